What follows belongs to an exercise in optimizing a design on an open flow for small area, a short achievable clock period and few clock cycles; a production flow would make more cautious choices.
Where RTL was checked, it was by simulation tests only, not by an equivalence proof against the original.
The runs stand in the order in which they began. Some may have run side by side, so a run need not build on the results above it, and the first need not be the original design.
The series may have gaps, and a smaller design here may also do less where the tests do not look.
No functional check of the RTL was part of runs 4 to 8, 10, 13 and 15.

[config.mk]
export PLATFORM = sky130hd
export DESIGN_NAME = lpmr_top
export DESIGN_NICKNAME = lpmr_top
export VERILOG_FILES = /design/flow/design.v
export SDC_FILE = /design/flow/constraint.sdc
export NUM_CORES = 4
export LEC_CHECK = 0
export CAP_MARGIN = 20
export CORE_MARGIN = 2
export CORE_UTILIZATION = 40
export SLEW_MARGIN = 20
[constraint.sdc]
create_clock -name core_clock -period 8.0 [get_ports {clk}]
set_input_delay 1.6000 -clock core_clock [delete_from_list [all_inputs] [get_ports {clk}]]
set_output_delay 1.6000 -clock core_clock [all_outputs]
set_load 0.01 [all_outputs]
[design.v]
package lpmr_pkg;
  localparam int LEN_W  = 7;
  localparam int BYTE_W = 8;
  typedef enum logic {
    REQ_WRITE = 1'b0,
    REQ_READ  = 1'b1
  } req_kind_t;
  typedef enum logic [2:0] {
    ST_WRITE_OK       = 3'd0,
    ST_WRITE_FULL     = 3'd1,
    ST_READ_OK        = 3'd2,
    ST_READ_EMPTY     = 3'd3,
    ST_READ_TOO_SMALL = 3'd4
  } status_t;
  typedef struct packed {
    req_kind_t          req_type;
    logic               first;
    logic               last;
    logic [LEN_W-1:0]   msg_len;
    logic [BYTE_W-1:0]  data_byte;
    logic [BYTE_W-1:0]  read_capacity;
  } req_t;
  typedef struct packed {
    status_t            status;
    logic [LEN_W-1:0]   out_len;
    logic [BYTE_W-1:0]  out_byte;
    logic               byte_valid;
    logic               last_out;
  } result_t;
endpackage
module lpmr_ram #(
  parameter int WIDTH = 8,
  parameter int DEPTH = 1024
) (
  input  logic                     clk,
  input  logic                     we,
  input  logic [$clog2(DEPTH)-1:0] waddr,
  input  logic [WIDTH-1:0]         wdata,
  input  logic                     re,
  input  logic [$clog2(DEPTH)-1:0] raddr,
  output logic [WIDTH-1:0]         rdata
);
  logic [WIDTH-1:0] mem [DEPTH];
  always_ff @(posedge clk) begin
    if (we) begin
      mem[waddr] <= wdata;
    end
    if (re) begin
      rdata <= mem[raddr];
    end
  end
endmodule
module lpmr_wr #(
  parameter int RING_BYTES    = 1024,
  parameter int HEADER_BYTES  = 8,
  parameter int MAX_MSG_BYTES = 64
) (
  input  logic                          clk,
  input  logic                          rst,
  input  logic                          go,
  input  lpmr_pkg::req_t                req,
  input  logic [$clog2(RING_BYTES)-1:0] head,
  output logic [$clog2(RING_BYTES)-1:0] tail,
  output logic                          busy,
  output logic                          we,
  output logic [$clog2(RING_BYTES)-1:0] waddr,
  output logic [7:0]                    wdata,
  output lpmr_pkg::result_t             res,
  output logic                          res_valid
);
  localparam int AW  = $clog2(RING_BYTES);
  localparam int FW  = AW + 1;
  localparam int CW  = (FW > 8) ? FW : 8;
  localparam int HCW = $clog2(HEADER_BYTES + 1);
  localparam logic [lpmr_pkg::LEN_W-1:0] MAXL = lpmr_pkg::LEN_W'(MAX_MSG_BYTES);
  typedef enum logic [1:0] {
    W_IDLE   = 2'b01,
    W_COMMIT = 2'b10
  } wstate_t;
  wstate_t            state;
  logic [AW-1:0]      wptr;
  logic [AW-1:0]      cptr;
  logic               wopen;
  logic               wrefused;
  logic [lpmr_pkg::LEN_W-1:0]   brecv;
  logic [lpmr_pkg::LEN_W-1:0]   decl;
  logic [HCW-1:0]     cnt;
  logic [FW-1:0]      sum_h;
  logic [AW-1:0]      tail_h;
  logic [FW-1:0]      free_sp;
  logic [CW-1:0]      need;
  logic               refuse_f;
  logic               open_e;
  logic               refused_e;
  logic [lpmr_pkg::LEN_W-1:0]   br_e;
  logic [lpmr_pkg::LEN_W-1:0]   decl_e;
  logic [AW-1:0]      wptr_e;
  logic               store;
  function automatic logic [AW-1:0] ptr_inc(input logic [AW-1:0] p);
    if (p == AW'(RING_BYTES - 1)) ptr_inc = '0;
    else                          ptr_inc = p + AW'(1);
  endfunction
  always_comb begin
    sum_h  = {1'b0, tail} + FW'(HEADER_BYTES);
    tail_h = (sum_h >= FW'(RING_BYTES)) ? AW'(sum_h - FW'(RING_BYTES)) : sum_h[AW-1:0];
    if (head <= tail) free_sp = FW'(RING_BYTES) - ({1'b0, tail} - {1'b0, head});
    else              free_sp = {1'b0, head} - {1'b0, tail};
    need     = CW'(HEADER_BYTES) + CW'(req.msg_len);
    refuse_f = (req.msg_len > MAXL) || (need >= CW'(free_sp));
  end
  always_comb begin
    open_e    = req.first | wopen;
    refused_e = req.first ? refuse_f : wrefused;
    br_e      = req.first ? '0 : brecv;
    decl_e    = req.first ? req.msg_len : decl;
    wptr_e    = req.first ? tail_h : wptr;
    store     = go && (state == W_IDLE) && open_e && !refused_e && (br_e < decl_e);
  end
  always_comb begin
    if (state == W_COMMIT) begin
      we    = 1'b1;
      waddr = cptr;
      wdata = (cnt == '0) ? {1'b0, brecv} : 8'h00;
    end else begin
      we    = store;
      waddr = wptr_e;
      wdata = req.data_byte;
    end
  end
  assign busy = (state == W_COMMIT);
  always_ff @(posedge clk) begin
    if (rst) begin
      state     <= W_IDLE;
      tail      <= '0;
      wptr      <= '0;
      wopen     <= 1'b0;
      wrefused  <= 1'b0;
      brecv     <= '0;
      decl      <= '0;
      res_valid <= 1'b0;
    end else begin
      res_valid <= 1'b0;
      unique case (state)
        W_IDLE: begin
          if (go && open_e) begin
            wopen    <= 1'b1;
            wrefused <= refused_e;
            decl     <= decl_e;
            wptr     <= store ? ptr_inc(wptr_e) : wptr_e;
            brecv    <= br_e + lpmr_pkg::LEN_W'(store);
            if (req.last) begin
              if (refused_e) begin
                res.status     <= lpmr_pkg::ST_WRITE_FULL;
                res.out_len    <= decl_e;
                res.out_byte   <= '0;
                res.byte_valid <= 1'b0;
                res.last_out   <= 1'b1;
                res_valid      <= 1'b1;
                wopen          <= 1'b0;
                wrefused       <= 1'b0;
              end else begin
                state <= W_COMMIT;
                cptr  <= tail;
                cnt   <= '0;
              end
            end
          end
        end
        W_COMMIT: begin
          cptr <= ptr_inc(cptr);
          cnt  <= cnt + HCW'(1);
          if (cnt == HCW'(HEADER_BYTES - 1)) begin
            tail           <= wptr;
            wopen          <= 1'b0;
            res.status     <= lpmr_pkg::ST_WRITE_OK;
            res.out_len    <= brecv;
            res.out_byte   <= '0;
            res.byte_valid <= 1'b0;
            res.last_out   <= 1'b1;
            res_valid      <= 1'b1;
            state          <= W_IDLE;
          end
        end
        default: state <= W_IDLE;
      endcase
    end
  end
endmodule
module lpmr_rd #(
  parameter int RING_BYTES    = 1024,
  parameter int HEADER_BYTES  = 8,
  parameter int MAX_MSG_BYTES = 64
) (
  input  logic                          clk,
  input  logic                          rst,
  input  logic                          go,
  input  logic [7:0]                    capacity,
  input  logic [$clog2(RING_BYTES)-1:0] tail,
  output logic [$clog2(RING_BYTES)-1:0] head,
  output logic                          busy,
  output logic                          re,
  output logic [$clog2(RING_BYTES)-1:0] raddr,
  input  logic [7:0]                    rdata,
  output lpmr_pkg::result_t             res,
  output logic                          res_valid
);
  localparam int AW  = $clog2(RING_BYTES);
  localparam int HCW = $clog2(HEADER_BYTES + 1);
  localparam logic [lpmr_pkg::LEN_W-1:0] MAXL = lpmr_pkg::LEN_W'(MAX_MSG_BYTES);
  typedef enum logic [4:0] {
    R_IDLE   = 5'b00001,
    R_HDR    = 5'b00010,
    R_HWAIT  = 5'b00100,
    R_STREAM = 5'b01000,
    R_DRAIN  = 5'b10000
  } rstate_t;
  rstate_t           state;
  logic [AW-1:0]     rptr;
  logic [HCW-1:0]    hcnt;
  logic [lpmr_pkg::LEN_W-1:0]  scnt;
  logic [lpmr_pkg::LEN_W-1:0]  len;
  logic [7:0]        cap;
  logic [7:0]        len_lo;
  logic              upper_nz;
  logic              hdr_first;
  logic              rvld;
  logic              rlast;
  logic [7:0]        lo_full;
  logic              up_full;
  logic [lpmr_pkg::LEN_W-1:0]  len_c;
  logic              stream_end;
  function automatic logic [AW-1:0] ptr_inc(input logic [AW-1:0] p);
    if (p == AW'(RING_BYTES - 1)) ptr_inc = '0;
    else                          ptr_inc = p + AW'(1);
  endfunction
  always_comb begin
    lo_full = hdr_first ? rdata : len_lo;
    up_full = upper_nz | (!hdr_first && (rdata != 8'h00));
    len_c   = (up_full || (lo_full > {1'b0, MAXL})) ? MAXL : lo_full[lpmr_pkg::LEN_W-1:0];
  end
  assign stream_end = (scnt == len - lpmr_pkg::LEN_W'(1));
  assign re         = (state == R_HDR) || (state == R_STREAM);
  assign raddr      = rptr;
  assign busy       = (state != R_IDLE);
  always_ff @(posedge clk) begin
    if (rst) begin
      state     <= R_IDLE;
      head      <= '0;
      rvld      <= 1'b0;
      res_valid <= 1'b0;
    end else begin
      res_valid <= 1'b0;
      rvld      <= re;
      rlast     <= (state == R_STREAM) && stream_end;
      unique case (state)
        R_IDLE: begin
          if (go) begin
            if (head == tail) begin
              res.status     <= lpmr_pkg::ST_READ_EMPTY;
              res.out_len    <= '0;
              res.out_byte   <= '0;
              res.byte_valid <= 1'b0;
              res.last_out   <= 1'b1;
              res_valid      <= 1'b1;
            end else begin
              state     <= R_HDR;
              rptr      <= head;
              hcnt      <= '0;
              cap       <= capacity;
              hdr_first <= 1'b1;
              upper_nz  <= 1'b0;
            end
          end
        end
        R_HDR: begin
          rptr <= ptr_inc(rptr);
          hcnt <= hcnt + HCW'(1);
          if (rvld) begin
            if (hdr_first) begin
              len_lo    <= rdata;
              hdr_first <= 1'b0;
            end else begin
              upper_nz <= upper_nz | (rdata != 8'h00);
            end
          end
          if (hcnt == HCW'(HEADER_BYTES - 1)) begin
            state <= R_HWAIT;
          end
        end
        R_HWAIT: begin
          if (cap < {1'b0, len_c}) begin
            res.status     <= lpmr_pkg::ST_READ_TOO_SMALL;
            res.out_len    <= len_c;
            res.out_byte   <= '0;
            res.byte_valid <= 1'b0;
            res.last_out   <= 1'b1;
            res_valid      <= 1'b1;
            state          <= R_IDLE;
          end else if (len_c == '0) begin
            res.status     <= lpmr_pkg::ST_READ_OK;
            res.out_len    <= '0;
            res.out_byte   <= '0;
            res.byte_valid <= 1'b0;
            res.last_out   <= 1'b1;
            res_valid      <= 1'b1;
            head           <= rptr;
            state          <= R_IDLE;
          end else begin
            len   <= len_c;
            scnt  <= '0;
            state <= R_STREAM;
          end
        end
        R_STREAM: begin
          rptr <= ptr_inc(rptr);
          scnt <= scnt + lpmr_pkg::LEN_W'(1);
          if (stream_end) begin
            head  <= ptr_inc(rptr);
            state <= R_DRAIN;
          end
        end
        R_DRAIN: begin
          state <= R_IDLE;
        end
        default: state <= R_IDLE;
      endcase
      if (((state == R_STREAM) || (state == R_DRAIN)) && rvld) begin
        res.status     <= lpmr_pkg::ST_READ_OK;
        res.out_len    <= len;
        res.out_byte   <= rdata;
        res.byte_valid <= 1'b1;
        res.last_out   <= rlast;
        res_valid      <= 1'b1;
      end
    end
  end
endmodule
module length_prefixed_message_ring #(
  parameter int RING_BYTES    = 1024,
  parameter int HEADER_BYTES  = 8,
  parameter int MAX_MSG_BYTES = 64
) (
  input  logic              clk,
  input  logic              rst,
  input  logic              start,
  input  lpmr_pkg::req_t    req,
  output logic              busy,
  output logic              result_valid,
  output lpmr_pkg::result_t result
);
  localparam int AW = $clog2(RING_BYTES);
  logic          accept;
  logic          wr_go;
  logic          rd_go;
  logic          wr_busy;
  logic          rd_busy;
  logic [AW-1:0] head;
  logic [AW-1:0] tail;
  logic          we;
  logic [AW-1:0] waddr;
  logic [7:0]    wdata;
  logic          re;
  logic [AW-1:0] raddr;
  logic [7:0]    rdata;
  lpmr_pkg::result_t wr_res;
  lpmr_pkg::result_t rd_res;
  logic          wr_valid;
  logic          rd_valid;
  assign accept = start && !busy;
  assign wr_go  = accept && (req.req_type == lpmr_pkg::REQ_WRITE);
  assign rd_go  = accept && (req.req_type == lpmr_pkg::REQ_READ);
  assign busy   = wr_busy | rd_busy;
  lpmr_ram #(
    .WIDTH (8),
    .DEPTH (RING_BYTES)
  ) u_ram (
    .clk   (clk),
    .we    (we),
    .waddr (waddr),
    .wdata (wdata),
    .re    (re),
    .raddr (raddr),
    .rdata (rdata)
  );
  lpmr_wr #(
    .RING_BYTES    (RING_BYTES),
    .HEADER_BYTES  (HEADER_BYTES),
    .MAX_MSG_BYTES (MAX_MSG_BYTES)
  ) u_wr (
    .clk       (clk),
    .rst       (rst),
    .go        (wr_go),
    .req       (req),
    .head      (head),
    .tail      (tail),
    .busy      (wr_busy),
    .we        (we),
    .waddr     (waddr),
    .wdata     (wdata),
    .res       (wr_res),
    .res_valid (wr_valid)
  );
  lpmr_rd #(
    .RING_BYTES    (RING_BYTES),
    .HEADER_BYTES  (HEADER_BYTES),
    .MAX_MSG_BYTES (MAX_MSG_BYTES)
  ) u_rd (
    .clk       (clk),
    .rst       (rst),
    .go        (rd_go),
    .capacity  (req.read_capacity),
    .tail      (tail),
    .head      (head),
    .busy      (rd_busy),
    .re        (re),
    .raddr     (raddr),
    .rdata     (rdata),
    .res       (rd_res),
    .res_valid (rd_valid)
  );
  assign result_valid = wr_valid | rd_valid;
  assign result       = rd_valid ? rd_res : wr_res;
endmodule
module lpmr_top (
  input  logic       clk,
  input  logic       rst,
  input  logic       start,
  input  logic       req_type,
  input  logic       first,
  input  logic       last,
  input  logic [6:0] msg_len,
  input  logic [7:0] data_byte,
  input  logic [7:0] read_capacity,
  output logic       busy,
  output logic       result_valid,
  output logic [2:0] status,
  output logic [6:0] out_len,
  output logic [7:0] out_byte,
  output logic       byte_valid,
  output logic       last_out
);
  lpmr_pkg::req_t    req;
  lpmr_pkg::result_t result;
  assign req.req_type      = lpmr_pkg::req_kind_t'(req_type);
  assign req.first         = first;
  assign req.last          = last;
  assign req.msg_len       = msg_len;
  assign req.data_byte     = data_byte;
  assign req.read_capacity = read_capacity;
  length_prefixed_message_ring #(
    .RING_BYTES    (512),
    .HEADER_BYTES  (8),
    .MAX_MSG_BYTES (64)
  ) u_ring (
    .clk          (clk),
    .rst          (rst),
    .start        (start),
    .req          (req),
    .busy         (busy),
    .result_valid (result_valid),
    .result       (result)
  );
  assign status     = result.status;
  assign out_len    = result.out_len;
  assign out_byte   = result.out_byte;
  assign byte_valid = result.byte_valid;
  assign last_out   = result.last_out;
endmodule
[run.sh]
#!/bin/bash
# synth_recipe.tcl (not shown) runs the flow's synth.tcl, then flattens the netlist and writes it again
# the make line also repeats each setting of config.mk as NAME=value (left out here)
make -C /OpenROAD-flow-scripts/flow DESIGN_CONFIG=/design/flow/config.mk WORK_HOME=/design/flow/orfs CLKGATE_MAP_FILE= SYNTH_SCRIPT=/design/flow/synth_recipe.tcl finish
==> run notes, run 1 <==
- Setup repair after global routing left no endpoint under its margin.
- The area growth from synthesis to layout is 13.7%.
- The area of the mapped netlist is 169000 µm².
- The most used flip-flop cell after synthesis is sky130_fd_sc_hd__edfxtp_1.
- In the layout the commonest cells are 4191 x sky130_fd_sc_hd__edfxtp_1, 775 x sky130_fd_sc_hd__mux4_2, 648 x sky130_fd_sc_hd__mux2i_1, 473 x sky130_fd_sc_hd__nor3_1, 423 x sky130_fd_sc_hd__clkbuf_16.
- The number of setup violations in the final report is 0.
- The floorplan step set the die width to between 600 and 700 µm.
- The area inside the core boundary is between 400000 and 500000 µm².
- When the netlist entered floorplanning its net count stood at a little under 9000.
- At the end of the flow, the number of nets in the layout was a little over 9000.
- The area after detailed placement is 178000 µm².
- For the pin with the worst max-slew slack, the measured transition is 1.26 ns.
- Buffers inserted during clock tree synthesis total ~420.
- In this run the count of I/O pins placed on the die edge is between 50 and 60.
- The count of buffers added on input and output ports is 50.
- The synthesized design spends more area on one cell type than any other, namely sky130_fd_sc_hd__edfxtp_1.
- Detailed placement finished with a half-perimeter wire length of roughly 320000 µm.
- Of all nets on the critical path, the largest fanout is 87.
- The count of nets left with antenna violations once routing finished came out at 0.
- Yosys attributes the largest share of cell area to sky130_fd_sc_hd__edfxtp_1 74%, sky130_fd_sc_hd__mux4_2 10%, sky130_fd_sc_hd__mux2i_1 3.8%.
- The routed design could run at a clock period as short as around 6.3 ns.
- The sequential standard cell area is approximately 130000 µm².
- The count of standard-cell rows is 238.
- The clock input transition at the sequential cells of the worst setup and hold paths is roughly 0.07 ns.
- Counting flops and latches in the post-synthesis netlist gives 4244.
- The die is ~650 µm tall.
- For this run, the top clock speed supported by timing is between 150 and 200 MHz.
- Leaving out fill and tap cells, the most frequent cell in the layout is sky130_fd_sc_hd__edfxtp_1.
- Buffers added to address setup during post-CTS repair amount to 0.
- Cells with a size suffix above 1 make up ~22% of the layout.
- The area of the die is approximately 430000 µm².
- The all-layer global routing usage is about a quarter.
- The number of resized instances in the post-cts repair step is 0.
- The number of max-slew violations in the final report was 0.
- For this run, the number of Yosys warnings is 3.
- The number of clock sinks is about 4200.
- The worst max-slew margin expressed relative to the limit is between 10% and 20%.
- The flow ran to the end and the layout has no timing, DRC or antenna violations.
- The per-cell routed wire length is between 30 and 40 µm.
- The max-capacitance violation count is 0.
- TritonCTS built the clock tree.
- The number of global-route vias before repair is slightly above 90000.
- The multi-input combinational cell area is 40100 µm².
- For this block, the routed nets add up to 528000 µm of wire.
- The maximum level of the CTS H-tree is 5.
- The fill cell total of the finished layout is about 35000.
- The kind of launch point of the worst setup path is an input pin.
- The first global-routing pass estimated ~730000 µm of wire.
- The first routing iteration left between 10000 and 15000 violations.
- The worst endpoint required time is around 8.6 ns.
- The insertion delay to the later sink of the worst-skew pair is about 1.0 ns.
- The via count is between 90000 and 100k.
- The number of antenna violations at the first check in global routing was slightly above 40.
- For this configuration, the core starts out at a cell density of 40.2%.
- Buffers inserted to repair hold after CTS numbered 0.
- The critical path arrival is 6.85 ns.
- Counting every instance in the synthesized netlist gives 8786.
- Synthesis instantiated 91 different standard cells from the library.
- For this run, asynchronously set or reset flops after synthesis account for 0%.
- Counting along the longest clock path gives a buffer depth of 4.
- The maximum clock skew at final layout is about 0.042 ns.
- The root buffer cell is sky130_fd_sc_hd__clkbuf_16.
- The type of the worst min-delay path is register to register.
- The portion of synthesized cell area occupied by the leading cell type is 74.3%.
- The congestion estimate from routability-driven global placement came to 0.907.
- The per-instance average area after synthesis is 19.3 µm².
- For this run the aggregate overflow at the end of global routing stands at 0.
- The part of the Yosys area used for sequential elements is between 70% and 80%.
- The type of the setup path with the least slack is input pin to register.
- The first detailed-routing pass ran for 8 iterations.
- The worst setup path is captured at a register.
- The finished cells cover just under 200000 µm².
- Hold timing on the final database bottoms out at a slack of between 0.4 and 0.5 ns.
- The synthesized design contains 4191 enable-type register cells.
- Entering global routing, the biggest net connects 185 pins.
- The number of hold-slack violations in the final timing report is 0.
- After detailed routing, the number of vias per cell comes to just over 6.
- The DRC violation count after routing is 0.
- After layout, the worst path uses approximately 78% of the clock period.
==> final cells by class <==
class                           count  share of cell area (%)
Clock buffer                      488                    5.63
Multi-Input combinational cell   3893                    20.8
Timing Repair Buffer              455                    2.25
Tap cell                         5640                    3.66
Clock inverter                    282                    1.58
Sequential cell                  4244                    65.9
Inverter                           55                   0.116
Antenna cell                       23                  0.0299
==> registers in the layout, summed over array words and instances, names as in the netlist, 5 cells and up <==
signal and flops:
u_ring.u_rd.len 7, u_ring.u_wr.tail 9, u_ring.u_rd.head 9, u_ring.u_wr.res 8, u_ring.u_wr.decl 7, u_ring.u_ram.mem 4096, u_ring.u_rd.state 5, u_ring.u_ram.rdata 8
u_ring.u_rd.scnt 7, u_ring.u_rd.cap 8, u_ring.u_wr.brecv 7, u_ring.u_rd.res 20, u_ring.u_wr.cptr 9, u_ring.u_rd.rptr 9, u_ring.u_wr.wptr 9, u_ring.u_rd.len_lo 8
==> metal layers <==
layer  vias to the layer above  share of wire, %  track usage (%)
met2                      6150                46             37.0
met3                      1025                11             5.87
met5                         -             0.029                0
li1                      37134                 -                -
met4                        22               4.9             10.8
met1                     49176                38             32.7
==> stage by stage <==
step                setup slack (ns)  utilization [%]  std cells   TNS, ns
floorplan                      -1.79                -       8786  -1834.53
global placement               0.779             42.2      14265         0
detailed placement             0.762             42.2      14267         0
CTS                             1.57             45.5      15037         0
global route                    1.56             45.7      15064         0
finish                          1.75             45.7      15080         0
==> synth_stat cells, types with 9 or more instances <==
cell type / n
sky130_fd_sc_hd__buf_6: 107
sky130_fd_sc_hd__dfxtp_1: 53
sky130_fd_sc_hd__mux4_2: 775
sky130_fd_sc_hd__nand2_1: 246
sky130_fd_sc_hd__nor4_1: 19
sky130_fd_sc_hd__a31oi_1: 26
sky130_fd_sc_hd__o221ai_1: 248
sky130_fd_sc_hd__o211ai_1: 13
sky130_fd_sc_hd__a2111oi_0: 12
sky130_fd_sc_hd__nor3_1: 635
sky130_fd_sc_hd__o21a_1: 13
sky130_fd_sc_hd__a21o_1: 23
sky130_fd_sc_hd__mux2_2: 30
sky130_fd_sc_hd__and3_1: 13
sky130_fd_sc_hd__o21ai_1: 10
sky130_fd_sc_hd__buf_2: 122
sky130_fd_sc_hd__a211o_1: 11
sky130_fd_sc_hd__nand2b_1: 18
sky130_fd_sc_hd__o31ai_1: 16
sky130_fd_sc_hd__and2_1: 49
sky130_fd_sc_hd__xor2_1: 15
sky130_fd_sc_hd__a22oi_1: 22
sky130_fd_sc_hd__buf_4: 49
sky130_fd_sc_hd__clkbuf_1: 274
sky130_fd_sc_hd__o22ai_1: 161
sky130_fd_sc_hd__a211oi_1: 41
sky130_fd_sc_hd__a21oi_1: 222
sky130_fd_sc_hd__nor2_1: 158
sky130_fd_sc_hd__mux2i_1: 648
sky130_fd_sc_hd__buf_1: 36
sky130_fd_sc_hd__xnor2_1: 28
sky130_fd_sc_hd__edfxtp_1: 4191
sky130_fd_sc_hd__a221oi_1: 17
sky130_fd_sc_hd__inv_1: 49
sky130_fd_sc_hd__ha_1: 46
sky130_fd_sc_hd__nand3_1: 81
sky130_fd_sc_hd__or3_1: 9
sky130_fd_sc_hd__nor2b_1: 19
sky130_fd_sc_hd__a22o_1: 18
sky130_fd_sc_hd__o21ai_0: 122
==> cell families (layout without fill, tap and decap cells) <==
family,after synthesis,count (layout),synth area share (%)
flops,4244,4244,74.9
buf+inv,649,1280,2.14
mux,1456,1456,14.4
other cells,0,23,0
xor+xnor,43,43,0.222
fa+ha+maj,47,47,0.352
compound gates,1052,1052,4.31
simple gates,1295,1295,3.69
==> critical path: stages <==
cell	delay, ns
sky130_fd_sc_hd__clkdlybuf4s50_1	0.46
sky130_fd_sc_hd__buf_4	0.43
sky130_fd_sc_hd__mux2i_1	0.37
sky130_fd_sc_hd__ha_1	0.30
sky130_fd_sc_hd__a31o_2	0.21
sky130_fd_sc_hd__a21o_1	0.18
sky130_fd_sc_hd__a21oi_1	0.15
sky130_fd_sc_hd__o211ai_1	0.19
sky130_fd_sc_hd__nor2_2	0.61
sky130_fd_sc_hd__a21oi_4	0.34
sky130_fd_sc_hd__buf_8	0.27
sky130_fd_sc_hd__buf_12	0.20
sky130_fd_sc_hd__buf_12	0.30
sky130_fd_sc_hd__nor3_1	0.99
==> worst paths after layout <==
| kind | from | depth (start not counted) | end | slack, ns |
|---|---|---|---|---|
| min reg2reg | u_ring.u_wr.wptr[7] | 2 | u_ring.u_wr.tail[7] | 0.46 |
| min | u_ring.u_wr.wptr[7] | 2 | u_ring.u_wr.tail[7] | 0.46 |
| max reg2reg | u_ring.u_wr.tail[1] | 20 | u_ring.u_ram.mem[491][7] | 1.82 |
| max | first | 14 | u_ring.u_ram.mem[491][7] | 1.75 |
Testbench counts, summed over its fixed seeds: cycles 46,374.
Power of run 1 is not shown: the default activity estimate is doubtful for this run.
==> inputs of run 2 (changes only) <==
==> design.v (replaced) <==
package lpmr_pkg;
  localparam int LEN_W  = 7;
  localparam int BYTE_W = 8;
  typedef enum logic {
    REQ_WRITE = 1'b0,
    REQ_READ  = 1'b1
  } req_kind_t;
  typedef enum logic [2:0] {
    ST_WRITE_OK       = 3'd0,
    ST_WRITE_FULL     = 3'd1,
    ST_READ_OK        = 3'd2,
    ST_READ_EMPTY     = 3'd3,
    ST_READ_TOO_SMALL = 3'd4
  } status_t;
  typedef struct packed {
    req_kind_t          req_type;
    logic               first;
    logic               last;
    logic [LEN_W-1:0]   msg_len;
    logic [BYTE_W-1:0]  data_byte;
    logic [BYTE_W-1:0]  read_capacity;
  } req_t;
  typedef struct packed {
    status_t            status;
    logic [LEN_W-1:0]   out_len;
    logic [BYTE_W-1:0]  out_byte;
    logic               byte_valid;
    logic               last_out;
  } result_t;
endpackage
module length_prefixed_message_ring #(
  parameter int RING_BYTES    = 1024,
  parameter int HEADER_BYTES  = 8,
  parameter int MAX_MSG_BYTES = 64
) (
  input  logic              clk,
  input  logic              rst,
  input  logic              start,
  input  lpmr_pkg::req_t    req,
  output logic              busy,
  output logic              result_valid,
  output lpmr_pkg::result_t result
);
  localparam int LW  = lpmr_pkg::LEN_W;
  localparam int UW  = $clog2(RING_BYTES);                  
  localparam int MAXN = (RING_BYTES - 1) / HEADER_BYTES;
  localparam int NFIT = (RING_BYTES - 1) / (HEADER_BYTES + MAX_MSG_BYTES);
  localparam int DMAX1 = NFIT * MAX_MSG_BYTES;
  localparam int DMAX2 = (RING_BYTES - 1) - (NFIT + 1) * HEADER_BYTES;
  localparam int DMAX  = (DMAX1 > DMAX2) ? DMAX1 : DMAX2;
  localparam int DN   = DMAX + 2;                           
  localparam int DW   = $clog2(DN + 1);
  localparam int LFN  = 1 << $clog2(MAXN + 1);              
  localparam int LFW  = $clog2(LFN);
  localparam int CW   = $clog2(MAXN + 1);
  localparam int QN   = 16;                                 
  localparam int QW   = $clog2(QN);
  localparam logic [LW-1:0] MAXL = LW'(MAX_MSG_BYTES);
  function automatic logic [DW-1:0] dinc(input logic [DW-1:0] p);
    if (p == DW'(DN - 1)) dinc = '0;
    else                  dinc = p + DW'(1);
  endfunction
  logic          iv;
  lpmr_pkg::req_t iw;
  logic          busy_q;
  assign busy = busy_q;
  always_ff @(posedge clk) begin
    iw <= req;
    if (rst) iv <= 1'b0;
    else     iv <= start && !busy_q;
  end
  logic [UW-1:0]  lused;        
  logic [CW-1:0]  lcount;       
  logic [LFW-1:0] lf_rd, lf_wr;
  logic [LW-1:0]  lf [LFN];
  logic [LW-1:0]  hlen;         
  logic           wopen, wref;
  logic [LW-1:0]  decl, brecv;
  logic [DW-1:0]  ctail, wptr;  
  logic [DW-1:0]  pcount;       
  logic [7:0]     dmem [DN];
  logic           wq_we;
  logic [DW-1:0]  wq_addr;
  logic [7:0]     wq_data;
  logic [2:0]     q_st  [QN];
  logic [LW-1:0]  q_len [QN];
  logic [QW-1:0]  q_h, q_t;
  logic [QW:0]    q_cnt;
  logic           s_act;
  logic [LW-1:0]  s_rem, s_len;
  logic [DW-1:0]  rptr;
  logic           is_wr, is_rd;
  logic           refuse_f, open_e, refused_e, store, discard, commit, closef;
  logic [LW-1:0]  br_e, decl_e, blen;
  logic [DW-1:0]  wptr_e, wptr_n;
  logic           push, remove;
  logic [2:0]     push_st;
  logic [LW-1:0]  push_len;
  logic [UW:0]    need;
  always_comb begin
    is_wr     = iv && (iw.req_type == lpmr_pkg::REQ_WRITE);
    is_rd     = iv && (iw.req_type == lpmr_pkg::REQ_READ);
    need      = {1'b0, lused} + (UW+1)'(iw.msg_len) + (UW+1)'(HEADER_BYTES);
    refuse_f  = (iw.msg_len > MAXL) || (need >= (UW+1)'(RING_BYTES));
    open_e    = iw.first | wopen;
    refused_e = iw.first ? refuse_f : wref;
    br_e      = iw.first ? '0 : brecv;
    decl_e    = iw.first ? iw.msg_len : decl;
    wptr_e    = iw.first ? ctail : wptr;
    store     = is_wr && open_e && !refused_e && (br_e < decl_e);
    discard   = is_wr && iw.first && wopen;
    closef    = is_wr && open_e && iw.last;
    commit    = closef && !refused_e;
    blen      = br_e + LW'(store);
    wptr_n    = store ? dinc(wptr_e) : wptr_e;
    push      = closef || is_rd;
    remove    = 1'b0;
    push_st   = lpmr_pkg::ST_WRITE_OK;
    push_len  = blen;
    if (is_wr) begin
      push_st  = refused_e ? lpmr_pkg::ST_WRITE_FULL : lpmr_pkg::ST_WRITE_OK;
      push_len = refused_e ? decl_e : blen;
    end else if (lcount == '0) begin
      push_st  = lpmr_pkg::ST_READ_EMPTY;
      push_len = '0;
    end else if (iw.read_capacity < {1'b0, hlen}) begin
      push_st  = lpmr_pkg::ST_READ_TOO_SMALL;
      push_len = hlen;
    end else begin
      push_st  = lpmr_pkg::ST_READ_OK;
      push_len = hlen;
      remove   = is_rd;
    end
  end
  logic           pop, emit_byte, stream_rd;
  logic [2:0]     h_st;
  logic [LW-1:0]  h_len;
  logic [QW:0]    q_cnt_n;
  logic [DW-1:0]  pcount_n;
  logic [7:0]     rbyte;
  always_comb begin
    rbyte     = dmem[rptr];
    h_st      = q_st[q_h];
    h_len     = q_len[q_h];
    pop       = !s_act && (q_cnt != '0);
    emit_byte = s_act || (pop && (h_st == lpmr_pkg::ST_READ_OK) && (h_len != '0));
    stream_rd = emit_byte;
    q_cnt_n   = q_cnt + (QW+1)'(push) - (QW+1)'(pop);
    pcount_n  = pcount + DW'(store) - DW'(stream_rd) - (discard ? DW'(brecv) : '0);
  end
  always_ff @(posedge clk) begin
    if (wq_we) dmem[wq_addr] <= wq_data;
    wq_addr <= wptr_e;
    wq_data <= iw.data_byte;
    if (commit) lf[lf_wr] <= blen;
    if (push) begin
      q_st[q_t]  <= push_st;
      q_len[q_t] <= push_len;
    end
    if (remove) hlen <= lf[lf_rd + LFW'(1)];
    else if (commit && (lcount == '0)) hlen <= blen;
    if (s_act) begin
      result.status     <= lpmr_pkg::ST_READ_OK;
      result.out_len    <= s_len;
      result.out_byte   <= rbyte;
      result.byte_valid <= 1'b1;
      result.last_out   <= (s_rem == LW'(1));
    end else begin
      result.status     <= lpmr_pkg::status_t'(h_st);
      result.out_len    <= h_len;
      result.out_byte   <= emit_byte ? rbyte : 8'h00;
      result.byte_valid <= emit_byte;
      result.last_out   <= !emit_byte || (h_len == LW'(1));
    end
    if (s_act) begin
      s_rem <= s_rem - LW'(1);
    end else begin
      s_rem <= h_len - LW'(1);
      s_len <= h_len;
    end
    if (rst) begin
      busy_q       <= 1'b0;
      lused        <= '0;
      lcount       <= '0;
      lf_rd        <= '0;
      lf_wr        <= '0;
      wopen        <= 1'b0;
      wref         <= 1'b0;
      decl         <= '0;
      brecv        <= '0;
      ctail        <= '0;
      wptr         <= '0;
      pcount       <= '0;
      wq_we        <= 1'b0;
      q_h          <= '0;
      q_t          <= '0;
      q_cnt        <= '0;
      s_act        <= 1'b0;
      rptr         <= '0;
      result_valid <= 1'b0;
    end else begin
      busy_q <= ((QW+1)'(QN) - q_cnt_n < (QW+1)'(2)) || (DW'(DN) - pcount_n < DW'(2));
      wq_we  <= store;
      if (is_wr && open_e) begin
        wopen <= !iw.last;
        wref  <= refused_e;
        decl  <= decl_e;
        brecv <= blen;
        wptr  <= wptr_n;
      end
      if (commit) begin
        ctail  <= wptr_n;
        lf_wr  <= lf_wr + LFW'(1);
        lcount <= lcount + CW'(1);
        lused  <= lused + UW'(blen) + UW'(HEADER_BYTES);
      end
      if (remove) begin
        lf_rd  <= lf_rd + LFW'(1);
        lcount <= lcount - CW'(1);
        lused  <= lused - UW'(hlen) - UW'(HEADER_BYTES);
      end
      pcount <= pcount_n;
      if (push) q_t <= q_t + QW'(1);
      if (pop)  q_h <= q_h + QW'(1);
      q_cnt <= q_cnt_n;
      result_valid <= s_act || pop;
      if (stream_rd) rptr <= dinc(rptr);
      if (s_act) begin
        if (s_rem == LW'(1)) s_act <= 1'b0;
      end else if (pop && emit_byte && (h_len != LW'(1))) begin
        s_act <= 1'b1;
      end
    end
  end
endmodule
module lpmr_top (
  input  logic       clk,
  input  logic       rst,
  input  logic       start,
  input  logic       req_type,
  input  logic       first,
  input  logic       last,
  input  logic [6:0] msg_len,
  input  logic [7:0] data_byte,
  input  logic [7:0] read_capacity,
  output logic       busy,
  output logic       result_valid,
  output logic [2:0] status,
  output logic [6:0] out_len,
  output logic [7:0] out_byte,
  output logic       byte_valid,
  output logic       last_out
);
  lpmr_pkg::req_t    req;
  lpmr_pkg::result_t result;
  assign req.req_type      = lpmr_pkg::req_kind_t'(req_type);
  assign req.first         = first;
  assign req.last          = last;
  assign req.msg_len       = msg_len;
  assign req.data_byte     = data_byte;
  assign req.read_capacity = read_capacity;
  length_prefixed_message_ring #(
    .RING_BYTES    (512),
    .HEADER_BYTES  (8),
    .MAX_MSG_BYTES (64)
  ) u_ring (
    .clk          (clk),
    .rst          (rst),
    .start        (start),
    .req          (req),
    .busy         (busy),
    .result_valid (result_valid),
    .result       (result)
  );
  assign status     = result.status;
  assign out_len    = result.out_len;
  assign out_byte   = result.out_byte;
  assign byte_valid = result.byte_valid;
  assign last_out   = result.last_out;
endmodule
==> run 2 against run 1 <==
  * Still clean
  * Wire length down 18%
  * Hold slack worse by 0.14 ns
  * Design area rose by 0.68%
  * Highest routed layer is now met4
==> run notes, run 2 <==
- The worst max-slew margin expressed relative to the limit is 15.6% (+1.8 points).
- The period utilization is 76.3% (-1.8 points).
- The top cell types in the final layout, fill and taps aside, are 4222 x sky130_fd_sc_hd__edfxtp_1, 1026 x sky130_fd_sc_hd__mux4_2, 672 x sky130_fd_sc_hd__nor2_1, 442 x sky130_fd_sc_hd__clkbuf_16, 271 x sky130_fd_sc_hd__mux2i_1.
- The first-pass GRT wire length was 625000 µm (-15%).
- The initial core utilization is 40.2% (about the same).
- The per-cell routed wire length is 29.6 µm (-15%).
- The area of the mapped netlist is 172000 µm² (+1.6%).
- Traced cell by cell, the critical path runs through mux4_2 > a22oi_1 > nand2_1 > nor4_1 > a2bb2oi_4 > inv_2 > buf_4 > fa_1 > inv_1 > fa_1 > inv_1 > ha_1 > fa_1 > a21o_1 > a21oi_1 > o21bai_1 > a21oi_1 > xor2_1 > nor2_1 > a31o_2.
- The fill cell total of the finished layout is 35548 (+1.3%).
- The number of global-route vias before repair is 85705 (-5.9%).
- The worst path buffer plus inverter count is 4 (-1).
- The final period demand of the worst path was 6.11 ns (-0.145 ns).
- The per-instance average area after synthesis was 20.3 µm² (+5.5%).
- The via count is 84836 (-9.3%).
- The all-layer global routing usage is 19.7% (-4.4 points).
- The most used flip-flop cell after synthesis is sky130_fd_sc_hd__edfxtp_1.
- The number of hold-slack violations in the final timing report is 0 (unchanged).
- The worst endpoint required time is 8.86 ns (+0.26 ns).
- The number of setup buffers added after CTS came to 0 (unchanged).
- The number of buffers on the longest clock path is 4 (unchanged).
- Setup repair after global routing left no endpoint under its margin.
- The total nets after synthesis is 8596 (-3.0%).
- The type of the worst min-delay path is register to register.
- The estimated wirelength of the detail-placed design is 256000 µm (-19%).
- In this run the most critical hold path is launched from u_ring.iw[10].
- The part of the Yosys area used for sequential elements is 75.7% (+0.79 points).
- The area of the die came to 435000 µm² (+1.5%).
- The number of enable flip-flop cells after synthesis is 4222 (+0.74%).
- By instance count, the leading cell after synthesis is sky130_fd_sc_hd__edfxtp_1.
- The type of the setup path with the least slack is register to register.
- The commonest cells after synthesis are 4222 x sky130_fd_sc_hd__edfxtp_1, 1026 x sky130_fd_sc_hd__mux4_2, 680 x sky130_fd_sc_hd__nor2_1.
- The ratio of cells with drive above 1 in the final layout came to 22.1% (about the same).
- The post-route worst setup slack is 1.89 ns (+0.145 ns).
- The leading cell type in the layout, fill and taps excluded is sky130_fd_sc_hd__edfxtp_1.
- The DRC violation count after routing is 0 (unchanged).
- The via density per instance is 5.76 (-7.0%).
- The flop and latch count out of synthesis is 4395 (+3.6%).
- The number of hold buffers added after CTS is 0 (unchanged).
- The length of the first detailed-routing pass in iterations was 6 (-2).
- The maximum clock frequency is 164 MHz (+2.4%).
- The chip height is 660 µm (+0.77%).
- The quantity of I/O buffers inserted on ports is 50 (unchanged).
- The biggest area contributor in the post-synthesis netlist is sky130_fd_sc_hd__edfxtp_1.
- The number of antenna violations at the first check in global routing is 20 (-51%).
- The share of async-settable or async-resettable flops after synthesis came to 0% (unchanged).
- The insertion delay to the later sink of the worst-skew pair came to 1.01 ns (about the same).
- The portion of synthesized cell area occupied by the leading cell type is 73.7% (-0.60 points).
- The floorplan die width is 660 µm (+0.77%).
- The starting DRC count in detailed routing was 9831 (-33%).
- The total grt overflow was 0 (unchanged).
- The largest stage delay on the critical path is 0.89 ns (-0.10 ns).
- The final core utilization was 45.3% (-0.43 points).
- The number of resized instances in the post-cts repair step is 0 (unchanged).
- The flip-flop count of the largest register after layout is 3600 (-12%).
- The root buffer cell is sky130_fd_sc_hd__clkbuf_16.
- The critical path arrival is 6.97 ns (+0.12 ns).
- The number of max-slew violations in the final report is 0 (unchanged).
- The total negative slack is 0 ns (unchanged).
- STA classifies the critical path endpoint as a register.
- The area inside the core boundary came to 428000 µm² (+1.6%).
- The number of clock sinks came to 4395 (+3.6%).
- The largest fanout on the critical path is 32 (-63%).
- The run finished with no timing, DRC or antenna violations.
- TritonCTS built the clock tree.
- The signed area change from the synthesized netlist to the final layout is 12.7%.
- The transition time at the pin with the least slew margin is 1.27 ns (+0.00871 ns).
- The layout net count is 8776 (-4.0%).
- The number of cells produced by synthesis is 8458 (-3.7%).
- Counting stages on the worst path, the most repeated cell is sky130_fd_sc_hd__fa_1.
- The final-layout worst hold slack is 0.324 ns (-0.141 ns).
- After synthesis, the cell types taking the most area are sky130_fd_sc_hd__edfxtp_1 74%, sky130_fd_sc_hd__mux4_2 13%, sky130_fd_sc_hd__dfxtp_1 2.0%.
- The number of nets still failing antenna checks after routing is 0 (unchanged).
- The number of distinct library cells after synthesis is 81 (-11%).
- The pin count of the biggest net entering global routing was 218 (+18%).
- The count of boundary I/O pins is 51 (unchanged).
- The maximum level of the CTS H-tree is 5 (unchanged).
- STA classifies the critical path startpoint as a register.
- The clock input transition at the sequential cells of the worst setup and hold paths was 0.06 ns (about the same).
- The slowest stage of the critical path belongs to the cell sky130_fd_sc_hd__nor4_1.
- The clock buffer count from CTS is 437 (+4.3%).
- The count of standard-cell rows came to 240 (+0.84%).
- The number of setup violations in the final report is 0 (unchanged).
- The maximum clock skew at final layout came to 0.0753 ns (+0.0329 ns).
- The Yosys warning count is 1 (-2).
- The post-placement setup slack is 1.92 ns (+1.16 ns).
- The max-capacitance violation count was 0 (unchanged).
- The family with the most delay on the worst path is adder cells.
- The weighted congestion at the end of routability-driven global placement is 0.816 (-10%).
- The routed wire length came to 436000 µm (-18%).
==> run 2: changes by cell type in the layout (fill, tap and decap cells not counted), sizes merged, moves of 185 or more <==
cell	change
mux2i	-377
o221ai	-185
buf	-211
mux4	+264
nor2	+520
nor3	-599
==> run 2: cells by family after synthesis <==
logic type,count (synthesis),synth area share [%]
buf+inv,587,1.69
xor+xnor,70,0.361
simple gates,1255,3.20
mux,1353,15.5
compound gates,689,2.72
fa+ha+maj,109,0.828
flops,4395,75.7
==> run 2: final cells by class <==
type	instances	area [µm²]	area share [%]
inverter	95	362	0.187
clock buffer	531	11500	5.91
antenna	10	25.0	0.0129
timing repair buffer	233	2220	1.14
clock inverter	291	3210	1.66
multi-input combinational	3476	39200	20.2
sequential	4395	130000	67.2
tap	5687	7120	3.67
==> run 2: per-stage QoR <==
| step | cell area (µm²) | instances |
|---|---|---|
| final | 194000 | 14718 |
| after CTS | 194000 | 14708 |
| after floorplan | 172000 | 8458 |
| after global routing | 194000 | 14710 |
| after detailed placement | 179000 | 13886 |
| after global placement | 179000 | 13886 |
==> run 2: layer usage <==
| metal | vias up | track usage, % | wire length, µm |
|---|---|---|---|
| met5 | - | 0 | 0 |
| met4 | 0 | 5.22 | 11300 |
| met2 | 3552 | 31.8 | 211000 |
| met3 | 583 | 3.37 | 33200 |
| met1 | 45486 | 27.8 | 180000 |
| li1 | 35215 | - | - |
==> run 2: final timing paths <==
| check | endpoint | slack, ns | depth (start not counted) |
|---|---|---|---|
| setup reg to reg | u_ring.busy_q | 1.89 | 20 |
| hold reg to reg | u_ring.wq_data[2] | 0.32 | 0 |
| hold / removal | u_ring.wq_data[2] | 0.32 | 0 |
| setup / recovery | u_ring.busy_q | 1.89 | 20 |
Testbench counts for the RTL of run 2, summed over its fixed seeds: cycles 22,410.
Power of run 2 is not shown: the default activity estimate is doubtful for this run.
==> inputs of run 3 (changes only) <==
--- a/config.mk
+++ b/config.mk
@@ -5,7 +5,9 @@
 export SDC_FILE = /design/flow/constraint.sdc
 export NUM_CORES = 4
 export LEC_CHECK = 0
+export ABC_CLOCK_PERIOD_IN_PS = 3000
 export CAP_MARGIN = 20
 export CORE_MARGIN = 2
 export CORE_UTILIZATION = 40
+export SETUP_SLACK_MARGIN = 4.0
 export SLEW_MARGIN = 20
==> run 3 against run 2 <==
  * Die area unchanged
  * Non-clock buffer count up 122
  * Utilization up 0.50 points
  * Synthesized cell count unchanged
  * Via count up 1.8%
  * Register-to-register slack better by 1.2 ns
  * Hold slack worse by 0.00087 ns
  * Sequential share of layout area down 0.72 points
  * Clock skew down 0.014 ns
  * Area after synthesis unchanged
==> run notes, run 3 <==
- The total grt overflow is 0 (unchanged).
- The number of buffers on the longest clock path is 4 (unchanged).
- The xor/xnor cell area share of the yosys netlist is 0.361% (unchanged).
- The number of distinct library cells after synthesis is 81 (unchanged).
- The cell with the most instances on the worst path is sky130_fd_sc_hd__inv_2.
- The number of cells produced by synthesis is 8458 (unchanged).
- The part of the Yosys area used for sequential elements is 75.7% (unchanged).
- The fill cell total of the finished layout is 35391 (-0.44%).
- The number of antenna violations at the first check in global routing is 18 (-10%).
- The post-layout instance area is 196000 µm² (+1.1%).
- The run finished with no timing, DRC or antenna violations.
- The critical path arrival came to 5.78 ns (-1.19 ns).
- For this run, the leading register cell type out of synthesis is sky130_fd_sc_hd__edfxtp_1.
- The pin count of the biggest net entering global routing was 199 (-8.7%).
- The area of the mapped netlist is 172000 µm² (unchanged).
- The via density per instance was 5.82 (+0.95%).
- The CTS tree is done.
- The routed wire length is 448000 µm (+2.9%).
- The flop and latch count out of synthesis came to 4395 (unchanged).
- The number of setup violations in the final report is 0 (unchanged).
- The number of nets still failing antenna checks after routing was 0 (unchanged).
- The number of max-slew violations in the final report is 0 (unchanged).
- The family with the most delay on the worst path is adder cells.
- In the post-synthesis netlist, the biggest area contributors are sky130_fd_sc_hd__edfxtp_1 74%, sky130_fd_sc_hd__mux4_2 13%, sky130_fd_sc_hd__dfxtp_1 2.0%.
- The largest individual stage delay along the critical path comes from the cell sky130_fd_sc_hd__mux4_2.
- The transition time at the pin with the least slew margin is 1.25 ns (-0.0205 ns).
- The number of hold buffers added after CTS is 0 (unchanged).
- The type of the worst min-delay path is register to register.
- The via count came to 86372 (+1.8%).
- The per-instance average area after synthesis was 20.3 µm² (unchanged).
- Setup repair after global routing could not meet its margin everywhere.
- The quantity of I/O buffers inserted on ports is 50 (unchanged).
- The final core utilization came to 45.8% (+0.50 points).
- The period utilization was 61.7% (-15 points).
- The kind of launch point of the worst setup path is a register.
- The area growth from synthesis to layout is 13.9%.
- In the post-synthesis netlist, the cell with the most instances is sky130_fd_sc_hd__edfxtp_1.
- The type of the setup path with the least slack is register to register.
- The count of boundary I/O pins was 51 (unchanged).
- The chip height is 660 µm (unchanged).
- The weighted congestion at the end of routability-driven global placement is 0.806 (-1.2%).
- The clock buffer count from CTS is 440 (+0.69%).
- Sorting the synthesized cells by how often they occur yields 4222 x sky130_fd_sc_hd__edfxtp_1, 1026 x sky130_fd_sc_hd__mux4_2, 680 x sky130_fd_sc_hd__nor2_1.
- The ratio of cells with drive above 1 in the final layout is 24.7% (+2.6 points).
- The maximum clock frequency is 203 MHz (+24%).
- The number of placed instances with taps included is 13898 (+0.086%).
- The top cell types in the final layout, fill and taps aside, are 4222 x sky130_fd_sc_hd__edfxtp_1, 1026 x sky130_fd_sc_hd__mux4_2, 628 x sky130_fd_sc_hd__nor2_1, 449 x sky130_fd_sc_hd__clkbuf_16, 267 x sky130_fd_sc_hd__mux2i_1.
- The number of clock sinks was 4395 (unchanged).
- The simple logic cell fraction of the synthesized area came to 3.20% (unchanged).
- The maximum clock skew at final layout was 0.0616 ns (-0.0137 ns).
- The area of the die is 435000 µm² (unchanged).
- The max-capacitance violation count was 0 (unchanged).
- The worst endpoint required time is 8.84 ns (-0.02 ns).
- The worst max-slew margin expressed relative to the limit came to 17.0% (+1.4 points).
- The area inside the core boundary is 428000 µm² (unchanged).
- The number of global-route vias before repair was 86496 (+0.92%).
- The per-cell routed wire length is 30.2 µm (+2.0%).
- The largest stage delay on the critical path is 0.52 ns (-0.37 ns).
- Leaving out fill and tap cells, the most frequent cell in the layout is sky130_fd_sc_hd__edfxtp_1.
- The length of the first detailed-routing pass in iterations was 6 (unchanged).
- The DRC violation count after routing was 0 (unchanged).
- The layout net count is 8903 (+1.4%).
- The starting DRC count in detailed routing is 10316 (+4.9%).
- The clock input transition at the sequential cells of the worst setup and hold paths came to 0.06 ns (about the same).
- The total nets after synthesis is 8596 (unchanged).
- The final period demand of the worst path is 4.93 ns (-1.17 ns).
- The startpoint of the tightest hold check path is u_ring.iw[9].
- The biggest area contributor in the post-synthesis netlist is sky130_fd_sc_hd__edfxtp_1.
- The initial core utilization is 40.2% (unchanged).
- The sequential standard cell area is 130000 µm² (about the same).
- The Yosys warning count is 1 (unchanged).
- The multi-input combinational cell area came to 40000 µm² (+2.2%).
- The flip-flop count of the largest register after layout is 3600 (unchanged).
- Traced cell by cell, the critical path runs through buf_8 > mux4_2 > mux4_2 > inv_2 > ha_4 > nor3b_4 > a2bb2oi_4 > buf_12 > clkinv_8 > fa_2 > inv_2 > fa_1 > inv_2 > ha_4 > fa_2 > a21o_1 > a21oi_2 > o21bai_1 > a21oi_1 > xor2_1 > nor2_1 > a31o_2.
- The all-layer global routing usage is 20.1% (+0.46 points).
- The worst path buffer plus inverter count was 6 (+2).
- The number of hold-slack violations in the final timing report was 0 (unchanged).
- The total negative slack was 0 ns (unchanged).
- The portion of synthesized cell area occupied by the leading cell type was 73.7% (unchanged).
- The adder-cell area share of the yosys netlist is 0.828% (unchanged).
- The estimated wirelength of the detail-placed design is 260000 µm (+1.5%).
- The number of enable flip-flop cells after synthesis is 4222 (unchanged).
- The share of synthesized area spent on multiplexers is 15.5% (unchanged).
- The share of async-settable or async-resettable flops after synthesis is 0% (unchanged).
- The insertion delay to the later sink of the worst-skew pair came to 1.00 ns (about the same).
- The count of standard-cell rows was 240 (unchanged).
- The category of the worst setup path capture point is a register.
- The first-pass GRT wire length is 638000 µm (+2.2%).
- The maximum level of the CTS H-tree is 5 (unchanged).
- Clock tree synthesis selected as its root buffer the cell sky130_fd_sc_hd__clkbuf_16.
- The compound-gate portion of the synthesized area is 2.72% (unchanged).
- The dominant combinational cell family by area after synthesis is multiplexers.
- The area after detailed placement is 179000 µm² (+0.19%).
- The floorplan die width is 660 µm (unchanged).
- The final instance count without filler cells is 14843 (+0.85%).
- The largest fanout on the critical path was 6 (-81%).
run 3: cell counts after synthesis:
Identical to the previous run, type by type.
run 3: layout make-up:
| type | count | area share, % |
|---|---|---|
| flip-flops and latches | 4395 | 66.5 |
| multi-input cells | 3478 | 20.4 |
| inverters | 95 | 0.200 |
| clock inverters | 290 | 1.43 |
| repair buffers | 355 | 1.94 |
| clock buffers | 530 | 5.87 |
| diodes | 13 | 0.0166 |
| well taps | 5687 | 3.63 |
run 3: final timing paths:
kind | to | slack [ns] | cells past startpoint
hold / removal | u_ring.wq_data[1] | 0.32 | 0
setup reg to reg | u_ring.busy_q | 3.07 | 22
setup / recovery | u_ring.busy_q | 3.07 | 22
hold reg to reg | u_ring.wq_data[1] | 0.32 | 0
run 3: timing repair:
item                                    in CTS  in global routing
setup buffers                               72                 32
cloned                                       4                  3
pin swaps                                   37                 39
endpoints found under the setup margin    1016                381
gates resized for setup                    152                 80
run 3: logic make-up (layout without fill, tap and decap cells):
family | Yosys count | after routing
fa+ha+maj | 109 | 109
flops | 4395 | 4395
mux | 1353 | 1353
xor+xnor | 70 | 70
simple gates | 1255 | 1257
buf+inv | 587 | 1270
compound gates | 689 | 689
other cells | 0 | 13
run 3: per-stage QoR:
stage | setup WS, ns | hold slack, ns
after floorplan | 3.04 | 0.310
after global placement | 1.65 | 0.312
after detailed placement | 1.63 | 0.313
after CTS | 3.05 | 0.325
after global routing | 2.86 | 0.331
final | 3.07 | 0.323
run 3: worst reg2reg max path: cells and delay by family (launching register included):
family / cells / cell delay, ns
AOI/OAI and AO/OA: 6 / 0.93
xor gates and xnor gates: 1 / 0.21
adders and majority gates: 5 / 1.34
buffers and inverters: 6 / 0.55
DFF: 1 / 0.41
muxes: 2 / 1.04
and+or+nand+nor: 2 / 0.28
run 3: layer usage:
metal	up-vias	global-route usage, %	routed length (µm)
li1	35511	-	-
met1	46365	28.4	183000
met2	3851	32.7	217000
met3	641	3.42	36400
met4	4	5.17	11500
met5	-	0	21
Power of run 3 is not shown: the default activity estimate is doubtful for this run.
==> inputs of run 4 (changes only) <==
==> design.v (replaced) <==
package lpmr_pkg;
  localparam int LEN_W  = 7;
  localparam int BYTE_W = 8;
  typedef enum logic {
    REQ_WRITE = 1'b0,
    REQ_READ  = 1'b1
  } req_kind_t;
  typedef enum logic [2:0] {
    ST_WRITE_OK       = 3'd0,
    ST_WRITE_FULL     = 3'd1,
    ST_READ_OK        = 3'd2,
    ST_READ_EMPTY     = 3'd3,
    ST_READ_TOO_SMALL = 3'd4
  } status_t;
  typedef struct packed {
    req_kind_t          req_type;
    logic               first;
    logic               last;
    logic [LEN_W-1:0]   msg_len;
    logic [BYTE_W-1:0]  data_byte;
    logic [BYTE_W-1:0]  read_capacity;
  } req_t;
  typedef struct packed {
    status_t            status;
    logic [LEN_W-1:0]   out_len;
    logic [BYTE_W-1:0]  out_byte;
    logic               byte_valid;
    logic               last_out;
  } result_t;
endpackage
module length_prefixed_message_ring #(
  parameter int RING_BYTES    = 1024,
  parameter int HEADER_BYTES  = 8,
  parameter int MAX_MSG_BYTES = 64
) (
  input  logic              clk,
  input  logic              rst,
  input  logic              start,
  input  lpmr_pkg::req_t    req,
  output logic              busy,
  output logic              result_valid,
  output lpmr_pkg::result_t result
);
  localparam int LW  = lpmr_pkg::LEN_W;
  localparam int UW  = $clog2(RING_BYTES) + 1;              
  localparam int MAXN  = (RING_BYTES - 1) / HEADER_BYTES;
  localparam int NFIT  = (RING_BYTES - 1) / (HEADER_BYTES + MAX_MSG_BYTES);
  localparam int DMAX1 = NFIT * MAX_MSG_BYTES;
  localparam int DMAX2 = (RING_BYTES - 1) - (NFIT + 1) * HEADER_BYTES;
  localparam int DMAX  = (DMAX1 > DMAX2) ? DMAX1 : DMAX2;
  localparam int DSLK  = 4;                                 
  localparam int DN    = DMAX + DSLK;                       
  localparam int DW    = $clog2(DN + 1);
  localparam int LFN   = 1 << $clog2(MAXN + 1);             
  localparam int LFW   = $clog2(LFN);
  localparam int CW    = $clog2(MAXN + 1);
  localparam int QN    = 16;                                
  localparam int QW    = $clog2(QN);
  localparam int LIM0  = RING_BYTES - HEADER_BYTES - 1;
  localparam logic [LW-1:0] MAXL = LW'(MAX_MSG_BYTES);
  function automatic logic [DW-1:0] dinc(input logic [DW-1:0] p);
    if (p == DW'(DN - 1)) dinc = '0;
    else                  dinc = p + DW'(1);
  endfunction
  logic           iv;
  lpmr_pkg::req_t iw;
  logic           i_gt;         
  logic           busy_q;
  assign busy = busy_q;
  always_ff @(posedge clk) begin
    iw   <= req;
    i_gt <= (req.msg_len > MAXL);
    if (rst) iv <= 1'b0;
    else     iv <= start && !busy_q;
  end
  logic signed [UW-1:0] lim;    
  logic [CW-1:0]  lcount;       
  logic [LFW-1:0] lf_rd, lf_rd1, lf_wr;
  logic [LW-1:0]  lf [LFN];
  logic [LW-1:0]  hlen;         
  logic           wopen, wref;
  logic [LW-1:0]  decl, brecv;
  logic [DW-1:0]  ctail, wptr;  
  logic [DW-1:0]  pcount;       
  logic           e_store, e_strm;
  logic [LW-1:0]  e_disc;
  logic [7:0]     dmem [DN];
  logic           wq_we;
  logic [DW-1:0]  wq_addr;
  logic [7:0]     wq_data;
  localparam int QEW = 3 + LW + 2;
  logic [QEW-1:0] q [QN];
  logic [QW-1:0]  q_h, q_t;
  logic [QW:0]    q_cnt;
  logic           hd_v;
  logic [2:0]     hd_st;
  logic [LW-1:0]  hd_len;
  logic           hd_strm, hd_one;
  logic           s_act, s_last;
  logic [LW-1:0]  s_rem, s_len;
  logic [DW-1:0]  rptr;
  logic           m_v, m_bv, m_last;
  logic [2:0]     m_st;
  logic [LW-1:0]  m_len;
  logic [7:0]     rd_q;
  logic           is_wr, is_rd;
  logic           refuse_f, open_e, refused_e, lt, store, discard, commit, closef;
  logic [LW-1:0]  br_e, decl_e, blen;
  logic [DW-1:0]  wptr_e, wptr_n;
  logic           empty, too_small, push, remove;
  logic [2:0]     push_st;
  logic [LW-1:0]  push_len;
  logic           push_strm;
  always_comb begin
    is_wr     = iv && (iw.req_type == lpmr_pkg::REQ_WRITE);
    is_rd     = iv && (iw.req_type == lpmr_pkg::REQ_READ);
    refuse_f  = i_gt || ($signed({{(UW-LW){1'b0}}, iw.msg_len}) > lim);
    open_e    = iw.first | wopen;
    refused_e = iw.first ? refuse_f : wref;
    br_e      = iw.first ? '0 : brecv;
    decl_e    = iw.first ? iw.msg_len : decl;
    lt        = (br_e < decl_e);
    blen      = lt ? br_e + LW'(1) : br_e;
    store     = is_wr && open_e && !refused_e && lt;
    discard   = is_wr && iw.first && wopen;
    closef    = is_wr && open_e && iw.last;
    commit    = closef && !refused_e;
    wptr_e    = iw.first ? ctail : wptr;
    wptr_n    = store ? dinc(wptr_e) : wptr_e;
    empty     = (lcount == '0);
    too_small     = (iw.read_capacity < {1'b0, hlen});
    remove    = is_rd && !empty && !too_small;
    push      = closef || is_rd;
    if (!iw.req_type) begin
      push_st  = refused_e ? lpmr_pkg::ST_WRITE_FULL : lpmr_pkg::ST_WRITE_OK;
      push_len = refused_e ? decl_e : blen;
    end else begin
      push_st  = empty ? lpmr_pkg::ST_READ_EMPTY :
                 too_small ? lpmr_pkg::ST_READ_TOO_SMALL : lpmr_pkg::ST_READ_OK;
      push_len = empty ? '0 : hlen;
    end
    push_strm = iw.req_type && !empty && !too_small && (hlen != '0);
  end
  logic           take, consume, stream_rd;
  always_comb begin
    consume   = hd_v && !s_act;
    take      = !hd_v || consume;
    stream_rd = s_act || (consume && hd_strm);
  end
  always_ff @(posedge clk) begin
    if (wq_we) dmem[wq_addr] <= wq_data;
    wq_addr <= wptr_e;
    wq_data <= iw.data_byte;
    lf[lf_wr] <= blen;
    q[q_t]    <= {push_st, push_len, push_strm, (push_len == LW'(1))};
    if (remove) hlen <= lf[lf_rd1];
    else if (commit && (lcount == '0)) hlen <= blen;
    if (take) {hd_st, hd_len, hd_strm, hd_one} <= q[q_h];
    rd_q <= dmem[rptr];
    if (s_act) begin
      m_st   <= lpmr_pkg::ST_READ_OK;
      m_len  <= s_len;
      m_bv   <= 1'b1;
      m_last <= s_last;
      s_rem  <= s_rem - LW'(1);
      s_last <= (s_rem == LW'(2));
    end else begin
      m_st   <= hd_st;
      m_len  <= hd_len;
      m_bv   <= hd_strm;
      m_last <= !hd_strm || hd_one;
      s_rem  <= hd_len - LW'(1);
      s_last <= (hd_len == LW'(2));
      s_len  <= hd_len;
    end
    result.status     <= lpmr_pkg::status_t'(m_st);
    result.out_len    <= m_len;
    result.out_byte   <= m_bv ? rd_q : 8'h00;
    result.byte_valid <= m_bv;
    result.last_out   <= m_last;
    if (rst) begin
      busy_q       <= 1'b0;
      lim          <= UW'(LIM0);
      lcount       <= '0;
      lf_rd        <= '0;
      lf_rd1       <= LFW'(1);
      lf_wr        <= '0;
      wopen        <= 1'b0;
      wref         <= 1'b0;
      decl         <= '0;
      brecv        <= '0;
      ctail        <= '0;
      wptr         <= '0;
      pcount       <= '0;
      e_store      <= 1'b0;
      e_strm       <= 1'b0;
      e_disc       <= '0;
      wq_we        <= 1'b0;
      q_h          <= '0;
      q_t          <= '0;
      q_cnt        <= '0;
      hd_v         <= 1'b0;
      s_act        <= 1'b0;
      rptr         <= '0;
      m_v          <= 1'b0;
      result_valid <= 1'b0;
    end else begin
      busy_q <= (q_cnt >= (QW+1)'(QN - 3)) || (pcount >= DW'(DN - 3));
      wq_we  <= store;
      if (is_wr && open_e) begin
        wopen <= !iw.last;
        wref  <= refused_e;
        decl  <= decl_e;
        brecv <= blen;
        wptr  <= wptr_n;
      end
      if (commit) begin
        ctail  <= wptr_n;
        lf_wr  <= lf_wr + LFW'(1);
        lcount <= lcount + CW'(1);
        lim    <= lim - UW'(blen) - UW'(HEADER_BYTES);
      end
      if (remove) begin
        lf_rd  <= lf_rd1;
        lf_rd1 <= lf_rd1 + LFW'(1);
        lcount <= lcount - CW'(1);
        lim    <= lim + UW'(hlen) + UW'(HEADER_BYTES);
      end
      e_store <= store;
      e_strm  <= stream_rd;
      e_disc  <= (discard && !wref) ? brecv : '0;
      pcount  <= pcount + DW'(e_store) - DW'(e_strm) - DW'(e_disc);
      if (push) q_t <= q_t + QW'(1);
      if (take && (q_cnt != '0)) q_h <= q_h + QW'(1);
      q_cnt <= q_cnt + (QW+1)'(push) - (QW+1)'(take && (q_cnt != '0));
      if (take) hd_v <= (q_cnt != '0);
      m_v <= s_act || consume;
      if (stream_rd) rptr <= dinc(rptr);
      if (s_act) begin
        if (s_last) s_act <= 1'b0;
      end else if (consume && hd_strm && !hd_one) begin
        s_act <= 1'b1;
      end
      result_valid <= m_v;
    end
  end
endmodule
module lpmr_top (
  input  logic       clk,
  input  logic       rst,
  input  logic       start,
  input  logic       req_type,
  input  logic       first,
  input  logic       last,
  input  logic [6:0] msg_len,
  input  logic [7:0] data_byte,
  input  logic [7:0] read_capacity,
  output logic       busy,
  output logic       result_valid,
  output logic [2:0] status,
  output logic [6:0] out_len,
  output logic [7:0] out_byte,
  output logic       byte_valid,
  output logic       last_out
);
  lpmr_pkg::req_t    req;
  lpmr_pkg::result_t result;
  assign req.req_type      = lpmr_pkg::req_kind_t'(req_type);
  assign req.first         = first;
  assign req.last          = last;
  assign req.msg_len       = msg_len;
  assign req.data_byte     = data_byte;
  assign req.read_capacity = read_capacity;
  length_prefixed_message_ring #(
    .RING_BYTES    (512),
    .HEADER_BYTES  (8),
    .MAX_MSG_BYTES (64)
  ) u_ring (
    .clk          (clk),
    .rst          (rst),
    .start        (start),
    .req          (req),
    .busy         (busy),
    .result_valid (result_valid),
    .result       (result)
  );
  assign status     = result.status;
  assign out_len    = result.out_len;
  assign out_byte   = result.out_byte;
  assign byte_valid = result.byte_valid;
  assign last_out   = result.last_out;
endmodule
==> run 4 against run 3 <==
  * Still clean
  * Flip-flop and latch count up 86
  * Die area grew 1.2%
  * Register-to-register slack better by 0.64 ns
  * Maximum frequency up 15%
==> run notes, run 4 <==
- The flow ran to the end and the layout has no timing, DRC or antenna violations.
- In the layout the commonest cells are 4282 x sky130_fd_sc_hd__edfxtp_1, 1272 x sky130_fd_sc_hd__mux4_2, 638 x sky130_fd_sc_hd__nor2_1, 455 x sky130_fd_sc_hd__clkbuf_16, 175 x sky130_fd_sc_hd__dfxtp_1.
- By count the netlist is led by 4282 x sky130_fd_sc_hd__edfxtp_1, 1272 x sky130_fd_sc_hd__mux4_2, 643 x sky130_fd_sc_hd__nor2_1.
- The number of hold-slack violations in the final timing report is 0 (unchanged).
- The signed area change from the synthesized netlist to the final layout is 13.3%.
- The all-layer global routing usage was 19.5% (-0.69 points).
- The total nets after synthesis came to 8180 (-4.8%).
- The routed wire length is 439000 µm (-2.1%).
- The total negative slack is 0 ns (unchanged).
- The maximum clock skew at final layout is 0.0713 ns (+0.00971 ns).
- By startpoint and endpoint, the worst setup path is classified as register to register.
- The number of clock sinks is 4481 (+2.0%).
- The post-placement setup slack came to 2.06 ns (+0.425 ns).
- The worst max-slew margin expressed relative to the limit is 8.72% (-8.3 points).
- The maximum clock frequency is 233 MHz (+15%).
- The area inside the core boundary is 434000 µm² (+1.4%).
- By instance count, the leading cell after synthesis is sky130_fd_sc_hd__edfxtp_1.
- The layout net count is 8416 (-5.5%).
- The max-capacitance violation count is 0 (unchanged).
- The per-instance average area after synthesis is 21.6 µm² (+6.3%).
- The insertion delay to the later sink of the worst-skew pair is 1.01 ns (about the same).
- The setup slack of the worst register-to-register path is 3.71 ns (+0.64 ns).
- The number of hold buffers added after CTS is 0 (unchanged).
- The number of nets still failing antenna checks after routing is 0 (unchanged).
- The critical path arrival was 5.17 ns (-0.61 ns).
- The starting DRC count in detailed routing was 10156 (-1.6%).
- The initial core utilization is 40.1% (-0.065 points).
- The number of distinct library cells after synthesis is 68 (-16%).
- The count of standard-cell rows is 242 (+0.83%).
- The final period demand of the worst path is 4.29 ns (-0.641 ns).
- The endpoint of the worst hold path is u_ring.wq_data[6].
- The cell count of the worst hold path is 0 (unchanged).
- The chip height was 664 µm (+0.61%).
- The first-pass GRT wire length is 624000 µm (-2.3%).
- The cell with the biggest individual delay on the critical path is sky130_fd_sc_hd__dfxtp_4.
- The startpoint of the lowest-slack register-to-register path is u_ring.iw[24].
- The type of the worst min-delay path is register to register.
- The clock input transition at the sequential cells of the worst setup and hold paths is 0.06 ns (about the same).
- The Yosys warning count is 1 (unchanged).
- For this run, the leading register cell type out of synthesis is sky130_fd_sc_hd__edfxtp_1.
- The library cell used most frequently in the layout, excluding fill and tap cells, is sky130_fd_sc_hd__edfxtp_1.
- The period utilization is 53.6% (-8.0 points).
- The flop and latch count out of synthesis is 4481 (+2.0%).
- The number of max-slew violations in the final report is 0 (unchanged).
- The ratio of cells with drive above 1 in the final layout is 26.0% (+1.3 points).
- The portion of synthesized cell area occupied by the leading cell type came to 73.8% (+0.13 points).
- The quantity of I/O buffers inserted on ports is 50 (unchanged).
- Yosys attributes the largest share of cell area to sky130_fd_sc_hd__edfxtp_1 74%, sky130_fd_sc_hd__mux4_2 16%, sky130_fd_sc_hd__dfxtp_1 2.3%.
- The weighted congestion at the end of routability-driven global placement came to 0.828 (+2.7%).
- The pin count of the biggest net entering global routing is 205 (+3.0%).
- The part of the Yosys area used for sequential elements was 76.1% (+0.41 points).
- The worst endpoint required time is 8.88 ns (+0.04 ns).
- The via count was 82957 (-4.0%).
- The number of setup violations in the final report came to 0 (unchanged).
- The DRC violation count after routing came to 0 (unchanged).
- The clock buffer count from CTS is 445 (+1.1%).
- The area after detailed placement is 182000 µm² (+1.1%).
- The per-cell routed wire length is 30.4 µm (+0.83%).
- The number of cells on the worst reg-to-reg path is 19 (-14%).
- The category of the worst setup path capture point is a register.
- The number of antenna violations at the first check in global routing came to 18 (unchanged).
- The final core utilization came to 45.5% (-0.33 points).
- The length of the first detailed-routing pass in iterations is 7 (+1).
- The kind of launch point of the worst setup path is a register.
- The maximum level of the CTS H-tree came to 5 (unchanged).
- The total grt overflow is 0 (unchanged).
- The startpoint identified for the worst hold timing path is u_ring.iw[14].
- The largest fanout on the critical path is 6 (unchanged).
- TritonCTS built the clock tree.
- The post-route worst setup slack was 3.71 ns (+0.641 ns).
- Setup repair after global routing could not meet its margin everywhere.
- The flip-flop count of the largest register after layout came to 3616 (+0.44%).
- The via density per instance came to 5.76 (-1.1%).
- The number of buffers on the longest clock path is 4 (unchanged).
- The area of the die came to 441000 µm² (+1.2%).
- In this run the clock root is driven by a sky130_fd_sc_hd__clkbuf_16.
- In this run the critical register-to-register path is captured at u_ring.lim[9].
- The count of boundary I/O pins is 51 (unchanged).
- The number of enable flip-flop cells after synthesis is 4282 (+1.4%).
- Traced cell by cell, the critical path runs through mux2i_4 > ha_4 > a21o_1 > a21o_1 > a21o_4 > or4_4 > a21o_4 > ha_4 > ha_4 > inv_2 > fa_2 > nor2b_2 > o21ai_2 > a21boi_2 > o21ai_1 > nand2b_1 > a2111oi_4 > a31oi_1 > mux2_2.
- The library cell occupying the most area in the post-synthesis netlist is sky130_fd_sc_hd__edfxtp_1.
- The largest stage delay on the critical path is 0.43 ns (-0.09 ns).
- The floorplan die width was 664 µm (+0.61%).
- The post-layout instance area is 197000 µm² (+0.66%).
- The transition time at the pin with the least slew margin came to 1.37 ns (+0.124 ns).
- The area of the mapped netlist is 174000 µm² (+1.2%).
- The share of async-settable or async-resettable flops after synthesis is 0% (unchanged).
- The number of cells produced by synthesis is 8055 (-4.8%).
- The estimated wirelength of the detail-placed design is 252000 µm (-3.0%).
- The number of global-route vias before repair came to 83551 (-3.4%).
- The cell with the most instances on the worst path is sky130_fd_sc_hd__ha_4.
-- run 4: cell count changes in the layout (fill, tap and decap cells not counted), sizes merged, moves of 24 or more --
cell | before | now
mux4 | 1039 | 1272
mux2i | 271 | 130
buf | 300 | 191
a22oi | 140 | 33
nand2 | 236 | 174
edfxtp | 4222 | 4282
o221ai | 63 | 16
nand3 | 76 | 38
a21oi | 167 | 130
nor2 | 680 | 643
o22ai | 46 | 14
dfxtp | 173 | 199
a211oi | 53 | 29
mux2 | 43 | 19
-- run 4: worst max-delay path: cells and delay by family, from the launching register on --
kind / cells / cell delay [ns]
and+or+nand+nor: 3 / 0.70
muxes: 2 / 0.63
buffers and inverters: 1 / 0.04
adders and majority gates: 4 / 0.98
AOI/OAI and AO/OA: 9 / 1.37
DFF: 1 / 0.43
-- run 4: layer usage --
| layer | vias to the layer above | global-route usage, % | share of wire, % | wire length (µm) |
|---|---|---|---|---|
| met5 | - | 0 | 0.0030 | 13 |
| met4 | 2 | 5.25 | 2.9 | 12600 |
| met3 | 621 | 2.94 | 7.3 | 31900 |
| met2 | 3490 | 31.9 | 49 | 216000 |
| met1 | 44838 | 27.2 | 41 | 179000 |
| li1 | 34006 | - | - | - |
-- run 4: repair_timing --
item | in CTS | in global routing
pin swaps | 12 | 23
cloned | 5 | 2
resized for setup | 42 | 38
setup buffers | 31 | 14
setup endpoints to repair | 221 | 33
-- run 4: layout make-up --
cell class,instances,area [µm²]
fillers,35680,237000
flip-flops and latches,4481,133000
multi-input cells,3024,39700
clock buffers,547,11800
well taps,5734,7170
clock inverters,279,2830
repair buffers,244,2750
inverters,93,373
diodes,10,25.0
repair inverters,2,12.5
-- run 4: worst max path at each step --
stage                              from            end  slack [ns]  cells after the start
after floorplan           u_ring.iw[24]  u_ring.lim[9]        3.26                     25
after global placement    u_ring.iw[24]  u_ring.lim[9]        2.19                     21
after detailed placement  u_ring.iw[24]  u_ring.lim[9]        2.06                     21
after CTS                 u_ring.iw[24]  u_ring.lim[9]        3.69                     19
after global routing      u_ring.iw[24]  u_ring.lim[9]        3.62                     19
final                     u_ring.iw[24]  u_ring.lim[9]        3.71                     19
-- run 4: cell families (layout without fill, tap and decap cells) --
kind of cell	Yosys count	in the layout	synth area share, %
buffers and inverters	552	1165	1.49
and+or+nand+nor	1041	1041	2.55
other	0	10	0
adders and majority gates	96	96	0.720
AOI/OAI and AO/OA	408	410	1.52
muxes	1421	1421	17.3
DFF	4481	4481	76.1
xor gates and xnor gates	56	56	0.282
-- run 4: metrics by stage --
| step | hold slack [ns] | std cells |
|---|---|---|
| floorplan | 0.309 | 8055 |
| global placement | 0.314 | 13523 |
| detailed placement | 0.312 | 13524 |
| CTS | 0.325 | 14386 |
| global route | 0.330 | 14406 |
| finish | 0.324 | 14414 |
Power of run 4 is not shown: the default activity estimate is doubtful for this run.
==> inputs of run 5 (changes only) <==
--- a/design.v
+++ b/design.v
@@ -65,11 +65,16 @@
   logic           iv;
   lpmr_pkg::req_t iw;
   logic           i_gt;         
+  logic           i_nz, i_gt1;  
+  logic [LW-1:0]  i_lm1;        
   logic           busy_q;
   assign busy = busy_q;
   always_ff @(posedge clk) begin
     iw   <= req;
-    i_gt <= (req.msg_len > MAXL);
+    i_gt  <= (req.msg_len > MAXL);
+    i_nz  <= (req.msg_len != '0);
+    i_gt1 <= (req.msg_len > LW'(1));
+    i_lm1 <= (req.msg_len == '0) ? '0 : req.msg_len - LW'(1);
     if (rst) iv <= 1'b0;
     else     iv <= start && !busy_q;
   end
@@ -79,8 +84,12 @@
   logic [LW-1:0]  lf [LFN];
   logic [LW-1:0]  hlen;         
   logic           wopen, wref;
-  logic [LW-1:0]  decl, brecv;
+  logic [LW-1:0]  decl, brecv, brecv1;
+  logic [LW-1:0]  rem;          
+  logic           rem_nz, rem_gt1;
+  logic           lnz;          
   logic [DW-1:0]  ctail, wptr;  
+  logic [DW-1:0]  ctail1, wptr1;  
   logic [DW-1:0]  pcount;       
   logic           e_store, e_strm;
   logic [LW-1:0]  e_disc;
@@ -105,8 +114,9 @@
   logic [7:0]     rd_q;
   logic           is_wr, is_rd;
   logic           refuse_f, open_e, refused_e, lt, store, discard, commit, closef;
-  logic [LW-1:0]  br_e, decl_e, blen;
-  logic [DW-1:0]  wptr_e, wptr_n;
+  logic [LW-1:0]  decl_e, blen, rem_n;
+  logic           remnz_n;
+  logic [DW-1:0]  wptr_e, wptr_n, wptr1_n;
   logic           empty, too_small, push, remove;
   logic [2:0]     push_st;
   logic [LW-1:0]  push_len;
@@ -117,17 +127,19 @@
     refuse_f  = i_gt || ($signed({{(UW-LW){1'b0}}, iw.msg_len}) > lim);
     open_e    = iw.first | wopen;
     refused_e = iw.first ? refuse_f : wref;
-    br_e      = iw.first ? '0 : brecv;
     decl_e    = iw.first ? iw.msg_len : decl;
-    lt        = (br_e < decl_e);
-    blen      = lt ? br_e + LW'(1) : br_e;
+    lt        = iw.first ? i_nz : rem_nz;
+    blen      = iw.first ? LW'(i_nz) : (rem_nz ? brecv1 : brecv);
     store     = is_wr && open_e && !refused_e && lt;
     discard   = is_wr && iw.first && wopen;
     closef    = is_wr && open_e && iw.last;
     commit    = closef && !refused_e;
     wptr_e    = iw.first ? ctail : wptr;
-    wptr_n    = store ? dinc(wptr_e) : wptr_e;
-    empty     = (lcount == '0);
+    wptr_n    = store ? (iw.first ? ctail1 : wptr1) : wptr_e;
+    wptr1_n   = store ? (iw.first ? dinc(ctail1) : dinc(wptr1)) : (iw.first ? ctail1 : wptr1);
+    rem_n     = iw.first ? i_lm1 : (rem_nz ? rem - LW'(1) : rem);
+    remnz_n   = iw.first ? i_gt1 : rem_gt1;
+    empty     = !lnz;
     too_small     = (iw.read_capacity < {1'b0, hlen});
     remove    = is_rd && !empty && !too_small;
     push      = closef || is_rd;
@@ -191,6 +203,9 @@
       brecv        <= '0;
       ctail        <= '0;
       wptr         <= '0;
+      ctail1       <= DW'(1);
+      wptr1        <= DW'(1);
+      lnz          <= 1'b0;
       pcount       <= '0;
       e_store      <= 1'b0;
       e_strm       <= 1'b0;
@@ -208,23 +223,31 @@
       busy_q <= (q_cnt >= (QW+1)'(QN - 3)) || (pcount >= DW'(DN - 3));
       wq_we  <= store;
       if (is_wr && open_e) begin
-        wopen <= !iw.last;
-        wref  <= refused_e;
-        decl  <= decl_e;
-        brecv <= blen;
-        wptr  <= wptr_n;
+        wopen   <= !iw.last;
+        wref    <= refused_e;
+        decl    <= decl_e;
+        brecv   <= blen;
+        brecv1  <= blen + LW'(1);
+        rem     <= rem_n;
+        rem_nz  <= remnz_n;
+        rem_gt1 <= (rem_n > LW'(1));
+        wptr    <= wptr_n;
+        wptr1   <= wptr1_n;
       end
       if (commit) begin
         ctail  <= wptr_n;
+        ctail1 <= wptr1_n;
         lf_wr  <= lf_wr + LFW'(1);
         lcount <= lcount + CW'(1);
-        lim    <= lim - UW'(blen) - UW'(HEADER_BYTES);
+        lnz    <= 1'b1;
+        lim    <= lim - UW'(HEADER_BYTES) - UW'(blen);
       end
       if (remove) begin
         lf_rd  <= lf_rd1;
         lf_rd1 <= lf_rd1 + LFW'(1);
         lcount <= lcount - CW'(1);
-        lim    <= lim + UW'(hlen) + UW'(HEADER_BYTES);
+        lnz    <= (lcount != CW'(1));
+        lim    <= lim + UW'(HEADER_BYTES) + UW'(hlen);
       end
       e_store <= store;
       e_strm  <= stream_rd;
==> run 5 against run 4 <==
  * Final cell count is 3.0% higher
  * Worst setup slack better by 0.13 ns
  * Design area is 0.78% higher
  * Count of clock-buffer cells in the layout is 4 lower
  * Critical endpoint is now u_ring.rd_q[1]
==> run notes, run 5 <==
- The simple logic cell fraction of the synthesized area was 2.95% (+0.40 points).
- The type of the worst min-delay path is register to register.
- The number of distinct library cells after synthesis is 73 (+7.4%).
- The xor/xnor cell area share of the yosys netlist is 0.382% (+0.10 points).
- The length of the first detailed-routing pass in iterations is 6 (-1).
- The number of antenna violations at the first check in global routing is 21 (+3).
- The signed area change from the synthesized netlist to the final layout is 12.7%.
- The library cell occupying the most area in the post-synthesis netlist is sky130_fd_sc_hd__edfxtp_1.
- The root buffer cell is sky130_fd_sc_hd__clkbuf_16.
- The number of buffers on the longest clock path is 4 (unchanged).
- The number of cells produced by synthesis is 8354 (+3.7%).
- The via density per instance is 5.73 (-0.36%).
- After synthesis, the most frequently instantiated cells are 4298 x sky130_fd_sc_hd__edfxtp_1, 1214 x sky130_fd_sc_hd__mux4_2, 684 x sky130_fd_sc_hd__nor2_1.
- Traced cell by cell, the critical path runs through buf_12 > and2_1 > buf_4 > a221oi_1 > o22ai_1 > nor3_1 > nor3_1 > a311oi_1 > nor2_1.
- The maximum clock skew at final layout is 0.0643 ns (-0.00701 ns).
- The DRC violation count after routing is 0 (unchanged).
- The portion of synthesized cell area occupied by the leading cell type is 73.1% (-0.68 points).
- The clock input transition at the sequential cells of the worst setup and hold paths was 0.06 ns (about the same).
- The compound-gate portion of the synthesized area is 1.73% (+0.21 points).
- The area of the die came to 446000 µm² (+1.3%).
- For this run, the leading register cell type out of synthesis is sky130_fd_sc_hd__edfxtp_1.
- The number of enable flip-flop cells after synthesis is 4298 (+0.37%).
- The number of global-route vias before repair was 86190 (+3.2%).
- The final period demand of the worst path is 4.17 ns (-0.126 ns).
- The pin count of the biggest net entering global routing is 179 (-13%).
- The area of the mapped netlist is 176000 µm² (+1.3%).
- The weighted congestion at the end of routability-driven global placement is 0.849 (+2.5%).
- The total nets after synthesis is 8479 (+3.7%).
- The number of nets still failing antenna checks after routing is 0 (unchanged).
- The quantity of I/O buffers inserted on ports is 50 (unchanged).
- The fill cell total of the finished layout is 36360 (+1.9%).
- The per-instance average area after synthesis is 21.1 µm² (-2.3%).
- The leading cell type in the layout, fill and taps excluded is sky130_fd_sc_hd__edfxtp_1.
- The maximum level of the CTS H-tree is 5 (unchanged).
- Yosys attributes the largest share of cell area to sky130_fd_sc_hd__edfxtp_1 73%, sky130_fd_sc_hd__mux4_2 15%, sky130_fd_sc_hd__dfxtp_1 2.6%.
- The count of boundary I/O pins is 51 (unchanged).
- The largest stage delay on the critical path is 0.95 ns (+0.52 ns).
- The cell with the most instances on the worst path is sky130_fd_sc_hd__nor3_1.
- The total grt overflow came to 0 (unchanged).
- STA classifies the critical path startpoint as a register.
- The share of synthesized area spent on multiplexers is 16.9% (-0.41 points).
- The first-pass GRT wire length was 639000 µm (+2.4%).
- The worst path buffer plus inverter count is 2 (+1).
- The critical path arrival is 5.09 ns (-0.08 ns).
- The largest fanout on the critical path came to 41 (+35).
- The flop and latch count out of synthesis came to 4525 (+0.98%).
- The routed wire length is 449000 µm (+2.3%).
- The insertion delay to the later sink of the worst-skew pair came to 1.01 ns (about the same).
- The all-layer global routing usage is 19.8% (+0.31 points).
- The estimated wirelength of the detail-placed design is 266000 µm (+5.5%).
- The count of standard-cell rows came to 243 (+0.41%).
- The area inside the core boundary came to 439000 µm² (+1.1%).
- The chip height is 668 µm (+0.65%).
- The ratio of cells with drive above 1 in the final layout came to 24.3% (-1.7 points).
- The layout net count came to 8701 (+3.4%).
- The largest individual stage delay along the critical path comes from the cell sky130_fd_sc_hd__nor3_1.
- The floorplan die width came to 668 µm (+0.65%).
- The Yosys warning count is 1 (unchanged).
- The adder-cell area share of the yosys netlist is 0.706% (-0.014 points).
- The top cell types in the final layout, fill and taps aside, are 4298 x sky130_fd_sc_hd__edfxtp_1, 1214 x sky130_fd_sc_hd__mux4_2, 673 x sky130_fd_sc_hd__nor2_1, 459 x sky130_fd_sc_hd__clkbuf_16, 204 x sky130_fd_sc_hd__dfxtp_1.
- The worst endpoint required time was 8.92 ns (+0.04 ns).
- The worst max-slew margin expressed relative to the limit is 12.4% (+3.7 points).
- The number of setup violations in the final report was 0 (unchanged).
- The starting DRC count in detailed routing is 10954 (+7.9%).
- The clock buffer count from CTS is 453 (+1.8%).
- The via count is 85168 (+2.7%).
- STA classifies the critical path endpoint as a register.
- The period utilization came to 52.1% (-1.6 points).
- The total negative slack is 0 ns (unchanged).
- The number of max-slew violations in the final report was 0 (unchanged).
- The number of hold-slack violations in the final timing report is 0 (unchanged).
- The maximum clock frequency is 240 MHz (+3.0%).
- The per-cell routed wire length came to 30.2 µm (-0.68%).
- The share of async-settable or async-resettable flops after synthesis is 0% (unchanged).
- The flip-flop count of the largest register after layout is 3616 (unchanged).
- The kind of cell with the highest combined delay along the critical path is simple AND/OR/NAND/NOR gates.
- Setup repair after global routing could not meet its margin everywhere.
- TritonCTS built the clock tree.
- The type of the setup path with the least slack is register to register.
- The number of hold buffers added after CTS is 0 (unchanged).
- The part of the Yosys area used for sequential elements is 75.7% (-0.39 points).
- The run finished with no timing, DRC or antenna violations.
- The dominant combinational cell family by area after synthesis is multiplexers.
- The most repeated cell in the gate-level netlist after synthesis is sky130_fd_sc_hd__edfxtp_1.
- The number of clock sinks is 4525 (+0.98%).
- The max-capacitance violation count is 0 (unchanged).
- The transition time at the pin with the least slew margin is 1.31 ns (-0.0549 ns).
- The initial core utilization was 40.2% (+0.076 points).
[run 5: per-layer routing]
metal / track usage (%) / part of all wire, %
met5: 0 / 0.012
met1: 26.9 / 40
met2: 32.3 / 49
met3: 3.59 / 7.9
met4: 6.46 / 3.6
[run 5: logic make-up (layout without fill, tap and decap cells)]
kind of cell	count (synthesis)	in the layout
other cells	0	9
mux	1441	1441
compound gates	461	461
simple gates	1191	1191
fa+ha+maj	96	96
buf+inv	563	1171
xor+xnor	77	77
flops	4525	4525
[run 5: what timing repair did]
item | 4_1_cts | 5_1_grt
setup buffers | 11 | 4
endpoints found under the setup margin | 26 | 24
pin swaps | 0 | 1
gates resized for setup | 13 | 9
gates cloned | 1 | 2
[run 5: cell type report]
class / instances / area, µm² / area share, %
Clock buffer: 543 / 11800 / 5.96
Inverter: 85 / 332 / 0.167
Tap cell: 5880 / 7360 / 3.70
Sequential cell: 4525 / 134000 / 67.2
Multi-Input combinational cell: 3266 / 40300 / 20.3
Clock inverter: 298 / 2750 / 1.38
Antenna cell: 9 / 22.5 / 0.0113
Timing Repair Buffer: 245 / 2530 / 1.27
[run 5: path summary, 6_finish.rpt]
kind	start	to	slack [ns]	cells after the start
max	u_ring.rptr[2]	u_ring.rd_q[1]	3.83	9
min	u_ring.iw[11]	u_ring.wq_data[3]	0.32	0
max reg2reg	u_ring.rptr[2]	u_ring.rd_q[1]	3.83	9
min reg2reg	u_ring.iw[11]	u_ring.wq_data[3]	0.32	0
[run 5: metrics by stage]
step / cell area [µm²] / instances / utilization [%] / hold slack [ns] / setup slack [ns]
floorplan: 177000 / 8354 / - / 0.309 / 4.01
global placement: 184000 / 13980 / 41.9 / 0.312 / 3.21
detailed placement: 184000 / 13980 / 41.9 / 0.312 / 3.28
CTS: 199000 / 14833 / 45.3 / 0.321 / 4.00
global route: 199000 / 14843 / 45.3 / 0.328 / 3.92
finish: 199000 / 14851 / 45.3 / 0.319 / 3.83
[run 5: worst reg2reg max path, stage by stage, from the launching register on]
cell and delay, ns:
sky130_fd_sc_hd__dfxtp_4 0.71, sky130_fd_sc_hd__buf_12 0.48, sky130_fd_sc_hd__and2_1 0.50, sky130_fd_sc_hd__buf_4 0.41
sky130_fd_sc_hd__a221oi_1 0.21, sky130_fd_sc_hd__o22ai_1 0.38, sky130_fd_sc_hd__nor3_1 0.18, sky130_fd_sc_hd__nor3_1 0.95
sky130_fd_sc_hd__a311oi_1 0.15, sky130_fd_sc_hd__nor2_1 0.14
Power of run 5 is not shown: the default activity estimate is doubtful for this run.
==> inputs of run 6 (changes only) <==
--- a/config.mk
+++ b/config.mk
@@ -5,9 +5,8 @@
 export SDC_FILE = /design/flow/constraint.sdc
 export NUM_CORES = 4
 export LEC_CHECK = 0
-export ABC_CLOCK_PERIOD_IN_PS = 3000
 export CAP_MARGIN = 20
 export CORE_MARGIN = 2
 export CORE_UTILIZATION = 40
-export SETUP_SLACK_MARGIN = 4.0
+export SETUP_SLACK_MARGIN = 5.0
 export SLEW_MARGIN = 20
==> run 6 against run 5 <==
  * Still clean on timing, DRC and antenna
  * Utilization up 1.6 points
  * Final cell count up 1.4%
  * Synthesized cell count unchanged
  * Wire length up 5.2%
  * First-iteration DRC count up 1.1%
  * Maximum frequency up 27%
  * Die area unchanged
  * Non-clock buffer count up 205
  * Sequential share of layout area down 2.3 points
  * Register-to-register slack better by 0.87 ns
  * Highest routed layer unchanged
==> run notes, run 6 <==
- The flop and latch count out of synthesis came to 4525 (unchanged).
- The met1 wire length is 185000 µm (+3.7%).
- The maximum clock frequency is 304 MHz (+27%).
- The via count was 87702 (+3.0%).
- The clock buffer count from CTS came to 454 (+0.22%).
- The area of the die is 446000 µm² (unchanged).
- The total grt overflow came to 0 (unchanged).
- The portion of synthesized cell area occupied by the leading cell type is 73.1% (unchanged).
- The share of async-settable or async-resettable flops after synthesis is 0% (unchanged).
- The number of distinct library cells after synthesis is 73 (unchanged).
- The pin count of the biggest net entering global routing is 217 (+21%).
- CTS placed an instance of sky130_fd_sc_hd__clkbuf_16 at the clock tree root.
- The min-delay analysis places its worst path in the category register to register.
- The estimated wirelength of the detail-placed design is 266000 µm (-0.29%).
- The layout net count is 8909 (+2.4%).
- The all-layer global routing usage is 20.7% (+0.94 points).
- The most used flip-flop cell after synthesis is sky130_fd_sc_hd__edfxtp_1.
- The number of enable flip-flop cells after synthesis is 4298 (unchanged).
- The category of the worst setup path capture point is a register.
- Setup repair after global routing could not meet its margin everywhere.
- The sequential standard cell area is 134000 µm² (about the same).
- The number of nets still failing antenna checks after routing was 0 (unchanged).
- The uppermost metal layer occupied by signal nets is met5.
- The total nets after synthesis is 8479 (unchanged).
- The post-layout instance area is 206000 µm² (+3.6%).
- The max-capacitance violation count was 0 (unchanged).
- The top cell types in the final layout, fill and taps aside, are 4298 x sky130_fd_sc_hd__edfxtp_1, 1214 x sky130_fd_sc_hd__mux4_2, 474 x sky130_fd_sc_hd__clkbuf_16, 273 x sky130_fd_sc_hd__nor2_2, 258 x sky130_fd_sc_hd__nor2_1.
- The starting DRC count in detailed routing is 11072 (+1.1%).
- The count of standard-cell rows is 243 (unchanged).
- The final period demand of the worst path is 3.29 ns (-0.873 ns).
- The chip height was 668 µm (unchanged).
- The DRC violation count after routing was 0 (unchanged).
- The clock input transition at the sequential cells of the worst setup and hold paths is 0.06 ns (about the same).
- The initial core utilization is 40.2% (unchanged).
- The number of max-slew violations in the final report is 0 (unchanged).
- The part of the Yosys area used for sequential elements is 75.7% (unchanged).
- The flip-flop count of the largest register after layout came to 3616 (unchanged).
- The weighted congestion at the end of routability-driven global placement is 0.836 (-1.5%).
- The critical path arrival is 4.16 ns (-0.93 ns).
- The floorplan die width is 668 µm (unchanged).
- The number of cells produced by synthesis came to 8354 (unchanged).
- The area after detailed placement is 184000 µm² (about the same).
- The run finished with no timing, DRC or antenna violations.
- The final core utilization came to 47.0% (+1.6 points).
- The final-layout worst hold slack is 0.322 ns (+0.00372 ns).
- The maximum clock skew at final layout is 0.133 ns (+0.0683 ns).
- The per-instance average area after synthesis came to 21.1 µm² (unchanged).
- The library cell occupying the most area in the post-synthesis netlist is sky130_fd_sc_hd__edfxtp_1.
- The worst endpoint required time was 8.87 ns (-0.05 ns).
- The total negative slack is 0 ns (unchanged).
- The routed wire length was 472000 µm (+5.2%).
- The count of boundary I/O pins is 51 (unchanged).
- The quantity of I/O buffers inserted on ports came to 50 (unchanged).
- The signed area change from the synthesized netlist to the final layout is 16.8%.
- The fill cell total of the finished layout is 35449 (-2.5%).
- The largest stage delay on the critical path is 0.55 ns (-0.40 ns).
- The period utilization came to 41.1% (-11 points).
- The length of the first detailed-routing pass in iterations came to 6 (unchanged).
- The most repeated cell in the gate-level netlist after synthesis is sky130_fd_sc_hd__edfxtp_1.
- The kind of launch point of the worst setup path is a register.
- The Yosys warning count is 1 (unchanged).
- The critical path goes through buf_12 > buf_16 > buf_16 > buf_12 > mux4_2 > mux4_2 > o21ai_0 > nand3_1 > o211ai_1 > a21oi_1.
- The per-cell routed wire length is 31.4 µm (+3.7%).
- The area inside the core boundary is 439000 µm² (unchanged).
- By area the synthesized netlist is led by sky130_fd_sc_hd__edfxtp_1 73%, sky130_fd_sc_hd__mux4_2 15%, sky130_fd_sc_hd__dfxtp_1 2.6%.
- The transition time at the pin with the least slew margin is 1.26 ns (-0.0564 ns).
- The worst max-slew margin expressed relative to the limit is 15.9% (+3.6 points).
- The multi-input combinational cell area is 43300 µm² (+7.4%).
- The maximum level of the CTS H-tree is 5 (unchanged).
- The sum of met3 wire segment lengths after detailed routing is 35200 µm (-0.91%).
- The number of hold-slack violations in the final timing report is 0 (unchanged).
- The number of global-route vias before repair is 88205 (+2.3%).
- The area of the mapped netlist is 176000 µm² (unchanged).
- The number of setup violations in the final report came to 0 (unchanged).
- The ratio of cells with drive above 1 in the final layout is 33.1% (+8.8 points).
- The number of clock sinks is 4525 (unchanged).
- The library cell used most frequently in the layout, excluding fill and tap cells, is sky130_fd_sc_hd__edfxtp_1.
- The number of buffers on the longest clock path is 4 (unchanged).
- The critical path is of the register to register type.
- The first-pass GRT wire length was 666000 µm (+4.3%).
- The number of antenna violations at the first check in global routing was 15 (-29%).
- The CTS tree is done.
- The cell with the biggest individual delay on the critical path is sky130_fd_sc_hd__mux4_2.
- The via density per instance is 5.82 (+1.6%).
- The insertion delay to the later sink of the worst-skew pair was 1.01 ns (about the same).
- The met2 routed wirelength is 233000 µm (+6.5%).
- The largest fanout on the critical path is 8 (-80%).
- Sorting the synthesized cells by how often they occur yields 4298 x sky130_fd_sc_hd__edfxtp_1, 1214 x sky130_fd_sc_hd__mux4_2, 684 x sky130_fd_sc_hd__nor2_1.
-- run 6: changes by cell type in the layout (fill, tap and decap cells not counted), moves of 23 or more --
| cell | before | now |
|---|---|---|
| sky130_fd_sc_hd__nor2_1 | 673 | 258 |
| sky130_fd_sc_hd__nor2_2 | 4 | 273 |
| sky130_fd_sc_hd__nor2_4 | 8 | 155 |
| sky130_fd_sc_hd__buf_16 | 4 | 58 |
| sky130_fd_sc_hd__buf_12 | 30 | 72 |
| sky130_fd_sc_hd__buf_6 | 11 | 53 |
| sky130_fd_sc_hd__buf_4 | 146 | 187 |
| sky130_fd_sc_hd__mux2i_1 | 176 | 143 |
| sky130_fd_sc_hd__nand2_1 | 199 | 167 |
| sky130_fd_sc_hd__nand2_2 | 1 | 28 |
| sky130_fd_sc_hd__bufbuf_16 | 1 | 25 |
| sky130_fd_sc_hd__clkinv_1 | 120 | 97 |
| sky130_fd_sc_hd__dfxtp_1 | 204 | 181 |
-- run 6: stage by stage --
| stage | instances | worst slack, ns |
|---|---|---|
| floorplan | 8354 | 4.53 |
| global route | 15055 | 4.74 |
| CTS | 14979 | 4.71 |
| detailed placement | 13968 | 2.94 |
| finish | 15058 | 4.71 |
| global placement | 13966 | 2.95 |
-- run 6: metal layers --
metal  vias to the layer above  global-route usage [%]
met4                         8                    7.42
met5                         -                       0
li1                      35561                       -
met1                     47224                    27.8
met3                       853                    3.12
met2                      4056                    34.4
-- run 6: cells by family (layout without fill, tap and decap cells) --
kind of cell / after synthesis / in the layout / synth area share, %
AO/OA/AOI/OAI: 461 / 461 / 1.73
XOR/XNOR: 77 / 77 / 0.382
adder cells (fa/ha/maj): 96 / 96 / 0.706
buffers and inverters: 563 / 1379 / 1.60
flip-flops: 4525 / 4525 / 75.7
multiplexers: 1441 / 1441 / 16.9
other: 0 / 7 / 0
AND/OR/NAND/NOR: 1191 / 1192 / 2.95
-- run 6: worst paths after layout --
check                      start                end  slack [ns]  depth (start not counted)
setup reg to reg  u_ring.rptr[0]     u_ring.rd_q[0]        4.71                         10
hold / removal     u_ring.iw[15]  u_ring.wq_data[7]        0.32                          0
hold reg to reg    u_ring.iw[15]  u_ring.wq_data[7]        0.32                          0
setup / recovery  u_ring.rptr[0]     u_ring.rd_q[0]        4.71                         10
-- run 6: cell type report --
cell class / count / area share (%)
Antenna cell: 7 / 0.00850
Clock buffer: 569 / 5.86
Clock inverter: 274 / 1.25
Inverter: 85 / 0.163
Multi-Input combinational cell: 3267 / 21.0
Sequential cell: 4525 / 64.9
Tap cell: 5880 / 3.57
Timing Repair Buffer: 450 / 3.22
Timing Repair inverter: 1 / 0.00425
-- run 6: worst max-delay path: cells and delay by family, from the launching register on --
family / cells / cell delay [ns]
and+or+nand+nor: 1 / 0.21
muxes: 2 / 1.04
AOI/OAI and AO/OA: 3 / 0.92
DFF: 1 / 0.40
buffers and inverters: 4 / 0.63
-- run 6: timing repair --
action / CTS / global route
cloned: 48 / 16
gates resized for setup: 935 / 201
setup buffers: 120 / 55
hold buffers: 0 / 0
endpoints found under the setup margin: 3730 / 893
pin swaps: 40 / 45
Power of run 6 is not shown: the default activity estimate is doubtful for this run.
==> inputs of run 7 (changes only) <==
--- a/design.v
+++ b/design.v
@@ -78,7 +78,7 @@
     if (rst) iv <= 1'b0;
     else     iv <= start && !busy_q;
   end
-  logic signed [UW-1:0] lim;    
+  logic [UW-1:0]  lim;      
   logic [CW-1:0]  lcount;       
   logic [LFW-1:0] lf_rd, lf_rd1, lf_wr;
   logic [LW-1:0]  lf [LFN];
@@ -97,7 +97,7 @@
   logic           wq_we;
   logic [DW-1:0]  wq_addr;
   logic [7:0]     wq_data;
-  localparam int QEW = 3 + LW + 2;
+  localparam int QEW = 3 + LW;
   logic [QEW-1:0] q [QN];
   logic [QW-1:0]  q_h, q_t;
   logic [QW:0]    q_cnt;
@@ -120,11 +120,10 @@
   logic           empty, too_small, push, remove;
   logic [2:0]     push_st;
   logic [LW-1:0]  push_len;
-  logic           push_strm;
   always_comb begin
     is_wr     = iv && (iw.req_type == lpmr_pkg::REQ_WRITE);
     is_rd     = iv && (iw.req_type == lpmr_pkg::REQ_READ);
-    refuse_f  = i_gt || ($signed({{(UW-LW){1'b0}}, iw.msg_len}) > lim);
+    refuse_f  = i_gt || lim[UW-1] || ({{(UW-1-LW){1'b0}}, iw.msg_len} > lim[UW-2:0]);
     open_e    = iw.first | wopen;
     refused_e = iw.first ? refuse_f : wref;
     decl_e    = iw.first ? iw.msg_len : decl;
@@ -151,7 +150,6 @@
                  too_small ? lpmr_pkg::ST_READ_TOO_SMALL : lpmr_pkg::ST_READ_OK;
       push_len = empty ? '0 : hlen;
     end
-    push_strm = iw.req_type && !empty && !too_small && (hlen != '0);
   end
   logic           take, consume, stream_rd;
   always_comb begin
@@ -164,10 +162,14 @@
     wq_addr <= wptr_e;
     wq_data <= iw.data_byte;
     lf[lf_wr] <= blen;
-    q[q_t]    <= {push_st, push_len, push_strm, (push_len == LW'(1))};
+    q[q_t]    <= {push_st, push_len};
     if (remove) hlen <= lf[lf_rd1];
     else if (commit && (lcount == '0)) hlen <= blen;
-    if (take) {hd_st, hd_len, hd_strm, hd_one} <= q[q_h];
+    if (take) begin
+      {hd_st, hd_len} <= q[q_h];
+      hd_strm <= (q[q_h][QEW-1 -: 3] == lpmr_pkg::ST_READ_OK) && (q[q_h][LW-1:0] != '0);
+      hd_one  <= (q[q_h][LW-1:0] == LW'(1));
+    end
     rd_q <= dmem[rptr];
     if (s_act) begin
       m_st   <= lpmr_pkg::ST_READ_OK;
--- a/config.mk
+++ b/config.mk
@@ -7,6 +7,9 @@
 export LEC_CHECK = 0
 export CAP_MARGIN = 20
 export CORE_MARGIN = 2
-export CORE_UTILIZATION = 40
+export CORE_UTILIZATION = 55
+export CTS_BUF_LIST = sky130_fd_sc_hd__clkbuf_8
+export CTS_CLUSTER_DIAMETER = 60
+export CTS_CLUSTER_SIZE = 18
 export SETUP_SLACK_MARGIN = 5.0
 export SLEW_MARGIN = 20
==> run 7 against run 6 <==
  * Maximum frequency down 4.5%
  * Critical path depth increased by 2
  * First-iteration DRC count up 10%
  * Utilization rose by 15 points
  * Synthesized cell count grew 2.8%
  * Flip-flop and latch count is 28 lower
  * Area after synthesis is 0.51% lower
  * Via count is 1.4% higher
  * Die area shrank 27%
  * Final cell count fell by 12%
  * Register-to-register slack got worse by 0.15 ns
==> run notes, run 7 <==
- The type of the setup path with the least slack is register to register.
- The via density per instance was 6.69 (+15%).
- The period utilization is 43.1% (+1.9 points).
- The starting DRC count in detailed routing is 12177 (+10%).
- The insertion delay to the later sink of the worst-skew pair is 1.13 ns (+0.12 ns).
- The layout net count was 9027 (+1.3%).
- The floorplan die width is 569 µm (-15%).
- The maximum clock frequency came to 290 MHz (-4.5%).
- The number of max-slew violations in the final report is 0 (unchanged).
- The leading cell type in the layout, fill and taps excluded is sky130_fd_sc_hd__edfxtp_1.
- The clock input transition at the sequential cells of the worst setup and hold paths came to 0.12 ns (+0.06 ns).
- After synthesis, the cell types taking the most area are sky130_fd_sc_hd__edfxtp_1 73%, sky130_fd_sc_hd__mux4_2 14%, sky130_fd_sc_hd__dfxtp_1 2.6%.
- The largest fanout on the critical path is 14 (+6).
- The pin count of the biggest net entering global routing is 197 (-9.2%).
- The number of cells produced by synthesis is 8586 (+2.8%).
- The all-layer global routing usage is 29.8% (+9.1 points).
- The chip height came to 569 µm (-15%).
- The root buffer cell is sky130_fd_sc_hd__clkbuf_8.
- The clock buffer count from CTS came to 332 (-27%).
- The worst max-slew margin expressed relative to the limit is 8.93% (-7.0 points).
- The total grt overflow is 0 (unchanged).
- The count of boundary I/O pins is 51 (unchanged).
- Sorting the synthesized cells by how often they occur yields 4266 x sky130_fd_sc_hd__edfxtp_1, 1113 x sky130_fd_sc_hd__mux4_2, 671 x sky130_fd_sc_hd__nor2_1.
- The per-cell routed wire length is 36.5 µm (+16%).
- Setup repair after global routing could not meet its margin everywhere.
- The number of enable flip-flop cells after synthesis is 4266 (-0.74%).
- The number of distinct library cells after synthesis is 78 (+6.8%).
- The post-layout instance area is 196000 µm² (-5.1%).
- The quantity of I/O buffers inserted on ports is 50 (unchanged).
- The most repeated cell in the gate-level netlist after synthesis is sky130_fd_sc_hd__edfxtp_1.
- The number of antenna violations at the first check in global routing is 23 (+8).
- The final instance count without filler cells came to 13292 (-12%).
- Broken down by cell family, the worst path's largest delay share belongs to compound AO/OA/AOI/OAI gates.
- The transition time at the pin with the least slew margin was 1.37 ns (+0.108 ns).
- STA classifies the critical path endpoint as a register.
- The maximum clock skew at final layout is 0.0854 ns (-0.0472 ns).
- Walking the worst path, the cells encountered are buf_12 > buf_16 > buf_4 > buf_16 > mux4_2 > mux2i_4 > o22ai_1 > o21ai_4 > o2111ai_4 > o221ai_4 > o311ai_4 > o41a_1.
- The flop and latch count out of synthesis came to 4497 (-0.62%).
- The ratio of cells with drive above 1 in the final layout came to 31.2% (-1.9 points).
- The DRC violation count after routing is 0 (unchanged).
- The number of nets still failing antenna checks after routing is 0 (unchanged).
- The total negative slack is 0 ns (unchanged).
- The area of the die is 324000 µm² (-27%).
- The total nets after synthesis was 8711 (+2.7%).
- The first-pass GRT wire length is 677000 µm (+1.5%).
- TritonCTS built the clock tree.
- The area of the mapped netlist is 176000 µm² (-0.51%).
- The worst path buffer plus inverter count was 4 (unchanged).
- The estimated wirelength of the detail-placed design is 272000 µm (+2.3%).
- The share of async-settable or async-resettable flops after synthesis is 0% (unchanged).
- The signed area change from the synthesized netlist to the final layout is 11.4%.
- The area after detailed placement came to 181000 µm² (-1.7%).
- The Yosys warning count was 1 (unchanged).
- The via count is 88936 (+1.4%).
- The area inside the core boundary is 318000 µm² (-28%).
- The final period demand of the worst path is 3.45 ns (+0.155 ns).
- The per-instance average area after synthesis was 20.4 µm² (-3.2%).
- The max-capacitance violation count came to 0 (unchanged).
- The length of the first detailed-routing pass in iterations is 6 (unchanged).
- The multi-input combinational cell area is 43800 µm² (+1.1%).
- The flip-flop count of the largest register after layout is 3616 (unchanged).
- The routed wire length is 485000 µm (+2.7%).
- The number of clock sinks was 4497 (-0.62%).
- The cell with the most instances on the worst path is sky130_fd_sc_hd__buf_16.
- The number of global-route vias before repair is 86973 (-1.4%).
- The worst endpoint required time is 9.01 ns (+0.14 ns).
- The worst hold path belongs to the class register to register.
- The fill cell total of the finished layout is 22003 (-38%).
- The number of setup violations in the final report is 0 (unchanged).
- The initial core utilization came to 55.2% (+15 points).
- On the critical path, the stage with the largest delay is an instance of sky130_fd_sc_hd__mux4_2.
- The largest stage delay on the critical path is 0.55 ns (about the same).
- The setup slack of the worst register-to-register path came to 4.55 ns (-0.15 ns).
- STA classifies the critical path startpoint as a register.
- The count of standard-cell rows was 207 (-15%).
- The portion of synthesized cell area occupied by the leading cell type is 73.0% (-0.17 points).
- In the layout the commonest cells are 4266 x sky130_fd_sc_hd__edfxtp_1, 1113 x sky130_fd_sc_hd__mux4_2, 341 x sky130_fd_sc_hd__clkbuf_8, 250 x sky130_fd_sc_hd__nand2_1, 243 x sky130_fd_sc_hd__mux2i_1.
- The most used flip-flop cell after synthesis is sky130_fd_sc_hd__edfxtp_1.
- Summed over all instances, the cell type with the most area after synthesis is sky130_fd_sc_hd__edfxtp_1.
- The critical path arrival came to 4.46 ns (+0.30 ns).
- The weighted congestion at the end of routability-driven global placement is 0.828 (-0.95%).
- The number of hold-slack violations in the final timing report is 0 (unchanged).
- The number of buffers on the longest clock path was 4 (unchanged).
- The number of placed instances with taps included is 12505 (-10%).
- The part of the Yosys area used for sequential elements is 75.6% (-0.12 points).
- The run finished with no timing, DRC or antenna violations.
- The sequential standard cell area is 133000 µm² (-0.67%).
- The number of hold buffers added after CTS is 0 (unchanged).
- The maximum level of the CTS H-tree is 5 (unchanged).
==> run 7: metal layers <==
layer | up-vias | track usage [%] | share of wire, %
met5 | - | 0 | 0.015
met4 | 10 | 9.43 | 3.7
met3 | 777 | 4.69 | 8.7
met2 | 4446 | 47.2 | 48
met1 | 48003 | 43.1 | 40
li1 | 35700 | - | -
==> run 7: what timing repair did <==
action / in CTS / in global routing
pin swaps: 50 / 56
resized for setup: 872 / 430
endpoints found under the hold margin: 0 / 0
gates cloned: 59 / 8
endpoints found under the setup margin: 3398 / 2461
setup buffers: 118 / 57
==> run 7: cell families after synthesis <==
family / count (synthesis) / synth area share, %
buffers and inverters: 580 / 1.67
and+or+nand+nor: 1253 / 3.05
muxes: 1433 / 16.1
AOI/OAI and AO/OA: 652 / 2.45
DFF: 4497 / 75.6
adders and majority gates: 96 / 0.710
xor gates and xnor gates: 75 / 0.374
==> run 7: stage by stage <==
step	setup slack [ns]	util, %	hold WS [ns]
floorplan	4.14	-	0.309
detailed placement	2.57	56.9	0.315
global placement	2.54	56.9	0.310
CTS	4.60	60.8	0.293
global route	4.58	61.5	0.298
finish	4.55	61.6	0.293
==> run 7: final timing paths <==
path	from	endpoint	cells past startpoint
worst max register to register	u_ring.rptr[0]	u_ring.rd_q[7]	12
worst min-delay path	u_ring.iw[12]	u_ring.wq_data[4]	0
worst min register to register	u_ring.iw[12]	u_ring.wq_data[4]	0
worst max-delay path	u_ring.rptr[0]	u_ring.rd_q[7]	12
==> run 7: area by class of cell <==
| type | count | area share [%] |
|---|---|---|
| Tap cell | 4180 | 2.67 |
| Clock buffer | 341 | 2.40 |
| Antenna cell | 7 | 0.00896 |
| Sequential cell | 4497 | 67.9 |
| Multi-Input combinational cell | 3509 | 22.4 |
| Inverter | 85 | 0.173 |
| Timing Repair Buffer | 477 | 3.45 |
| Clock inverter | 196 | 0.998 |
==> run 7: worst reg2reg max path, stage by stage (launching register included) <==
cell and delay (ns):
sky130_fd_sc_hd__dfxtp_4 0.41, sky130_fd_sc_hd__buf_12 0.17, sky130_fd_sc_hd__buf_16 0.18, sky130_fd_sc_hd__buf_4 0.15, sky130_fd_sc_hd__buf_16 0.17, sky130_fd_sc_hd__mux4_2 0.57
sky130_fd_sc_hd__mux2i_4 0.22, sky130_fd_sc_hd__o22ai_1 0.16, sky130_fd_sc_hd__o21ai_4 0.36, sky130_fd_sc_hd__o2111ai_4 0.21, sky130_fd_sc_hd__o221ai_4 0.35, sky130_fd_sc_hd__o311ai_4 0.20
sky130_fd_sc_hd__o41a_1 0.20
Power of run 7 is not shown: the default activity estimate is doubtful for this run.
==> inputs of run 8 (changes only) <==
--- a/design.v
+++ b/design.v
@@ -45,15 +45,15 @@
   localparam int UW  = $clog2(RING_BYTES) + 1;              
   localparam int MAXN  = (RING_BYTES - 1) / HEADER_BYTES;
   localparam int NFIT  = (RING_BYTES - 1) / (HEADER_BYTES + MAX_MSG_BYTES);
-  localparam int DMAX1 = NFIT * MAX_MSG_BYTES;
-  localparam int DMAX2 = (RING_BYTES - 1) - (NFIT + 1) * HEADER_BYTES;
+  localparam int DMAX1 = NFIT * (MAX_MSG_BYTES + 1);
+  localparam int DMAX2 = (NFIT + 1) + (RING_BYTES - 1) - (NFIT + 1) * HEADER_BYTES;
   localparam int DMAX  = (DMAX1 > DMAX2) ? DMAX1 : DMAX2;
-  localparam int DSLK  = 4;                                 
+  localparam int DSLK  = 9;                                 
   localparam int DN    = DMAX + DSLK;                       
   localparam int DW    = $clog2(DN + 1);
-  localparam int LFN   = 1 << $clog2(MAXN + 1);             
-  localparam int LFW   = $clog2(LFN);
   localparam int CW    = $clog2(MAXN + 1);
+  localparam int KC    = 16;                                
+  localparam int KW    = $clog2(KC);
   localparam int QN    = 16;                                
   localparam int QW    = $clog2(QN);
   localparam int LIM0  = RING_BYTES - HEADER_BYTES - 1;
@@ -70,7 +70,7 @@
   logic           busy_q;
   assign busy = busy_q;
   always_ff @(posedge clk) begin
-    iw   <= req;
+    iw    <= req;
     i_gt  <= (req.msg_len > MAXL);
     i_nz  <= (req.msg_len != '0);
     i_gt1 <= (req.msg_len > LW'(1));
@@ -78,25 +78,33 @@
     if (rst) iv <= 1'b0;
     else     iv <= start && !busy_q;
   end
-  logic [UW-1:0]  lim;      
+  logic [UW-1:0]  lim;          
   logic [CW-1:0]  lcount;       
-  logic [LFW-1:0] lf_rd, lf_rd1, lf_wr;
-  logic [LW-1:0]  lf [LFN];
+  logic           lnz;          
+  logic [LW-1:0]  lc [KC];      
+  logic [KW-1:0]  c_rd, c_rd1, c_wr;
+  logic [KW:0]    c_cnt;
   logic [LW-1:0]  hlen;         
   logic           wopen, wref;
   logic [LW-1:0]  decl, brecv, brecv1;
   logic [LW-1:0]  rem;          
   logic           rem_nz, rem_gt1;
-  logic           lnz;          
-  logic [DW-1:0]  ctail, wptr;  
-  logic [DW-1:0]  ctail1, wptr1;  
+  logic [DW-1:0]  ctail, ctail1, ctail2, wptr, wptr1;
   logic [DW-1:0]  pcount;       
-  logic           e_store, e_strm;
-  logic [LW-1:0]  e_disc;
-  logic [7:0]     dmem [DN];
+  logic [1:0]     e_inc, e_dec;
+  logic [LW:0]    e_disc;
+  localparam int BSW = 6;
+  localparam int BS  = 1 << BSW;
+  localparam int NB  = (DN + BS - 1) / BS;
   logic           wq_we;
-  logic [DW-1:0]  wq_addr;
-  logic [7:0]     wq_data;
+  logic [DW-1:0]  wq_addr, wq_addr_n;
+  logic [7:0]     wq_data_n;
+  logic [7:0]     rbank [NB];
+  logic           sw0_v, sw1_v, sw_land;
+  logic [DW-1:0]  sw0_a, sw1_a;
+  logic [LW-1:0]  sw0_d, sw1_d;
+  logic [DW-1:0]  wk;
+  logic           w_slot, w_got;
   localparam int QEW = 3 + LW;
   logic [QEW-1:0] q [QN];
   logic [QW-1:0]  q_h, q_t;
@@ -107,16 +115,18 @@
   logic           hd_strm, hd_one;
   logic           s_act, s_last;
   logic [LW-1:0]  s_rem, s_len;
-  logic [DW-1:0]  rptr;
+  logic [DW-1:0]  rptr;         
+  logic [DW-1:0]  ra;           
   logic           m_v, m_bv, m_last;
   logic [2:0]     m_st;
   logic [LW-1:0]  m_len;
   logic [7:0]     rd_q;
   logic           is_wr, is_rd;
   logic           refuse_f, open_e, refused_e, lt, store, discard, commit, closef;
+  logic           slot_res, unc, cacheable;
   logic [LW-1:0]  decl_e, blen, rem_n;
   logic           remnz_n;
-  logic [DW-1:0]  wptr_e, wptr_n, wptr1_n;
+  logic [DW-1:0]  wptr_e, wptr_n, wptr1_n, wptr2_n;
   logic           empty, too_small, push, remove;
   logic [2:0]     push_st;
   logic [LW-1:0]  push_len;
@@ -130,16 +140,21 @@
     lt        = iw.first ? i_nz : rem_nz;
     blen      = iw.first ? LW'(i_nz) : (rem_nz ? brecv1 : brecv);
     store     = is_wr && open_e && !refused_e && lt;
+    slot_res  = is_wr && iw.first && !refuse_f;
     discard   = is_wr && iw.first && wopen;
     closef    = is_wr && open_e && iw.last;
     commit    = closef && !refused_e;
-    wptr_e    = iw.first ? ctail : wptr;
-    wptr_n    = store ? (iw.first ? ctail1 : wptr1) : wptr_e;
-    wptr1_n   = store ? (iw.first ? dinc(ctail1) : dinc(wptr1)) : (iw.first ? ctail1 : wptr1);
+    wptr_e    = iw.first ? ctail1 : wptr;
+    wptr_n    = store ? (iw.first ? ctail2 : wptr1) : wptr_e;
+    wptr1_n   = store ? (iw.first ? dinc(ctail2) : dinc(wptr1)) : (iw.first ? ctail2 : wptr1);
+    wptr2_n   = store ? (iw.first ? dinc(dinc(ctail2)) : dinc(dinc(wptr1)))
+                      : (iw.first ? dinc(ctail2) : dinc(wptr1));
     rem_n     = iw.first ? i_lm1 : (rem_nz ? rem - LW'(1) : rem);
     remnz_n   = iw.first ? i_gt1 : rem_gt1;
+    unc       = (lcount != CW'(c_cnt));
+    cacheable = !unc && (c_cnt != (KW+1)'(KC));
     empty     = !lnz;
-    too_small     = (iw.read_capacity < {1'b0, hlen});
+    too_small = (iw.read_capacity < {1'b0, hlen});
     remove    = is_rd && !empty && !too_small;
     push      = closef || is_rd;
     if (!iw.req_type) begin
@@ -151,79 +166,143 @@
       push_len = empty ? '0 : hlen;
     end
   end
-  logic           take, consume, stream_rd;
+  logic           c_push_c, c_push, w_go, sw_issue;
+  logic [LW-1:0]  c_pval;
+  logic [KW:0]    c_cnt_n;
+  logic [DW:0]    wk_sum;
+  always_comb begin
+    c_push_c = commit && cacheable;
+    c_push   = c_push_c || w_got;
+    c_pval   = w_got ? rd_q[LW-1:0] : blen;
+    c_cnt_n  = c_cnt + (KW+1)'(c_push) - (KW+1)'(remove);
+    w_go     = unc && (c_cnt != (KW+1)'(KC)) && !w_slot && !w_got &&
+               !sw0_v && !sw1_v && !sw_land;
+    wk_sum   = {1'b0, wk} + (DW+1)'(rd_q[LW-1:0]) + (DW+1)'(1);
+    sw_issue = sw0_v && !store;
+  end
+  always_comb begin
+    wq_addr_n = store ? wptr_e : sw0_a;
+    wq_data_n = store ? iw.data_byte : {1'b0, sw0_d};
+  end
+  for (genvar b = 0; b < NB; b++) begin : g_bank
+    localparam int SZ = (b == NB - 1) ? DN - b * BS : BS;
+    logic [7:0] mem [SZ];
+    logic [7:0] wd;
+    always_ff @(posedge clk) begin
+      if (wq_addr_n[DW-1:BSW] == (DW-BSW)'(b)) wd <= wq_data_n;
+      if (wq_we && (wq_addr[DW-1:BSW] == (DW-BSW)'(b))) mem[wq_addr[BSW-1:0]] <= wd;
+    end
+    assign rbank[b] = mem[ra[BSW-1:0]];
+  end
+  logic           take, consume, stream_rd, hold;
+  logic [DW-1:0]  rptr_n;
   always_comb begin
-    consume   = hd_v && !s_act;
+    hold      = w_slot;                  
+    consume   = hd_v && !s_act && !hold;
     take      = !hd_v || consume;
-    stream_rd = s_act || (consume && hd_strm);
+    stream_rd = !hold && (s_act || (consume && hd_strm));
+    rptr_n    = rptr;
+    if (stream_rd) begin
+      if (s_act ? s_last : hd_one) rptr_n = dinc(dinc(rptr));
+      else                         rptr_n = dinc(rptr);
+    end else if (consume && (hd_st == lpmr_pkg::ST_READ_OK)) begin
+      rptr_n = dinc(rptr);               
+    end
   end
   always_ff @(posedge clk) begin
-    if (wq_we) dmem[wq_addr] <= wq_data;
-    wq_addr <= wptr_e;
-    wq_data <= iw.data_byte;
-    lf[lf_wr] <= blen;
-    q[q_t]    <= {push_st, push_len};
-    if (remove) hlen <= lf[lf_rd1];
-    else if (commit && (lcount == '0)) hlen <= blen;
+    wq_addr <= wq_addr_n;
+    if (c_push) lc[c_wr] <= c_pval;
+    q[q_t] <= {push_st, push_len};
+    if (remove && (c_cnt != (KW+1)'(1))) hlen <= lc[c_rd1];
+    else if (c_push && (c_cnt == '0 || remove)) hlen <= c_pval;
     if (take) begin
       {hd_st, hd_len} <= q[q_h];
       hd_strm <= (q[q_h][QEW-1 -: 3] == lpmr_pkg::ST_READ_OK) && (q[q_h][LW-1:0] != '0);
       hd_one  <= (q[q_h][LW-1:0] == LW'(1));
     end
-    rd_q <= dmem[rptr];
+    rd_q <= rbank[ra[DW-1:BSW]];
     if (s_act) begin
       m_st   <= lpmr_pkg::ST_READ_OK;
       m_len  <= s_len;
       m_bv   <= 1'b1;
       m_last <= s_last;
-      s_rem  <= s_rem - LW'(1);
-      s_last <= (s_rem == LW'(2));
     end else begin
       m_st   <= hd_st;
       m_len  <= hd_len;
       m_bv   <= hd_strm;
       m_last <= !hd_strm || hd_one;
-      s_rem  <= hd_len - LW'(1);
-      s_last <= (hd_len == LW'(2));
-      s_len  <= hd_len;
+    end
+    if (!hold) begin
+      if (s_act) begin
+        s_rem  <= s_rem - LW'(1);
+        s_last <= (s_rem == LW'(2));
+      end else begin
+        s_rem  <= hd_len - LW'(1);
+        s_last <= (hd_len == LW'(2));
+        s_len  <= hd_len;
+      end
     end
     result.status     <= lpmr_pkg::status_t'(m_st);
     result.out_len    <= m_len;
     result.out_byte   <= m_bv ? rd_q : 8'h00;
     result.byte_valid <= m_bv;
     result.last_out   <= m_last;
+    if (w_got) wk <= (wk_sum >= (DW+1)'(DN)) ? DW'(wk_sum - (DW+1)'(DN)) : wk_sum[DW-1:0];
+    else if (commit && !cacheable && !unc) wk <= ctail;
+    if (sw_issue) begin
+      sw0_a <= sw1_a;
+      sw0_d <= sw1_d;
+    end
+    if (commit && !cacheable) begin
+      if (!sw0_v || (sw_issue && !sw1_v)) begin
+        sw0_a <= ctail;
+        sw0_d <= blen;
+      end else begin
+        sw1_a <= ctail;
+        sw1_d <= blen;
+      end
+    end
     if (rst) begin
       busy_q       <= 1'b0;
       lim          <= UW'(LIM0);
       lcount       <= '0;
-      lf_rd        <= '0;
-      lf_rd1       <= LFW'(1);
-      lf_wr        <= '0;
+      lnz          <= 1'b0;
+      c_rd         <= '0;
+      c_rd1        <= KW'(1);
+      c_wr         <= '0;
+      c_cnt        <= '0;
       wopen        <= 1'b0;
       wref         <= 1'b0;
       decl         <= '0;
       brecv        <= '0;
       ctail        <= '0;
-      wptr         <= '0;
       ctail1       <= DW'(1);
+      ctail2       <= DW'(2);
+      wptr         <= '0;
       wptr1        <= DW'(1);
-      lnz          <= 1'b0;
       pcount       <= '0;
-      e_store      <= 1'b0;
-      e_strm       <= 1'b0;
+      e_inc        <= '0;
+      e_dec        <= '0;
       e_disc       <= '0;
       wq_we        <= 1'b0;
+      sw0_v        <= 1'b0;
+      sw1_v        <= 1'b0;
+      sw_land      <= 1'b0;
+      w_slot       <= 1'b0;
+      w_got        <= 1'b0;
       q_h          <= '0;
       q_t          <= '0;
       q_cnt        <= '0;
       hd_v         <= 1'b0;
       s_act        <= 1'b0;
-      rptr         <= '0;
+      rptr         <= DW'(1);
+      ra           <= DW'(1);
       m_v          <= 1'b0;
       result_valid <= 1'b0;
     end else begin
-      busy_q <= (q_cnt >= (QW+1)'(QN - 3)) || (pcount >= DW'(DN - 3));
-      wq_we  <= store;
+      busy_q <= (q_cnt >= (QW+1)'(QN - 3)) || (pcount >= DW'(DN - 7)) ||
+                (commit && !cacheable) || (unc && (c_cnt < (KW+1)'(3)));
+      wq_we  <= store || sw0_v;
       if (is_wr && open_e) begin
         wopen   <= !iw.last;
         wref    <= refused_e;
@@ -239,32 +318,49 @@
       if (commit) begin
         ctail  <= wptr_n;
         ctail1 <= wptr1_n;
-        lf_wr  <= lf_wr + LFW'(1);
+        ctail2 <= wptr2_n;
         lcount <= lcount + CW'(1);
         lnz    <= 1'b1;
         lim    <= lim - UW'(HEADER_BYTES) - UW'(blen);
       end
       if (remove) begin
-        lf_rd  <= lf_rd1;
-        lf_rd1 <= lf_rd1 + LFW'(1);
         lcount <= lcount - CW'(1);
         lnz    <= (lcount != CW'(1));
         lim    <= lim + UW'(HEADER_BYTES) + UW'(hlen);
       end
-      e_store <= store;
-      e_strm  <= stream_rd;
-      e_disc  <= (discard && !wref) ? brecv : '0;
-      pcount  <= pcount + DW'(e_store) - DW'(e_strm) - DW'(e_disc);
+      if (c_push) c_wr <= c_wr + KW'(1);
+      if (remove) begin
+        c_rd  <= c_rd1;
+        c_rd1 <= c_rd1 + KW'(1);
+      end
+      c_cnt <= c_cnt_n;
+      sw_land <= sw_issue;
+      if (sw_issue) sw0_v <= sw1_v;
+      if (sw_issue) sw1_v <= 1'b0;
+      if (commit && !cacheable) begin
+        if (!sw0_v || (sw_issue && !sw1_v)) sw0_v <= 1'b1;
+        else                                sw1_v <= 1'b1;
+      end
+      w_slot <= w_go;
+      w_got  <= w_slot;
+      ra     <= w_go ? wk : rptr_n;
+      e_inc  <= {1'b0, store} + {1'b0, slot_res};
+      e_dec  <= {1'b0, stream_rd} +
+                {1'b0, consume && (hd_st == lpmr_pkg::ST_READ_OK)};
+      e_disc <= (discard && !wref) ? {1'b0, brecv} + (LW+1)'(1) : '0;
+      pcount <= pcount + DW'(e_inc) - DW'(e_dec) - DW'(e_disc);
       if (push) q_t <= q_t + QW'(1);
       if (take && (q_cnt != '0)) q_h <= q_h + QW'(1);
       q_cnt <= q_cnt + (QW+1)'(push) - (QW+1)'(take && (q_cnt != '0));
       if (take) hd_v <= (q_cnt != '0);
-      m_v <= s_act || consume;
-      if (stream_rd) rptr <= dinc(rptr);
-      if (s_act) begin
-        if (s_last) s_act <= 1'b0;
-      end else if (consume && hd_strm && !hd_one) begin
-        s_act <= 1'b1;
+      m_v  <= !hold && (s_act || consume);
+      rptr <= rptr_n;
+      if (!hold) begin
+        if (s_act) begin
+          if (s_last) s_act <= 1'b0;
+        end else if (consume && hd_strm && !hd_one) begin
+          s_act <= 1'b1;
+        end
       end
       result_valid <= m_v;
     end
--- a/config.mk
+++ b/config.mk
@@ -8,8 +8,8 @@
 export CAP_MARGIN = 20
 export CORE_MARGIN = 2
 export CORE_UTILIZATION = 55
-export CTS_BUF_LIST = sky130_fd_sc_hd__clkbuf_8
+export CTS_BUF_LIST = sky130_fd_sc_hd__clkbuf_16
 export CTS_CLUSTER_DIAMETER = 60
-export CTS_CLUSTER_SIZE = 18
+export CTS_CLUSTER_SIZE = 22
 export SETUP_SLACK_MARGIN = 5.0
 export SLEW_MARGIN = 20
==> run 8 against run 7 <==
  * Non-clock buffer count up 206
  * Register-to-register slack worse by 0.15 ns
  * Still clean on timing, DRC and antenna
  * Wire length up 18%
  * Clock skew down 0.029 ns
  * Final cell count up 4.8%
  * Flip-flop and latch count down 110
  * Critical path depth down 3
  * Maximum frequency down 4.2%
  * Global-route usage up 5.4 points
==> run notes, run 8 <==
- The most used flip-flop cell after synthesis is sky130_fd_sc_hd__edfxtp_1.
- Sorting the synthesized cells by area gives the leading types as sky130_fd_sc_hd__edfxtp_1 71%, sky130_fd_sc_hd__mux4_2 13%, sky130_fd_sc_hd__dfxtp_1 3.0%.
- The chip height was 566 µm (-0.56%).
- The layout net count is 9675 (+7.2%).
- In the layout the commonest cells are 4123 x sky130_fd_sc_hd__edfxtp_1, 1008 x sky130_fd_sc_hd__mux4_2, 394 x sky130_fd_sc_hd__buf_4, 347 x sky130_fd_sc_hd__nand2_1, 327 x sky130_fd_sc_hd__clkbuf_16.
- The flip-flop count of the largest register after layout is 3712 (+2.7%).
- The share of async-settable or async-resettable flops after synthesis is 0% (unchanged).
- The maximum clock skew at final layout is 0.0564 ns (-0.0290 ns).
- The insertion delay to the later sink of the worst-skew pair is 0.97 ns (-0.16 ns).
- The worst max-slew margin expressed relative to the limit is 16.1% (+7.2 points).
- The pin count of the biggest net entering global routing is 86 (-56%).
- The root buffer cell is sky130_fd_sc_hd__clkbuf_16.
- The category of the worst setup path capture point is a register.
- By instance count, the leading cell after synthesis is sky130_fd_sc_hd__edfxtp_1.
- The clock input transition at the sequential cells of the worst setup and hold paths came to 0.09 ns (-0.03 ns).
- The area of the die is 320000 µm² (-1.1%).
- The number of buffers on the longest clock path is 4 (unchanged).
- The period utilization came to 45.0% (+1.9 points).
- Ranked by instance count, the synthesized netlist is headed by 4123 x sky130_fd_sc_hd__edfxtp_1, 1008 x sky130_fd_sc_hd__mux4_2, 687 x sky130_fd_sc_hd__nor2_1.
- Setup repair after global routing could not meet its margin everywhere.
- The number of hold buffers added after CTS is 0 (unchanged).
- The DRC violation count after routing was 0 (unchanged).
- The number of enable flip-flop cells after synthesis is 4123 (-3.4%).
- The length of the first detailed-routing pass in iterations is 6 (unchanged).
- The number of setup violations in the final report came to 0 (unchanged).
- The cell count of the worst hold path is 0 (unchanged).
- The number of antenna violations at the first check in global routing is 20 (-13%).
- The area inside the core boundary is 314000 µm² (-1.1%).
- The fill cell total of the finished layout came to 21533 (-2.1%).
- The via density per instance came to 6.91 (+3.3%).
- The portion of synthesized cell area occupied by the leading cell type is 71.3% (-1.6 points).
- The number of nets still failing antenna checks after routing is 0 (unchanged).
- The routed wire length was 572000 µm (+18%).
- The clock buffer count from CTS is 295 (-11%).
- The all-layer global routing usage is 35.2% (+5.4 points).
- The flow ran to the end and the layout has no timing, DRC or antenna violations.
- The via count is 96284 (+8.3%).
- The max-capacitance violation count is 0 (unchanged).
- The quantity of I/O buffers inserted on ports is 50 (unchanged).
- The type of the worst min-delay path is register to register.
- The initial core utilization is 55.2% (about the same).
- The starting DRC count in detailed routing was 15079 (+24%).
- The flop and latch count out of synthesis is 4387 (-2.4%).
- The total grt overflow is 0 (unchanged).
- The worst endpoint required time is 8.84 ns (-0.17 ns).
- The largest fanout on the critical path was 28 (+14).
- The maximum level of the CTS H-tree is 5 (unchanged).
- STA classifies the critical path startpoint as a register.
- The per-cell routed wire length is 41.0 µm (+13%).
- The number of cells on the worst reg-to-reg path was 9 (-3).
- The total nets after synthesis was 9198 (+5.6%).
- The library cell occupying the most area in the post-synthesis netlist is sky130_fd_sc_hd__edfxtp_1.
- The transition time at the pin with the least slew margin is 1.26 ns (-0.108 ns).
- The critical path arrival is 4.44 ns (-0.02 ns).
- The number of global-route vias before repair is 91361 (+5.0%).
- Relative to the synthesized area, the layout overhead comes to 15.4%.
- The part of the Yosys area used for sequential elements is 74.4% (-1.2 points).
- The ratio of cells with drive above 1 in the final layout is 32.0% (+0.73 points).
- The floorplan die width is 566 µm (-0.56%).
- The leading cell type in the layout, fill and taps excluded is sky130_fd_sc_hd__edfxtp_1.
- The count of standard-cell rows is 206 (-0.48%).
- The final period demand of the worst path came to 3.60 ns (+0.152 ns).
- The number of clock sinks is 4387 (-2.4%).
- The estimated wirelength of the detail-placed design is 340000 µm (+25%).
- The number of distinct library cells after synthesis is 86 (+10%).
- The number of max-slew violations in the final report is 0 (unchanged).
- The first-pass GRT wire length is 763000 µm (+13%).
- The total negative slack is 0 ns (unchanged).
- The count of boundary I/O pins was 51 (unchanged).
- The number of hold-slack violations in the final timing report was 0 (unchanged).
- The type of the setup path with the least slack is register to register.
- The weighted congestion at the end of routability-driven global placement is 0.937 (+13%).
- The number of cells produced by synthesis is 9044 (+5.3%).
- The per-instance average area after synthesis is 19.2 µm² (-6.1%).
- The maximum clock frequency is 278 MHz (-4.2%).
- The area of the mapped netlist is 174000 µm² (-1.1%).
- The Yosys warning count is 2 (+1).
- TritonCTS built the clock tree.
[run 8: changes by cell type in the layout (fill, tap and decap cells not counted), moves of 31 or more]
cell,before,now
sky130_fd_sc_hd__clkbuf_8,341,0
sky130_fd_sc_hd__clkbuf_16,7,327
sky130_fd_sc_hd__buf_4,223,394
sky130_fd_sc_hd__edfxtp_1,4266,4123
sky130_fd_sc_hd__mux4_2,1113,1008
sky130_fd_sc_hd__nand2_1,250,347
sky130_fd_sc_hd__nor2_2,225,154
sky130_fd_sc_hd__nor2_4,228,298
sky130_fd_sc_hd__a211oi_1,16,51
sky130_fd_sc_hd__a22oi_1,56,91
sky130_fd_sc_hd__nand2_4,14,47
sky130_fd_sc_hd__nand3_1,46,79
sky130_fd_sc_hd__nor3_1,31,62
[run 8: final timing paths]
path | from | end | slack (ns)
max | u_ring.ra[2] | u_ring.rd_q[4] | 4.40
min | u_ring.m_len[0] | u_ring.result[10] | 0.33
max reg2reg | u_ring.ra[2] | u_ring.rd_q[4] | 4.40
min reg2reg | u_ring.m_len[0] | u_ring.result[10] | 0.33
[run 8: layout make-up]
cell class	instances	area, µm²	area share (%)
inverters	133	577	0.288
well taps	4160	5200	2.60
repair inverters	3	26.3	0.0131
clock buffers	301	7530	3.76
repair buffers	683	8610	4.30
flip-flops and latches	4387	129000	64.5
clock inverters	224	2530	1.26
multi-input cells	4018	46700	23.3
diodes	18	45.0	0.0225
[run 8: kinds of logic after synthesis]
family / count (synthesis) / synth area share [%]
mux: 1312 / 14.9
simple gates: 1609 / 4.14
flops: 4387 / 74.4
compound gates: 865 / 3.32
fa+ha+maj: 125 / 0.940
buf+inv: 640 / 1.83
xor+xnor: 106 / 0.535
[run 8: worst max-delay path, cell delays in order (launching register included)]
cell                      delay (ns)
sky130_fd_sc_hd__dfxtp_4        0.44
sky130_fd_sc_hd__buf_8          0.25
sky130_fd_sc_hd__nor2_4         0.51
sky130_fd_sc_hd__buf_8          0.43
sky130_fd_sc_hd__nand2_1        0.31
sky130_fd_sc_hd__o22ai_1        0.31
sky130_fd_sc_hd__nor4_2         0.16
sky130_fd_sc_hd__a21oi_1        0.20
sky130_fd_sc_hd__nand4_1        0.35
sky130_fd_sc_hd__or3_1          0.46
[run 8: timing repair]
item,4_1_cts,5_1_grt
gates cloned,48,28
pin swaps,85,103
setup endpoints to repair,3950,3711
setup buffers,166,141
gates resized for setup,1105,445
[run 8: metrics by stage]
| step | setup slack, ns | hold WS, ns | area, µm² | utilization, % | std cells |
|---|---|---|---|---|---|
| 2_1_floorplan | 4.63 | 0.310 | 174000 | - | 9044 |
| 3_3_place_gp | 2.76 | 0.319 | 179000 | 57.0 | 12993 |
| 3_5_place_dp | 2.91 | 0.312 | 179000 | 57.0 | 12996 |
| 4_1_cts | 4.29 | 0.336 | 196000 | 62.4 | 13735 |
| 5_1_grt | 4.36 | 0.345 | 200000 | 63.7 | 13912 |
| 6_report | 4.40 | 0.334 | 200000 | 63.7 | 13927 |
[run 8: metal layers]
metal  GRT usage, %  part of all wire, %
met1           47.8                   36
met2           51.9                   45
met3           10.5                   13
met4           18.3                  6.0
met5              0                0.040
Power of run 8 is not shown: the default activity estimate is doubtful for this run.
==> inputs of run 9 (changes only) <==
--- a/design.v
+++ b/design.v
@@ -48,7 +48,7 @@
   localparam int DMAX1 = NFIT * (MAX_MSG_BYTES + 1);
   localparam int DMAX2 = (NFIT + 1) + (RING_BYTES - 1) - (NFIT + 1) * HEADER_BYTES;
   localparam int DMAX  = (DMAX1 > DMAX2) ? DMAX1 : DMAX2;
-  localparam int DSLK  = 9;                                 
+  localparam int DSLK  = 8;                                 
   localparam int DN    = DMAX + DSLK;                       
   localparam int DW    = $clog2(DN + 1);
   localparam int CW    = $clog2(MAXN + 1);
@@ -93,7 +93,7 @@
   logic [DW-1:0]  pcount;       
   logic [1:0]     e_inc, e_dec;
   logic [LW:0]    e_disc;
-  localparam int BSW = 6;
+  localparam int BSW = 7;
   localparam int BS  = 1 << BSW;
   localparam int NB  = (DN + BS - 1) / BS;
   logic           wq_we;
==> run 9 against run 8 <==
  * Register-to-register slack got worse by 0.22 ns
  * Non-clock buffer count is 16 lower
  * Flip-flop and latch count fell by 40
  * Highest routed layer unchanged
  * Clock skew decreased by 0.0091 ns
  * Critical endpoint is now u_ring.rd_q[5]
  * Largest cell class unchanged
  * Die area shrank 0.64%
  * Still clean on timing, DRC and antenna
==> run notes, run 9 <==
- The run finished with no timing, DRC or antenna violations.
- The number of buffers on the longest clock path is 4 (unchanged).
- The first-pass GRT wire length is 712000 µm (-6.7%).
- The xor/xnor cell area share of the yosys netlist is 0.543% (+0.0086 points).
- The adder-cell area share of the yosys netlist is 0.990% (+0.050 points).
- The number of placed instances with taps included is 12906 (-0.69%).
- The number of global-route vias before repair is 90786 (-0.63%).
- The count of standard-cell rows came to 205 (-0.49%).
- The via count is 93281 (-3.1%).
- The critical path arrival is 4.62 ns (+0.18 ns).
- The worst hold path terminates at u_ring.result[19].
- The most used flip-flop cell after synthesis is sky130_fd_sc_hd__edfxtp_1.
- The total negative slack is 0 ns (unchanged).
- The via density per instance was 6.73 (-2.7%).
- The root buffer cell is sky130_fd_sc_hd__clkbuf_16.
- The CTS tree is done.
- The worst endpoint required time is 8.80 ns (-0.04 ns).
- The largest fanout on the critical path is 17 (-39%).
- The simple logic cell fraction of the synthesized area is 4.17% (+0.030 points).
- By startpoint and endpoint, the worst setup path is classified as register to register.
- The pin count of the biggest net entering global routing is 128 (+49%).
- The kind of launch point of the worst setup path is a register.
- The worst max-slew margin expressed relative to the limit is 21.7% (+5.6 points).
- The chip height is 564 µm (-0.32%).
- The startpoint of the tightest hold check path is u_ring.m_st[2].
- The dominant combinational cell family by area after synthesis is multiplexers.
- The number of distinct library cells after synthesis was 82 (-4.7%).
- The compound-gate portion of the synthesized area is 3.05% (-0.27 points).
- The layout net count came to 9623 (-0.54%).
- The maximum clock skew at final layout is 0.0473 ns (-0.00911 ns).
- The Yosys warning count is 2 (unchanged).
- The portion of synthesized cell area occupied by the leading cell type is 71.1% (-0.23 points).
- The flop and latch count out of synthesis is 4347 (-0.91%).
- The number of antenna violations at the first check in global routing is 29 (+45%).
- The ratio of cells with drive above 1 in the final layout was 31.6% (-0.37 points).
- The number of setup violations in the final report is 0 (unchanged).
- The number of hold-slack violations in the final timing report came to 0 (unchanged).
- In the synthesized netlist, the cells that appear most often are 4083 x sky130_fd_sc_hd__edfxtp_1, 1037 x sky130_fd_sc_hd__mux4_2, 717 x sky130_fd_sc_hd__nor2_1.
- The capturing point of the worst reg2reg path is u_ring.rd_q[5].
- The share of synthesized area spent on multiplexers is 15.4% (+0.48 points).
- In this run the critical register-to-register path is launched from u_ring.ra[6].
- The per-cell routed wire length is 37.2 µm (-9.4%).
- The quantity of I/O buffers inserted on ports is 50 (unchanged).
- The number of hold buffers added after CTS is 0 (unchanged).
- The number of enable flip-flop cells after synthesis came to 4083 (-0.97%).
- The estimated wirelength of the detail-placed design is 311000 µm (-8.7%).
- In the post-synthesis netlist, the biggest area contributors are sky130_fd_sc_hd__edfxtp_1 71%, sky130_fd_sc_hd__mux4_2 14%, sky130_fd_sc_hd__dfxtp_1 3.1%.
- The clock buffer count from CTS is 304 (+3.1%).
- The final instance count without filler cells is 13863 (-0.46%).
- The number of max-slew violations in the final report is 0 (unchanged).
- The total grt overflow was 0 (unchanged).
- The all-layer global routing usage came to 32.3% (-2.9 points).
- From synthesis to final layout, the design area changed by 14.7%.
- The setup slack of the worst register-to-register path is 4.18 ns (-0.22 ns).
- The clock input transition at the sequential cells of the worst setup and hold paths is 0.08 ns (about the same).
- The length of the first detailed-routing pass in iterations is 8 (+2).
- The area inside the core boundary is 312000 µm² (-0.81%).
- The most critical setup path has its startpoint at u_ring.ra[6].
- The number of nets still failing antenna checks after routing is 0 (unchanged).
- The library cell occupying the most area in the post-synthesis netlist is sky130_fd_sc_hd__edfxtp_1.
- The number of cells produced by synthesis is 8985 (-0.65%).
- The maximum clock frequency was 262 MHz (-5.8%).
- The floorplan die width is 564 µm (-0.32%).
- The count of boundary I/O pins is 51 (unchanged).
- The period utilization was 47.7% (+2.8 points).
- The number of clock sinks is 4347 (-0.91%).
- The starting DRC count in detailed routing came to 13449 (-11%).
- In the layout the commonest cells are 4083 x sky130_fd_sc_hd__edfxtp_1, 1037 x sky130_fd_sc_hd__mux4_2, 417 x sky130_fd_sc_hd__buf_4, 335 x sky130_fd_sc_hd__nor2_1, 329 x sky130_fd_sc_hd__nand2_1.
- The area of the mapped netlist came to 172000 µm² (-0.65%).
- The initial core utilization is 55.3% (+0.090 points).
- The maximum level of the CTS H-tree is 5 (unchanged).
- Setup repair after global routing could not meet its margin everywhere.
- The area of the die is 318000 µm² (-0.64%).
- The max-capacitance violation count is 0 (unchanged).
- The transition time at the pin with the least slew margin is 1.17 ns (-0.0834 ns).
- The leading cell type in the layout, fill and taps excluded is sky130_fd_sc_hd__edfxtp_1.
- The per-instance average area after synthesis is 19.2 µm² (about the same).
- The cell count of the worst hold path was 0 (unchanged).
- Yosys instantiated no cell more often than sky130_fd_sc_hd__edfxtp_1.
- The flip-flop count of the largest register after layout came to 3704 (-0.22%).
- The total nets after synthesis came to 9145 (-0.58%).
- The weighted congestion at the end of routability-driven global placement was 0.903 (-3.6%).
- The share of async-settable or async-resettable flops after synthesis came to 0% (unchanged).
- The worst hold path belongs to the class register to register.
- The number of cells on the worst reg-to-reg path was 9 (unchanged).
- The final period demand of the worst path is 3.82 ns (+0.221 ns).
- The worst setup path is captured at a register.
- The DRC violation count after routing is 0 (unchanged).
- The routed wire length is 515000 µm (-9.8%).
- The part of the Yosys area used for sequential elements is 74.2% (-0.21 points).
- The insertion delay to the later sink of the worst-skew pair is 0.95 ns (-0.02 ns).
## run 9: cell count changes in the layout (fill, tap and decap cells not counted), moves of 22 or more
cell	delta
sky130_fd_sc_hd__nor2_1	+100
sky130_fd_sc_hd__nor2_4	-86
sky130_fd_sc_hd__nand2_2	+41
sky130_fd_sc_hd__edfxtp_1	-40
sky130_fd_sc_hd__mux2_2	+40
sky130_fd_sc_hd__mux2i_1	-39
sky130_fd_sc_hd__nand3_1	+32
sky130_fd_sc_hd__a211oi_1	-31
sky130_fd_sc_hd__mux4_2	+29
sky130_fd_sc_hd__nand2_4	-25
sky130_fd_sc_hd__nor2b_1	-24
sky130_fd_sc_hd__buf_4	+23
sky130_fd_sc_hd__o22ai_1	-22
## run 9: final cells by class
cell class / count / area (µm²)
Inverter: 143 / 564
Multi-Input combinational cell: 3997 / 45600
Fill cell: 21665 / 114000
Sequential cell: 4347 / 128000
Timing Repair Buffer: 667 / 8050
Clock buffer: 315 / 7880
Clock inverter: 231 / 2550
Antenna cell: 20 / 50.0
Tap cell: 4140 / 5180
Timing Repair inverter: 3 / 18.8
## run 9: cell families (layout without fill, tap and decap cells)
group | after synthesis | in the layout
xor gates and xnor gates | 107 | 107
muxes | 1338 | 1338
buffers and inverters | 644 | 1359
and+or+nand+nor | 1618 | 1620
DFF | 4347 | 4347
AOI/OAI and AO/OA | 800 | 801
adders and majority gates | 131 | 131
other | 0 | 20
## run 9: worst max-delay path by stage
stage	endpoint	cells after the start	slack, ns
floorplan	u_ring.q_cnt[4]	15	4.93
global placement	u_ring.rd_q[5]	11	1.96
detailed placement	u_ring.rd_q[5]	11	2.42
CTS	u_ring.rd_q[5]	10	4.28
global route	u_ring.rd_q[5]	9	4.30
finish	u_ring.rd_q[5]	9	4.18
## run 9: worst max-delay path, cell delays in order (launching register included)
cell and delay [ns]:
sky130_fd_sc_hd__dfxtp_4 0.67, sky130_fd_sc_hd__buf_6 0.39, sky130_fd_sc_hd__nand2b_1 0.17, sky130_fd_sc_hd__buf_4 0.33, sky130_fd_sc_hd__or2_2 0.38, sky130_fd_sc_hd__nor2_1 0.20
sky130_fd_sc_hd__or4_4 0.65, sky130_fd_sc_hd__nor4_4 0.55, sky130_fd_sc_hd__buf_4 0.22, sky130_fd_sc_hd__a21oi_1 0.06
## run 9: layer usage
layer / vias up / wire (µm) / GRT usage (%)
li1: 37333 / - / -
met1: 49739 / 198000 / 44.9
met2: 5236 / 240000 / 49.7
met3: 959 / 53500 / 7.77
met4: 14 / 23900 / 12.9
met5: - / 308 / 0
## run 9: timing repair
action | in CTS | in global routing
setup endpoints to repair | 3835 | 2250
hold endpoints to repair | 0 | 0
pin swaps | 149 | 76
setup buffers | 237 | 80
gates resized for setup | 1071 | 282
gates cloned | 62 | 8
## run 9: stage by stage
stage / util (%) / hold slack (ns) / area [µm²] / worst slack [ns]
3_5_place_dp: 57.0 / 0.312 / 178000 / 2.42
4_1_cts: 62.8 / 0.337 / 196000 / 4.28
5_1_grt: 63.4 / 0.343 / 198000 / 4.30
3_3_place_gp: 57.0 / 0.318 / 178000 / 1.96
6_report: 63.4 / 0.334 / 198000 / 4.18
2_1_floorplan: - / 0.310 / 173000 / 4.93
Testbench counts for the RTL of run 9, summed over its fixed seeds: cycles 22,592.
Power of run 9 is not shown: the default activity estimate is doubtful for this run.
==> inputs of run 10 (changes only) <==
--- a/design.v
+++ b/design.v
@@ -48,7 +48,7 @@
   localparam int DMAX1 = NFIT * (MAX_MSG_BYTES + 1);
   localparam int DMAX2 = (NFIT + 1) + (RING_BYTES - 1) - (NFIT + 1) * HEADER_BYTES;
   localparam int DMAX  = (DMAX1 > DMAX2) ? DMAX1 : DMAX2;
-  localparam int DSLK  = 8;                                 
+  localparam int DSLK  = 9;                                 
   localparam int DN    = DMAX + DSLK;                       
   localparam int DW    = $clog2(DN + 1);
   localparam int CW    = $clog2(MAXN + 1);
@@ -93,13 +93,14 @@
   logic [DW-1:0]  pcount;       
   logic [1:0]     e_inc, e_dec;
   logic [LW:0]    e_disc;
-  localparam int BSW = 7;
+  localparam int BSW = 6;
   localparam int BS  = 1 << BSW;
   localparam int NB  = (DN + BS - 1) / BS;
   logic           wq_we;
   logic [DW-1:0]  wq_addr, wq_addr_n;
   logic [7:0]     wq_data_n;
-  logic [7:0]     rbank [NB];
+  logic [NB-1:0][7:0] rb_q;     
+  logic [DW-BSW-1:0] rab_q;     
   logic           sw0_v, sw1_v, sw_land;
   logic [DW-1:0]  sw0_a, sw1_a;
   logic [LW-1:0]  sw0_d, sw1_d;
@@ -120,7 +121,7 @@
   logic           m_v, m_bv, m_last;
   logic [2:0]     m_st;
   logic [LW-1:0]  m_len;
-  logic [7:0]     rd_q;
+  logic [7:0]     rd_q;         
   logic           is_wr, is_rd;
   logic           refuse_f, open_e, refused_e, lt, store, discard, commit, closef;
   logic           slot_res, unc, cacheable;
@@ -130,6 +131,7 @@
   logic           empty, too_small, push, remove;
   logic [2:0]     push_st;
   logic [LW-1:0]  push_len;
+  logic [UW-1:0]  lim_c, lim_r;
   always_comb begin
     is_wr     = iv && (iw.req_type == lpmr_pkg::REQ_WRITE);
     is_rd     = iv && (iw.req_type == lpmr_pkg::REQ_READ);
@@ -151,6 +153,10 @@
                       : (iw.first ? dinc(ctail2) : dinc(wptr1));
     rem_n     = iw.first ? i_lm1 : (rem_nz ? rem - LW'(1) : rem);
     remnz_n   = iw.first ? i_gt1 : rem_gt1;
+    if (iw.first) lim_c = lim - UW'(HEADER_BYTES) - UW'(i_nz);
+    else          lim_c = rem_nz ? lim - UW'(HEADER_BYTES) - UW'(brecv1)
+                                 : lim - UW'(HEADER_BYTES) - UW'(brecv);
+    lim_r     = lim + UW'(HEADER_BYTES) + UW'(hlen);
     unc       = (lcount != CW'(c_cnt));
     cacheable = !unc && (c_cnt != (KW+1)'(KC));
     empty     = !lnz;
@@ -174,7 +180,9 @@
     c_push_c = commit && cacheable;
     c_push   = c_push_c || w_got;
     c_pval   = w_got ? rd_q[LW-1:0] : blen;
-    c_cnt_n  = c_cnt + (KW+1)'(c_push) - (KW+1)'(remove);
+    if (c_push && !remove)      c_cnt_n = c_cnt + (KW+1)'(1);
+    else if (!c_push && remove) c_cnt_n = c_cnt - (KW+1)'(1);
+    else                        c_cnt_n = c_cnt;
     w_go     = unc && (c_cnt != (KW+1)'(KC)) && !w_slot && !w_got &&
                !sw0_v && !sw1_v && !sw_land;
     wk_sum   = {1'b0, wk} + (DW+1)'(rd_q[LW-1:0]) + (DW+1)'(1);
@@ -192,8 +200,9 @@
       if (wq_addr_n[DW-1:BSW] == (DW-BSW)'(b)) wd <= wq_data_n;
       if (wq_we && (wq_addr[DW-1:BSW] == (DW-BSW)'(b))) mem[wq_addr[BSW-1:0]] <= wd;
     end
-    assign rbank[b] = mem[ra[BSW-1:0]];
+    always_ff @(posedge clk) rb_q[b] <= mem[ra[BSW-1:0]];
   end
+  assign rd_q = rb_q[rab_q];
   logic           take, consume, stream_rd, hold;
   logic [DW-1:0]  rptr_n;
   always_comb begin
@@ -220,7 +229,7 @@
       hd_strm <= (q[q_h][QEW-1 -: 3] == lpmr_pkg::ST_READ_OK) && (q[q_h][LW-1:0] != '0);
       hd_one  <= (q[q_h][LW-1:0] == LW'(1));
     end
-    rd_q <= rbank[ra[DW-1:BSW]];
+    rab_q <= ra[DW-1:BSW];
     if (s_act) begin
       m_st   <= lpmr_pkg::ST_READ_OK;
       m_len  <= s_len;
@@ -321,12 +330,12 @@
         ctail2 <= wptr2_n;
         lcount <= lcount + CW'(1);
         lnz    <= 1'b1;
-        lim    <= lim - UW'(HEADER_BYTES) - UW'(blen);
+        lim    <= lim_c;
       end
       if (remove) begin
         lcount <= lcount - CW'(1);
         lnz    <= (lcount != CW'(1));
-        lim    <= lim + UW'(HEADER_BYTES) + UW'(hlen);
+        lim    <= lim_r;
       end
       if (c_push) c_wr <= c_wr + KW'(1);
       if (remove) begin
==> run 10 against run 9 <==
  * Still clean on timing, DRC and antenna
  * Critical path depth grew 5
  * Count of clock-buffer cells in the layout grew 3
  * Design area shrank 0.60%
  * Flip-flop and latch count grew 99
  * Synthesized cell count shrank 7.0%
  * Final cell count shrank 5.5%
  * Worst setup slack lost 0.19 ns
  * Hold slack lost 0.0048 ns
  * Global-route usage shrank 2.9 points
  * Clock skew shrank 0.0068 ns
  * Die area grew 0.93%
  * Largest cell class unchanged
==> run notes, run 10 <==
- The most repeated cell in the gate-level netlist after synthesis is sky130_fd_sc_hd__edfxtp_1.
- The max-capacitance violation count is 0 (unchanged).
- The number of setup violations in the final report is 0 (unchanged).
- The CTS tree is done.
- The type of the worst min-delay path is register to register.
- The per-cell routed wire length is 36.4 µm (-2.2%).
- The via count is 86287 (-7.5%).
- The DRC violation count after routing is 0 (unchanged).
- The startpoint identified for the worst hold timing path is u_ring.m_len[2].
- The all-layer global routing usage is 29.4% (-2.9 points).
- The final period demand of the worst path came to 4.01 ns (+0.191 ns).
- The number of hold-slack violations in the final timing report is 0 (unchanged).
- The worst endpoint required time came to 8.68 ns (-0.12 ns).
- The number of global-route vias before repair is 84472 (-7.0%).
- The fill cell total of the finished layout came to 21676 (+0.051%).
- The cell sitting at the root of the clock tree is a sky130_fd_sc_hd__clkbuf_16.
- The floorplan die width came to 567 µm (+0.46%).
- The part of the Yosys area used for sequential elements is 74.8% (+0.68 points).
- The maximum level of the CTS H-tree was 5 (unchanged).
- The initial core utilization is 55.3% (about the same).
- The post-route worst setup slack was 3.99 ns (-0.191 ns).
- The chip height is 567 µm (+0.46%).
- The routed wire length is 476000 µm (-7.6%).
- The largest stage delay on the critical path is 0.54 ns (-0.13 ns).
- The quantity of I/O buffers inserted on ports is 50 (unchanged).
- The signal on the critical path passes through buf_6 > mux4_2 > mux2_4 > fa_2 > a211oi_2 > nor2_2 > nor2_2 > ha_1 > nand4b_1 > a21o_1 > nor4_1 > mux2i_1 > a211o_1 > a31o_2.
- The estimated wirelength of the detail-placed design is 279000 µm (-10%).
- The cell with the most instances on the worst path is sky130_fd_sc_hd__nor2_2.
- The starting DRC count in detailed routing came to 10756 (-20%).
- The count of boundary I/O pins came to 51 (unchanged).
- The clock buffer count from CTS was 310 (+2.0%).
- The portion of synthesized cell area occupied by the leading cell type is 71.1% (about the same).
- Setup repair after global routing could not meet its margin everywhere.
- The startpoint of the lowest-slack register-to-register path is u_ring.rab_q[0].
- The number of buffers on the longest clock path came to 4 (unchanged).
- The total nets after synthesis is 8499 (-7.1%).
- The weighted congestion at the end of routability-driven global placement is 0.871 (-3.6%).
- Among all flip-flop cells after synthesis, the most frequent one is sky130_fd_sc_hd__edfxtp_1.
- The period utilization is 50.1% (+2.4 points).
- The maximum clock skew at final layout is 0.0405 ns (-0.00680 ns).
- The first-pass GRT wire length is 660000 µm (-7.3%).
- The ratio of cells with drive above 1 in the final layout is 32.9% (+1.4 points).
- The count of standard-cell rows is 206 (+0.49%).
- The worst max-slew margin expressed relative to the limit is 21.5% (-0.23 points).
- Counting instances in the post-synthesis netlist gives the leading cell types as 4123 x sky130_fd_sc_hd__edfxtp_1, 1308 x sky130_fd_sc_hd__mux4_2, 625 x sky130_fd_sc_hd__nor2_1.
- The total negative slack is 0 ns (unchanged).
- The number of max-slew violations in the final report was 0 (unchanged).
- The number of hold buffers added after CTS is 0 (unchanged).
- The critical path arrival was 4.69 ns (+0.07 ns).
- The critical path starts at u_ring.rab_q[0].
- The kind of launch point of the worst setup path is a register.
- The cell with the biggest individual delay on the critical path is sky130_fd_sc_hd__mux4_2.
- By area the synthesized netlist is led by sky130_fd_sc_hd__edfxtp_1 71%, sky130_fd_sc_hd__mux4_2 17%, sky130_fd_sc_hd__dfxtp_1 3.7%.
- The number of enable flip-flop cells after synthesis was 4123 (+0.98%).
- The share of async-settable or async-resettable flops after synthesis came to 0% (unchanged).
- The number of distinct library cells after synthesis came to 87 (+6.1%).
- The area of the die is 321000 µm² (+0.93%).
- The via density per instance is 6.59 (-2.1%).
- The largest fanout on the critical path came to 8 (-9).
- STA classifies the critical path endpoint as a register.
- The area inside the core boundary is 315000 µm² (+0.98%).
- The maximum clock frequency was 249 MHz (-4.8%).
- The transition time at the pin with the least slew margin is 1.18 ns (+0.00342 ns).
- The number of antenna violations at the first check in global routing is 22 (-24%).
- The length of the first detailed-routing pass in iterations is 6 (-2).
- The flow ran to the end and the layout has no timing, DRC or antenna violations.
- The flip-flop count of the largest register after layout is 3712 (+0.22%).
- The pin count of the biggest net entering global routing came to 104 (-19%).
- The flop and latch count out of synthesis is 4446 (+2.3%).
- The type of the setup path with the least slack is register to register.
- The multi-input combinational cell area is 44000 µm² (-3.4%).
- Summed over all instances, the cell type with the most area after synthesis is sky130_fd_sc_hd__edfxtp_1.
- The number of nets still failing antenna checks after routing came to 0 (unchanged).
- The sequential standard cell area is 130000 µm² (+1.9%).
- The post-placement setup slack was 3.00 ns (+0.582 ns).
- The number of clock sinks came to 4446 (+2.3%).
- The clock input transition at the sequential cells of the worst setup and hold paths is 0.08 ns (about the same).
- The per-instance average area after synthesis is 20.8 µm² (+8.6%).
- The Yosys warning count is 1 (-1).
- The layout net count is 8809 (-8.5%).
- The area of the mapped netlist was 174000 µm² (+0.94%).
- The top cell types in the final layout, fill and taps aside, are 4123 x sky130_fd_sc_hd__edfxtp_1, 1308 x sky130_fd_sc_hd__mux4_2, 331 x sky130_fd_sc_hd__clkbuf_16, 277 x sky130_fd_sc_hd__dfxtp_1, 276 x sky130_fd_sc_hd__nor2_2.
- Compared with the post-synthesis result, the final layout area differs by 13.0%.
- The insertion delay to the later sink of the worst-skew pair is 0.94 ns (about the same).
- The leading cell type in the layout, fill and taps excluded is sky130_fd_sc_hd__edfxtp_1.
- The total grt overflow came to 0 (unchanged).
- The final-layout worst hold slack came to 0.329 ns (-0.00476 ns).
- The number of cells produced by synthesis is 8354 (-7.0%).
[run 10: cell count changes in the layout (fill, tap and decap cells not counted), sizes merged, moves of 81 or more]
cell   before   now
mux4     1037  1308
mux2i     216    62
nand2     412   280
buf       599   404
nor2      717   627
a21oi     189   108
[run 10: per-layer routing]
metal,global-route usage (%),vias up,routed length (µm)
li1,-,35006,-
met1,42.3,46968,192000
met2,46.0,3629,228000
met3,5.43,668,38800
met4,10.0,16,17600
met5,0,-,160
[run 10: repair_timing]
action / in CTS / in global routing
setup buffers: 115 / 46
resized for setup: 726 / 217
setup endpoints to repair: 3602 / 1467
endpoints found under the hold margin: 0 / 0
gates cloned: 50 / 14
pin swaps: 42 / 35
[run 10: final cells by class]
type                            count  area share, %
Sequential cell                  4446           66.3
Multi-Input combinational cell   3330           22.4
Clock buffer                      318           4.05
Timing Repair Buffer              460           3.06
Tap cell                         4160           2.65
Clock inverter                    244           1.31
Inverter                          116          0.235
Antenna cell                       22         0.0280
[run 10: final timing paths]
| path | slack (ns) | depth (start not counted) | to |
|---|---|---|---|
| worst max-delay path | 3.99 | 14 | u_ring.wk[6] |
| worst min-delay path | 0.33 | 0 | u_ring.result[12] |
| worst max register to register | 3.99 | 14 | u_ring.wk[6] |
| worst min register to register | 0.33 | 0 | u_ring.result[12] |
[run 10: cells by family (layout without fill, tap and decap cells)]
kind of cell | count (synthesis) | in the layout | synth area share [%]
DFF | 4446 | 4446 | 74.8
muxes | 1427 | 1427 | 17.6
and+or+nand+nor | 1279 | 1281 | 3.26
buffers and inverters | 581 | 1138 | 1.36
AOI/OAI and AO/OA | 404 | 405 | 1.52
adders and majority gates | 116 | 116 | 0.868
xor gates and xnor gates | 101 | 101 | 0.508
other | 0 | 22 | 0
[run 10: stage by stage]
step,cell area [µm²],util (%),cells
after floorplan,174000,-,8354
after global placement,180000,57.1,12287
after detailed placement,180000,57.1,12287
after CTS,195000,61.9,13014
after global routing,197000,62.4,13077
final,197000,62.4,13096
[run 10: critical path, delay by kind of cell (launching register included)]
kind / cells / cell delay (ns)
flip-flops: 1 / 0.43
adder cells (fa/ha/maj): 2 / 0.57
AO/OA/AOI/OAI: 4 / 1.02
multiplexers: 3 / 1.01
buffers and inverters: 1 / 0.12
AND/OR/NAND/NOR: 4 / 0.63
Power of run 10 is not shown: the default activity estimate is doubtful for this run.
==> inputs of run 11 (changes only) <==
--- a/design.v
+++ b/design.v
@@ -105,7 +105,8 @@
   logic [DW-1:0]  sw0_a, sw1_a;
   logic [LW-1:0]  sw0_d, sw1_d;
   logic [DW-1:0]  wk;
-  logic           w_slot, w_got;
+  logic           w_slot, w_got, w_got2;
+  logic [LW-1:0]  w_len;        
   localparam int QEW = 3 + LW;
   logic [QEW-1:0] q [QN];
   logic [QW-1:0]  q_h, q_t;
@@ -178,14 +179,14 @@
   logic [DW:0]    wk_sum;
   always_comb begin
     c_push_c = commit && cacheable;
-    c_push   = c_push_c || w_got;
-    c_pval   = w_got ? rd_q[LW-1:0] : blen;
+    c_push   = c_push_c || w_got2;
+    c_pval   = w_got2 ? w_len : blen;
     if (c_push && !remove)      c_cnt_n = c_cnt + (KW+1)'(1);
     else if (!c_push && remove) c_cnt_n = c_cnt - (KW+1)'(1);
     else                        c_cnt_n = c_cnt;
-    w_go     = unc && (c_cnt != (KW+1)'(KC)) && !w_slot && !w_got &&
+    w_go     = unc && (c_cnt != (KW+1)'(KC)) && !w_slot && !w_got && !w_got2 &&
                !sw0_v && !sw1_v && !sw_land;
-    wk_sum   = {1'b0, wk} + (DW+1)'(rd_q[LW-1:0]) + (DW+1)'(1);
+    wk_sum   = {1'b0, wk} + (DW+1)'(w_len) + (DW+1)'(1);
     sw_issue = sw0_v && !store;
   end
   always_comb begin
@@ -256,7 +257,8 @@
     result.out_byte   <= m_bv ? rd_q : 8'h00;
     result.byte_valid <= m_bv;
     result.last_out   <= m_last;
-    if (w_got) wk <= (wk_sum >= (DW+1)'(DN)) ? DW'(wk_sum - (DW+1)'(DN)) : wk_sum[DW-1:0];
+    if (w_got) w_len <= rd_q[LW-1:0];
+    if (w_got2) wk <= (wk_sum >= (DW+1)'(DN)) ? DW'(wk_sum - (DW+1)'(DN)) : wk_sum[DW-1:0];
     else if (commit && !cacheable && !unc) wk <= ctail;
     if (sw_issue) begin
       sw0_a <= sw1_a;
@@ -299,6 +301,7 @@
       sw_land      <= 1'b0;
       w_slot       <= 1'b0;
       w_got        <= 1'b0;
+      w_got2       <= 1'b0;
       q_h          <= '0;
       q_t          <= '0;
       q_cnt        <= '0;
@@ -352,6 +355,7 @@
       end
       w_slot <= w_go;
       w_got  <= w_slot;
+      w_got2 <= w_got;
       ra     <= w_go ? wk : rptr_n;
       e_inc  <= {1'b0, store} + {1'b0, slot_res};
       e_dec  <= {1'b0, stream_rd} +
==> run 11 against run 10 <==
  * The layout now fails its checks (slew limit)
  * Flip-flop and latch count increased by 8
  * Design area decreased by 0.70%
  * Synthesized cell count fell by 0.45%
  * Register-to-register slack better by 0.77 ns
  * Non-clock buffer count is 126 lower
  * Area after synthesis hardly changed
==> run notes, run 11 <==
- The run finished, with violations left.
- In this run the layout check failures are slew limit.
- The portion of synthesized cell area occupied by the leading cell type was 71.3% (+0.14 points).
- The number of distinct library cells after synthesis is 84 (-3.4%).
- The post-layout instance area is 195000 µm² (-0.70%).
- The flop and latch count out of synthesis is 4454 (+0.18%).
- The number of max-slew violations in the final report is 38 (+38).
- The routed wire length is 460000 µm (-3.3%).
- The period utilization came to 40.6% (-9.6 points).
- The number of setup violations in the final report is 0 (unchanged).
- The worst setup path is of the register to register kind.
- The final period demand of the worst path is 3.25 ns (-0.766 ns).
- The number of cells produced by synthesis is 8316 (-0.45%).
- The maximum clock skew at final layout is 0.0444 ns (+0.00392 ns).
- The quantity of I/O buffers inserted on ports is 50 (unchanged).
- The path class of the tightest hold or removal check is register to register.
- The total nets after synthesis is 8460 (-0.46%).
- The share of async-settable or async-resettable flops after synthesis is 0% (unchanged).
- The total grt overflow was 0 (unchanged).
- The worst max-slew margin expressed relative to the limit was -0.962% (-22 points).
- The number of enable flip-flop cells after synthesis was 4130 (+0.17%).
- The DRC violation count after routing is 0 (unchanged).
- The floorplan die width was 567 µm (about the same).
- TritonCTS built the clock tree.
- In this run the clock root is driven by a sky130_fd_sc_hd__clkbuf_16.
- The maximum level of the CTS H-tree is 5 (unchanged).
- The critical path arrival is 3.80 ns (-0.89 ns).
- The number of clock sinks is 4454 (+0.18%).
- The cell with the biggest individual delay on the critical path is sky130_fd_sc_hd__dfxtp_1.
- The number of global-route vias before repair is 82677 (-2.1%).
- The number of buffers on the longest clock path is 4 (unchanged).
- The library cell occupying the most area in the post-synthesis netlist is sky130_fd_sc_hd__edfxtp_1.
- The max-capacitance violation count is 0 (unchanged).
- The via count came to 83735 (-3.0%).
- The part of the Yosys area used for sequential elements is 75.0% (+0.15 points).
- The area of the mapped netlist is 174000 µm² (about the same).
- The most used flip-flop cell after synthesis is sky130_fd_sc_hd__edfxtp_1.
- The flip-flop count of the largest register after layout is 3712 (unchanged).
- The startpoint of the tightest hold check path is u_ring.m_st[1].
- The length of the first detailed-routing pass in iterations is 14 (+8).
- The initial core utilization came to 55.3% (about the same).
- The number of hold buffers added after CTS was 0 (unchanged).
- The largest stage delay on the critical path is 0.72 ns (+0.18 ns).
- The weighted congestion at the end of routability-driven global placement is 0.834 (-4.3%).
- The number of nets still failing antenna checks after routing is 0 (unchanged).
- The Yosys warning count is 1 (unchanged).
- The per-instance average area after synthesis is 20.9 µm² (+0.43%).
- The first-pass GRT wire length came to 642000 µm (-2.8%).
- The pin count of the biggest net entering global routing is 131 (+26%).
- The endpoint of the worst hold path is u_ring.result[18].
- The final instance count without filler cells was 12907 (-1.4%).
- The ratio of cells with drive above 1 in the final layout was 32.5% (-0.49 points).
- Sorting the synthesized cells by how often they occur yields 4130 x sky130_fd_sc_hd__edfxtp_1, 1312 x sky130_fd_sc_hd__mux4_2, 642 x sky130_fd_sc_hd__nor2_1.
- The all-layer global routing usage is 28.5% (-0.90 points).
- The number of cells on the worst reg-to-reg path is 5 (-9).
- The endpoint identified for the worst register-to-register timing path is u_ring.g_bank[0].mem[39][7].
- STA classifies the critical path startpoint as a register.
- sky130_fd_sc_hd__edfxtp_1 is the most common cell in the netlist.
- The worst endpoint required time is 8.55 ns (-0.13 ns).
- The transition time at the pin with the least slew margin was 1.51 ns (+0.337 ns).
- The layout net count is 8642 (-1.9%).
- The number of antenna violations at the first check in global routing is 18 (-18%).
- The setup slack of the worst register-to-register path is 4.75 ns (+0.77 ns).
- The insertion delay to the later sink of the worst-skew pair came to 0.95 ns (about the same).
- The area inside the core boundary is 315000 µm² (unchanged).
- In the layout the commonest cells are 4130 x sky130_fd_sc_hd__edfxtp_1, 1312 x sky130_fd_sc_hd__mux4_2, 325 x sky130_fd_sc_hd__clkbuf_16, 289 x sky130_fd_sc_hd__dfxtp_1, 252 x sky130_fd_sc_hd__nand2_1.
- The final-layout worst hold slack was 0.329 ns (+0.000408 ns).
- Setup repair after global routing could not meet its margin everywhere.
- The area of the die is 321000 µm² (about the same).
- The critical path goes through nand2_1 > nor2_2 > nand2_2 > buf_4 > nor2_2.
- The number of placed instances with taps included came to 12227 (-0.49%).
- The area after detailed placement is 180000 µm² (-0.15%).
- In this run the critical register-to-register path is launched from u_ring.wq_addr[1].
- The total negative slack is 0 ns (unchanged).
- Leaving out fill and tap cells, the most frequent cell in the layout is sky130_fd_sc_hd__edfxtp_1.
- The maximum clock frequency is 308 MHz (+24%).
- The cell count of the worst hold path was 0 (unchanged).
- The cell with the most instances on the worst path is sky130_fd_sc_hd__nor2_2.
- The via density per instance is 6.49 (-1.5%).
- STA classifies the critical path endpoint as a register.
- The clock buffer count from CTS is 300 (-3.2%).
- Ranked by total cell area, the synthesized netlist is headed by sky130_fd_sc_hd__edfxtp_1 71%, sky130_fd_sc_hd__mux4_2 17%, sky130_fd_sc_hd__dfxtp_1 3.7%.
- Compared with the post-synthesis result, the final layout area differs by 12.2%.
- The clock input transition at the sequential cells of the worst setup and hold paths came to 0.08 ns (about the same).
- The chip height is 567 µm (about the same).
- The largest fanout on the critical path was 10 (+2).
- The count of boundary I/O pins is 51 (unchanged).
- The estimated wirelength of the detail-placed design came to 271000 µm (-3.1%).
- The count of standard-cell rows is 206 (unchanged).
- The per-cell routed wire length is 35.7 µm (-1.9%).
- The number of hold-slack violations in the final timing report is 0 (unchanged).
- The starting DRC count in detailed routing came to 9670 (-10%).
## run 11: changes by cell type in the layout (fill, tap and decap cells not counted), sizes merged, moves of 13 or more
cell,before,now
buf,404,282
nor2,627,642
mux2,57,70
xnor2,57,80
nand2b,38,18
nand3,80,40
nand2,280,314
mux2i,62,80
clkinv,104,82
## run 11: area by class of cell
type | instances | area [µm²]
timing repair buffer | 334 | 4260
inverter | 110 | 444
multi-input combinational | 3296 | 44500
antenna | 14 | 35.0
clock buffer | 312 | 7810
clock inverter | 225 | 2410
sequential | 4454 | 131000
tap | 4160 | 5200
timing repair inverter | 2 | 16.3
fill | 21777 | 120000
## run 11: how the worst max path moves through the flow
stage                       from  slack, ns  cells past startpoint                           to
6_report       u_ring.wq_addr[1]       4.75                      5  u_ring.g_bank[0].mem[39][7]
5_1_grt        u_ring.wq_addr[1]       4.69                      5   u_ring.g_bank[2].mem[7][2]
4_1_cts        u_ring.wq_addr[3]       4.67                      4  u_ring.g_bank[2].mem[10][2]
3_5_place_dp       u_ring.iw[24]       3.32                     11              u_ring.sw0_a[4]
3_3_place_gp       u_ring.iw[24]       3.29                     11              u_ring.sw0_a[0]
2_1_floorplan       u_ring.s_act       4.92                     15              u_ring.q_cnt[4]
## run 11: worst max-delay path, delay by kind of cell (launching register included)
kind	cells	cell delay (ns)
buf+inv	1	0.38
flops	1	0.72
simple gates	4	1.72
## run 11: kinds of logic after synthesis
kind of cell             Yosys count  synth area share (%)
AND/OR/NAND/NOR                 1236                  3.03
buffers and inverters            568                  1.32
AO/OA/AOI/OAI                    355                  1.27
multiplexers                    1462                  17.9
flip-flops                      4454                  75.0
adder cells (fa/ha/maj)          115                 0.861
XOR/XNOR                         126                 0.634
## run 11: repair_timing
| action | in CTS | in global routing |
|---|---|---|
| pin swaps | 24 | 31 |
| gates cloned | 30 | 14 |
| hold endpoints to repair | 0 | 0 |
| resized for setup | 715 | 351 |
| endpoints found under the setup margin | 3833 | 3128 |
| setup buffers | 39 | 45 |
## run 11: per-stage QoR
step	setup slack, ns	utilization, %
after floorplan	4.92	-
after global placement	3.29	57.0
after detailed placement	3.32	57.0
after CTS	4.67	61.3
after global routing	4.69	62.0
final	4.75	62.0
## run 11: metal layers
layer  vias up  wire (µm)  track usage [%]
met5         -        138            0.669
met4        10      15400             9.22
met3       567      38300             5.96
met2      3267     226000             45.9
met1     45399     181000             39.4
li1      34492          -                -
Testbench counts for the RTL of run 11, summed over its fixed seeds: cycles 22,592.
Power of run 11 is not shown: the default activity estimate is doubtful for this run.
==> inputs of run 12 (changes only) <==
--- a/config.mk
+++ b/config.mk
@@ -7,9 +7,9 @@
 export LEC_CHECK = 0
 export CAP_MARGIN = 20
 export CORE_MARGIN = 2
-export CORE_UTILIZATION = 55
+export CORE_UTILIZATION = 50
 export CTS_BUF_LIST = sky130_fd_sc_hd__clkbuf_16
 export CTS_CLUSTER_DIAMETER = 60
 export CTS_CLUSTER_SIZE = 22
 export SETUP_SLACK_MARGIN = 5.0
-export SLEW_MARGIN = 20
+export SLEW_MARGIN = 30
==> run 12 against run 11 <==
  * The run now finishes clean
  * Hold slack lost 0.00051 ns
  * Global-route usage shrank 2.9 points
  * Via count grew 0.18%
  * Design area up 0.72%
  * Sequential share of layout area down 0.47 points
  * Die area rose by 9.9%
  * Area after synthesis is the same
  * Synthesized cell count is the same
  * First-iteration DRC count rose by 7.5%
  * Worst setup slack got worse by 0.070 ns
  * Highest routed layer unchanged
==> run notes, run 12 <==
- The flow ran to the end and the layout has no timing, DRC or antenna violations.
- The DRC violation count after routing is 0 (unchanged).
- The flop and latch count out of synthesis is 4454 (unchanged).
- The number of max-slew violations in the final report is 0 (-100%).
- The worst endpoint required time came to 8.59 ns (+0.04 ns).
- The routed wire length came to 455000 µm (-1.2%).
- Setup repair after global routing could not meet its margin everywhere.
- The chip height is 594 µm (+4.8%).
- The cell with the biggest individual delay on the critical path is sky130_fd_sc_hd__dfxtp_1.
- The CTS tree is done.
- The via count is 83888 (+0.18%).
- The ratio of cells with drive above 1 in the final layout is 33.2% (+0.70 points).
- The per-instance average area after synthesis is 20.9 µm² (unchanged).
- The initial core utilization was 50.3% (-5.0 points).
- The number of hold buffers added after CTS came to 0 (unchanged).
- The category of the worst setup path capture point is a register.
- The per-cell routed wire length is 34.1 µm (-4.5%).
- The number of setup violations in the final report is 0 (unchanged).
- The pin count of the biggest net entering global routing is 139 (+6.1%).
- The maximum clock skew at final layout is 0.0378 ns (-0.00666 ns).
- The all-layer global routing usage is 25.6% (-2.9 points).
- The final instance count without filler cells is 13345 (+3.4%).
- The length of the first detailed-routing pass in iterations came to 5 (-9).
- The insertion delay to the later sink of the worst-skew pair is 0.95 ns (about the same).
- The largest fanout on the critical path is 10 (unchanged).
- The most repeated cell in the gate-level netlist after synthesis is sky130_fd_sc_hd__edfxtp_1.
- The number of global-route vias before repair is 83723 (+1.3%).
- The number of antenna violations at the first check in global routing was 15 (-3).
- The share of async-settable or async-resettable flops after synthesis came to 0% (unchanged).
- The number of placed instances with taps included is 12649 (+3.5%).
- The layout net count is 8645 (+0.035%).
- The clock buffer count from CTS was 322 (+7.3%).
- The maximum level of the CTS H-tree is 5 (unchanged).
- The flip-flop count of the largest register after layout is 3712 (unchanged).
- The quantity of I/O buffers inserted on ports was 50 (unchanged).
- The portion of synthesized cell area occupied by the leading cell type is 71.3% (unchanged).
- The part of the Yosys area used for sequential elements came to 75.0% (unchanged).
- The critical path arrival is 3.90 ns (+0.10 ns).
- In the synthesized netlist the dominant register cell turns out to be sky130_fd_sc_hd__edfxtp_1.
- The clock input transition at the sequential cells of the worst setup and hold paths came to 0.08 ns (about the same).
- The area inside the core boundary is 346000 µm² (+9.9%).
- The starting DRC count in detailed routing is 10399 (+7.5%).
- The library cell occupying the most area in the post-synthesis netlist is sky130_fd_sc_hd__edfxtp_1.
- The number of cells produced by synthesis is 8316 (unchanged).
- The Yosys warning count was 1 (unchanged).
- The count of standard-cell rows is 216 (+4.9%).
- The weighted congestion at the end of routability-driven global placement is 0.849 (+1.8%).
- The area of the die is 353000 µm² (+9.9%).
- Counting instances in the post-synthesis netlist gives the leading cell types as 4130 x sky130_fd_sc_hd__edfxtp_1, 1312 x sky130_fd_sc_hd__mux4_2, 642 x sky130_fd_sc_hd__nor2_1.
- Compared with the post-synthesis result, the final layout area differs by 13.0%.
- The estimated wirelength of the detail-placed design is 271000 µm (+0.17%).
- The library cell used most frequently in the layout, excluding fill and tap cells, is sky130_fd_sc_hd__edfxtp_1.
- The total negative slack was 0 ns (unchanged).
- The first-pass GRT wire length is 640000 µm (-0.19%).
- The number of distinct library cells after synthesis is 84 (unchanged).
- The number of hold-slack violations in the final timing report is 0 (unchanged).
- The via density per instance is 6.29 (-3.1%).
- The number of buffers on the longest clock path came to 4 (unchanged).
- The area of the mapped netlist came to 174000 µm² (unchanged).
- The worst max-slew margin expressed relative to the limit is 16.0% (+17 points).
- The total nets after synthesis is 8460 (unchanged).
- The floorplan die width was 594 µm (+4.8%).
- The number of clock sinks is 4454 (unchanged).
- The period utilization came to 41.4% (+0.88 points).
- The final period demand of the worst path came to 3.32 ns (+0.0702 ns).
- Sorting the synthesized cells by area gives the leading types as sky130_fd_sc_hd__edfxtp_1 71%, sky130_fd_sc_hd__mux4_2 17%, sky130_fd_sc_hd__dfxtp_1 3.7%.
- The total grt overflow is 0 (unchanged).
- The count of boundary I/O pins is 51 (unchanged).
- The maximum clock frequency is 302 MHz (-2.1%).
- The type of the setup path with the least slack is register to register.
- The largest stage delay on the critical path came to 0.72 ns (about the same).
- The max-capacitance violation count was 0 (unchanged).
- In the layout the commonest cells are 4130 x sky130_fd_sc_hd__edfxtp_1, 1312 x sky130_fd_sc_hd__mux4_2, 342 x sky130_fd_sc_hd__clkbuf_16, 285 x sky130_fd_sc_hd__dfxtp_1, 278 x sky130_fd_sc_hd__nor2_4.
- The final core utilization is 56.8% (-5.2 points).
- The transition time at the pin with the least slew margin is 1.26 ns (-0.255 ns).
- The number of enable flip-flop cells after synthesis is 4130 (unchanged).
- The min-delay analysis places its worst path in the category register to register.
- In this run the clock root is driven by a sky130_fd_sc_hd__clkbuf_16.
- The number of nets still failing antenna checks after routing is 0 (unchanged).
- STA classifies the critical path startpoint as a register.
- Traced cell by cell, the critical path runs through nand2_1 > nor3_2 > nand2_4 > nor2_2.
==> run 12: cell count changes in the layout (fill, tap and decap cells not counted), sizes merged <==
cell / change
o21ai: -1
buf: -13
diode: -8
clkinvlp: -4
bufinv: -4
clkbuf: +19
clkinv: +22
bufbuf: -3
inv: +13
nand2b: -1
==> run 12: metal layers <==
layer / up-vias / part of all wire, % / track usage [%] / wire length (µm)
li1: 34513 / - / - / -
met1: 45538 / 40 / 35.9 / 184000
met2: 3228 / 49 / 41.0 / 222000
met3: 601 / 7.4 / 4.65 / 33600
met4: 8 / 3.4 / 8.43 / 15500
met5: - / 0.013 / 0 / 57
==> run 12: metrics by stage <==
step	hold slack (ns)	worst slack, ns	cell area [µm²]
after floorplan	0.310	4.92	174000
final	0.329	4.68	197000
after CTS	0.332	4.73	195000
after global placement	0.314	3.22	180000
after global routing	0.334	4.67	197000
after detailed placement	0.313	3.35	180000
==> run 12: worst max-delay path: cells and delay by family, from the launching register on <==
family | cells | cell delay, ns
and+or+nand+nor | 4 | 2.18
DFF | 1 | 0.72
==> run 12: kinds of logic (layout without fill, tap and decap cells) <==
| family | Yosys count | count (layout) | share of synthesized area [%] |
|---|---|---|---|
| compound gates | 355 | 355 | 1.27 |
| xor+xnor | 126 | 126 | 0.634 |
| fa+ha+maj | 115 | 115 | 0.861 |
| buf+inv | 568 | 1013 | 1.32 |
| flops | 4454 | 4454 | 75.0 |
| mux | 1462 | 1462 | 17.9 |
| other cells | 0 | 6 | 0 |
| simple gates | 1236 | 1236 | 3.03 |
==> run 12: final timing paths <==
check	start	endpoint	slack [ns]	cells past startpoint
setup / recovery	u_ring.wq_addr[3]	u_ring.g_bank[4].mem[9][6]	4.68	4
hold / removal	u_ring.ra[6]	u_ring.rab_q[0]	0.33	0
setup reg to reg	u_ring.wq_addr[3]	u_ring.g_bank[4].mem[9][6]	4.68	4
hold reg to reg	u_ring.ra[6]	u_ring.rab_q[0]	0.33	0
==> run 12: repair_timing <==
action                                  CTS  global route
endpoints found under the hold margin     0             0
setup buffers                            52            21
gates resized for setup                 835           291
pin swaps                                28            31
setup endpoints to repair              3785          3585
cloned                                   21            10
==> run 12: area by class of cell <==
| type | count | area (µm²) |
|---|---|---|
| fill | 25164 | 150000 |
| sequential | 4454 | 131000 |
| multi-input combinational | 3294 | 44800 |
| clock buffer | 332 | 8310 |
| tap | 4578 | 5730 |
| timing repair buffer | 317 | 3920 |
| clock inverter | 252 | 2820 |
| inverter | 110 | 447 |
| antenna | 6 | 15.0 |
| timing repair inverter | 2 | 13.8 |
Power of run 12 is not shown: the default activity estimate is doubtful for this run.
==> inputs of run 13 (changes only) <==
--- a/design.v
+++ b/design.v
@@ -91,13 +91,14 @@
   logic           rem_nz, rem_gt1;
   logic [DW-1:0]  ctail, ctail1, ctail2, wptr, wptr1;
   logic [DW-1:0]  pcount;       
-  logic [1:0]     e_inc, e_dec;
-  logic [LW:0]    e_disc;
+  logic [LW+1:0]  e_delta;      
   localparam int BSW = 6;
   localparam int BS  = 1 << BSW;
   localparam int NB  = (DN + BS - 1) / BS;
-  logic           wq_we;
-  logic [DW-1:0]  wq_addr, wq_addr_n;
+  logic [DW-1:0]  wq_addr_n;
+  logic           wq_we_n;
+  logic [NB-1:0]  wq_bank;
+  logic [7:0]     wq_row, wq_col;
   logic [7:0]     wq_data_n;
   logic [NB-1:0][7:0] rb_q;     
   logic [DW-BSW-1:0] rab_q;     
@@ -189,19 +190,30 @@
     wk_sum   = {1'b0, wk} + (DW+1)'(w_len) + (DW+1)'(1);
     sw_issue = sw0_v && !store;
   end
+  function automatic logic [7:0] bank_rd(input logic [BS*8-1:0] v, input logic [BSW-1:0] a);
+    logic [BS*8-1:0] t;
+    t = v;
+    for (int k = 0; k < BSW; k++)
+      for (int j = 0; j < (BS >> (k + 1)); j++)
+        t[j*8 +: 8] = a[k] ? t[(2*j+1)*8 +: 8] : t[(2*j)*8 +: 8];
+    bank_rd = t[7:0];
+  endfunction
   always_comb begin
     wq_addr_n = store ? wptr_e : sw0_a;
+    wq_we_n   = store || sw0_v;
     wq_data_n = store ? iw.data_byte : {1'b0, sw0_d};
   end
   for (genvar b = 0; b < NB; b++) begin : g_bank
     localparam int SZ = (b == NB - 1) ? DN - b * BS : BS;
-    logic [7:0] mem [SZ];
+    logic [SZ*8-1:0] mem;
     logic [7:0] wd;
     always_ff @(posedge clk) begin
       if (wq_addr_n[DW-1:BSW] == (DW-BSW)'(b)) wd <= wq_data_n;
-      if (wq_we && (wq_addr[DW-1:BSW] == (DW-BSW)'(b))) mem[wq_addr[BSW-1:0]] <= wd;
+      for (int i = 0; i < SZ; i++) begin
+        if (wq_bank[b] && wq_row[i / 8] && wq_col[i % 8]) mem[i*8 +: 8] <= wd;
+      end
     end
-    always_ff @(posedge clk) rb_q[b] <= mem[ra[BSW-1:0]];
+    always_ff @(posedge clk) rb_q[b] <= bank_rd({{((BS-SZ)*8){1'b0}}, mem}, ra[BSW-1:0]);
   end
   assign rd_q = rb_q[rab_q];
   logic           take, consume, stream_rd, hold;
@@ -220,7 +232,10 @@
     end
   end
   always_ff @(posedge clk) begin
-    wq_addr <= wq_addr_n;
+    for (int r = 0; r < 8; r++) begin
+      wq_row[r] <= (wq_addr_n[5:3] == 3'(r));
+      wq_col[r] <= (wq_addr_n[2:0] == 3'(r));
+    end
     if (c_push) lc[c_wr] <= c_pval;
     q[q_t] <= {push_st, push_len};
     if (remove && (c_cnt != (KW+1)'(1))) hlen <= lc[c_rd1];
@@ -292,10 +307,8 @@
       wptr         <= '0;
       wptr1        <= DW'(1);
       pcount       <= '0;
-      e_inc        <= '0;
-      e_dec        <= '0;
-      e_disc       <= '0;
-      wq_we        <= 1'b0;
+      e_delta      <= '0;
+      wq_bank      <= '0;
       sw0_v        <= 1'b0;
       sw1_v        <= 1'b0;
       sw_land      <= 1'b0;
@@ -314,7 +327,8 @@
     end else begin
       busy_q <= (q_cnt >= (QW+1)'(QN - 3)) || (pcount >= DW'(DN - 7)) ||
                 (commit && !cacheable) || (unc && (c_cnt < (KW+1)'(3)));
-      wq_we  <= store || sw0_v;
+      for (int k = 0; k < NB; k++)
+        wq_bank[k] <= wq_we_n && (wq_addr_n[DW-1:BSW] == (DW-BSW)'(k));
       if (is_wr && open_e) begin
         wopen   <= !iw.last;
         wref    <= refused_e;
@@ -357,11 +371,10 @@
       w_got  <= w_slot;
       w_got2 <= w_got;
       ra     <= w_go ? wk : rptr_n;
-      e_inc  <= {1'b0, store} + {1'b0, slot_res};
-      e_dec  <= {1'b0, stream_rd} +
-                {1'b0, consume && (hd_st == lpmr_pkg::ST_READ_OK)};
-      e_disc <= (discard && !wref) ? {1'b0, brecv} + (LW+1)'(1) : '0;
-      pcount <= pcount + DW'(e_inc) - DW'(e_dec) - DW'(e_disc);
+      e_delta <= (LW+2)'(store) + (LW+2)'(slot_res) - (LW+2)'(stream_rd) -
+                 (LW+2)'(consume && (hd_st == lpmr_pkg::ST_READ_OK)) -
+                 ((discard && !wref) ? (LW+2)'(brecv) + (LW+2)'(1) : '0);
+      pcount  <= pcount + {{(DW-LW-2){e_delta[LW+1]}}, e_delta};
       if (push) q_t <= q_t + QW'(1);
       if (take && (q_cnt != '0)) q_h <= q_h + QW'(1);
       q_cnt <= q_cnt + (QW+1)'(push) - (QW+1)'(take && (q_cnt != '0));
--- a/config.mk
+++ b/config.mk
@@ -7,7 +7,7 @@
 export LEC_CHECK = 0
 export CAP_MARGIN = 20
 export CORE_MARGIN = 2
-export CORE_UTILIZATION = 50
+export CORE_UTILIZATION = 55
 export CTS_BUF_LIST = sky130_fd_sc_hd__clkbuf_16
 export CTS_CLUSTER_DIAMETER = 60
 export CTS_CLUSTER_SIZE = 22
==> run 13 against run 12 <==
  * Hold slack about the same
  * Critical path depth increased by 17
  * Count of clock-buffer cells in the layout decreased by 3
  * Wire length decreased by 6.3%
  * Still clean
  * Maximum frequency decreased by 19%
  * Utilization increased by 4.5 points
==> run notes, run 13 <==
- The flow ran to the end and the layout has no timing, DRC or antenna violations.
- The maximum clock skew at final layout is 0.0465 ns (+0.00871 ns).
- The kind of launch point of the worst setup path is a register.
- By area the synthesized netlist is led by sky130_fd_sc_hd__edfxtp_1 71%, sky130_fd_sc_hd__mux4_2 17%, sky130_fd_sc_hd__dfxtp_1 3.8%.
- The number of hold-slack violations in the final timing report is 0 (unchanged).
- The number of max-slew violations in the final report is 0 (unchanged).
- The layout net count was 8651 (+0.069%).
- The total negative slack is 0 ns (unchanged).
- The clock input transition at the sequential cells of the worst setup and hold paths came to 0.08 ns (about the same).
- The per-cell routed wire length is 32.9 µm (-3.5%).
- The count of standard-cell rows is 207 (-4.2%).
- The flop and latch count out of synthesis is 4465 (+0.25%).
- The max-capacitance violation count is 0 (unchanged).
- The routed wire length is 426000 µm (-6.3%).
- The number of clock sinks is 4465 (+0.25%).
- The number of distinct library cells after synthesis is 80 (-4.8%).
- The number of buffers on the longest clock path was 4 (unchanged).
- In the synthesized netlist, the cells that appear most often are 4130 x sky130_fd_sc_hd__edfxtp_1, 1311 x sky130_fd_sc_hd__mux4_2, 486 x sky130_fd_sc_hd__and3_1.
- The period utilization is 51.2% (+9.8 points).
- The portion of synthesized cell area occupied by the leading cell type is 70.7% (-0.59 points).
- Leaving out fill and tap cells, the most frequent cells in the layout are 4130 x sky130_fd_sc_hd__edfxtp_1, 1311 x sky130_fd_sc_hd__mux4_2, 486 x sky130_fd_sc_hd__and3_1, 335 x sky130_fd_sc_hd__clkbuf_16, 271 x sky130_fd_sc_hd__dfxtp_1.
- The area inside the core boundary is 318000 µm² (-8.2%).
- The worst max-slew margin expressed relative to the limit is 28.7% (+13 points).
- The via count came to 84293 (+0.48%).
- The number of nets still failing antenna checks after routing is 0 (unchanged).
- The share of async-settable or async-resettable flops after synthesis is 0% (unchanged).
- The DRC violation count after routing is 0 (unchanged).
- The weighted congestion at the end of routability-driven global placement is 0.800 (-5.7%).
- The number of global-route vias before repair is 84284 (+0.67%).
- The number of antenna violations at the first check in global routing was 49 (+34).
- The number of cells produced by synthesis is 8388 (+0.87%).
- The maximum clock frequency is 244 MHz (-19%).
- The number of placed instances with taps included was 12231 (-3.3%).
- The critical path arrival is 4.87 ns (+0.97 ns).
- The transition time at the pin with the least slew margin is 1.07 ns (-0.190 ns).
- The CTS tree is done.
- The length of the first detailed-routing pass in iterations came to 5 (unchanged).
- The quantity of I/O buffers inserted on ports was 50 (unchanged).
- The chip height is 569 µm (-4.2%).
- The library cell occupying the most area in the post-synthesis netlist is sky130_fd_sc_hd__edfxtp_1.
- The floorplan die width came to 569 µm (-4.2%).
- The area of the mapped netlist is 175000 µm² (+0.84%).
- The fill cell total of the finished layout is 22009 (-13%).
- The type of the worst min-delay path is register to register.
- The total nets after synthesis is 8527 (+0.79%).
- The pin count of the biggest net entering global routing is 116 (-17%).
- The largest fanout on the critical path came to 3 (-7).
- The worst endpoint required time is 8.78 ns (+0.19 ns).
- The per-instance average area after synthesis is 20.9 µm² (about the same).
- The root buffer cell is sky130_fd_sc_hd__clkbuf_16.
- The clock buffer count from CTS is 318 (-1.2%).
- The Yosys warning count was 1 (unchanged).
- The ratio of cells with drive above 1 in the final layout is 28.0% (-5.2 points).
- The insertion delay to the later sink of the worst-skew pair is 0.95 ns (about the same).
- The total grt overflow is 0 (unchanged).
- The maximum level of the CTS H-tree was 5 (unchanged).
- The initial core utilization is 55.2% (+5.0 points).
- The estimated wirelength of the detail-placed design is 243000 µm (-10%).
- The flip-flop count of the largest register after layout is 3712 (unchanged).
- The all-layer global routing usage came to 26.3% (+0.70 points).
- The starting DRC count in detailed routing is 9738 (-6.4%).
- The via density per instance is 6.50 (+3.4%).
- The first-pass GRT wire length is 613000 µm (-4.3%).
- The most repeated cell in the gate-level netlist after synthesis is sky130_fd_sc_hd__edfxtp_1.
- The most used flip-flop cell after synthesis is sky130_fd_sc_hd__edfxtp_1.
- The final period demand of the worst path was 4.10 ns (+0.783 ns).
- The signed area change from the synthesized netlist to the final layout is 11.1%.
- Setup repair after global routing could not meet its margin everywhere.
- The count of boundary I/O pins was 51 (unchanged).
- By startpoint and endpoint, the worst setup path is classified as register to register.
- The area of the die is 324000 µm² (-8.3%).
- The part of the Yosys area used for sequential elements is 74.5% (-0.50 points).
- The number of enable flip-flop cells after synthesis is 4130 (unchanged).
- The library cell used most frequently in the layout, excluding fill and tap cells, is sky130_fd_sc_hd__edfxtp_1.
- The worst setup path is captured at a register.
- The final instance count without filler cells is 12967 (-2.8%).
- The number of setup violations in the final report is 0 (unchanged).
[run 13: cell count changes in the layout (fill, tap and decap cells not counted), sizes merged, moves of 11 or more]
cell | previous run | this run
xnor2 | 80 | 59
and3 | 15 | 486
a31oi | 16 | 27
mux2 | 70 | 44
a21oi | 115 | 138
nor3 | 58 | 36
nand2 | 314 | 236
dfxtp | 324 | 335
nor2 | 642 | 227
inv | 225 | 241
clkinv | 104 | 93
buf | 269 | 298
[run 13: worst max-delay path: stages (launching register included)]
cell	delay, ns
sky130_fd_sc_hd__dfxtp_4	0.37
sky130_fd_sc_hd__ha_4	0.24
sky130_fd_sc_hd__nand4_1	0.11
sky130_fd_sc_hd__buf_4	0.13
sky130_fd_sc_hd__a21oi_4	0.03
sky130_fd_sc_hd__nor2_2	0.11
sky130_fd_sc_hd__o21ai_2	0.07
sky130_fd_sc_hd__a2111oi_4	0.45
sky130_fd_sc_hd__ha_4	0.19
sky130_fd_sc_hd__inv_2	0.03
sky130_fd_sc_hd__fa_1	0.49
sky130_fd_sc_hd__inv_2	0.04
sky130_fd_sc_hd__fa_2	0.35
sky130_fd_sc_hd__fa_2	0.35
sky130_fd_sc_hd__a21o_1	0.18
sky130_fd_sc_hd__a21oi_2	0.14
sky130_fd_sc_hd__o21bai_1	0.09
sky130_fd_sc_hd__a21oi_2	0.15
sky130_fd_sc_hd__o21bai_1	0.09
sky130_fd_sc_hd__a21oi_2	0.14
sky130_fd_sc_hd__xnor2_1	0.13
sky130_fd_sc_hd__nor2_1	0.05
[run 13: cells by family (layout without fill, tap and decap cells)]
group	Yosys count	count (layout)	share of synthesized area [%]
buffers and inverters	661	1044	1.53
xor gates and xnor gates	114	114	0.569
DFF	4465	4465	74.5
and+or+nand+nor	1184	1184	3.55
AOI/OAI and AO/OA	423	424	1.50
muxes	1431	1431	17.5
adders and majority gates	110	110	0.818
other	0	15	0
[run 13: worst paths after layout]
kind / from / endpoint / slack, ns / cells after the start
hold reg to reg: u_ring.m_len[3] / u_ring.result[13] / 0.33 / 0
setup / recovery: u_ring.iw[21] / u_ring.e_delta[8] / 3.90 / 21
setup reg to reg: u_ring.iw[21] / u_ring.e_delta[8] / 3.90 / 21
hold / removal: u_ring.m_len[3] / u_ring.result[13] / 0.33 / 0
[run 13: through the flow]
step,utilization (%),worst slack (ns),cell area [µm²],hold slack [ns]
after floorplan,-,3.70,176000,0.310
after global placement,56.8,3.09,181000,0.314
after detailed placement,56.8,3.05,181000,0.315
after CTS,61.1,3.78,194000,0.334
after global routing,61.3,3.66,195000,0.335
final,61.4,3.90,195000,0.329
[run 13: final cells by class]
cell class / count / area (µm²) / area share (%)
diodes: 15 / 37.5 / 0.0193
well taps: 4180 / 5230 / 2.68
clock inverters: 251 / 2770 / 1.42
clock buffers: 329 / 8230 / 4.22
multi-input cells: 3263 / 43100 / 22.1
flip-flops and latches: 4465 / 131000 / 67.1
repair buffers: 343 / 4280 / 2.20
inverters: 121 / 465 / 0.239
[run 13: metal layers]
layer | GRT usage [%] | routed length (µm) | vias up
li1 | - | - | 34944
met1 | 39.8 | 178000 | 45684
met2 | 41.7 | 207000 | 3217
met3 | 3.48 | 31800 | 446
met4 | 5.39 | 8590 | 2
met5 | 0 | 13 | -
[run 13: what timing repair did]
action | in CTS | in global routing
cloned | 29 | 7
setup endpoints to repair | 473 | 320
hold buffers | 0 | 0
pin swaps | 50 | 51
setup buffers | 68 | 34
gates resized for setup | 366 | 86
Power of run 13 is not shown: the default activity estimate is doubtful for this run.
==> inputs of run 14 (changes only) <==
==> design.v: back to that of run 11 <==
==> run 14 against run 13 <==
  * Utilization increased by 0.70 points
  * Final cell count decreased by 0.56%
  * Hold slack improved by 0.0011 ns
  * Design area increased by 0.24%
  * Synthesized cell count decreased by 0.86%
==> run notes, run 14 <==
- The CTS tree is done.
- The post-placement setup slack is 3.34 ns (+0.296 ns).
- The clock input transition at the sequential cells of the worst setup and hold paths is 0.08 ns (about the same).
- The worst max-slew margin expressed relative to the limit is 13.1% (-16 points).
- The ratio of cells with drive above 1 in the final layout is 32.5% (+4.5 points).
- The area inside the core boundary is 315000 µm² (-0.89%).
- The via count was 83824 (-0.56%).
- The quantity of I/O buffers inserted on ports came to 50 (unchanged).
- The via density per instance was 6.50 (about the same).
- The count of standard-cell rows is 206 (-0.48%).
- Sorting the synthesized cells by how often they occur yields 4130 x sky130_fd_sc_hd__edfxtp_1, 1312 x sky130_fd_sc_hd__mux4_2, 642 x sky130_fd_sc_hd__nor2_1.
- The multi-input combinational cell area is 44800 µm² (+4.0%).
- The clock buffer count from CTS was 302 (-5.0%).
- The total nets after synthesis is 8460 (-0.79%).
- The number of buffers on the longest clock path is 4 (unchanged).
- The pin count of the biggest net entering global routing was 131 (+13%).
- The type of the worst min-delay path is register to register.
- The flop and latch count out of synthesis was 4454 (-0.25%).
- The number of hold-slack violations in the final timing report came to 0 (unchanged).
- The period utilization is 40.3% (-11 points).
- The transition time at the pin with the least slew margin was 1.30 ns (+0.234 ns).
- The number of setup violations in the final report came to 0 (unchanged).
- The number of max-slew violations in the final report is 0 (unchanged).
- The signed area change from the synthesized netlist to the final layout is 12.3%.
- The share of async-settable or async-resettable flops after synthesis came to 0% (unchanged).
- The per-instance average area after synthesis is 20.9 µm² (about the same).
- The floorplan die width came to 567 µm (-0.41%).
- The post-layout instance area came to 195000 µm² (+0.24%).
- The maximum clock frequency is 311 MHz (+27%).
- The Yosys warning count was 1 (unchanged).
- The run finished with no timing, DRC or antenna violations.
- The number of global-route vias before repair is 83084 (-1.4%).
- The area of the die is 321000 µm² (-0.83%).
- The length of the first detailed-routing pass in iterations is 6 (+1).
- The final period demand of the worst path came to 3.22 ns (-0.879 ns).
- The routed wire length is 462000 µm (+8.3%).
- In the post-synthesis netlist, the biggest area contributors are sky130_fd_sc_hd__edfxtp_1 71%, sky130_fd_sc_hd__mux4_2 17%, sky130_fd_sc_hd__dfxtp_1 3.7%.
- In the synthesized netlist the dominant register cell turns out to be sky130_fd_sc_hd__edfxtp_1.
- The leading cell type in the layout, fill and taps excluded is sky130_fd_sc_hd__edfxtp_1.
- The total negative slack is 0 ns (unchanged).
- The count of boundary I/O pins is 51 (unchanged).
- The insertion delay to the later sink of the worst-skew pair came to 0.95 ns (about the same).
- The number of distinct library cells after synthesis is 84 (+5.0%).
- The number of nets still failing antenna checks after routing came to 0 (unchanged).
- The number of cells produced by synthesis came to 8316 (-0.86%).
- The maximum level of the CTS H-tree was 5 (unchanged).
- The max-capacitance violation count came to 0 (unchanged).
- The layout net count is 8629 (-0.25%).
- The weighted congestion at the end of routability-driven global placement is 0.834 (+4.2%).
- The part of the Yosys area used for sequential elements was 75.0% (+0.50 points).
- The fill cell total of the finished layout is 21739 (-1.2%).
- The total grt overflow came to 0 (unchanged).
- The area of the mapped netlist is 174000 µm² (-0.83%).
- The number of enable flip-flop cells after synthesis is 4130 (unchanged).
- The library cell occupying the most area in the post-synthesis netlist is sky130_fd_sc_hd__edfxtp_1.
- The flip-flop count of the largest register after layout came to 3712 (unchanged).
- The per-cell routed wire length came to 35.8 µm (+8.9%).
- The initial core utilization is 55.3% (about the same).
- The chip height is 567 µm (-0.41%).
- The post-route worst setup slack was 4.78 ns (+0.879 ns).
- Leaving out fill and tap cells, the most frequent cells in the layout are 4130 x sky130_fd_sc_hd__edfxtp_1, 1312 x sky130_fd_sc_hd__mux4_2, 332 x sky130_fd_sc_hd__clkbuf_16, 290 x sky130_fd_sc_hd__dfxtp_1, 263 x sky130_fd_sc_hd__nor2_4.
- The DRC violation count after routing is 0 (unchanged).
- The estimated wirelength of the detail-placed design is 271000 µm (+11%).
- The maximum clock skew at final layout is 0.0568 ns (+0.0103 ns).
- The largest fanout on the critical path is 10 (+7).
- The worst endpoint required time is 8.57 ns (-0.21 ns).
- The first-pass GRT wire length came to 643000 µm (+5.0%).
- The sequential standard cell area was 131000 µm² (-0.24%).
- The all-layer global routing usage came to 28.6% (+2.3 points).
- The number of clock sinks is 4454 (-0.25%).
- The kind of launch point of the worst setup path is a register.
- The critical path arrival is 3.79 ns (-1.08 ns).
- sky130_fd_sc_hd__edfxtp_1 is the most common cell in the netlist.
- The starting DRC count in detailed routing is 10172 (+4.5%).
- The root buffer cell is sky130_fd_sc_hd__clkbuf_16.
- The portion of synthesized cell area occupied by the leading cell type came to 71.3% (+0.59 points).
- The number of antenna violations at the first check in global routing is 19 (-61%).
- The area after detailed placement was 180000 µm² (-0.54%).
- Setup repair after global routing could not meet its margin everywhere.
- The type of the setup path with the least slack is register to register.
- The worst setup path is captured at a register.
-- run 14: cell count changes after synthesis, moves of 22 or more --
cell | before | now
sky130_fd_sc_hd__clkbuf_1 | 353 | 294
sky130_fd_sc_hd__nor2_1 | 227 | 642
sky130_fd_sc_hd__nor3_1 | 36 | 58
sky130_fd_sc_hd__nand2_1 | 236 | 313
sky130_fd_sc_hd__and3_1 | 486 | 15
sky130_fd_sc_hd__a21oi_1 | 137 | 114
sky130_fd_sc_hd__mux2_2 | 44 | 67
-- run 14: area by class of cell --
cell class,count,area share (%)
Timing Repair Buffer,320,2.13
Clock inverter,223,1.18
Timing Repair inverter,2,0.00704
Inverter,110,0.229
Clock buffer,317,4.06
Antenna cell,13,0.0166
Multi-Input combinational cell,3295,22.9
Sequential cell,4454,66.8
Tap cell,4160,2.66
-- run 14: final timing paths --
path                     start                     endpoint  slack (ns)  cells after the start
max          u_ring.wq_addr[3]  u_ring.g_bank[6].mem[60][0]        4.78                      4
min             u_ring.m_st[1]            u_ring.result[18]        0.33                      0
max reg2reg  u_ring.wq_addr[3]  u_ring.g_bank[6].mem[60][0]        4.78                      4
min reg2reg     u_ring.m_st[1]            u_ring.result[18]        0.33                      0
-- run 14: worst max-delay path: stages (launching register included) --
cell,delay [ns]
sky130_fd_sc_hd__dfxtp_1,0.66
sky130_fd_sc_hd__nand2b_1,0.51
sky130_fd_sc_hd__nor2_2,0.60
sky130_fd_sc_hd__nand2_4,0.51
sky130_fd_sc_hd__nor2_4,0.52
-- run 14: timing repair --
item | CTS | global route
cloned | 29 | 16
pin swaps | 25 | 26
resized for setup | 766 | 302
setup buffers | 42 | 24
setup endpoints to repair | 3763 | 3335
hold buffers | 0 | 0
-- run 14: metal layers --
metal  track usage (%)  part of all wire, %  up-vias
met1              39.8                   39    45470
met3              5.61                  7.8      596
met4              9.49                  3.6        4
met5                 0               0.0056        -
met2              45.9                   49     3317
li1                  -                    -    34437
-- run 14: stage by stage --
| stage | hold slack [ns] | cells | utilization, % |
|---|---|---|---|
| global placement | 0.315 | 12226 | 57.0 |
| CTS | 0.331 | 12837 | 61.4 |
| finish | 0.330 | 12894 | 62.1 |
| floorplan | 0.310 | 8316 | - |
| detailed placement | 0.312 | 12226 | 57.0 |
| global route | 0.334 | 12882 | 62.0 |
-- run 14: cell families after synthesis --
logic type	Yosys count	share of synthesized area [%]
muxes	1462	17.9
xor gates and xnor gates	126	0.634
DFF	4454	75.0
AOI/OAI and AO/OA	355	1.27
adders and majority gates	115	0.861
buffers and inverters	568	1.32
and+or+nand+nor	1236	3.03
Testbench counts for the RTL of run 14, summed over its fixed seeds: cycles 22,592.
Power of run 14 is not shown: the default activity estimate is doubtful for this run.
==> inputs of run 15 (changes only) <==
--- a/design.v
+++ b/design.v
@@ -91,13 +91,15 @@
   logic           rem_nz, rem_gt1;
   logic [DW-1:0]  ctail, ctail1, ctail2, wptr, wptr1;
   logic [DW-1:0]  pcount;       
-  logic [1:0]     e_inc, e_dec;
-  logic [LW:0]    e_disc;
+  logic [1:0]     e_inc;        
+  logic [LW+1:0]  e_sub;        
   localparam int BSW = 6;
   localparam int BS  = 1 << BSW;
   localparam int NB  = (DN + BS - 1) / BS;
-  logic           wq_we;
-  logic [DW-1:0]  wq_addr, wq_addr_n;
+  logic [DW-1:0]  wq_addr_n;
+  logic           wq_we_n;
+  logic [NB-1:0]  wq_bank;
+  logic [7:0]     wq_row, wq_col;
   logic [7:0]     wq_data_n;
   logic [NB-1:0][7:0] rb_q;     
   logic [DW-BSW-1:0] rab_q;     
@@ -189,19 +191,30 @@
     wk_sum   = {1'b0, wk} + (DW+1)'(w_len) + (DW+1)'(1);
     sw_issue = sw0_v && !store;
   end
+  function automatic logic [7:0] bank_rd(input logic [BS*8-1:0] v, input logic [BSW-1:0] a);
+    logic [BS*8-1:0] t;
+    t = v;
+    for (int k = 0; k < BSW; k++)
+      for (int j = 0; j < (BS >> (k + 1)); j++)
+        t[j*8 +: 8] = a[k] ? t[(2*j+1)*8 +: 8] : t[(2*j)*8 +: 8];
+    bank_rd = t[7:0];
+  endfunction
   always_comb begin
     wq_addr_n = store ? wptr_e : sw0_a;
+    wq_we_n   = store || sw0_v;
     wq_data_n = store ? iw.data_byte : {1'b0, sw0_d};
   end
   for (genvar b = 0; b < NB; b++) begin : g_bank
     localparam int SZ = (b == NB - 1) ? DN - b * BS : BS;
-    logic [7:0] mem [SZ];
+    logic [SZ*8-1:0] mem;
     logic [7:0] wd;
     always_ff @(posedge clk) begin
       if (wq_addr_n[DW-1:BSW] == (DW-BSW)'(b)) wd <= wq_data_n;
-      if (wq_we && (wq_addr[DW-1:BSW] == (DW-BSW)'(b))) mem[wq_addr[BSW-1:0]] <= wd;
+      for (int i = 0; i < SZ; i++) begin
+        if (wq_bank[b] && wq_row[i / 8] && wq_col[i % 8]) mem[i*8 +: 8] <= wd;
+      end
     end
-    always_ff @(posedge clk) rb_q[b] <= mem[ra[BSW-1:0]];
+    always_ff @(posedge clk) rb_q[b] <= bank_rd({{((BS-SZ)*8){1'b0}}, mem}, ra[BSW-1:0]);
   end
   assign rd_q = rb_q[rab_q];
   logic           take, consume, stream_rd, hold;
@@ -220,7 +233,10 @@
     end
   end
   always_ff @(posedge clk) begin
-    wq_addr <= wq_addr_n;
+    for (int r = 0; r < 8; r++) begin
+      wq_row[r] <= (wq_addr_n[5:3] == 3'(r));
+      wq_col[r] <= (wq_addr_n[2:0] == 3'(r));
+    end
     if (c_push) lc[c_wr] <= c_pval;
     q[q_t] <= {push_st, push_len};
     if (remove && (c_cnt != (KW+1)'(1))) hlen <= lc[c_rd1];
@@ -293,9 +309,8 @@
       wptr1        <= DW'(1);
       pcount       <= '0;
       e_inc        <= '0;
-      e_dec        <= '0;
-      e_disc       <= '0;
-      wq_we        <= 1'b0;
+      e_sub        <= '0;
+      wq_bank      <= '0;
       sw0_v        <= 1'b0;
       sw1_v        <= 1'b0;
       sw_land      <= 1'b0;
@@ -314,7 +329,8 @@
     end else begin
       busy_q <= (q_cnt >= (QW+1)'(QN - 3)) || (pcount >= DW'(DN - 7)) ||
                 (commit && !cacheable) || (unc && (c_cnt < (KW+1)'(3)));
-      wq_we  <= store || sw0_v;
+      for (int k = 0; k < NB; k++)
+        wq_bank[k] <= wq_we_n && (wq_addr_n[DW-1:BSW] == (DW-BSW)'(k));
       if (is_wr && open_e) begin
         wopen   <= !iw.last;
         wref    <= refused_e;
@@ -357,11 +373,10 @@
       w_got  <= w_slot;
       w_got2 <= w_got;
       ra     <= w_go ? wk : rptr_n;
-      e_inc  <= {1'b0, store} + {1'b0, slot_res};
-      e_dec  <= {1'b0, stream_rd} +
-                {1'b0, consume && (hd_st == lpmr_pkg::ST_READ_OK)};
-      e_disc <= (discard && !wref) ? {1'b0, brecv} + (LW+1)'(1) : '0;
-      pcount <= pcount + DW'(e_inc) - DW'(e_dec) - DW'(e_disc);
+      e_inc   <= {1'b0, store} + {1'b0, slot_res};
+      e_sub   <= (LW+2)'(stream_rd) + (LW+2)'(consume && (hd_st == lpmr_pkg::ST_READ_OK)) +
+                 ((discard && !wref) ? (LW+2)'(brecv) + (LW+2)'(1) : '0);
+      pcount  <= pcount + DW'(e_inc) - DW'(e_sub);
       if (push) q_t <= q_t + QW'(1);
       if (take && (q_cnt != '0)) q_h <= q_h + QW'(1);
       q_cnt <= q_cnt + (QW+1)'(push) - (QW+1)'(take && (q_cnt != '0));
==> run 15 against run 14 <==
  * Area after synthesis increased by 1.2%
  * Largest cell class unchanged
  * Register-to-register slack improved by 0.02 ns
  * Synthesized cell count increased by 1.4%
  * Wire length decreased by 7.6%
  * Hold slack got worse by 0.0017 ns
  * Critical path depth increased by 8
==> run notes, run 15 <==
- The maximum level of the CTS H-tree is 5 (unchanged).
- The total grt overflow came to 0 (unchanged).
- The most repeated cell in the gate-level netlist after synthesis is sky130_fd_sc_hd__edfxtp_1.
- The count of standard-cell rows is 207 (+0.49%).
- The number of nets still failing antenna checks after routing was 0 (unchanged).
- Yosys attributes the largest share of cell area to sky130_fd_sc_hd__edfxtp_1 70%, sky130_fd_sc_hd__mux4_2 17%, sky130_fd_sc_hd__dfxtp_1 3.8%.
- The final-layout worst hold slack is 0.328 ns (-0.00165 ns).
- The met2 routed wirelength is 210000 µm (-7.4%).
- The CTS tree is done.
- The estimated wirelength of the detail-placed design was 245000 µm (-9.3%).
- The number of setup violations in the final report is 0 (unchanged).
- The share of synthesized area spent on multiplexers is 17.7% (-0.23 points).
- The compound-gate portion of the synthesized area is 1.56% (+0.29 points).
- The via density per instance is 6.51 (+0.19%).
- The synthesized design spends more area on one cell type than any other, namely sky130_fd_sc_hd__edfxtp_1.
- The weighted congestion at the end of routability-driven global placement is 0.838 (+0.50%).
- The area of the die is 325000 µm² (+1.2%).
- The number of max-slew violations in the final report came to 0 (unchanged).
- The kind of launch point of the worst setup path is a register.
- The insertion delay to the later sink of the worst-skew pair was 0.94 ns (about the same).
- The root buffer cell is sky130_fd_sc_hd__clkbuf_16.
- The clock input transition at the sequential cells of the worst setup and hold paths is 0.08 ns (about the same).
- The number of placed instances with taps included is 12274 (+0.39%).
- The met1 wire length came to 180000 µm (-1.2%).
- The largest fanout on the critical path is 6 (-4).
- The total nets after synthesis is 8572 (+1.3%).
- Ranked by instance count, the synthesized netlist is headed by 4130 x sky130_fd_sc_hd__edfxtp_1, 1308 x sky130_fd_sc_hd__mux4_2, 483 x sky130_fd_sc_hd__and3_1.
- The number of antenna violations at the first check in global routing is 30 (+11).
- The chip height came to 570 µm (+0.58%).
- The starting DRC count in detailed routing was 9880 (-2.9%).
- The number of global-route vias before repair is 84549 (+1.8%).
- Compared with the post-synthesis result, the final layout area differs by 10.7%.
- The most used flip-flop cell after synthesis is sky130_fd_sc_hd__edfxtp_1.
- The number of hold buffers added after CTS came to 0 (unchanged).
- The worst endpoint required time is 8.68 ns (+0.11 ns).
- The part of the Yosys area used for sequential elements is 74.3% (-0.72 points).
- The period utilization is 40.0% (-0.28 points).
- The uppermost metal layer occupied by signal nets is met5.
- The length of the first detailed-routing pass in iterations is 6 (unchanged).
- The maximum clock skew at final layout was 0.0434 ns (-0.0134 ns).
- The post-route worst setup slack is 4.80 ns (+0.0220 ns).
- The DRC violation count after routing is 0 (unchanged).
- The type of the worst min-delay path is register to register.
- The via count is 84496 (+0.80%).
- The routed wire length came to 427000 µm (-7.6%).
- The number of enable flip-flop cells after synthesis is 4130 (unchanged).
- The transition time at the pin with the least slew margin is 1.09 ns (-0.216 ns).
- The all-layer global routing usage is 26.2% (-2.4 points).
- The floorplan die width was 570 µm (+0.58%).
- The xor/xnor cell area share of the yosys netlist is 0.517% (-0.12 points).
- The quantity of I/O buffers inserted on ports was 50 (unchanged).
- The critical path arrival is 3.88 ns (+0.09 ns).
- The share of async-settable or async-resettable flops after synthesis is 0% (unchanged).
- The pin count of the biggest net entering global routing came to 110 (-16%).
- The first-pass GRT wire length is 612000 µm (-4.8%).
- The flip-flop count of the largest register after layout is 3712 (unchanged).
- The final instance count without filler cells is 12973 (+0.61%).
- The sum of met3 wire segment lengths after detailed routing is 28800 µm (-20%).
- The ratio of cells with drive above 1 in the final layout came to 27.6% (-4.9 points).
- The total negative slack is 0 ns (unchanged).
- The layout net count is 8666 (+0.43%).
- The area of the mapped netlist is 176000 µm² (+1.2%).
- The leading cell type in the layout, fill and taps excluded is sky130_fd_sc_hd__edfxtp_1.
- The per-instance average area after synthesis is 20.9 µm² (-0.23%).
- The run finished with no timing, DRC or antenna violations.
- The setup path with the least slack is of type register to register.
- The number of clock sinks is 4467 (+0.29%).
- The Yosys warning count came to 1 (unchanged).
- The count of boundary I/O pins was 51 (unchanged).
- The number of cells produced by synthesis came to 8433 (+1.4%).
- After synthesis, the largest family of logic cells by area is multiplexers.
- The adder-cell area share of the yosys netlist is 0.812% (-0.050 points).
- The per-cell routed wire length is 32.9 µm (-8.1%).
- STA classifies the critical path endpoint as a register.
- The number of distinct library cells after synthesis is 87 (+3.6%).
- The area inside the core boundary came to 318000 µm² (+1.1%).
- The initial core utilization is 55.3% (+0.061 points).
- The flop and latch count out of synthesis is 4467 (+0.29%).
- The portion of synthesized cell area occupied by the leading cell type came to 70.4% (-0.83 points).
- The post-placement setup slack was 3.64 ns (+0.297 ns).
- The clock buffer count from CTS is 314 (+4.0%).
- The max-capacitance violation count came to 0 (unchanged).
- The simple logic cell fraction of the synthesized area was 3.66% (+0.62 points).
- Setup repair after global routing could not meet its margin everywhere.
- The worst max-slew margin expressed relative to the limit is 27.4% (+14 points).
- The number of hold-slack violations in the final timing report is 0 (unchanged).
- In the layout the commonest cells are 4130 x sky130_fd_sc_hd__edfxtp_1, 1308 x sky130_fd_sc_hd__mux4_2, 483 x sky130_fd_sc_hd__and3_1, 335 x sky130_fd_sc_hd__clkbuf_16, 270 x sky130_fd_sc_hd__dfxtp_1.
- The number of buffers on the longest clock path is 4 (unchanged).
- The fill cell total of the finished layout is 22041 (+1.4%).
- The final period demand of the worst path is 3.20 ns (-0.0220 ns).
- The maximum clock frequency is 313 MHz (+0.69%).
==> run 15: logic make-up (layout without fill, tap and decap cells) <==
family          Yosys count  count (layout)
compound gates          430             431
xor+xnor                104             104
fa+ha+maj               110             110
buf+inv                 668            1017
flops                  4467            4467
mux                    1461            1461
other cells               1              11
simple gates           1192            1192
==> run 15: worst paths after layout <==
kind                            slack (ns)            start  depth (start not counted)                end
worst max register to register        4.80  u_ring.w_len[0]                         12       u_ring.wk[5]
worst min register to register        0.33   u_ring.m_st[2]                          0  u_ring.result[19]
worst max-delay path                  4.80  u_ring.w_len[0]                         12       u_ring.wk[5]
worst min-delay path                  0.33   u_ring.m_st[2]                          0  u_ring.result[19]
==> run 15: repair_timing <==
action                     4_1_cts  5_1_grt
resized for setup              283       96
setup buffers                   53       33
pin swaps                       20       36
setup endpoints to repair      612      426
gates cloned                    21        9
==> run 15: stage by stage <==
stage	util, %	area [µm²]
after global routing	61.2	195000
after global placement	56.9	181000
final	61.2	195000
after CTS	60.9	194000
after floorplan	-	176000
after detailed placement	56.9	181000
==> run 15: final cells by class <==
cell class                 instances  area [µm²]  area share, %
sequential                      4467      131000           67.2
antenna                           10        25.0         0.0128
tap                             4180        5230           2.68
inverter                         119         485          0.249
clock inverter                   246        2710           1.39
timing repair buffer             326        3950           2.03
clock buffer                     326        8160           4.19
multi-input combinational       3299       43400           22.3
==> run 15: critical path, stage by stage, from the launching register on <==
cell	delay [ns]
sky130_fd_sc_hd__edfxtp_1	0.40
sky130_fd_sc_hd__inv_1	0.08
sky130_fd_sc_hd__ha_2	0.18
sky130_fd_sc_hd__inv_2	0.04
sky130_fd_sc_hd__fa_2	0.36
sky130_fd_sc_hd__a211o_1	0.36
sky130_fd_sc_hd__buf_4	0.16
sky130_fd_sc_hd__a211o_1	0.30
sky130_fd_sc_hd__a221oi_4	0.43
sky130_fd_sc_hd__a211oi_2	0.13
sky130_fd_sc_hd__o21ai_2	0.22
sky130_fd_sc_hd__mux2i_1	0.23
sky130_fd_sc_hd__a21oi_1	0.08
==> run 15: routing by layer <==
| metal | up-vias | track usage, % |
|---|---|---|
| li1 | 35121 | - |
| met1 | 45739 | 39.0 |
| met2 | 3164 | 42.3 |
| met3 | 466 | 3.05 |
| met4 | 6 | 5.65 |
| met5 | - | 0 |
Power of run 15 is not shown: the default activity estimate is doubtful for this run.
==> inputs of run 16 (changes only) <==
--- a/design.v
+++ b/design.v
@@ -178,7 +178,7 @@
   logic           c_push_c, c_push, w_go, sw_issue;
   logic [LW-1:0]  c_pval;
   logic [KW:0]    c_cnt_n;
-  logic [DW:0]    wk_sum;
+  logic [DW:0]    wk_sum, wk_wrap;
   always_comb begin
     c_push_c = commit && cacheable;
     c_push   = c_push_c || w_got2;
@@ -189,6 +189,7 @@
     w_go     = unc && (c_cnt != (KW+1)'(KC)) && !w_slot && !w_got && !w_got2 &&
                !sw0_v && !sw1_v && !sw_land;
     wk_sum   = {1'b0, wk} + (DW+1)'(w_len) + (DW+1)'(1);
+    wk_wrap  = {1'b0, wk} + (DW+1)'(w_len) - (DW+1)'(DN - 1);
     sw_issue = sw0_v && !store;
   end
   function automatic logic [7:0] bank_rd(input logic [BS*8-1:0] v, input logic [BSW-1:0] a);
@@ -274,7 +275,7 @@
     result.byte_valid <= m_bv;
     result.last_out   <= m_last;
     if (w_got) w_len <= rd_q[LW-1:0];
-    if (w_got2) wk <= (wk_sum >= (DW+1)'(DN)) ? DW'(wk_sum - (DW+1)'(DN)) : wk_sum[DW-1:0];
+    if (w_got2) wk <= wk_wrap[DW] ? wk_sum[DW-1:0] : wk_wrap[DW-1:0];
     else if (commit && !cacheable && !unc) wk <= ctail;
     if (sw_issue) begin
       sw0_a <= sw1_a;
--- a/config.mk
+++ b/config.mk
@@ -11,5 +11,5 @@
 export CTS_BUF_LIST = sky130_fd_sc_hd__clkbuf_16
 export CTS_CLUSTER_DIAMETER = 60
 export CTS_CLUSTER_SIZE = 22
-export SETUP_SLACK_MARGIN = 5.0
+export SETUP_SLACK_MARGIN = 4.9
 export SLEW_MARGIN = 30
==> run 16 against run 15 <==
  * Maximum frequency up 3.4%
  * Worst setup slack better by 0.10 ns
  * Final cell count about the same
  * Wire length down 0.17%
  * Die area down 0.13%
  * Clock skew up 0.0054 ns
  * Sequential share of layout area up 0.48 points
  * Utilization down 0.41 points
==> run notes, run 16 <==
- The ratio of cells with drive above 1 in the final layout was 26.3% (-1.3 points).
- The layout net count was 8653 (-0.15%).
- The part of the Yosys area used for sequential elements came to 74.4% (+0.099 points).
- The per-instance average area after synthesis is 20.8 µm² (-0.59%).
- The max-capacitance violation count came to 0 (unchanged).
- The floorplan die width is 569 µm (about the same).
- The largest individual stage delay along the critical path comes from the cell sky130_fd_sc_hd__edfxtp_1.
- The Yosys warning count is 1 (unchanged).
- The most used flip-flop cell after synthesis is sky130_fd_sc_hd__edfxtp_1.
- The routed wire length is 426000 µm (-0.17%).
- The tree is rooted in a sky130_fd_sc_hd__clkbuf_16.
- The number of nets still failing antenna checks after routing is 0 (unchanged).
- The pin count of the biggest net entering global routing is 137 (+25%).
- The path class of the tightest hold or removal check is register to register.
- The transition time at the pin with the least slew margin is 1.04 ns (-0.0513 ns).
- The number of setup violations in the final report is 0 (unchanged).
- The largest fanout on the critical path is 4 (-2).
- The number of hold-slack violations in the final timing report came to 0 (unchanged).
- The chip height is 569 µm (about the same).
- The area of the die is 324000 µm² (-0.13%).
- The most common cell in the synthesized netlist is sky130_fd_sc_hd__edfxtp_1.
- The maximum level of the CTS H-tree is 5 (unchanged).
- The insertion delay to the later sink of the worst-skew pair came to 0.94 ns (about the same).
- The cell depth of the worst setup path came to 11 (-1).
- The capturing point of the worst reg2reg path is u_ring.wk[6].
- In this run the most critical hold path is launched from u_ring.ra[7].
- The via count is 84576 (+0.095%).
- The worst setup path is launched from a register.
- The length of the first detailed-routing pass in iterations is 6 (unchanged).
- Ranked by instance count, the synthesized netlist is headed by 4130 x sky130_fd_sc_hd__edfxtp_1, 1308 x sky130_fd_sc_hd__mux4_2, 485 x sky130_fd_sc_hd__and3_1.
- The via density per instance is 6.53 (+0.19%).
- The critical path arrival is 3.78 ns (-0.10 ns).
- The period utilization came to 38.7% (-1.3 points).
- The count of standard-cell rows is 207 (unchanged).
- The family with the most delay on the worst path is compound AO/OA/AOI/OAI gates.
- The number of cells produced by synthesis is 8472 (+0.46%).
- Setup repair after global routing could not meet its margin everywhere.
- The type of the setup path with the least slack is register to register.
- The number of cells on the worst reg-to-reg path is 11 (-1).
- The count of boundary I/O pins was 51 (unchanged).
- For hold timing, the worst endpoint is u_ring.rab_q[1].
- In the layout the commonest cells are 4130 x sky130_fd_sc_hd__edfxtp_1, 1308 x sky130_fd_sc_hd__mux4_2, 485 x sky130_fd_sc_hd__and3_1, 330 x sky130_fd_sc_hd__clkbuf_16, 294 x sky130_fd_sc_hd__dfxtp_1.
- The clock buffer count from CTS came to 308 (-1.9%).
- From synthesis to final layout, the design area changed by 9.99%.
- Summed over all instances, the cell type with the most area after synthesis is sky130_fd_sc_hd__edfxtp_1.
- The total nets after synthesis was 8611 (+0.45%).
- The quantity of I/O buffers inserted on ports was 50 (unchanged).
- The maximum clock frequency came to 323 MHz (+3.4%).
- The number of clock sinks is 4467 (unchanged).
- The CTS tree is done.
- The cell count of the worst hold path is 0 (unchanged).
- The final period demand of the worst path is 3.09 ns (-0.105 ns).
- The largest stage delay on the critical path was 0.41 ns (-0.02 ns).
- The share of async-settable or async-resettable flops after synthesis is 0% (unchanged).
- The number of buffers on the longest clock path is 4 (unchanged).
- The first-pass GRT wire length is 613000 µm (about the same).
- The category of the worst setup path capture point is a register.
- The flip-flop count of the largest register after layout is 3712 (unchanged).
- The initial core utilization was 55.3% (about the same).
- The weighted congestion at the end of routability-driven global placement came to 0.847 (+0.99%).
- The flow ran to the end and the layout has no timing, DRC or antenna violations.
- The flop and latch count out of synthesis is 4467 (unchanged).
- The number of enable flip-flop cells after synthesis came to 4130 (unchanged).
- The worst max-slew margin expressed relative to the limit is 30.9% (+3.5 points).
- The total grt overflow is 0 (unchanged).
- The clock input transition at the sequential cells of the worst setup and hold paths is 0.09 ns (about the same).
- By area the synthesized netlist is led by sky130_fd_sc_hd__edfxtp_1 71%, sky130_fd_sc_hd__mux4_2 17%, sky130_fd_sc_hd__dfxtp_1 3.8%.
- The all-layer global routing usage is 26.2% (+0.035 points).
- Walking the worst path, the cells encountered are ha_4 > inv_2 > fa_2 > nand3b_1 > o21ai_2 > a31oi_4 > a211o_1 > nor4bb_2 > o32ai_2 > xor2_1 > mux2_2.
- The number of hold buffers added after CTS came to 0 (unchanged).
- The estimated wirelength of the detail-placed design is 246000 µm (+0.37%).
- The area of the mapped netlist was 176000 µm² (-0.13%).
- The worst endpoint required time is 8.69 ns (about the same).
- The leading cell type in the layout, fill and taps excluded is sky130_fd_sc_hd__edfxtp_1.
- The area inside the core boundary is 318000 µm² (about the same).
- The worst path buffer plus inverter count is 1 (-2).
- The maximum clock skew at final layout is 0.0488 ns (+0.00540 ns).
- The per-cell routed wire length is 32.9 µm (about the same).
- The number of max-slew violations in the final report is 0 (unchanged).
- The number of distinct library cells after synthesis is 82 (-5.7%).
- The number of antenna violations at the first check in global routing is 29 (-3.3%).
- The startpoint of the lowest-slack register-to-register path is u_ring.wk[0].
- The DRC violation count after routing was 0 (unchanged).
- The portion of synthesized cell area occupied by the leading cell type is 70.5% (+0.094 points).
- The starting DRC count in detailed routing was 10875 (+10%).
- The number of global-route vias before repair came to 84953 (+0.48%).
- The setup slack of the worst register-to-register path is 4.91 ns (+0.10 ns).
- The total negative slack was 0 ns (unchanged).
run 16: routing by layer:
layer	up-vias	wire length [µm]	part of all wire, %	track usage, %
met5	-	46	0.011	0
met4	6	9300	2.2	5.82
met3	491	31000	7.3	3.24
met2	3488	204000	48	41.1
met1	45557	181000	43	40.0
li1	35034	-	-	-
run 16: area by class of cell:
cell class | count | area (µm²)
sequential | 4467 | 131000
multi-input combinational | 3335 | 43100
tap | 4180 | 5230
antenna | 21 | 52.6
timing repair buffer | 284 | 3150
clock inverter | 236 | 2540
inverter | 118 | 480
clock buffer | 320 | 8010
fill | 22268 | 125000
run 16: logic make-up after synthesis:
| group | Yosys count | synth area share, % |
|---|---|---|
| muxes | 1423 | 17.4 |
| xor gates and xnor gates | 120 | 0.598 |
| AOI/OAI and AO/OA | 419 | 1.46 |
| DFF | 4467 | 74.4 |
| buffers and inverters | 670 | 1.53 |
| adders and majority gates | 110 | 0.813 |
| other | 1 | 0.00213 |
| and+or+nand+nor | 1262 | 3.78 |
run 16: metrics by stage:
| step | cells | utilization (%) | setup WS, ns | hold WS [ns] | instance area, µm² |
|---|---|---|---|---|---|
| final | 12961 | 60.8 | 4.91 | 0.319 | 193000 |
| after global routing | 12944 | 60.8 | 4.79 | 0.325 | 193000 |
| after CTS | 12910 | 60.5 | 4.74 | 0.320 | 193000 |
| after detailed placement | 12299 | 56.9 | 3.43 | 0.313 | 181000 |
| after global placement | 12296 | 56.8 | 3.33 | 0.312 | 181000 |
| after floorplan | 8472 | - | 4.79 | 0.310 | 176000 |
run 16: how the worst max path moves through the flow:
stage / start / end / slack (ns)
CTS: u_ring.lim[4] / u_ring.g_bank[7].wd[1] / 4.74
global placement: u_ring.iw[24] / u_ring.sw0_a[8] / 3.33
global route: u_ring.wk[0] / u_ring.wk[6] / 4.79
detailed placement: u_ring.iw[24] / u_ring.wk[6] / 3.43
finish: u_ring.wk[0] / u_ring.wk[6] / 4.91
floorplan: u_ring.lim[4] / u_ring.g_bank[2].wd[0] / 4.79
run 16: repair_timing:
item | in CTS | in global routing
setup buffers | 45 | 19
gates resized for setup | 222 | 93
pin swaps | 14 | 31
cloned | 10 | 10
endpoints found under the setup margin | 557 | 467
Testbench counts for the RTL of run 16, summed over its fixed seeds: cycles 22,592.
Power of run 16 is not shown: the default activity estimate is doubtful for this run.
==> inputs of run 17 (changes only) <==
--- a/config.mk
+++ b/config.mk
@@ -11,5 +11,5 @@
 export CTS_BUF_LIST = sky130_fd_sc_hd__clkbuf_16
 export CTS_CLUSTER_DIAMETER = 60
 export CTS_CLUSTER_SIZE = 22
-export SETUP_SLACK_MARGIN = 4.9
+export SETUP_SLACK_MARGIN = 5.0
 export SLEW_MARGIN = 30
==> run 17 against run 16 <==
  * Still clean
  * Critical path depth down 10
  * Utilization rose by 0.51 points
  * Hold slack gained 0.012 ns
  * Register-to-register slack gained 0.02 ns
  * Sequential share of layout area shrank 0.55 points
==> run notes, run 17 <==
- The worst setup path is launched from a register.
- The type of the setup path with the least slack is register to output pin.
- The total negative slack is 0 ns (unchanged).
- The post-placement setup slack was 3.21 ns (-0.217 ns).
- The number of nets still failing antenna checks after routing is 0 (unchanged).
- The per-instance average area after synthesis is 20.8 µm² (unchanged).
- The worst max-slew margin expressed relative to the limit came to 31.2% (+0.34 points).
- Setup repair after global routing could not meet its margin everywhere.
- The layout net count came to 8701 (+0.55%).
- The number of antenna violations at the first check in global routing was 37 (+28%).
- The flip-flop count of the largest register after layout is 3712 (unchanged).
- The count of boundary I/O pins is 51 (unchanged).
- The flop and latch count out of synthesis is 4467 (unchanged).
- The worst endpoint required time is 6.40 ns (-2.29 ns).
- The estimated wirelength of the detail-placed design is 244000 µm (-1.1%).
- The final period demand of the worst path is 3.09 ns (-0.00443 ns).
- The number of setup violations in the final report is 0 (unchanged).
- The flow ran to the end and the layout has no timing, DRC or antenna violations.
- The number of distinct library cells after synthesis is 82 (unchanged).
- The routed wire length is 429000 µm (+0.59%).
- The first-pass GRT wire length is 615000 µm (+0.30%).
- The number of hold buffers added after CTS is 0 (unchanged).
- sky130_fd_sc_hd__edfxtp_1 is the most common cell in the netlist.
- The library cell used most frequently in the layout, excluding fill and tap cells, is sky130_fd_sc_hd__edfxtp_1.
- The top cell types in the final layout, fill and taps aside, are 4130 x sky130_fd_sc_hd__edfxtp_1, 1308 x sky130_fd_sc_hd__mux4_2, 485 x sky130_fd_sc_hd__and3_1, 341 x sky130_fd_sc_hd__clkbuf_16, 278 x sky130_fd_sc_hd__dfxtp_1.
- The transition time at the pin with the least slew margin is 1.03 ns (-0.00511 ns).
- The number of buffers on the longest clock path is 4 (unchanged).
- The maximum level of the CTS H-tree is 5 (unchanged).
- The weighted congestion at the end of routability-driven global placement was 0.829 (-2.1%).
- The clock buffer count from CTS was 316 (+2.6%).
- The total grt overflow is 0 (unchanged).
- The biggest area contributor in the post-synthesis netlist is sky130_fd_sc_hd__edfxtp_1.
- The length of the first detailed-routing pass in iterations is 6 (unchanged).
- The number of hold-slack violations in the final timing report is 0 (unchanged).
- The chip height came to 569 µm (unchanged).
- The critical path arrival is 1.49 ns (-2.29 ns).
- The post-layout instance area is 195000 µm² (+0.83%).
- TritonCTS built the clock tree.
- The most used flip-flop cell after synthesis is sky130_fd_sc_hd__edfxtp_1.
- The portion of synthesized cell area occupied by the leading cell type came to 70.5% (unchanged).
- The area after detailed placement came to 181000 µm² (about the same).
- The area of the die is 324000 µm² (unchanged).
- The sequential standard cell area is 131000 µm² (about the same).
- In this design, the largest share of critical-path delay is due to flip-flops.
- The Yosys warning count is 1 (unchanged).
- By area the synthesized netlist is led by sky130_fd_sc_hd__edfxtp_1 71%, sky130_fd_sc_hd__mux4_2 17%, sky130_fd_sc_hd__dfxtp_1 3.8%.
- The quantity of I/O buffers inserted on ports is 50 (unchanged).
- The type of the worst min-delay path is register to register.
- The number of global-route vias before repair is 83841 (-1.3%).
- The share of async-settable or async-resettable flops after synthesis is 0% (unchanged).
- The root buffer cell is sky130_fd_sc_hd__clkbuf_16.
- The maximum clock skew at final layout is 0.0409 ns (-0.00789 ns).
- The fill cell total of the finished layout is 22211 (-0.26%).
- The all-layer global routing usage is 26.3% (+0.14 points).
- The pin count of the biggest net entering global routing was 120 (-12%).
- The per-cell routed wire length is 32.9 µm (+0.10%).
- The area of the mapped netlist is 176000 µm² (unchanged).
- The maximum clock frequency came to 324 MHz (+0.14%).
- The initial core utilization is 55.3% (unchanged).
- The ratio of cells with drive above 1 in the final layout is 27.2% (+0.93 points).
- The DRC violation count after routing was 0 (unchanged).
- The period utilization is 38.6% (-0.055 points).
- The clock input transition at the sequential cells of the worst setup and hold paths is 0.08 ns (about the same).
- The via count came to 84773 (+0.23%).
- The signal on the critical path passes through buf_6.
- The number of max-slew violations in the final report came to 0 (unchanged).
- The max-capacitance violation count is 0 (unchanged).
- The part of the Yosys area used for sequential elements is 74.4% (unchanged).
- The category of the worst setup path capture point is an output pin.
- The area growth from synthesis to layout is 10.9%.
- The starting DRC count in detailed routing came to 10690 (-1.7%).
- The worst path buffer plus inverter count is 1 (unchanged).
- The count of standard-cell rows was 207 (unchanged).
- The post-route worst setup slack is 4.91 ns (+0.00443 ns).
- The slowest stage of the critical path is the sky130_fd_sc_hd__dfxtp_4 cell.
- The number of clock sinks is 4467 (unchanged).
- The multi-input combinational cell area is 43300 µm² (+0.50%).
- The floorplan die width is 569 µm (unchanged).
- The area inside the core boundary is 318000 µm² (unchanged).
- After synthesis, the most frequently instantiated cells are 4130 x sky130_fd_sc_hd__edfxtp_1, 1308 x sky130_fd_sc_hd__mux4_2, 485 x sky130_fd_sc_hd__and3_1.
- The number of enable flip-flop cells after synthesis is 4130 (unchanged).
- The insertion delay to the later sink of the worst-skew pair is 0.94 ns (about the same).
- The largest fanout on the critical path came to 2 (-2).
- The number of cells produced by synthesis was 8472 (unchanged).
- The via density per instance is 6.51 (-0.26%).
- The total nets after synthesis is 8611 (unchanged).
- The largest stage delay on the critical path is 0.42 ns (about the same).
run 17: cell counts after synthesis:
Identical to the previous run, type by type.
run 17: worst reg2reg max path, delay by kind of cell (launching register included):
| kind | cells | cell delay, ns |
|---|---|---|
| AO/OA/AOI/OAI | 4 | 1.01 |
| adder cells (fa/ha/maj) | 2 | 0.61 |
| AND/OR/NAND/NOR | 2 | 0.40 |
| flip-flops | 1 | 0.37 |
| multiplexers | 1 | 0.27 |
| XOR/XNOR | 1 | 0.12 |
| buffers and inverters | 1 | 0.04 |
run 17: logic make-up after synthesis:
family,share of synthesized area [%]
fa+ha+maj,0.813
xor+xnor,0.598
other cells,0.00213
mux,17.4
compound gates,1.46
simple gates,3.78
buf+inv,1.53
flops,74.4
run 17: worst paths after layout:
check / cells after the start / end / slack (ns) / startpoint
setup / recovery: 1 / busy / 4.91 / u_ring.busy_q
hold / removal: 0 / u_ring.result[10] / 0.33 / u_ring.m_len[0]
setup reg to reg: 11 / u_ring.wk[6] / 4.93 / u_ring.w_len[0]
hold reg to reg: 0 / u_ring.result[10] / 0.33 / u_ring.m_len[0]
run 17: area by class of cell:
type / instances / share of cell area, %
repair buffers: 323 / 2.15
clock buffers: 333 / 4.27
inverters: 118 / 0.257
flip-flops and latches: 4467 / 67.1
well taps: 4180 / 2.68
clock inverters: 243 / 1.28
multi-input cells: 3335 / 22.2
diodes: 25 / 0.0321
repair inverters: 1 / 0.00577
run 17: what timing repair did:
item                       CTS  global route
resized for setup          338           109
setup endpoints to repair  624           408
cloned                      31             9
setup buffers               54            33
pin swaps                   30            40
run 17: layer usage:
| layer | routed length (µm) | vias to the layer above | track usage, % |
|---|---|---|---|
| met5 | 33 | - | 0 |
| met4 | 9660 | 4 | 5.85 |
| met3 | 32000 | 510 | 3.50 |
| met2 | 208000 | 3408 | 41.8 |
| met1 | 179000 | 45670 | 39.7 |
| li1 | - | 35181 | - |
run 17: metrics by stage:
step / instances / utilization (%) / hold slack (ns)
3_5_place_dp: 12297 / 56.9 / 0.320
6_report: 13025 / 61.3 / 0.331
5_1_grt: 13001 / 61.3 / 0.334
3_3_place_gp: 12296 / 56.8 / 0.315
4_1_cts: 12958 / 61.0 / 0.332
2_1_floorplan: 8472 / - / 0.310
Power of run 17 is not shown: the default activity estimate is doubtful for this run.
==> inputs of run 18 (changes only) <==
--- a/config.mk
+++ b/config.mk
@@ -7,9 +7,9 @@
 export LEC_CHECK = 0
 export CAP_MARGIN = 20
 export CORE_MARGIN = 2
-export CORE_UTILIZATION = 55
+export CORE_UTILIZATION = 62
 export CTS_BUF_LIST = sky130_fd_sc_hd__clkbuf_16
-export CTS_CLUSTER_DIAMETER = 60
-export CTS_CLUSTER_SIZE = 22
+export CTS_CLUSTER_DIAMETER = 55
+export CTS_CLUSTER_SIZE = 26
 export SETUP_SLACK_MARGIN = 5.0
 export SLEW_MARGIN = 30
==> run 18 against run 17 <==
  * Sequential share of layout area up 0.10 points
  * Highest routed layer unchanged
  * Die area shrank 11%
  * Maximum frequency down 0.19%
  * Critical endpoint is now u_ring.wk[6]
  * Design area down 0.17%
  * Still clean on timing, DRC and antenna
  * Count of clock-buffer cells in the layout shrank 2
  * First-iteration DRC count rose by 4.5%
==> run notes, run 18 <==
- The run finished with no timing, DRC or antenna violations.
- The count of boundary I/O pins is 51 (unchanged).
- The final instance count without filler cells came to 12587 (-3.4%).
- The number of buffers on the longest clock path came to 4 (unchanged).
- The sum of met3 wire segment lengths after detailed routing is 35000 µm (+9.3%).
- The ratio of cells with drive above 1 in the final layout was 27.5% (+0.28 points).
- The number of clock sinks was 4467 (unchanged).
- The total negative slack is 0 ns (unchanged).
- The routed wire length is 423000 µm (-1.4%).
- For this run, the leading register cell type out of synthesis is sky130_fd_sc_hd__edfxtp_1.
- The insertion delay to the later sink of the worst-skew pair is 0.95 ns (about the same).
- The initial core utilization came to 62.3% (+7.0 points).
- In the post-synthesis netlist, the cell with the most instances is sky130_fd_sc_hd__edfxtp_1.
- The maximum clock skew at final layout was 0.0479 ns (+0.00699 ns).
- In this run the clock root is driven by a sky130_fd_sc_hd__clkbuf_16.
- Walking the worst path, the cells encountered are ha_4 > or4b_4 > nor4_4 > a31oi_2 > a211o_1 > nor4bb_2 > o32ai_2 > xor2_1 > mux2_4.
- The number of enable flip-flop cells after synthesis is 4130 (unchanged).
- The quantity of I/O buffers inserted on ports is 50 (unchanged).
- The detailed router used layers up to and including met5.
- The number of global-route vias before repair came to 85003 (+1.4%).
- The weighted congestion at the end of routability-driven global placement is 0.873 (+5.4%).
- The per-instance average area after synthesis is 20.8 µm² (unchanged).
- The area of the mapped netlist is 176000 µm² (unchanged).
- The max-capacitance violation count is 0 (unchanged).
- The chip height is 537 µm (-5.8%).
- The worst max-slew margin expressed relative to the limit came to 28.0% (-3.3 points).
- The flop and latch count out of synthesis is 4467 (unchanged).
- The number of nets still failing antenna checks after routing is 0 (unchanged).
- The period utilization came to 38.7% (+0.072 points).
- The Yosys warning count came to 1 (unchanged).
- The flip-flop count of the largest register after layout is 3712 (unchanged).
- The part of the Yosys area used for sequential elements came to 74.4% (unchanged).
- The critical path arrival is 3.79 ns (+2.30 ns).
- The per-cell routed wire length is 33.6 µm (+2.0%).
- The largest stage delay on the critical path came to 0.47 ns (+0.05 ns).
- After synthesis, the cell types taking the most area are sky130_fd_sc_hd__edfxtp_1 71%, sky130_fd_sc_hd__mux4_2 17%, sky130_fd_sc_hd__dfxtp_1 3.8%.
- In the layout the commonest cells are 4130 x sky130_fd_sc_hd__edfxtp_1, 1308 x sky130_fd_sc_hd__mux4_2, 484 x sky130_fd_sc_hd__and3_1, 335 x sky130_fd_sc_hd__clkbuf_16, 285 x sky130_fd_sc_hd__dfxtp_1.
- The type of the worst min-delay path is register to register.
- The number of max-slew violations in the final report is 0 (unchanged).
- The number of placed instances with taps included is 11857 (-3.6%).
- The number of antenna violations at the first check in global routing is 34 (-8.1%).
- The transition time at the pin with the least slew margin is 1.08 ns (+0.0493 ns).
- The worst setup path is captured at a register.
- The slowest stage of the critical path is the sky130_fd_sc_hd__edfxtp_1 cell.
- The clock buffer count from CTS is 324 (+2.5%).
- The estimated wirelength of the detail-placed design was 244000 µm (about the same).
- The first-pass GRT wire length was 610000 µm (-0.78%).
- The all-layer global routing usage is 29.5% (+3.2 points).
- The DRC violation count after routing is 0 (unchanged).
- The total grt overflow is 0 (unchanged).
- The largest fanout on the critical path was 4 (+2).
- The worst setup path is of the register to register kind.
- The total nets after synthesis was 8611 (unchanged).
- The met2 routed wirelength is 207000 µm (-0.66%).
- Relative to the synthesized area, the layout overhead comes to 10.7%.
- Setup repair after global routing could not meet its margin everywhere.
- The kind of launch point of the worst setup path is a register.
- The number of hold-slack violations in the final timing report is 0 (unchanged).
- The CTS tree is done.
- The clock input transition at the sequential cells of the worst setup and hold paths is 0.08 ns (about the same).
- The count of standard-cell rows is 195 (-5.8%).
- The area of the die is 288000 µm² (-11%).
- The via count is 85807 (+1.2%).
- The met1 wire length came to 172000 µm (-3.8%).
- The starting DRC count in detailed routing is 11171 (+4.5%).
- The maximum level of the CTS H-tree is 5 (unchanged).
- The maximum clock frequency is 323 MHz (-0.19%).
- The portion of synthesized cell area occupied by the leading cell type is 70.5% (unchanged).
- The via density per instance is 6.82 (+4.7%).
- The number of distinct library cells after synthesis is 82 (unchanged).
- The floorplan die width is 537 µm (-5.8%).
- The pin count of the biggest net entering global routing came to 138 (+15%).
- The area inside the core boundary is 282000 µm² (-11%).
- The final period demand of the worst path is 3.09 ns (+0.00576 ns).
- The worst endpoint required time is 8.69 ns (+2.29 ns).
- The layout net count was 8691 (-0.11%).
- The library cell occupying the most area in the post-synthesis netlist is sky130_fd_sc_hd__edfxtp_1.
- The number of setup violations in the final report is 0 (unchanged).
- The number of cells produced by synthesis is 8472 (unchanged).
- The length of the first detailed-routing pass in iterations is 5 (-1).
- In the synthesized netlist, the cells that appear most often are 4130 x sky130_fd_sc_hd__edfxtp_1, 1308 x sky130_fd_sc_hd__mux4_2, 485 x sky130_fd_sc_hd__and3_1.
- The share of async-settable or async-resettable flops after synthesis is 0% (unchanged).
- The library cell used most frequently in the layout, excluding fill and tap cells, is sky130_fd_sc_hd__edfxtp_1.
## run 18: layout make-up
| type | instances | area (µm²) |
|---|---|---|
| sequential | 4467 | 131000 |
| fill | 17231 | 87600 |
| multi-input combinational | 3336 | 43200 |
| clock buffer | 331 | 8280 |
| tap | 3743 | 4680 |
| timing repair buffer | 305 | 3660 |
| clock inverter | 272 | 3440 |
| inverter | 118 | 485 |
| antenna | 15 | 37.5 |
## run 18: stage by stage
stage                     hold slack, ns  utilization [%]  cell area [µm²]  setup slack, ns
after CTS                          0.335             68.7           194000             4.82
after detailed placement           0.312             63.9           180000             3.82
after global routing               0.341             69.0           195000             4.84
after global placement             0.314             63.8           180000             3.47
final                              0.331             69.0           195000             4.91
after floorplan                    0.310                -           176000             4.84
## run 18: worst max-delay path: cells and delay by family (launching register included)
kind | cells | cell delay (ns)
compound gates | 3 | 0.77
xor+xnor | 1 | 0.12
fa+ha+maj | 1 | 0.33
flops | 1 | 0.47
mux | 1 | 0.27
simple gates | 3 | 0.91
## run 18: path summary, 6_finish.rpt
| check | endpoint | start | slack (ns) | depth (start not counted) |
|---|---|---|---|---|
| hold reg to reg | u_ring.result[12] | u_ring.m_len[2] | 0.33 | 0 |
| setup / recovery | u_ring.wk[6] | u_ring.wk[4] | 4.91 | 9 |
| setup reg to reg | u_ring.wk[6] | u_ring.wk[4] | 4.91 | 9 |
| hold / removal | u_ring.result[12] | u_ring.m_len[2] | 0.33 | 0 |
## run 18: repair_timing
action / CTS / global route
hold buffers: 0 / 0
pin swaps: 32 / 42
setup endpoints to repair: 563 / 391
cloned: 24 / 4
resized for setup: 290 / 98
setup buffers: 57 / 26
## run 18: layer usage
metal | global-route usage [%] | up-vias
li1 | - | 35191
met1 | 45.0 | 46158
met2 | 46.7 | 3948
met3 | 4.02 | 496
met4 | 6.41 | 14
met5 | 0 | -
## run 18: logic make-up after synthesis
| logic type | count (synthesis) | synth area share, % |
|---|---|---|
| AO/OA/AOI/OAI | 419 | 1.46 |
| AND/OR/NAND/NOR | 1262 | 3.78 |
| buffers and inverters | 670 | 1.53 |
| other | 1 | 0.00213 |
| flip-flops | 4467 | 74.4 |
| adder cells (fa/ha/maj) | 110 | 0.813 |
| multiplexers | 1423 | 17.4 |
| XOR/XNOR | 120 | 0.598 |
Power of run 18 is not shown: the default activity estimate is doubtful for this run.

re-timing with driven ports:
How much do the figures lean on ideal ports? The routed layouts below were timed once more, with nothing changed but the port constraints.
Step 1: set_driving_cell puts a clkbuf_16 on clk and a buf_2 on each other input, an assumption about the parent block.
Step 2 also shifts input and output timing later by t, the mid clock arrival at the registers, as if the neighbouring blocks saw the same clock.
Slacks: ideal / step 1 / step 2; pairs: ideal / step 1.
run	t, ns	setup WS [ns]	pins driven straight from the clock port
run 1	1.091	1.749 / 1.824 / 0.747	1
run 2	1.081	1.895 / 1.895 / 1.895	1
run 3	1.080	3.068 / 3.068 / 3.068	1
run 4	1.079	3.709 / 3.709 / 3.709	1
run 5	1.096	3.835 / 3.835 / 3.835	1
run 6	1.049	4.708 / 4.708 / 4.278	1
run 7	1.191	4.554 / 4.554 / 4.398	1
run 8	1.044	4.401 / 4.401 / 4.401	1
run 9	1.032	4.180 / 4.180 / 4.180	1
run 10	1.018	3.989 / 3.989 / 3.989	1
run 11	1.030	4.755 / 4.755 / 4.246	1
run 12	1.044	4.685 / 4.685 / 4.362	1
run 13	1.034	3.901 / 3.901 / 3.901	1
run 14	1.020	4.780 / 4.780 / 4.279	1
run 15	1.030	4.802 / 4.802 / 4.494	1
run 16	1.022	4.907 / 4.820 / 4.568	1
run 17	1.022	4.911 / 4.811 / 4.138	1
run 18	1.028	4.905 / 4.871 / 4.592	1
The setup slack of run 1, which loses most, moves by +0.075 ns with the drivers and by -1.002 ns with both steps.
